Context: an optimization exercise on an open-source flow, tuned for small area, a short achievable clock period and few clock cycles. The choices shown serve that exercise and are no tape-out recipe.
Function was checked by simulation only, so behaviour that the tests miss may differ from the original.
Runs are listed by start time; runs that overlapped did not see each other's results, and the first one shown may already differ from the original design.
Some runs may be left out. An edit can pass the tests and still lose a function that they never use.

File: design/flow/config.mk
export PLATFORM = sky130hd
export DESIGN_NAME = lua_cpu
export DESIGN_NICKNAME = lua_cpu
export VERILOG_FILES = /design/flow/design.v
export SDC_FILE = /design/flow/constraint.sdc
export NUM_CORES = 4
export LEC_CHECK = 0
export CAP_MARGIN = 20
export CORE_MARGIN = 2
export CORE_UTILIZATION = 30
export PLACE_DENSITY = 0.4
export SLEW_MARGIN = 20
File: design/flow/constraint.sdc
create_clock -name core_clock -period 13.0 [get_ports {clk}]
set_input_delay 2.6000 -clock core_clock [delete_from_list [all_inputs] [get_ports {clk}]]
set_output_delay 2.6000 -clock core_clock [all_outputs]
set_load 0.01 [all_outputs]
File: design/flow/design.v
package lua_cpu_pkg;
	typedef logic [32-1:0] word_t;
	typedef logic [5-1:0] reg_idx_t;
	typedef logic [5-1:0] ttag_t;
	typedef logic [6-1:0] opcode_t;
	typedef enum logic [1:0] {
		instr_in_progress = 2'd0,
		instr_done = 2'd1,
		instr_not_impl = 2'd3
	} instr_status_e;
	typedef enum logic [1:0] {
		src_instr = 2'd0,
		src_dumper = 2'd1,
		src_external = 2'd3
	} write_src_e;
	typedef enum logic [1:0] {
		cmd_run = 2'd0,
		cmd_load_reg = 2'd1,
		cmd_load_type = 2'd2,
		cmd_load_base = 2'd3
	} cmd_e;
	typedef enum logic [3:0] {
		ex_idle = 4'd0,
		ex_fetch_pc = 4'd1,
		ex_fetch_instr = 4'd2,
		ex_exec_instr = 4'd3,
		ex_store_pc = 4'd4,
		ex_store_regs = 4'd5,
		ex_load_reg = 4'd6,
		ex_load_type = 4'd7,
		ex_load_base = 4'd8,
		ex_finish = 4'd15
	} ex_state_e;
	typedef enum logic [1:0] {
		dp_idle = 2'd0,
		dp_value = 2'd1,
		dp_type = 2'd2,
		dp_end = 2'd3
	} dump_phase_e;
endpackage
`timescale 1ns/1ps
module lua_cpu (
	input logic clk,
	input logic rst,
	input logic start,
	input lua_cpu_pkg::cmd_e n,
	input lua_cpu_pkg::word_t dataa,
	input lua_cpu_pkg::word_t datab,
	output logic done,
	output lua_cpu_pkg::word_t result,
	output lua_cpu_pkg::word_t mem_address,
	output lua_cpu_pkg::word_t mem_writedata,
	output logic mem_read,
	output logic mem_write,
	input lua_cpu_pkg::word_t mem_readdata,
	input logic mem_waitrequest
);
	localparam logic [2:0] S_IDLE = 3'd0;
	localparam logic [2:0] S_RPC = 3'd1;	 
	localparam logic [2:0] S_FETCH = 3'd2;	 
	localparam logic [2:0] S_DUMP = 3'd3;	 
	localparam logic [2:0] S_DUMPT = 3'd4;	 
	logic [2:0] st;
	logic rd, wr;
	logic [31:0] addr, wdata, ir, ci20;
	logic [4:0] tl;
	logic ex;
	logic ld_v, ld_t;
	logic [31:0] ld_addr, ld_data;
	logic [31:0] base;
	logic [31:0] V [32];
	logic [4:0] T [32];
	logic [31:0] vv, vt, dirty;
	assign mem_read = rd;
	assign mem_write = wr;
	assign mem_address = addr;
	assign mem_writedata = wdata;
	assign result = ir;
	logic acc;
	assign acc = (rd || wr) && !mem_waitrequest;
	logic in_move;
	assign in_move = (mem_readdata[6-1:0] == 6'd0);
	logic [31:0] ffs_oh;
	logic [4:0] ffs_idx;
	logic any_dirty;
	always_comb begin
		logic seen;
		seen = 1'b0;
		ffs_idx = '0;
		for (int i = 0; i < 32; i++) begin
			ffs_oh[i] = dirty[i] && !seen;
			seen = seen | dirty[i];
		end
		for (int k = 0; k < 5; k++) begin
			ffs_idx[k] = 1'b0;
			for (int i = 0; i < 32; i++)
				if (i[k]) ffs_idx[k] = ffs_idx[k] | ffs_oh[i];
		end
		any_dirty = |dirty;
	end
	logic [4:0] ir_a, ir_b;
	assign ir_a = ir[10:6];
	assign ir_b = ir[18:14];
	logic [31:0] rsel;
	logic [31:0] rdv;
	logic [4:0] rdt;
	always_comb begin
		for (int i = 0; i < 32; i++)
			rsel[i] = ex ? (ir_b == 5'(i)) : ffs_oh[i];
		rdv = '0;
		rdt = '0;
		for (int i = 0; i < 32; i++) begin
			rdv = rdv | (V[i] & {32{rsel[i] & vv[i]}});
			rdt = rdt | (T[i] & {5{rsel[i] & vt[i]}});
		end
	end
	logic [31:0] ld_ofs;
	logic ld_hit;
	logic [4:0] widx;
	logic wen_v, wen_t;
	logic [31:0] wdv;
	logic [4:0] wdt;
	always_comb begin
		ld_ofs = ld_addr - base;
		ld_hit = (ld_ofs[31:8] == 24'd0);
		widx = ex ? ir_a : ld_ofs[7:3];
		wen_v = ex || (ld_v && ld_hit);
		wen_t = ex || (ld_t && ld_hit);
		wdv = ex ? rdv : ld_data;
		wdt = ex ? rdt : ld_data[4:0];
	end
	always_ff @(posedge clk) begin
		for (int i = 0; i < 32; i++) begin
			if (wen_v && widx == 5'(i)) V[i] <= wdv;
			if (wen_t && widx == 5'(i)) T[i] <= wdt;
		end
	end
	always_ff @(posedge clk or posedge rst) begin
		if (rst) begin
			vv <= '0;
			vt <= '0;
		end else begin
			for (int i = 0; i < 32; i++) begin
				if (wen_v && widx == 5'(i)) vv[i] <= 1'b1;
				if (wen_t && widx == 5'(i)) vt[i] <= 1'b1;
			end
		end
	end
	always_ff @(posedge clk) begin
		ld_addr <= dataa;
		ld_data <= datab;
	end
	always_ff @(posedge clk or posedge rst) begin
		if (rst) begin
			ld_v <= 1'b0;
			ld_t <= 1'b0;
			base <= '0;
		end else begin
			ld_v <= (st == S_IDLE) && start && (n == lua_cpu_pkg::cmd_load_reg);
			ld_t <= (st == S_IDLE) && start && (n == lua_cpu_pkg::cmd_load_type);
			if ((st == S_IDLE) && start && (n == lua_cpu_pkg::cmd_load_base))
				base <= dataa;
		end
	end
	always_ff @(posedge clk or posedge rst) begin
		if (rst) begin
			st <= S_IDLE;
			rd <= 1'b0;
			wr <= 1'b0;
			done <= 1'b0;
			ex <= 1'b0;
			dirty <= '0;
		end else begin
			done <= 1'b0;
			ex <= 1'b0;
			if (ex)
				dirty[ir_a] <= 1'b1;
			case (st)
				S_IDLE: begin
					if (start) begin
						if (n == lua_cpu_pkg::cmd_run) begin
							rd <= 1'b1;
							st <= S_RPC;
						end else
							done <= 1'b1;
					end
				end
				S_RPC: if (acc) st <= S_FETCH;
				S_FETCH: begin
					if (acc) begin
						if (in_move)
							ex <= 1'b1;
						else begin
							rd <= 1'b0;
							wr <= 1'b1;
							st <= S_DUMP;
						end
					end
				end
				S_DUMP: begin
					if (acc) begin
						if (any_dirty) begin
							dirty <= dirty & ~ffs_oh;
							st <= S_DUMPT;
						end else begin
							wr <= 1'b0;
							done <= 1'b1;
							st <= S_IDLE;
						end
					end
				end
				S_DUMPT: if (acc) st <= S_DUMP;
				default: st <= S_IDLE;
			endcase
		end
	end
	always_ff @(posedge clk) begin
		case (st)
			S_IDLE: begin
				addr <= dataa + 32'd20;
				ci20 <= dataa + 32'd20;
			end
			S_RPC: if (acc) addr <= mem_readdata;
			S_FETCH: begin
				if (acc) begin
					ir <= mem_readdata;
					wdata <= addr + 32'd4;
					addr <= in_move ? addr + 32'd4 : ci20;
				end
			end
			S_DUMP: begin
				if (acc) begin
					addr <= base + {ffs_idx, 3'b000};
					wdata <= rdv;
					tl <= rdt;
				end
			end
			S_DUMPT: begin
				if (acc) begin
					addr <= addr + 32'd4;
					wdata <= {27'd0, tl};
				end
			end
			default: ;
		endcase
	end
endmodule
File: design/flow/run.sh
#!/bin/bash
# synth_recipe.tcl (not shown) runs the flow's synth.tcl, then flattens the netlist and writes it again
# the make line also repeats each setting of config.mk as NAME=value (left out here)
make -C /OpenROAD-flow-scripts/flow DESIGN_CONFIG=/design/flow/config.mk WORK_HOME=/design/flow/orfs CLKGATE_MAP_FILE= SYNTH_SCRIPT=/design/flow/synth_recipe.tcl finish
==> impl_metrics.ini, run 1 <==
[synth]
synth-edff-count = 1317
synth-seq-area-share = 0.735
netlist_area_um2 = 60200
synth_top_cell_by_area = edfxtp_1
synth_cells = 4048
synth_top_area_share = 0.657
synth-warning-count = 3
syn_area_per_cell_um2 = 14.9
synth_area_leaders = edfxtp_1 (66%), dfrtp_1 (5.7%), a22oi_1 (3.5%)
syn_nets = 4192
synth_cell_types = 95
synth-seq-cells = 1518
postSynth.asyncResetShare = 0.0903
synth_flop_cell = edfxtp_1

[final_layout]
drive_above_1_share = 0.134
nFillCells = 19100
layout_commonest_cell = edfxtp_1
nets = 4518
layout_common_cells = edfxtp_1 (1317), nand2_1 (336), a22oi_1 (279)
area_growth_pct = 19.7
multi_input_area_um2 = 15600
ff_latch_area_um2 = 44300

[critical_path]
worstPathMaxFanout = 9
reg2reg_from = dirty[0]$_DFF_PP0_
cpPeakStageDelay_ns = 0.58
crit_start = dirty[0]$_DFF_PP0_
critPathLaunchType = flip-flop
required_ns = 13.53
crit_chain = nor4_4, nand2_1, nor3_1, nand3_1, a21oi_1, nor3_1, nand3_1, or3b_2, ha_1, inv_1, fa_1, nor2b_1, o21ai_0, a21oi_1, o21ai_0, or3_1, nor3_1, nand3_1, xnor2_1, o221ai_1, o21a_1
cp_num_buf_inv = 1
crit_slowest_cell = nor4_4
cp_data_arrival_time_ns = 6.53
crit_family = simple AND/OR/NAND/NOR gates
critPathKind = flip-flop to flip-flop
cp-end-kind = flip-flop

[sta]
slew_headroom = 0.215
fmax_mhz = 167
skew_ns = 0.0477
fin_crit_ns = 6.00
fin_crit_sh = 0.461
setup_violations = 0
slew_viol_final = 0
holdWs_ns = 0.452
rsz0062_at_grt = no
fin_tns_setup_ns = 0
hold_viol_final = 0
worst_slew_pin_slew_ns = 1.16

[route]
drtIter0Drc = 3846
ant_nets = 0
viasPerCell = 5.32
wl_um = 218000
drt_pass1_iterations = 6
routedWlPerCell_um = 30.4
drc = 0
num_vias = 38200

[floorplanning]
rows = 164
die_h_um = 452
dieArea_um2 = 204000
pin_count = 201
die_w_um = 452
start_util = 0.302
core_area_um2 = 200000

[outcome]
status = timing/DRC/antenna clean

[placement]
gp_routability_congestion = 0.864
dp_hpwl_um = 139000
port_buffers = 200

[global_route]
grt_overflow = 0
globalRouteTotalUtil = 0.211
grt_max_degree = 64
grt_pass1_wl_um = 305000
grt_pass1_vias = 37500
antenna_found_initial = 6

[clock_network]
hold_buffers = 0
clk_pin_slew_ns = 0.06
clock-sinks = 1518
cts_resized = 0
clock_latency_ns = 0.82
h-tree-depth = 4
cts_buffer_depth = 3
clockRootBuffer = clkbuf_16
cts_made_buffers = 172
cts_tree = built
postCtsSetupRepairBufs = 0

[run]
max_cap_violations = 0

[min_path]
hold_class = flip-flop to flip-flop
hp-start = vv[30]$_DFFE_PP0P_
-- path summary, 6_finish.rpt --
path,to,slack [ns],cells past startpoint
hold / removal,vv[30]$_DFFE_PP0P_,0.45,1
max in group asynchronous,vt[15]$_DFFE_PP0P_,8.88,4
min in group asynchronous,base[11]$_DFFE_PP0P_,2.18,2
setup / recovery,addr[29]$_DFFE_PP_,7.00,21
setup reg to reg,addr[29]$_DFFE_PP_,7.00,21
hold reg to reg,vv[30]$_DFFE_PP0P_,0.45,1
-- stage by stage --
stage	utilization	instance area, um2	setup slack (ns)	instances
2_1_floorplan	-	60200	6.73	4048
3_3_place_gp	0.333	66500	7.15	6851
3_5_place_dp	0.333	66600	7.10	6856
4_1_cts	0.361	72000	7.03	7168
5_1_grt	0.361	72000	6.44	7169
6_report	0.361	72000	7.00	7171
-- metal layers --
layer	routed length, um	part of all wire	global-route usage	vias up
li1	-	-	-	16800
met1	97400	0.45	0.293	19900
met2	105000	0.48	0.347	1204
met3	11200	0.051	0.0299	240
met4	4590	0.021	0.0481	4
met5	23	0.00011	0	-
-- state kept, by name (all words and copies together), names as in the netlist, 3 cells and up --
| name | count |
|---|---|
| T | 160 |
| V | 1024 |
| addr | 32 |
| base | 32 |
| ci20 | 32 |
| dirty | 32 |
| ir | 32 |
| ld_addr | 32 |
| ld_data | 32 |
| st | 3 |
| tl | 5 |
| vt | 32 |
| vv | 32 |
| wdata | 32 |
-- synth_stat cells (59+ instances only) --
master,n
or2_1,63
nand4_1,124
nand2_1,337
xnor2_1,69
nand3_1,91
a22oi_1,279
clkbuf_1,155
edfxtp_1,1317
nor2_1,195
a21oi_1,157
a222oi_1,76
o21ai_2,59
dfrtp_1,137
dfxtp_1,64
inv_1,70
o21ai_0,74
a221oi_1,94
-- worst reg2reg max path, stage by stage, from the launching register on --
cell and delay (ns):
dfrtp_1 0.51, nor4_4 0.59, nand2_1 0.24, nor3_1 0.46, nand3_1 0.37, a21oi_1 0.27, nor3_1 0.08, nand3_1 0.08
or3b_2 0.13, ha_1 0.16, inv_1 0.06, fa_1 0.42, nor2b_1 0.13, o21ai_0 0.15, a21oi_1 0.22, o21ai_0 0.25
or3_1 0.50, nor3_1 0.42, nand3_1 0.15, xnor2_1 0.23, o221ai_1 0.15, o21a_1 0.14
-- cell families after synthesis --
family                   count (synthesis)  synth area share
AO/OA/AOI/OAI                         1017             0.126
AND/OR/NAND/NOR                       1057            0.0875
flip-flops                            1518             0.735
multiplexers                            45           0.00842
XOR/XNOR                               105            0.0153
buffers and inverters                  264            0.0185
adder cells (fa/ha/maj)                 42           0.00885
-- area by class of cell --
type                            instances  share of cell area
Antenna cell                            3            0.000104
Clock buffer                          234              0.0655
Clock inverter                         78              0.0104
Inverter                               70             0.00372
Multi-Input combinational cell       2266               0.216
Sequential cell                      1518               0.614
Tap cell                             2656              0.0461
Timing Repair Buffer                  346              0.0436
Testbench counts, summed over its fixed seeds: cycles 44,547.
Power of run 1 is not shown: the default activity estimate is doubtful for this run.
==> inputs of run 2 (changes only) <==
--- a/design/flow/design.v
+++ b/design/flow/design.v
@@ -62,11 +62,13 @@
 	localparam logic [2:0] S_DUMPT = 3'd4;	 
 	logic [2:0] st;
 	logic rd, wr;
-	logic [31:0] addr, wdata, ir, ci20;
+	logic [31:0] addr, wdata, ir;
 	logic [4:0] tl;
 	logic ex;
 	logic ld_v, ld_t;
-	logic [31:0] ld_addr, ld_data;
+	logic ld_hit;
+	logic [4:0] ld_idx;
+	logic [31:0] ld_data;
 	logic [31:0] base;
 	logic [31:0] V [32];
 	logic [4:0] T [32];
@@ -80,23 +82,30 @@
 	assign acc = (rd || wr) && !mem_waitrequest;
 	logic in_move;
 	assign in_move = (mem_readdata[6-1:0] == 6'd0);
+	logic [31:0] d_eff, ffs_oh_c;
+	logic [4:0] ffs_idx_c;
 	logic [31:0] ffs_oh;
 	logic [4:0] ffs_idx;
 	logic any_dirty;
 	always_comb begin
 		logic seen;
+		for (int i = 0; i < 32; i++)
+			d_eff[i] = dirty[i] | (ex && ir[10:6] == 5'(i));
 		seen = 1'b0;
-		ffs_idx = '0;
 		for (int i = 0; i < 32; i++) begin
-			ffs_oh[i] = dirty[i] && !seen;
-			seen = seen | dirty[i];
+			ffs_oh_c[i] = d_eff[i] && !seen;
+			seen = seen | d_eff[i];
 		end
 		for (int k = 0; k < 5; k++) begin
-			ffs_idx[k] = 1'b0;
+			ffs_idx_c[k] = 1'b0;
 			for (int i = 0; i < 32; i++)
-				if (i[k]) ffs_idx[k] = ffs_idx[k] | ffs_oh[i];
-		end
-		any_dirty = |dirty;
+				if (i[k]) ffs_idx_c[k] = ffs_idx_c[k] | ffs_oh_c[i];
+		end
+	end
+	always_ff @(posedge clk) begin
+		ffs_oh <= ffs_oh_c;
+		ffs_idx <= ffs_idx_c;
+		any_dirty <= |d_eff;
 	end
 	logic [4:0] ir_a, ir_b;
 	assign ir_a = ir[10:6];
@@ -114,16 +123,12 @@
 			rdt = rdt | (T[i] & {5{rsel[i] & vt[i]}});
 		end
 	end
-	logic [31:0] ld_ofs;
-	logic ld_hit;
 	logic [4:0] widx;
 	logic wen_v, wen_t;
 	logic [31:0] wdv;
 	logic [4:0] wdt;
 	always_comb begin
-		ld_ofs = ld_addr - base;
-		ld_hit = (ld_ofs[31:8] == 24'd0);
-		widx = ex ? ir_a : ld_ofs[7:3];
+		widx = ex ? ir_a : ld_idx;
 		wen_v = ex || (ld_v && ld_hit);
 		wen_t = ex || (ld_t && ld_hit);
 		wdv = ex ? rdv : ld_data;
@@ -146,8 +151,11 @@
 			end
 		end
 	end
-	always_ff @(posedge clk) begin
-		ld_addr <= dataa;
+	logic [31:0] slot_ofs;
+	assign slot_ofs = dataa - base;
+	always_ff @(posedge clk) begin
+		ld_hit <= (slot_ofs[31:8] == 24'd0);
+		ld_idx <= slot_ofs[7:3];
 		ld_data <= datab;
 	end
 	always_ff @(posedge clk or posedge rst) begin
@@ -218,14 +226,13 @@
 		case (st)
 			S_IDLE: begin
 				addr <= dataa + 32'd20;
-				ci20 <= dataa + 32'd20;
 			end
 			S_RPC: if (acc) addr <= mem_readdata;
 			S_FETCH: begin
 				if (acc) begin
 					ir <= mem_readdata;
 					wdata <= addr + 32'd4;
-					addr <= in_move ? addr + 32'd4 : ci20;
+					addr <= in_move ? addr + 32'd4 : dataa + 32'd20;	 
 				end
 			end
 			S_DUMP: begin
--- a/design/flow/config.mk
+++ b/design/flow/config.mk
@@ -5,6 +5,7 @@
 export SDC_FILE = /design/flow/constraint.sdc
 export NUM_CORES = 4
 export LEC_CHECK = 0
+export ABC_CLOCK_PERIOD_IN_PS = 4000
 export CAP_MARGIN = 20
 export CORE_MARGIN = 2
 export CORE_UTILIZATION = 30
==> run 2 against run 1 <==
Net effect: final cell count down 5.9%; register-to-register slack improved by 0.18 ns; highest routed layer unchanged; final area is 3.7% lower; largest cell class unchanged; sequential share of layout area grew 1.3 points; count of clock-buffer cells in the layout increased by 2; maximum frequency grew 3.1%; die area shrank 3.5%; global-route usage rose by 2.9 points; hold slack better by 0.0042 ns; flip-flop and latch count decreased by 20; worst setup slack improved by 0.18 ns; first-iteration DRC count increased by 14%; still clean.
==> impl_metrics.ini, run 2 <==
[sta]
fin_crit_ns = 5.82
fin_crit_sh = 0.448
skew_ns = 0.0440
fin_tns_setup_ns = 0
hold_viol_final = 0
rsz0062_at_grt = no
setup_violations = 0
slew_viol_final = 0
slew_headroom = 0.225
fmax_mhz = 172
worst_slew_pin_slew_ns = 1.16

[synth]
synth-warning-count = 3
syn_nets = 3917
netlist_area_um2 = 58100
synth_top_cell_by_area = edfxtp_1
synth_flop_cell = edfxtp_1
synth_cells = 3771
yosys.cell_count.top_type = edfxtp_1
synth-edff-count = 1285
synth_area_leaders = edfxtp_1 (66%), dfrtp_1 (5.9%), a22oi_1 (4.6%)
synth_common_cells = edfxtp_1 (1285), a22oi_1 (354), nor2_1 (232), nand2_1 (147), clkbuf_1 (143)
syn_area_per_cell_um2 = 15.4
synth-seq-cells = 1498
synth_cell_types = 86
synth-seq-area-share = 0.750
synth_top_area_share = 0.665
postSynth.asyncResetShare = 0.0915

[critical_path]
cp_data_arrival_time_ns = 6.44
required_ns = 13.62
critPathLaunchType = flip-flop
cp-end-kind = flip-flop
worstPathMaxFanout = 53
critPathKind = flip-flop to flip-flop

[outcome]
status = timing/DRC/antenna clean

[clock_network]
h-tree-depth = 4
cts_made_buffers = 166
clock_latency_ns = 0.83
clockRootBuffer = clkbuf_16
cts_tree = built
cts_buffer_depth = 3
clock-sinks = 1498
postCtsSetupRepairBufs = 0
clk_pin_slew_ns = 0.06
hold_buffers = 0
cts_resized = 0

[global_route]
grt_pass1_vias = 36600
globalRouteTotalUtil = 0.240
grt_max_degree = 54
grt_pass1_wl_um = 325000
antenna_found_initial = 17
grt_overflow = 0

[final_layout]
design_area_um2 = 69400
top_register = V
layout_commonest_cell = edfxtp_1
largest_reg_flops = 1024
reg_top3 = V (1024), T (160)
area_growth_pct = 19.5
nets = 4217
drive_above_1_share = 0.138
layout_common_cells = edfxtp_1 (1285), a22oi_1 (354), clkdlybuf4s50_1 (200)

[floorplanning]
core_area_um2 = 192000
start_util = 0.302
pin_count = 201
die_w_um = 444
rows = 161
die_h_um = 444
dieArea_um2 = 197000

[route]
drt_pass1_iterations = 8
drc = 0
num_vias = 37700
wl_um = 242000
ant_nets = 0
routedWlPerCell_um = 35.8
drtIter0Drc = 4379
viasPerCell = 5.59

[placement]
gp_routability_congestion = 0.849
place_area_um2 = 63800
dp_hpwl_um = 144000
port_buffers = 200

[run]
max_cap_violations = 0

[min_path]
hold_class = flip-flop to flip-flop
[run 2: worst max-delay path: stages (launching register included)]
cell      delay, ns
dfrtp_4        0.55
buf_4          0.54
buf_4          0.61
nand3_1        0.36
o22ai_1        0.72
and2_2         0.27
buf_4          0.39
buf_4          0.49
a222oi_1       0.21
nand4_1        0.13
or4_1          0.22
nor2_1         0.07
nor2_1         0.59
buf_4          0.36
[run 2: kinds of logic after synthesis]
group,Yosys count,synth area share
xor gates and xnor gates,94,0.0142
adders and majority gates,45,0.00978
AOI/OAI and AO/OA,910,0.117
buffers and inverters,272,0.0184
and+or+nand+nor,900,0.0804
muxes,52,0.0100
DFF,1498,0.750
[run 2: path summary, 6_finish.rpt]
check | start | to | slack [ns] | depth (start not counted)
min in group asynchronous | rst | base[24]$_DFFE_PP0P_ | 2.19 | 2
hold reg to reg | vt[0]$_DFFE_PP0P_ | vt[0]$_DFFE_PP0P_ | 0.46 | 1
hold / removal | vt[0]$_DFFE_PP0P_ | vt[0]$_DFFE_PP0P_ | 0.46 | 1
setup / recovery | ex$_DFF_PP0_ | V[23][2]$_DFFE_PP_ | 7.18 | 13
setup reg to reg | ex$_DFF_PP0_ | V[23][2]$_DFFE_PP_ | 7.18 | 13
max in group asynchronous | rst | vv[2]$_DFFE_PP0P_ | 8.85 | 4
[run 2: area by class of cell]
type / instances / area [um2]
fillers: 18200 / 123000
clock inverters: 73 / 847
inverters: 87 / 332
diodes: 7 / 17.5
flip-flops and latches: 1498 / 43500
repair buffers: 317 / 2930
clock buffers: 236 / 4680
multi-input cells: 2001 / 13900
well taps: 2526 / 3160
[run 2: through the flow]
stage	cells	util	worst slack (ns)	hold slack, ns
4_1_cts	6737	0.360	7.36	0.459
3_5_place_dp	6428	0.332	6.85	0.444
2_1_floorplan	3771	-	6.73	0.430
3_3_place_gp	6426	0.331	6.87	0.442
5_1_grt	6740	0.361	7.08	0.471
6_report	6745	0.361	7.18	0.456
[run 2: routing by layer]
layer	share of wire	up-vias	track usage
met4	0.025	2	0.0587
met3	0.061	277	0.0351
li1	-	15700	-
met2	0.47	1451	0.389
met5	0.000045	-	0
met1	0.44	20200	0.339
Testbench counts for the RTL of run 2, summed over its fixed seeds: cycles 44,547.
Power of run 2 is not shown: the default activity estimate is doubtful for this run.
==> inputs of run 3 (changes only) <==
--- a/design/flow/config.mk
+++ b/design/flow/config.mk
@@ -8,6 +8,6 @@
 export ABC_CLOCK_PERIOD_IN_PS = 4000
 export CAP_MARGIN = 20
 export CORE_MARGIN = 2
-export CORE_UTILIZATION = 30
-export PLACE_DENSITY = 0.4
+export CORE_UTILIZATION = 55
+export PLACE_DENSITY = 0.65
 export SLEW_MARGIN = 20
==> run 3 against run 2 <==
Net effect: still clean on timing, DRC and antenna; final cell count is 17% lower; via count increased by 1.9%; routed wire length decreased by 19%; flip-flop and latch count unchanged; critical path type unchanged; critical endpoint is now V[26][31]$_DFFE_PP_; largest cell class unchanged; highest routed layer unchanged.
==> impl_metrics.ini, run 3 <==
[sta]
fin_tns_setup_ns = 0
skew_ns = 0.0399
holdWs_ns = 0.455
fin_crit_sh = 0.427
fin_crit_ns = 5.55
slew_headroom = 0.300
setup_violations = 0
slew_viol_final = 0
hold_viol_final = 0
worst_slew_pin_slew_ns = 1.05
fmax_mhz = 180
rsz0062_at_grt = no

[synth]
syn_nets = 3917
synth_top_area_share = 0.665
synth_area_leaders = edfxtp_1 (66%), dfrtp_1 (5.9%), a22oi_1 (4.6%)
synth_top_cell_by_area = edfxtp_1
synth_cell_types = 86
synth_common_cells = edfxtp_1 (1285), a22oi_1 (354), nor2_1 (232), nand2_1 (147), clkbuf_1 (143)
synth_cells = 3771
synth-warning-count = 3
yosys.cell_count.top_type = edfxtp_1
postSynth.asyncResetShare = 0.0915
synth-seq-cells = 1498
synth_flop_cell = edfxtp_1
synth-seq-area-share = 0.750
synth-edff-count = 1285
syn_area_per_cell_um2 = 15.4
netlist_area_um2 = 58100

[route]
viasPerCell = 6.90
ant_nets = 0
drtIter0Drc = 6630
num_vias = 38400
drt_pass1_iterations = 9
wl_um = 195000
drc = 0
routedWlPerCell_um = 35.1

[placement]
gp_routability_congestion = 0.916
post-place-cells = 5279
dp_hpwl_um = 109000
port_buffers = 200

[floorplanning]
rows = 119
die_h_um = 329
start_util = 0.553
core_area_um2 = 105000
die_w_um = 329
dieArea_um2 = 108000
pin_count = 201

[clock_network]
clock_latency_ns = 0.78
postCtsSetupRepairBufs = 0
cts_tree = built
clk_pin_slew_ns = 0.06
clock-sinks = 1498
cts_resized = 0
cts_made_buffers = 152
hold_buffers = 0
cts_buffer_depth = 3
clockRootBuffer = clkbuf_16
h-tree-depth = 4

[outcome]
status = timing/DRC/antenna clean

[final_layout]
layout_common_cells = edfxtp_1 (1285), a22oi_1 (354), clkdlybuf4s50_1 (200)
drive_above_1_share = 0.128
layout_commonest_cell = edfxtp_1
final_cells = 5565
top_register = V
area_growth_pct = 16.0
final_util = 0.642
reg_top3 = V (1024), T (160)
largest_reg_flops = 1024
nets = 4189

[global_route]
grt_pass1_wl_um = 271000
globalRouteTotalUtil = 0.359
grt_pass1_vias = 36100
antenna_found_initial = 9
grt_max_degree = 75
grt_overflow = 0

[critical_path]
reg2reg_from = ex$_DFF_PP0_
cp-end-kind = flip-flop
rrSetupSlack_ns = 7.45
crit_slowest_cell = buf_4
critPathKind = flip-flop to flip-flop
cp_data_arrival_time_ns = 6.16
required_ns = 13.61
cpPeakStageDelay_ns = 0.83
critPathLaunchType = flip-flop
r2r.worst_path.cells = 11
crit_chain = buf_4, nand3_1, o22ai_1, and2_2, buf_4, a222oi_1, nand4_1, or4_1, nor2_1, nor2_1, buf_4
regToRegEndpoint = V[26][31]$_DFFE_PP_
cp_common_cell = buf_4
worstPathMaxFanout = 73

[min_path]
hold_class = flip-flop to flip-flop
hold_depth = 1
whs_endpoint = vv[9]$_DFFE_PP0P_
hp-start = vv[9]$_DFFE_PP0P_

[run]
max_cap_violations = 0
## run 3: per-stage QoR
stage / area, um2 / worst slack, ns
2_1_floorplan: 58100 / 6.73
3_3_place_gp: 62200 / 6.73
3_5_place_dp: 62200 / 6.74
4_1_cts: 67300 / 7.53
5_1_grt: 67300 / 7.27
6_report: 67400 / 7.45
## run 3: worst max-delay path: cells and delay by family (launching register included)
family	cells	cell delay, ns
buf+inv	3	1.64
compound gates	2	0.76
simple gates	6	2.26
flops	1	0.60
## run 3: per-layer routing
layer	global-route usage	wire length (um)	up-vias	part of all wire
li1	-	-	15600	-
met1	0.507	73400	19400	0.38
met2	0.546	87500	2892	0.45
met3	0.0879	26400	478	0.14
met4	0.135	7720	16	0.040
met5	0	115	-	0.00059
## run 3: worst max path at each step
stage,startpoint,to,slack (ns)
6_report,ex$_DFF_PP0_,V[26][31]$_DFFE_PP_,7.45
3_3_place_gp,dataa[23],ld_hit$_DFF_P_,6.73
5_1_grt,dataa[23],ld_hit$_DFF_P_,7.27
2_1_floorplan,rst,base[0]$_DFFE_PP0P_,6.73
3_5_place_dp,dataa[23],ld_hit$_DFF_P_,6.74
4_1_cts,dataa[23],ld_hit$_DFF_P_,7.53
## run 3: area by class of cell
| type | count | area, um2 |
|---|---|---|
| Sequential cell | 1498 | 43500 |
| Clock inverter | 91 | 1110 |
| Antenna cell | 4 | 10.0 |
| Timing Repair Buffer | 303 | 2800 |
| Inverter | 87 | 332 |
| Tap cell | 1391 | 1740 |
| Multi-Input combinational cell | 2001 | 13800 |
| Clock buffer | 190 | 4000 |
| Fill cell | 7517 | 37600 |
## run 3: kinds of logic (layout without fill, tap and decap cells)
family	Yosys count	in the layout	share of synthesized area
simple gates	900	900	0.0804
xor+xnor	94	94	0.0142
buf+inv	272	671	0.0184
mux	52	52	0.0100
compound gates	910	910	0.117
other cells	0	4	0
fa+ha+maj	45	45	0.00978
flops	1498	1498	0.750
Power of run 3 is not shown: the default activity estimate is doubtful for this run.
==> inputs of run 4 (changes only) <==
==> design/flow/design.v (replaced) <==
package lua_cpu_pkg;
	typedef logic [32-1:0] word_t;
	typedef logic [5-1:0] reg_idx_t;
	typedef logic [5-1:0] ttag_t;
	typedef logic [6-1:0] opcode_t;
	typedef enum logic [1:0] {
		instr_in_progress = 2'd0,
		instr_done = 2'd1,
		instr_not_impl = 2'd3
	} instr_status_e;
	typedef enum logic [1:0] {
		src_instr = 2'd0,
		src_dumper = 2'd1,
		src_external = 2'd3
	} write_src_e;
	typedef enum logic [1:0] {
		cmd_run = 2'd0,
		cmd_load_reg = 2'd1,
		cmd_load_type = 2'd2,
		cmd_load_base = 2'd3
	} cmd_e;
	typedef enum logic [3:0] {
		ex_idle = 4'd0,
		ex_fetch_pc = 4'd1,
		ex_fetch_instr = 4'd2,
		ex_exec_instr = 4'd3,
		ex_store_pc = 4'd4,
		ex_store_regs = 4'd5,
		ex_load_reg = 4'd6,
		ex_load_type = 4'd7,
		ex_load_base = 4'd8,
		ex_finish = 4'd15
	} ex_state_e;
	typedef enum logic [1:0] {
		dp_idle = 2'd0,
		dp_value = 2'd1,
		dp_type = 2'd2,
		dp_end = 2'd3
	} dump_phase_e;
endpackage
`timescale 1ns/1ps
module lua_cpu (
	input logic clk,
	input logic rst,
	input logic start,
	input lua_cpu_pkg::cmd_e n,
	input lua_cpu_pkg::word_t dataa,
	input lua_cpu_pkg::word_t datab,
	output logic done,
	output lua_cpu_pkg::word_t result,
	output lua_cpu_pkg::word_t mem_address,
	output lua_cpu_pkg::word_t mem_writedata,
	output logic mem_read,
	output logic mem_write,
	input lua_cpu_pkg::word_t mem_readdata,
	input logic mem_waitrequest
);
	localparam logic [2:0] S_IDLE = 3'd0;
	localparam logic [2:0] S_RPC = 3'd1;	 
	localparam logic [2:0] S_FETCH = 3'd2;	 
	localparam logic [2:0] S_DUMP = 3'd3;	 
	localparam logic [2:0] S_DUMPT = 3'd4;	 
	logic [2:0] st;
	logic rd, wr;
	logic [31:0] addr, wdata, ir;
	logic [4:0] tl;
	logic ex;	 
	logic [4:0] widx, ridx;
	logic wen_v, wen_t, ren;
	logic [31:0] ldv_data;
	logic [4:0] ldt_data;
	logic [31:0] base;
	logic [31:0] V [32];
	logic [4:0] T [32];
	logic [31:0] val, dirty;
	logic any_dirty;
	assign mem_read = rd;
	assign mem_write = wr;
	assign mem_address = addr;
	assign mem_writedata = wdata;
	assign result = ir;
	logic acc;
	assign acc = (rd || wr) && !mem_waitrequest;
	logic in_move, move_acc;
	assign in_move = (mem_readdata[6-1:0] == 6'd0);
	assign move_acc = (st == S_FETCH) && acc && in_move;
	logic ld_val, ld_type;
	assign ld_val = start && (n == lua_cpu_pkg::cmd_load_reg);
	assign ld_type = start && (n == lua_cpu_pkg::cmd_load_type);
	logic [7:0] lo_ofs;
	logic lo_nb;	 
	logic slot_hit;
	always_comb begin
		logic [23:0] x, y;
		{lo_nb, lo_ofs} = {1'b0, dataa[7:0]} + {1'b0, ~base[7:0]} + 9'd1;
		x = dataa[31:8];
		y = ~base[31:8];
		slot_hit = ((x[0] ^ y[0]) == lo_nb);
		for (int i = 1; i < 24; i++)
			slot_hit = slot_hit & ((x[i] ^ y[i]) == (x[i-1] | y[i-1]));
	end
	logic [4:0] jnext;
	logic anynext;
	always_comb begin : ffs
		logic [31:0] d_eff;
		for (int i = 0; i < 32; i++)
			d_eff[i] = dirty[i] | (ex && widx == 5'(i));
		jnext = '0;
		for (int i = 31; i >= 0; i--)
			if (d_eff[i]) jnext = 5'(i);
		anynext = |d_eff;
	end
	always_ff @(posedge clk) begin
		any_dirty <= anynext;
		ridx <= move_acc ? mem_readdata[18:14] : jnext;
		widx <= move_acc ? mem_readdata[10:6] : lo_ofs[7:3];
		ldv_data <= ld_val ? datab : 32'd0;
		ldt_data <= ld_type ? datab[4:0] : 5'd0;
	end
	always_ff @(posedge clk or posedge rst) begin
		if (rst) begin
			ex <= 1'b0;
			wen_v <= 1'b0;
			wen_t <= 1'b0;
			ren <= 1'b0;
			base <= '0;
		end else begin
			ex <= move_acc;
			wen_v <= move_acc || (ld_val && slot_hit);
			wen_t <= move_acc || (ld_type && slot_hit);
			ren <= !(ld_val || ld_type);
			if (start && (n == lua_cpu_pkg::cmd_load_base))
				base <= dataa;
		end
	end
	logic [31:0] rdv;
	logic [4:0] rdt;
	always_comb begin
		logic s;
		rdv = '0;
		rdt = '0;
		for (int i = 0; i < 32; i++) begin
			s = (ridx == 5'(i)) && val[i] && ren;
			rdv = rdv | (V[i] & {32{s}});
			rdt = rdt | (T[i] & {5{s}});
		end
	end
	logic [31:0] wdv;
	logic [4:0] wdt;
	assign wdv = rdv | ldv_data;
	assign wdt = rdt | ldt_data;
	always_ff @(posedge clk) begin
		for (int i = 0; i < 32; i++) begin
			if (widx == 5'(i) && (wen_v || (wen_t && !val[i]))) V[i] <= wdv;
			if (widx == 5'(i) && (wen_t || (wen_v && !val[i]))) T[i] <= wdt;
		end
	end
	always_ff @(posedge clk or posedge rst) begin
		if (rst)
			val <= '0;
		else
			for (int i = 0; i < 32; i++)
				if (widx == 5'(i) && (wen_v || wen_t)) val[i] <= 1'b1;
	end
	always_ff @(posedge clk) begin
		for (int i = 0; i < 32; i++) begin
			if (start)
				dirty[i] <= 1'b0;
			else if (ex && widx == 5'(i))
				dirty[i] <= 1'b1;
			else if ((st == S_DUMP) && acc && ridx == 5'(i))
				dirty[i] <= 1'b0;
		end
	end
	always_ff @(posedge clk or posedge rst) begin
		if (rst) begin
			st <= S_IDLE;
			rd <= 1'b0;
			wr <= 1'b0;
			done <= 1'b0;
		end else begin
			done <= 1'b0;
			case (st)
				S_IDLE: begin
					if (start) begin
						if (n == lua_cpu_pkg::cmd_run) begin
							rd <= 1'b1;
							st <= S_RPC;
						end else
							done <= 1'b1;
					end
				end
				S_RPC: if (acc) st <= S_FETCH;
				S_FETCH: begin
					if (acc && !in_move) begin
						rd <= 1'b0;
						wr <= 1'b1;
						st <= S_DUMP;
					end
				end
				S_DUMP: begin
					if (acc) begin
						if (any_dirty)
							st <= S_DUMPT;
						else begin
							wr <= 1'b0;
							done <= 1'b1;
							st <= S_IDLE;
						end
					end
				end
				S_DUMPT: if (acc) st <= S_DUMP;
				default: st <= S_IDLE;
			endcase
		end
	end
	always_ff @(posedge clk) begin
		case (st)
			S_IDLE: begin
				addr <= dataa + 32'd20;
				wdata <= dataa + 32'd20;
			end
			S_RPC: if (acc) addr <= mem_readdata;
			S_FETCH: begin
				if (acc) begin
					ir <= mem_readdata;
					if (in_move)
						addr <= addr + 32'd4;
					else begin
						addr <= wdata;
						wdata <= addr + 32'd4;
					end
				end
			end
			S_DUMP: begin
				if (acc) begin
					addr <= base + {ridx, 3'b000};
					wdata <= rdv;
					tl <= rdt;
				end
			end
			S_DUMPT: begin
				if (acc) begin
					addr <= addr + 32'd4;
					wdata <= {27'd0, tl};
				end
			end
			default: ;
		endcase
	end
endmodule
==> run 4 against run 3 <==
Net effect: still clean; utilization decreased by 0.36 points; first-iteration DRC count is 1.7% higher; final area fell by 2.0%; via count is 3.4% higher; worst setup slack improved by 0.54 ns; die area shrank 1.1%; sequential share of layout area shrank 0.98 points; final cell count rose by 0.14%; largest cell class unchanged.
==> impl_metrics.ini, run 4 <==
[outcome]
status = timing/DRC/antenna clean

[clock_network]
clock-sinks = 1439
hold_buffers = 0
cts_buffer_depth = 3
clock_latency_ns = 0.77
clk_pin_slew_ns = 0.06
cts_resized = 0
cts_made_buffers = 147
h-tree-depth = 4
postCtsSetupRepairBufs = 0
clockRootBuffer = clkbuf_16
cts_tree = built

[final_layout]
nets = 4209
layout_commonest_cell = edfxtp_1
multi_input_area_um2 = 14600
area_growth_pct = 15.0
layout_common_cells = edfxtp_1 (1285), a22oi_1 (319), nand2_1 (205)
nFillCells = 7603
top_register = V
drive_above_1_share = 0.105
reg_top3 = V (1024), T (160)
largest_reg_flops = 1024
ff_latch_area_um2 = 42000

[critical_path]
cp-end-kind = flip-flop
cp_common_cell = nand3_1
critPathKind = input port to flip-flop
critPathLaunchType = input port
cp_data_arrival_time_ns = 5.48
cpPeakStageDelay_ns = 0.69
worstPathMaxFanout = 7
rrSetupSlack_ns = 8.09
required_ns = 13.47
crit_chain = clkdlybuf4s50_1, nand3_1, nor2_1, nand3_1, xnor2_1, o21ai_0, a211oi_1, o221ai_1
crit_slowest_cell = nor2_1

[sta]
fin_tns_setup_ns = 0
slew_headroom = 0.231
worst_slew_pin_slew_ns = 1.14
rsz0062_at_grt = no
fin_crit_ns = 5.01
fmax_mhz = 200
hold_viol_final = 0
fin_crit_sh = 0.385
setup_violations = 0
skew_ns = 0.0375
slew_viol_final = 0

[synth]
netlist_area_um2 = 57400
synth-simple-area-share = 0.0906
synth-edff-count = 1285
synth_comb_area_leader = compound AO/OA/AOI/OAI gates
synth_flop_cell = edfxtp_1
synth_common_cells = edfxtp_1 (1285), a22oi_1 (319), nand2_1 (205), a21oi_1 (151), nand3_1 (142)
synth_area_leaders = edfxtp_1 (67%), a22oi_1 (4.2%), dfrtp_1 (3.2%)
syn_area_per_cell_um2 = 15.0
synth-compound-area-share = 0.127
yosys.cell_count.top_type = edfxtp_1
synth_cell_types = 79
synth-warning-count = 3
yosys.area_share.adder = 0.00859
postSynth.asyncResetShare = 0.0514
synth_top_cell_by_area = edfxtp_1
synth-seq-area-share = 0.732
syn_nets = 3976
synth_cells = 3836
synth_top_area_share = 0.672
synth_xor_area_frac = 0.0166
synth-seq-cells = 1439
synth.area.mux_share = 0.00283

[min_path]
hold_class = flip-flop to flip-flop

[route]
ant_nets = 0
drtIter0Drc = 6743
drt_pass1_iterations = 6
wl_um = 211000
routedWlPerCell_um = 37.8
viasPerCell = 7.12
num_vias = 39700
drc = 0

[floorplanning]
pin_count = 201
die_h_um = 327
die_w_um = 327
core_area_um2 = 103000
dieArea_um2 = 107000
rows = 118
start_util = 0.555

[run]
max_cap_violations = 0

[global_route]
grt_overflow = 0
grt_pass1_vias = 36900
globalRouteTotalUtil = 0.391
antenna_found_initial = 11
grt_max_degree = 56
grt_pass1_wl_um = 290000

[placement]
port_buffers = 200
gp_routability_congestion = 0.974
dp_hpwl_um = 123000
-- run 4: changes by cell type after synthesis, sizes merged, moves of 35 or more --
cell    previous run  this run
buf               42        96
nor2             232       137
a221oi            50       118
and3              16        58
nand2            149       205
inv               86        45
a22oi            354       319
a22o              47       133
mux2              48        10
a21oi             83       151
a222oi           105        24
dfrtp            137        74
-- run 4: worst max-delay path, delay by kind of cell --
family                 cells  cell delay (ns)
buffers and inverters      1             0.66
AND/OR/NAND/NOR            3             1.24
XOR/XNOR                   1             0.40
AO/OA/AOI/OAI              3             0.56
-- run 4: stage by stage --
stage	setup WS (ns)	cells	hold slack [ns]	cell area, um2	utilization
2_1_floorplan	6.96	3836	0.441	57400	-
3_3_place_gp	7.04	5298	0.471	61400	0.593
3_5_place_dp	7.02	5299	0.480	61400	0.593
4_1_cts	7.81	5568	0.488	66000	0.638
5_1_grt	7.86	5569	0.520	66000	0.638
6_report	7.99	5573	0.492	66000	0.638
-- run 4: layout make-up --
cell class,instances,area share
Tap cell,1380,0.0261
Timing Repair Buffer,312,0.0437
Antenna cell,4,0.000152
Sequential cell,1439,0.637
Clock buffer,198,0.0618
Clock inverter,71,0.00767
Multi-Input combinational cell,2124,0.221
Inverter,45,0.00260
-- run 4: cells by family (layout without fill, tap and decap cells) --
| group | count (synthesis) | count (layout) |
|---|---|---|
| flops | 1439 | 1439 |
| compound gates | 993 | 993 |
| simple gates | 968 | 968 |
| buf+inv | 273 | 626 |
| xor+xnor | 109 | 109 |
| fa+ha+maj | 39 | 39 |
| mux | 15 | 15 |
| other cells | 0 | 4 |
-- run 4: path summary, 6_finish.rpt --
check | startpoint | depth (start not counted) | endpoint
min in group asynchronous | rst | 2 | ex$_DFF_PP0_
worst max register to register | ridx[0]$_DFF_P_ | 8 | V[17][28]$_DFFE_PP_
worst max-delay path | dataa[7] | 8 | addr[22]$_DFFE_PP_
worst min-delay path | dirty[1]$_SDFFE_PP0P_ | 2 | dirty[1]$_SDFFE_PP0P_
max in group asynchronous | rst | 3 | base[19]$_DFFE_PP0P_
worst min register to register | dirty[1]$_SDFFE_PP0P_ | 2 | dirty[1]$_SDFFE_PP0P_
-- run 4: per-layer routing --
metal  part of all wire  vias to the layer above  track usage
li1                   -                    15800            -
met1               0.36                    19900        0.527
met2               0.45                     3334        0.601
met3               0.14                      604        0.113
met4              0.050                       12        0.163
met5            0.00040                        -            0
Testbench counts for the RTL of run 4, summed over its fixed seeds: cycles 44,547.
Power of run 4 is not shown: the default activity estimate is doubtful for this run.
==> inputs of run 5 (changes only) <==
==> design/flow/flow/run.sh (new file) <==
#!/bin/bash
# The standard layout (standard.sh, unchanged synthesis), with the
# timing repair after CTS and global routing asked to aim well below the
# clock period. Constraints and the clock period are the design's.
bash standard.sh SETUP_SLACK_MARGIN=8.7 finish > standard.log 2>&1
==> design/flow/standard.sh (new file) <==
#!/bin/bash
# synth_recipe.tcl (not shown) runs the flow's synth.tcl, then flattens the netlist and writes it again
# the make line also repeats each setting of config.mk as NAME=value (left out here)
make -C /OpenROAD-flow-scripts/flow DESIGN_CONFIG=/design/flow/config.mk WORK_HOME=/design/flow/orfs CLKGATE_MAP_FILE= SYNTH_SCRIPT=/design/flow/synth_recipe.tcl "${@:-finish}"
removed: design/flow/run.sh
==> run 5 against run 4 <==
Net effect: highest routed layer unchanged; utilization grew 0.64 points; synthesized area unchanged; first-iteration DRC count is 5.9% higher; count of clock-buffer cells in the layout grew 3; final area is 1.0% higher; clock skew is 0.0058 ns lower; critical path depth grew 2; final cell count increased by 0.95%.
==> impl_metrics.ini, run 5 <==
[final_layout]
top_register = V
largest_reg_flops = 1024
final_cells = 5626
drive_above_1_share = 0.128
nets = 4259
final_util = 0.644
design_area_um2 = 66700
nFillCells = 7545
ff_latch_area_um2 = 42000
layout_common_cells = edfxtp_1 (1285), a22oi_1 (319), nand2_1 (203)
multi_input_area_um2 = 14800
reg_top3 = V (1024), T (160)
layout_commonest_cell = edfxtp_1
area_growth_pct = 16.2

[global_route]
grt_max_degree = 56
grt_pass1_vias = 36900
antenna_found_initial = 18
globalRouteTotalUtil = 0.392
grt_pass1_wl_um = 290000
grt_overflow = 0

[critical_path]
cp_data_arrival_time_ns = 4.82
required_ns = 13.51
critPathLaunchType = flip-flop
critPathKind = flip-flop to flip-flop
worstPathMaxFanout = 32
cpPeakStageDelay_ns = 0.73
r2r.worst_path.cells = 10
cp_common_cell = buf_4
cp-end-kind = flip-flop
crit_chain = buf_4, nor4bb_2, buf_4, and2_2, buf_4, a22o_1, a221oi_1, nand4_1, or3_1, or2_2
crit_slowest_cell = and2_2

[clock_network]
cts_made_buffers = 147
clk_pin_slew_ns = 0.06
clock_latency_ns = 0.79
h-tree-depth = 4
clockRootBuffer = clkbuf_16
hold_buffers = 0
cts_tree = built
cts_buffer_depth = 3
clock-sinks = 1439

[placement]
dp_hpwl_um = 122000
post-place-cells = 5301
gp_routability_congestion = 0.950
place_area_um2 = 61400
port_buffers = 200

[synth]
synth_cell_types = 79
yosys.cell_count.top_type = edfxtp_1
synth_area_leaders = edfxtp_1 (67%), a22oi_1 (4.2%), dfrtp_1 (3.2%)
syn_nets = 3976
synth_comb_area_leader = compound AO/OA/AOI/OAI gates
netlist_area_um2 = 57400
synth_common_cells = edfxtp_1 (1285), a22oi_1 (319), nand2_1 (205), a21oi_1 (151), nand3_1 (142)
synth_xor_area_frac = 0.0166
synth-simple-area-share = 0.0906
syn_area_per_cell_um2 = 15.0
postSynth.asyncResetShare = 0.0514
synth_cells = 3836
synth-seq-area-share = 0.732
synth-edff-count = 1285
synth_flop_cell = edfxtp_1
synth_top_area_share = 0.672
synth.area.mux_share = 0.00283
synth_top_cell_by_area = edfxtp_1
synth-warning-count = 3
yosys.area_share.adder = 0.00859
synth-compound-area-share = 0.127
synth-seq-cells = 1439

[run]
max_cap_violations = 0

[sta]
rsz0062_at_grt = yes
fmax_mhz = 232
fin_crit_ns = 4.31
worst_slew_pin_slew_ns = 1.23
setup_violations = 0
hold_viol_final = 0
slew_headroom = 0.179
skew_ns = 0.0317
slew_viol_final = 0
fin_tns_setup_ns = 0
fin_crit_sh = 0.331

[route]
wl_um = 211000
routedWlPerCell_um = 37.5
met3_length_um = 30300
drt_pass1_iterations = 6
ant_nets = 0
drc = 0
num_vias = 40000
drt-met1-wl_um = 75300
top_layer = met5
wl_met2_um = 93700
drtIter0Drc = 7142
viasPerCell = 7.10

[floorplanning]
start_util = 0.555
die_w_um = 327
pin_count = 201
die_h_um = 327
dieArea_um2 = 107000
rows = 118
core_area_um2 = 103000

[min_path]
hold_class = flip-flop to flip-flop
hold_depth = 2

[outcome]
status = timing/DRC/antenna clean
==> run 5: cell counts after synthesis <==
Identical to the previous run, type by type.
==> run 5: cells by family after synthesis <==
logic type | count (synthesis)
flops | 1439
mux | 15
compound gates | 993
xor+xnor | 109
simple gates | 968
fa+ha+maj | 39
buf+inv | 273
==> run 5: path summary, 6_finish.rpt <==
path                                       start               endpoint  slack, ns
setup / recovery                 ridx[2]$_DFF_P_      V[7][7]$_DFFE_PP_       8.69
max in group asynchronous                    rst   base[16]$_DFFE_PP0P_       9.43
setup reg to reg                 ridx[2]$_DFF_P_      V[7][7]$_DFFE_PP_       8.69
hold reg to reg            dirty[1]$_SDFFE_PP0P_  dirty[1]$_SDFFE_PP0P_       0.49
hold / removal             dirty[1]$_SDFFE_PP0P_  dirty[1]$_SDFFE_PP0P_       0.49
min in group asynchronous                    rst    val[13]$_DFFE_PP0P_       2.38
==> run 5: area by class of cell <==
type | count | area share
repair buffers | 362 | 0.0477
clock inverters | 71 | 0.0103
clock buffers | 201 | 0.0615
well taps | 1380 | 0.0259
multi-input cells | 2124 | 0.221
diodes | 4 | 0.000150
flip-flops and latches | 1439 | 0.630
inverters | 45 | 0.00266
==> run 5: routing by layer <==
layer / vias up / global-route usage
met3: 663 / 0.111
met1: 19900 / 0.531
li1: 16000 / -
met5: - / 0.00621
met2: 3391 / 0.590
met4: 30 / 0.183
==> run 5: repair_timing <==
| action | in CTS | in global routing |
|---|---|---|
| pin swaps | 4 | 3 |
| gates resized for setup | 90 | 40 |
| endpoints found under the setup margin | 782 | 705 |
| setup buffers | 42 | 4 |
==> run 5: through the flow <==
step / hold WS [ns] / worst slack, ns
2_1_floorplan: 0.441 / 8.70
3_3_place_gp: 0.468 / 7.51
3_5_place_dp: 0.477 / 7.47
4_1_cts: 0.485 / 8.54
5_1_grt: 0.506 / 8.67
6_report: 0.488 / 8.69
==> run 5: critical path: cells and delay by family, from the launching register on <==
family | cells | cell delay (ns)
DFF | 1 | 0.32
AOI/OAI and AO/OA | 2 | 0.25
and+or+nand+nor | 5 | 2.26
buffers and inverters | 3 | 1.16
Power of run 5 is not shown: the default activity estimate is doubtful for this run.
==> inputs of run 6 (changes only) <==
==> design/flow/flow/run.sh (replaced) <==
#!/bin/bash
# The standard layout (standard.sh, unchanged synthesis) with these
# optimiser settings changed; constraints and clock period are the design's:
#  - timing repair aims for a large setup margin (a period well below 13 ns)
#  - sizing may pick cells of any footprint
#  - ports are buffered with buf_4 cells
bash standard.sh SETUP_SLACK_MARGIN=9 MATCH_CELL_FOOTPRINT=0 \
	"BUFFER_PORTS_ARGS=-buffer_cell sky130_fd_sc_hd__buf_4" finish > standard.log 2>&1
==> run 6 against run 5 <==
Net effect: global-route usage is essentially flat; worst setup slack better by 0.26 ns; hold slack better by 0.0058 ns; synthesized cell count did not move; clock skew down 0.0020 ns; largest cell class unchanged; non-clock buffer count up 1; routed wire length is essentially flat; final area barely moved.
==> impl_metrics.ini, run 6 <==
[placement]
dp_hpwl_um = 121000
port_buffers = 200
post-place-cells = 5297
gp_routability_congestion = 0.966

[sta]
fin_tns_setup_ns = 0
slew_viol_final = 0
setup_violations = 0
skew_ns = 0.0297
worst_slew_pin_slew_ns = 1.15
fin_crit_ns = 4.05
fin_crit_sh = 0.312
fmax_mhz = 247
slew_headroom = 0.235
hold_viol_final = 0
rsz0062_at_grt = yes

[critical_path]
critPathLaunchType = flip-flop
crit_family = flip-flops
cp-end-kind = output port
required_ns = 10.40
critPathKind = flip-flop to output port
cp_data_arrival_time_ns = 1.45
crit_slowest_cell = edfxtp_1
worstPathMaxFanout = 4
crit_chain = buf_6
cp_num_buf_inv = 1
cpPeakStageDelay_ns = 0.51

[clock_network]
cts_made_buffers = 146
clock_latency_ns = 0.78
h-tree-depth = 4
clock-sinks = 1439
clockRootBuffer = clkbuf_16
cts_buffer_depth = 3
hold_buffers = 0
clk_pin_slew_ns = 0.06
cts_tree = built

[global_route]
grt_pass1_wl_um = 290000
grt_overflow = 0
globalRouteTotalUtil = 0.391
grt_pass1_vias = 36900
antenna_found_initial = 10
grt_max_degree = 56

[route]
drtIter0Drc = 7090
viasPerCell = 7.11
drt_pass1_iterations = 6
routedWlPerCell_um = 37.5
num_vias = 40000
wl_um = 211000
ant_nets = 0
drc = 0

[synth]
synth_area_leaders = edfxtp_1 (67%), a22oi_1 (4.2%), dfrtp_1 (3.2%)
netlist_area_um2 = 57400
synth_cell_types = 79
synth_comb_area_leader = compound AO/OA/AOI/OAI gates
postSynth.asyncResetShare = 0.0514
syn_nets = 3976
synth_top_cell_by_area = edfxtp_1
synth.area.mux_share = 0.00283
synth_top_area_share = 0.672
syn_area_per_cell_um2 = 15.0
yosys.cell_count.top_type = edfxtp_1
synth-edff-count = 1285
synth-warning-count = 3
yosys.area_share.adder = 0.00859
synth-simple-area-share = 0.0906
synth_cells = 3836
synth_flop_cell = edfxtp_1
synth_xor_area_frac = 0.0166
synth-seq-cells = 1439
synth-compound-area-share = 0.127
synth-seq-area-share = 0.732
synth_common_cells = edfxtp_1 (1285), a22oi_1 (319), nand2_1 (205), a21oi_1 (151), nand3_1 (142)

[floorplanning]
die_w_um = 327
rows = 118
start_util = 0.555
pin_count = 201
die_h_um = 327
core_area_um2 = 103000
dieArea_um2 = 107000

[outcome]
status = timing/DRC/antenna clean

[final_layout]
nFillCells = 7511
layout_common_cells = edfxtp_1 (1285), buf_4 (329), a22oi_1 (319)
final_cells = 5632
top_register = V
nets = 4261
largest_reg_flops = 1024
layout_commonest_cell = edfxtp_1
area_growth_pct = 16.1
drive_above_1_share = 0.182
reg_top3 = V (1024), T (160)

[min_path]
hold_class = flip-flop to flip-flop

[run]
max_cap_violations = 0
==> run 6: cell types whose count changed in the layout (fill, tap and decap cells not counted), sizes merged, moves of 7 or more <==
cell / change
buf: +202
clkdlybuf4s50: -121
dlygate4sd2: -65
clkinv: -14
dlymetal6s2s: -14
clkbuf: +7
==> run 6: through the flow <==
step	util	instance area [um2]	setup slack (ns)	hold slack (ns)
after floorplan	-	57600	8.78	0.441
after global placement	0.590	61000	7.84	0.470
after detailed placement	0.590	61000	7.87	0.476
after CTS	0.641	66400	8.90	0.484
after global routing	0.644	66600	8.92	0.517
final	0.644	66600	8.95	0.494
==> run 6: worst register-to-register path, cell delays in order, from the launching register on <==
cell      delay (ns)
dfxtp_1         0.32
buf_6           0.27
and4b_1         0.34
and2_2          0.32
buf_4           0.40
a222oi_1        0.80
nand3_1         0.19
or4_4           0.65
or2_4           0.41
==> run 6: cells by family (layout without fill, tap and decap cells) <==
family | Yosys count | count (layout)
AO/OA/AOI/OAI | 993 | 993
XOR/XNOR | 109 | 109
adder cells (fa/ha/maj) | 39 | 39
buffers and inverters | 273 | 680
flip-flops | 1439 | 1439
multiplexers | 15 | 15
other | 0 | 7
AND/OR/NAND/NOR | 968 | 970
==> run 6: cell type report <==
class	instances	area, um2	area share
timing repair buffer	363	2860	0.0429
clock inverter	63	732	0.0110
antenna	7	17.5	0.000263
sequential	1439	42000	0.631
tap	1380	1730	0.0259
multi-input combinational	2126	15000	0.225
clock buffer	209	4100	0.0615
inverter	45	178	0.00267
==> run 6: layer usage <==
metal  wire, um  track usage  vias up
met3      30000        0.100      615
li1           -            -    16000
met5        121            0        -
met2      94900        0.600     3365
met4      10900        0.176       14
met1      75400        0.531    20100
==> run 6: worst paths after layout <==
check                                            from               endpoint  slack [ns]  cells after the start
min in group asynchronous                         rst           ex$_DFF_PP0_        2.03                      2
worst min-delay path            dirty[1]$_SDFFE_PP0P_  dirty[1]$_SDFFE_PP0P_        0.49                      2
worst max register to register        ridx[2]$_DFF_P_    V[26][12]$_DFFE_PP_        8.98                      8
worst max-delay path               addr[22]$_DFFE_PP_        mem_address[22]        8.95                      1
worst min register to register  dirty[1]$_SDFFE_PP0P_  dirty[1]$_SDFFE_PP0P_        0.49                      2
max in group asynchronous                         rst   base[15]$_DFFE_PP0P_        9.75                      3
==> run 6: repair_timing <==
action / 4_1_cts / 5_1_grt
pin swaps: 3 / 2
setup buffers: 37 / 16
resized for setup: 82 / 29
endpoints found under the setup margin: 1273 / 621
hold endpoints to repair: 0 / 0
gates cloned: 2 / 0
Power of run 6 is not shown: the default activity estimate is doubtful for this run.
==> inputs of run 7 (changes only) <==
--- a/design/flow/design.v
+++ b/design/flow/design.v
@@ -66,7 +66,7 @@
 	logic [4:0] tl;
 	logic ex;	 
 	logic [4:0] widx, ridx;
-	logic wen_v, wen_t, ren;
+	logic wen_v, wen_t;
 	logic [31:0] ldv_data;
 	logic [4:0] ldt_data;
 	logic [31:0] base;
@@ -100,19 +100,32 @@
 			slot_hit = slot_hit & ((x[i] ^ y[i]) == (x[i-1] | y[i-1]));
 	end
 	logic [4:0] jnext;
+	logic [31:0] jnext_oh;
 	logic anynext;
 	always_comb begin : ffs
 		logic [31:0] d_eff;
+		logic seen;
 		for (int i = 0; i < 32; i++)
 			d_eff[i] = dirty[i] | (ex && widx == 5'(i));
-		jnext = '0;
-		for (int i = 31; i >= 0; i--)
-			if (d_eff[i]) jnext = 5'(i);
-		anynext = |d_eff;
-	end
+		seen = 1'b0;
+		for (int i = 0; i < 32; i++) begin
+			jnext_oh[i] = d_eff[i] && !seen;
+			seen = seen | d_eff[i];
+		end
+		for (int k = 0; k < 5; k++) begin
+			jnext[k] = 1'b0;
+			for (int i = 0; i < 32; i++)
+				if (i[k]) jnext[k] = jnext[k] | jnext_oh[i];
+		end
+		anynext = seen;
+	end
+	logic [31:0] rsel;
 	always_ff @(posedge clk) begin
 		any_dirty <= anynext;
-		ridx <= move_acc ? mem_readdata[18:14] : jnext;
+		ridx <= jnext;
+		for (int i = 0; i < 32; i++)
+			rsel[i] <= !(ld_val || ld_type) &&
+				(move_acc ? (mem_readdata[18:14] == 5'(i)) : jnext_oh[i]);
 		widx <= move_acc ? mem_readdata[10:6] : lo_ofs[7:3];
 		ldv_data <= ld_val ? datab : 32'd0;
 		ldt_data <= ld_type ? datab[4:0] : 5'd0;
@@ -122,28 +135,30 @@
 			ex <= 1'b0;
 			wen_v <= 1'b0;
 			wen_t <= 1'b0;
-			ren <= 1'b0;
 			base <= '0;
 		end else begin
 			ex <= move_acc;
 			wen_v <= move_acc || (ld_val && slot_hit);
 			wen_t <= move_acc || (ld_type && slot_hit);
-			ren <= !(ld_val || ld_type);
 			if (start && (n == lua_cpu_pkg::cmd_load_base))
 				base <= dataa;
 		end
 	end
+	logic [31:0] rdv_raw;
+	logic [4:0] rdt_raw;
+	logic rvalid;
 	logic [31:0] rdv;
 	logic [4:0] rdt;
 	always_comb begin
-		logic s;
-		rdv = '0;
-		rdt = '0;
-		for (int i = 0; i < 32; i++) begin
-			s = (ridx == 5'(i)) && val[i] && ren;
-			rdv = rdv | (V[i] & {32{s}});
-			rdt = rdt | (T[i] & {5{s}});
-		end
+		rdv_raw = '0;
+		rdt_raw = '0;
+		for (int i = 0; i < 32; i++) begin
+			rdv_raw = rdv_raw | (V[i] & {32{rsel[i]}});
+			rdt_raw = rdt_raw | (T[i] & {5{rsel[i]}});
+		end
+		rvalid = |(rsel & val);
+		rdv = rdv_raw & {32{rvalid}};
+		rdt = rdt_raw & {5{rvalid}};
 	end
 	logic [31:0] wdv;
 	logic [4:0] wdt;
@@ -168,7 +183,7 @@
 				dirty[i] <= 1'b0;
 			else if (ex && widx == 5'(i))
 				dirty[i] <= 1'b1;
-			else if ((st == S_DUMP) && acc && ridx == 5'(i))
+			else if ((st == S_DUMP) && acc && rsel[i])
 				dirty[i] <= 1'b0;
 		end
 	end
==> run 7 against run 6 <==
Net effect: global-route usage is 1.4 points lower; count of clock-buffer cells in the layout decreased by 17; critical path depth increased by 6; via count about the same; register-to-register slack lost 0.09 ns; maximum frequency is 1.3% lower; utilization is 0.24 points higher; first-iteration DRC count down 8.6%; final cell count is essentially flat; clock skew increased by 0.0057 ns; highest routed layer unchanged.
==> impl_metrics.ini, run 7 <==
[synth]
synth_comb_area_leader = compound AO/OA/AOI/OAI gates
synth-warning-count = 3
synth_xor_area_frac = 0.0165
yosys.area_share.adder = 0.00837
synth-seq-cells = 1470
synth.area.mux_share = 0.00271
synth_common_cells = edfxtp_1 (1285), a22oi_1 (474), nand2_1 (190), a21oi_1 (176), nor2_1 (168)
synth-edff-count = 1285
synth-simple-area-share = 0.0775
synth_area_leaders = edfxtp_1 (67%), a22oi_1 (6.2%), dfxtp_1 (3.9%)
synth-seq-area-share = 0.739
syn_area_per_cell_um2 = 15.0
synth_cells = 3839
postSynth.asyncResetShare = 0.0497
synth-compound-area-share = 0.137
netlist_area_um2 = 57700
synth_flop_cell = edfxtp_1
synth_top_cell_by_area = edfxtp_1
syn_nets = 3979
synth_cell_types = 96
yosys.cell_count.top_type = edfxtp_1
synth_top_area_share = 0.669

[route]
drtIter0Drc = 6482
viasPerCell = 7.10
num_vias = 40000
drt_pass1_iterations = 8
drc = 0
ant_nets = 0
routedWlPerCell_um = 36.5
wl_um = 205000

[critical_path]
critPathKind = flip-flop to flip-flop
crit_start = rsel[29]$_DFF_P_
required_ns = 13.48
critPathLaunchType = flip-flop
cp-end-kind = flip-flop
reg2reg_from = rsel[29]$_DFF_P_
worstPathMaxFanout = 32
cp_data_arrival_time_ns = 4.58

[sta]
slew_headroom = 0.0679
worst_slew_pin_slew_ns = 1.38
slew_viol_final = 0
fin_crit_sh = 0.316
skew_ns = 0.0354
rsz0062_at_grt = yes
hold_viol_final = 0
fmax_mhz = 244
fin_crit_ns = 4.11
setup_violations = 0
fin_tns_setup_ns = 0

[placement]
gp_routability_congestion = 0.963
place_area_um2 = 61700
dp_hpwl_um = 110000
port_buffers = 200

[floorplanning]
dieArea_um2 = 108000
die_w_um = 328
core_area_um2 = 104000
rows = 118
start_util = 0.556
pin_count = 201
die_h_um = 328

[global_route]
grt.met2_usage = 0.586
grt_pass1_wl_um = 283000
grt-busiest-layer = met2
use_met3 = 0.0896
globalRouteTotalUtil = 0.378
grt_max_degree = 63
grt_pass1_vias = 37400
antenna_found_initial = 8
grtUsageMet1 = 0.512
grt_overflow = 0

[final_layout]
largest_reg_flops = 1024
layout_common_cells = edfxtp_1 (1285), a22oi_1 (472), buf_4 (347)
top_register = V
drive_above_1_share = 0.187
layout_commonest_cell = edfxtp_1
reg_top3 = V (1024), T (160)
design_area_um2 = 67100
area_growth_pct = 16.2
nets = 4270

[clock_network]
cts_buffer_depth = 3
clock-sinks = 1470
hold_buffers = 0
cts_tree = built
clk_pin_slew_ns = 0.06
h-tree-depth = 4
clockRootBuffer = clkbuf_16
clock_latency_ns = 0.76
cts_made_buffers = 147

[min_path]
hp-start = dirty[22]$_SDFFE_PP0P_
hold_class = flip-flop to flip-flop

[outcome]
status = timing/DRC/antenna clean

[run]
max_cap_violations = 0
==> run 7: cell count changes after synthesis, moves of 32 or more <==
cell and change:
a22o_1 -45, a22oi_1 +155, and3_1 -46, buf_2 -42, dfxtp_1 +32, nand2b_1 +48
nand3_1 -33, o21ai_0 -42
==> run 7: stage by stage <==
stage          instances   util  hold WS [ns]  worst slack, ns
5_1_grt             5629  0.646         0.505             8.96
3_5_place_dp        5305  0.594         0.462             8.21
2_1_floorplan       3839      -         0.428             8.71
4_1_cts             5606  0.643         0.471             8.95
3_3_place_gp        5305  0.594         0.458             8.25
6_report            5630  0.646         0.471             8.89
==> run 7: logic make-up after synthesis <==
| group | Yosys count |
|---|---|
| and+or+nand+nor | 860 |
| AOI/OAI and AO/OA | 1079 |
| muxes | 14 |
| DFF | 1470 |
| adders and majority gates | 38 |
| xor gates and xnor gates | 109 |
| buffers and inverters | 269 |
==> run 7: what timing repair did <==
action                                   CTS  global route
pin swaps                                  0             1
setup buffers                             32            17
resized for setup                         44            10
cloned                                     1             3
endpoints found under the setup margin  1061           210
==> run 7: per-layer routing <==
metal	vias up	routed length [um]
li1	16000	-
met1	20100	73500
met2	3350	93700
met3	573	28200
met4	4	9770
met5	-	23
==> run 7: worst paths after layout <==
check | endpoint | slack, ns | cells past startpoint
setup / recovery | V[28][9]$_DFFE_PP_ | 8.89 | 7
hold / removal | dirty[22]$_SDFFE_PP0P_ | 0.47 | 2
setup reg to reg | V[28][9]$_DFFE_PP_ | 8.89 | 7
hold reg to reg | dirty[22]$_SDFFE_PP0P_ | 0.47 | 2
max in group asynchronous | st[0]$_DFFE_PP0P_ | 9.82 | 3
min in group asynchronous | val[0]$_DFFE_PP0P_ | 2.03 | 2
==> run 7: final cells by class <==
cell class,count,area [um2]
clock buffer,192,3980
clock inverter,76,707
inverter,44,174
antenna,1,2.50
multi-input combinational,2104,15000
fill,7536,36700
tap,1380,1730
sequential,1470,42700
timing repair buffer,363,2820
==> run 7: critical path, stage by stage, from the launching register on <==
cell and delay (ns):
dfxtp_2 0.79, buf_4 0.70, a221oi_1 0.22, nand4_1 0.17, or3_2 0.13, buf_4 0.70, o41ai_2 0.45, nand2b_2 0.55
Testbench counts for the RTL of run 7, summed over its fixed seeds: cycles 44,547.
Power of run 7 is not shown: the default activity estimate is doubtful for this run.
==> inputs of run 8 (changes only) <==
==> design/flow/config.mk (replaced) <==
export PLATFORM = sky130hd
export DESIGN_NAME = lua_cpu
export DESIGN_NICKNAME = lua_cpu
export VERILOG_FILES = /design/flow/design.v
export SDC_FILE = /design/flow/constraint.sdc
export NUM_CORES = 4
export LEC_CHECK = 0
export ABC_CLOCK_PERIOD_IN_PS = 2000
export CAP_MARGIN = 20
export CORE_MARGIN = 2
export CORE_UTILIZATION = 45
export PLACE_DENSITY = 0.55
export SLEW_MARGIN = 20
==> run 8 against run 7 <==
Net effect: still clean on timing, DRC and antenna; first-iteration DRC count is 8.8% lower; flip-flop and latch count stayed put; via count is 1.1% lower; non-clock buffer count is 27 higher; utilization is 11 points lower; critical path type is now flip-flop to output port; critical endpoint is now mem_writedata[19]; largest cell class unchanged; highest routed layer unchanged.
==> impl_metrics.ini, run 8 <==
[critical_path]
worstPathMaxFanout = 2
cpPeakStageDelay_ns = 0.51
cp_data_arrival_time_ns = 1.47
crit_family = flip-flops
crit_start = wdata[19]$_DFFE_PP_
cp_num_buf_inv = 1
r2r.worst_path.cells = 8
crit_cells = 1
required_ns = 10.40
reg2reg_from = rsel[6]$_DFF_P_
crit_slowest_cell = edfxtp_1
cp-end-kind = output port
crit_chain = buf_6
critPathLaunchType = flip-flop
critPathKind = flip-flop to output port

[synth]
postSynth.asyncResetShare = 0.0497
syn_nets = 3979
netlist_area_um2 = 57700
synth-seq-area-share = 0.739
synth_common_cells = edfxtp_1 (1285), a22oi_1 (474), nand2_1 (190), a21oi_1 (176), nor2_1 (168)
synth-seq-cells = 1470
synth_area_leaders = edfxtp_1 (67%), a22oi_1 (6.2%), dfxtp_1 (3.9%)
synth-edff-count = 1285
synth_top_area_share = 0.669
synth_cell_types = 96
yosys.cell_count.top_type = edfxtp_1
synth-warning-count = 3
syn_area_per_cell_um2 = 15.0
synth_top_cell_by_area = edfxtp_1
synth_cells = 3839
synth_flop_cell = edfxtp_1

[global_route]
grt_pass1_wl_um = 301000
grt_max_degree = 56
globalRouteTotalUtil = 0.332
grt_pass1_vias = 37700
grt_overflow = 0
antenna_found_initial = 14

[route]
drc = 0
viasPerCell = 6.65
ant_nets = 0
drt_pass1_iterations = 6
wl_um = 220000
routedWlPerCell_um = 37.0
num_vias = 39600
drtIter0Drc = 5910

[floorplanning]
die_w_um = 362
dieArea_um2 = 131000
rows = 131
start_util = 0.453
die_h_um = 362
core_area_um2 = 127000
pin_count = 201

[sta]
slew_viol_final = 0
hold_viol_final = 0
holdWs_ns = 0.467
fmax_mhz = 245
slew_headroom = 0.170
rsz0062_at_grt = yes
skew_ns = 0.0301
fin_crit_sh = 0.313
worst_slew_pin_slew_ns = 1.25
fin_ws_ns = 8.93
setup_violations = 0
fin_crit_ns = 4.07
fin_tns_setup_ns = 0

[placement]
gp_routability_congestion = 0.898
dp_slack_ns = 7.96
dp_hpwl_um = 121000
port_buffers = 200

[clock_network]
clock_latency_ns = 0.81
cts_buffer_depth = 3
clockRootBuffer = clkbuf_16
cts_tree = built
clock-sinks = 1470
clk_pin_slew_ns = 0.06
h-tree-depth = 4
cts_made_buffers = 155

[final_layout]
area_growth_pct = 17.6
ff_latch_area_um2 = 42700
layout_commonest_cell = edfxtp_1
reg_top3 = V (1024), T (160)
layout_common_cells = edfxtp_1 (1285), a22oi_1 (472), buf_4 (336)
drive_above_1_share = 0.191
multi_input_area_um2 = 14900
largest_reg_flops = 1024
top_register = V
nFillCells = 10500
nets = 4301

[outcome]
status = timing/DRC/antenna clean

[min_path]
hold_depth = 2
hp-start = dirty[22]$_SDFFE_PP0P_
hold_class = flip-flop to flip-flop

[run]
max_cap_violations = 0
run 8: cell counts after synthesis:
Identical to the previous run, type by type.
run 8: worst register-to-register path: stages, from the launching register on:
cell	delay (ns)
dfxtp_2	0.33
buf_4	0.45
buf_4	0.65
a22oi_1	0.22
nand4_1	0.14
or3_4	0.45
buf_6	0.51
o41ai_2	0.38
nand2b_2	0.52
run 8: area by class of cell:
class | instances | area share
repair buffers | 390 | 0.0463
clock inverters | 82 | 0.00995
clock buffers | 199 | 0.0622
diodes | 3 | 0.000111
inverters | 44 | 0.00267
flip-flops and latches | 1470 | 0.629
multi-input cells | 2100 | 0.219
well taps | 1662 | 0.0306
run 8: worst paths after layout:
path	slack, ns	to
worst max-delay path	8.93	mem_writedata[19]
worst min-delay path	0.47	dirty[22]$_SDFFE_PP0P_
worst max register to register	9.07	V[9][15]$_DFFE_PP_
worst min register to register	0.47	dirty[22]$_SDFFE_PP0P_
max in group asynchronous	9.87	val[7]$_DFFE_PP0P_
min in group asynchronous	1.95	base[3]$_DFFE_PP0P_
run 8: metal layers:
| layer | share of wire | routed length [um] | track usage |
|---|---|---|---|
| met1 | 0.39 | 85200 | 0.447 |
| met2 | 0.46 | 102000 | 0.527 |
| met3 | 0.11 | 23400 | 0.0724 |
| met4 | 0.042 | 9230 | 0.132 |
| met5 | 0.00044 | 96 | 0 |
run 8: kinds of logic (layout without fill, tap and decap cells):
logic type / count (synthesis) / after routing / synth area share
buf+inv: 269 / 715 / 0.0184
mux: 14 / 14 / 0.00271
compound gates: 1079 / 1079 / 0.137
simple gates: 860 / 860 / 0.0775
flops: 1470 / 1470 / 0.739
fa+ha+maj: 38 / 38 / 0.00837
other cells: 0 / 3 / 0
xor+xnor: 109 / 109 / 0.0165
run 8: repair_timing:
action / 4_1_cts / 5_1_grt
hold endpoints to repair: 0 / 0
hold buffers: 0 / 0
gates resized for setup: 77 / 9
setup buffers: 46 / 13
endpoints found under the setup margin: 881 / 175
pin swaps: 0 / 1
run 8: stage by stage:
stage / util / instances / area [um2]
after floorplan: - / 3839 / 58000
after global placement: 0.488 / 5607 / 62200
after detailed placement: 0.488 / 5607 / 62200
after CTS: 0.532 / 5934 / 67700
after global routing: 0.533 / 5947 / 67900
final: 0.533 / 5950 / 67900
Power of run 8 is not shown: the default activity estimate is doubtful for this run.
==> inputs of run 9 (changes only) <==
--- a/design/flow/design.v
+++ b/design/flow/design.v
@@ -74,9 +74,10 @@
 	logic [4:0] T [32];
 	logic [31:0] val, dirty;
 	logic any_dirty;
+	logic [31:0] addr_o;
 	assign mem_read = rd;
 	assign mem_write = wr;
-	assign mem_address = addr;
+	assign mem_address = addr_o;
 	assign mem_writedata = wdata;
 	assign result = ir;
 	logic acc;
@@ -229,20 +230,38 @@
 			endcase
 		end
 	end
+	logic [31:0] ci20;
+	always_comb begin : savedpc_addr
+		logic [5:0] lo;
+		logic [26:0] hi, hi1;
+		lo = {1'b0, dataa[4:0]} + 6'd20;
+		hi = dataa[31:5];
+		hi1 = dataa[31:5] + 27'd1;
+		ci20 = {lo[5] ? hi1 : hi, lo[4:0]};
+	end
 	always_ff @(posedge clk) begin
 		case (st)
 			S_IDLE: begin
-				addr <= dataa + 32'd20;
-				wdata <= dataa + 32'd20;
-			end
-			S_RPC: if (acc) addr <= mem_readdata;
+				addr <= ci20;
+				wdata <= ci20;
+				if (start)
+					addr_o <= ci20;
+			end
+			S_RPC: begin
+				if (acc) begin
+					addr <= mem_readdata;
+					addr_o <= mem_readdata;
+				end
+			end
 			S_FETCH: begin
 				if (acc) begin
 					ir <= mem_readdata;
-					if (in_move)
+					if (in_move) begin
 						addr <= addr + 32'd4;
-					else begin
+						addr_o <= addr + 32'd4;
+					end else begin
 						addr <= wdata;
+						addr_o <= wdata;
 						wdata <= addr + 32'd4;
 					end
 				end
@@ -250,6 +269,7 @@
 			S_DUMP: begin
 				if (acc) begin
 					addr <= base + {ridx, 3'b000};
+					addr_o <= base + {ridx, 3'b000};
 					wdata <= rdv;
 					tl <= rdt;
 				end
@@ -257,6 +277,7 @@
 			S_DUMPT: begin
 				if (acc) begin
 					addr <= addr + 32'd4;
+					addr_o <= addr + 32'd4;
 					wdata <= {27'd0, tl};
 				end
 			end
==> run 9 against run 8 <==
Net effect: still clean on timing, DRC and antenna; critical path depth unchanged; hold slack gained 0.0090 ns; global-route usage fell by 0.15 points; utilization is essentially flat; die area up 1.8%; non-clock buffer count is 35 lower; final cell count increased by 2.3%; count of clock-buffer cells in the layout up 23; highest routed layer unchanged.
==> impl_metrics.ini, run 9 <==
[synth]
yosys.cell_count.top_type = edfxtp_1
synth-seq-cells = 1502
synth-edff-count = 1317
synth-seq-area-share = 0.742
netlist_area_um2 = 58800
synth_cell_types = 87
syn_nets = 4065
synth_common_cells = edfxtp_1 (1317), a22oi_1 (461), a21oi_1 (225), nand2_1 (202), clkbuf_1 (182)
synth_cells = 3924
postSynth.asyncResetShare = 0.0486
synth_area_leaders = edfxtp_1 (67%), a22oi_1 (5.9%), dfxtp_1 (3.8%)
synth_top_cell_by_area = edfxtp_1
synth_flop_cell = edfxtp_1
synth_top_area_share = 0.673
synth-warning-count = 3
syn_area_per_cell_um2 = 15.0

[sta]
worst_slew_pin_slew_ns = 1.18
fin_ws_ns = 8.91
fin_crit_ns = 4.09
holdWs_ns = 0.476
setup_violations = 0
hold_viol_final = 0
fin_tns_setup_ns = 0
slew_viol_final = 0
fmax_mhz = 244
fin_crit_sh = 0.315
slew_headroom = 0.205
skew_ns = 0.0315
rsz0062_at_grt = yes

[global_route]
grt_pass1_vias = 37900
grt_max_degree = 72
grt_pass1_wl_um = 304000
grt_overflow = 0
globalRouteTotalUtil = 0.331
antenna_found_initial = 7

[floorplanning]
die_w_um = 365
rows = 132
die_h_um = 365
dieArea_um2 = 133000
core_area_um2 = 129000
pin_count = 201
start_util = 0.454

[outcome]
status = timing/DRC/antenna clean

[run]
max_cap_violations = 0

[clock_network]
h-tree-depth = 4
cts_made_buffers = 160
hold_buffers = 0
cts_tree = built
clockRootBuffer = clkbuf_16
clk_pin_slew_ns = 0.06
clock-sinks = 1502
clock_latency_ns = 0.81
cts_buffer_depth = 3

[final_layout]
nets = 4346
layout_common_cells = edfxtp_1 (1317), a22oi_1 (461), buf_4 (296)
reg_top3 = V (1024), T (160)
drive_above_1_share = 0.180
area_growth_pct = 17.6
layout_commonest_cell = edfxtp_1
largest_reg_flops = 1024
top_register = V
nFillCells = 10800

[critical_path]
cpPeakStageDelay_ns = 0.51
cp_data_arrival_time_ns = 1.49
worstPathMaxFanout = 2
critPathLaunchType = flip-flop
required_ns = 10.40
cp_num_buf_inv = 1
cp-end-kind = output port
crit_chain = buf_6
critPathKind = flip-flop to output port
crit_slowest_cell = edfxtp_1
crit_family = flip-flops

[placement]
port_buffers = 200
dp_hpwl_um = 121000
gp_routability_congestion = 0.913
dp_slack_ns = 7.94

[route]
wl_um = 222000
drtIter0Drc = 5820
drc = 0
routedWlPerCell_um = 36.4
num_vias = 40200
viasPerCell = 6.60
drt_pass1_iterations = 8
ant_nets = 0

[min_path]
hold_class = flip-flop to flip-flop
==> run 9: cell types whose count changed in the layout (fill, tap and decap cells not counted), sizes merged, moves of 13 or more <==
cell,change
a21oi,+46
a22oi,-13
buf,-34
clkbuf,+22
clkinv,-19
edfxtp,+32
inv,+15
nand2b,-25
nand4,+17
nor2,-14
o21ai,+17
==> run 9: through the flow <==
step | util | instances | area [um2]
after CTS | 0.532 | 6076 | 68900
after global routing | 0.533 | 6083 | 69100
after global placement | 0.488 | 5754 | 63200
after detailed placement | 0.489 | 5755 | 63300
final | 0.533 | 6085 | 69100
after floorplan | - | 3924 | 59100
==> run 9: per-layer routing <==
| metal | track usage | up-vias | part of all wire |
|---|---|---|---|
| li1 | - | 16300 | - |
| met1 | 0.457 | 20900 | 0.39 |
| met2 | 0.519 | 2574 | 0.46 |
| met3 | 0.0748 | 412 | 0.11 |
| met4 | 0.109 | 8 | 0.034 |
| met5 | 0 | - | 0.00019 |
==> run 9: worst reg2reg max path: stages (launching register included) <==
cell,delay [ns]
dfxtp_2,0.60
buf_4,0.50
a22o_1,0.31
a221oi_1,0.23
nand3_1,0.14
o41ai_2,1.00
nand2b_2,0.61
==> run 9: worst paths after layout <==
| check | from | to | slack, ns | depth (start not counted) |
|---|---|---|---|---|
| worst max-delay path | wdata[14]$_DFFE_PP_ | mem_writedata[14] | 8.91 | 1 |
| worst min-delay path | dirty[31]$_SDFFE_PP0P_ | dirty[31]$_SDFFE_PP0P_ | 0.48 | 2 |
| worst max register to register | rsel[13]$_DFF_P_ | V[1][6]$_DFFE_PP_ | 9.17 | 6 |
| worst min register to register | dirty[31]$_SDFFE_PP0P_ | dirty[31]$_SDFFE_PP0P_ | 0.48 | 2 |
| max in group asynchronous | rst | rd$_DFFE_PP0P_ | 10.31 | 3 |
| min in group asynchronous | rst | base[3]$_DFFE_PP0P_ | 1.69 | 2 |
==> run 9: logic make-up after synthesis <==
logic type / count (synthesis) / synth area share
AND/OR/NAND/NOR: 854 / 0.0757
flip-flops: 1502 / 0.742
buffers and inverters: 286 / 0.0187
AO/OA/AOI/OAI: 1124 / 0.137
adder cells (fa/ha/maj): 39 / 0.00843
XOR/XNOR: 108 / 0.0161
multiplexers: 11 / 0.00209
==> run 9: final cells by class <==
class,count,area (um2),area share
diodes,2,5.00,0.0000725
clock buffers,222,4430,0.0641
clock inverters,76,736,0.0107
inverters,50,194,0.00281
multi-input cells,2136,15000,0.217
flip-flops and latches,1502,43700,0.632
well taps,1742,2180,0.0316
repair buffers,355,2910,0.0422
==> run 9: what timing repair did <==
| item | CTS | global route |
|---|---|---|
| setup endpoints to repair | 1059 | 249 |
| pin swaps | 1 | 4 |
| setup buffers | 23 | 7 |
| hold endpoints to repair | 0 | 0 |
| gates resized for setup | 86 | 6 |
Testbench counts for the RTL of run 9, summed over its fixed seeds: cycles 44,547.
Power of run 9 is not shown: the default activity estimate is doubtful for this run.
==> inputs of run 10 (changes only) <==
--- a/design/flow/design.v
+++ b/design/flow/design.v
@@ -61,7 +61,8 @@
 	localparam logic [2:0] S_DUMP = 3'd3;	 
 	localparam logic [2:0] S_DUMPT = 3'd4;	 
 	logic [2:0] st;
-	logic rd, wr;
+	logic rd, wr;	 
+	logic req;	 
 	logic [31:0] addr, wdata, ir;
 	logic [4:0] tl;
 	logic ex;	 
@@ -81,7 +82,7 @@
 	assign mem_writedata = wdata;
 	assign result = ir;
 	logic acc;
-	assign acc = (rd || wr) && !mem_waitrequest;
+	assign acc = req && !mem_waitrequest;
 	logic in_move, move_acc;
 	assign in_move = (mem_readdata[6-1:0] == 6'd0);
 	assign move_acc = (st == S_FETCH) && acc && in_move;
@@ -121,11 +122,15 @@
 		anynext = seen;
 	end
 	logic [31:0] rsel;
+	logic [31:0] val_next;
+	always_comb
+		for (int i = 0; i < 32; i++)
+			val_next[i] = val[i] | (widx == 5'(i) && (wen_v || wen_t));
 	always_ff @(posedge clk) begin
 		any_dirty <= anynext;
 		ridx <= jnext;
 		for (int i = 0; i < 32; i++)
-			rsel[i] <= !(ld_val || ld_type) &&
+			rsel[i] <= !(ld_val || ld_type) && val_next[i] &&
 				(move_acc ? (mem_readdata[18:14] == 5'(i)) : jnext_oh[i]);
 		widx <= move_acc ? mem_readdata[10:6] : lo_ofs[7:3];
 		ldv_data <= ld_val ? datab : 32'd0;
@@ -145,21 +150,15 @@
 				base <= dataa;
 		end
 	end
-	logic [31:0] rdv_raw;
-	logic [4:0] rdt_raw;
-	logic rvalid;
 	logic [31:0] rdv;
 	logic [4:0] rdt;
 	always_comb begin
-		rdv_raw = '0;
-		rdt_raw = '0;
-		for (int i = 0; i < 32; i++) begin
-			rdv_raw = rdv_raw | (V[i] & {32{rsel[i]}});
-			rdt_raw = rdt_raw | (T[i] & {5{rsel[i]}});
-		end
-		rvalid = |(rsel & val);
-		rdv = rdv_raw & {32{rvalid}};
-		rdt = rdt_raw & {5{rvalid}};
+		rdv = '0;
+		rdt = '0;
+		for (int i = 0; i < 32; i++) begin
+			rdv = rdv | (V[i] & {32{rsel[i]}});
+			rdt = rdt | (T[i] & {5{rsel[i]}});
+		end
 	end
 	logic [31:0] wdv;
 	logic [4:0] wdt;
@@ -175,8 +174,7 @@
 		if (rst)
 			val <= '0;
 		else
-			for (int i = 0; i < 32; i++)
-				if (widx == 5'(i) && (wen_v || wen_t)) val[i] <= 1'b1;
+			val <= val_next;
 	end
 	always_ff @(posedge clk) begin
 		for (int i = 0; i < 32; i++) begin
@@ -184,7 +182,7 @@
 				dirty[i] <= 1'b0;
 			else if (ex && widx == 5'(i))
 				dirty[i] <= 1'b1;
-			else if ((st == S_DUMP) && acc && rsel[i])
+			else if ((st == S_DUMP) && acc && ridx == 5'(i))
 				dirty[i] <= 1'b0;
 		end
 	end
@@ -193,6 +191,7 @@
 			st <= S_IDLE;
 			rd <= 1'b0;
 			wr <= 1'b0;
+			req <= 1'b0;
 			done <= 1'b0;
 		end else begin
 			done <= 1'b0;
@@ -201,6 +200,7 @@
 					if (start) begin
 						if (n == lua_cpu_pkg::cmd_run) begin
 							rd <= 1'b1;
+							req <= 1'b1;
 							st <= S_RPC;
 						end else
 							done <= 1'b1;
@@ -220,6 +220,7 @@
 							st <= S_DUMPT;
 						else begin
 							wr <= 1'b0;
+							req <= 1'b0;
 							done <= 1'b1;
 							st <= S_IDLE;
 						end
@@ -243,7 +244,6 @@
 		case (st)
 			S_IDLE: begin
 				addr <= ci20;
-				wdata <= ci20;
 				if (start)
 					addr_o <= ci20;
 			end
@@ -256,13 +256,13 @@
 			S_FETCH: begin
 				if (acc) begin
 					ir <= mem_readdata;
+					wdata <= addr + 32'd4;
 					if (in_move) begin
 						addr <= addr + 32'd4;
 						addr_o <= addr + 32'd4;
 					end else begin
-						addr <= wdata;
-						addr_o <= wdata;
-						wdata <= addr + 32'd4;
+						addr <= ci20;
+						addr_o <= ci20;
 					end
 				end
 			end
==> run 10 against run 9 <==
Net effect: worst setup slack improved by 0.086 ns; synthesized area decreased by 1.7%; die area down 1.7%; via count down 6.0%; still clean; count of clock-buffer cells in the layout up 13.
==> impl_metrics.ini, run 10 <==
[global_route]
grt_pass1_wl_um = 288000
globalRouteTotalUtil = 0.317
grt_max_degree = 66
grt_overflow = 0
grt_pass1_vias = 36000
antenna_found_initial = 10

[route]
drt_pass1_iterations = 6
ant_nets = 0
drc = 0
num_vias = 37800
routedWlPerCell_um = 36.4
wl_um = 210000
drtIter0Drc = 5989
viasPerCell = 6.53

[final_layout]
multi_input_area_um2 = 13800
drive_above_1_share = 0.170
reg_top3 = V (1024), T (160)
layout_common_cells = edfxtp_1 (1317), a22oi_1 (460), buf_4 (284)
final_util = 0.527
top_register = V
nFillCells = 10600
layout_commonest_cell = edfxtp_1
nets = 4127
ff_latch_area_um2 = 43700
area_growth_pct = 16.3
largest_reg_flops = 1024
design_area_um2 = 67200

[critical_path]
cp_data_arrival_time_ns = 1.41
cpPeakStageDelay_ns = 0.45
cp-end-kind = output port
required_ns = 10.40
crit_chain = buf_6
crit_slowest_cell = edfxtp_1
crit_family = flip-flops
critPathKind = flip-flop to output port
critPathLaunchType = flip-flop
worstPathMaxFanout = 1
cp_num_buf_inv = 1

[sta]
slew_headroom = 0.203
slew_viol_final = 0
hold_viol_final = 0
fin_crit_sh = 0.308
skew_ns = 0.0260
fmax_mhz = 249
rsz0062_at_grt = yes
fin_tns_setup_ns = 0
worst_slew_pin_slew_ns = 1.20
setup_violations = 0
fin_crit_ns = 4.01

[placement]
dp_hpwl_um = 113000
gp_routability_congestion = 0.893
place_area_um2 = 62000
port_buffers = 200

[synth]
synth-seq-cells = 1503
synth-seq-area-share = 0.756
syn_nets = 3872
synth-warning-count = 3
synth_area_leaders = edfxtp_1 (68%), a22oi_1 (6.1%), dfxtp_1 (3.9%)
synth_cell_types = 72
synth_common_cells = edfxtp_1 (1317), a22oi_1 (469), nand2_1 (182), a21oi_1 (159), clkbuf_1 (157)
yosys.cell_count.top_type = edfxtp_1
synth_cells = 3731
synth_top_cell_by_area = edfxtp_1
synth-edff-count = 1317
synth_top_area_share = 0.685
netlist_area_um2 = 57700
synth_flop_cell = edfxtp_1
postSynth.asyncResetShare = 0.0492
syn_area_per_cell_um2 = 15.5

[clock_network]
cts_made_buffers = 156
clock-sinks = 1503
h-tree-depth = 4
hold_buffers = 0
clk_pin_slew_ns = 0.06
cts_tree = built
cts_buffer_depth = 3
clockRootBuffer = clkbuf_16
clock_latency_ns = 0.80

[run]
max_cap_violations = 0

[floorplanning]
pin_count = 201
rows = 131
start_util = 0.453
die_w_um = 362
dieArea_um2 = 131000
die_h_um = 362
core_area_um2 = 128000

[outcome]
status = timing/DRC/antenna clean

[min_path]
hold_class = flip-flop to flip-flop
[run 10: path summary, 6_finish.rpt]
path	from	end	slack (ns)	cells after the start
setup / recovery	wdata[3]$_DFFE_PP_	mem_writedata[3]	8.99	1
hold / removal	dirty[5]$_SDFFE_PP0P_	dirty[5]$_SDFFE_PP0P_	0.48	2
setup reg to reg	widx[0]$_DFF_P_	rsel[29]$_DFF_P_	9.39	7
hold reg to reg	dirty[5]$_SDFFE_PP0P_	dirty[5]$_SDFFE_PP0P_	0.48	2
max in group asynchronous	rst	val[25]$_DFF_PP0_	10.02	3
min in group asynchronous	rst	done$_DFF_PP0_	1.75	2
[run 10: layout make-up]
cell class	count	share of cell area
flip-flops and latches	1503	0.650
multi-input cells	1967	0.205
clock inverters	54	0.00680
inverters	51	0.00309
well taps	1662	0.0310
repair buffers	307	0.0360
diodes	6	0.000224
clock buffers	235	0.0671
[run 10: worst register-to-register path: cells and delay by family (launching register included)]
kind            cells  cell delay [ns]
simple gates        4             1.68
buf+inv             1             0.23
flops               1             0.85
compound gates      2             0.78
[run 10: cell families after synthesis]
logic type,count (synthesis),synth area share
multiplexers,11,0.00210
buffers and inverters,262,0.0171
AND/OR/NAND/NOR,803,0.0772
adder cells (fa/ha/maj),39,0.00858
AO/OA/AOI/OAI,1001,0.122
XOR/XNOR,112,0.0170
flip-flops,1503,0.756
[run 10: through the flow]
step	hold slack (ns)	setup WS [ns]	instances
6_report	0.475	8.99	5785
5_1_grt	0.501	8.94	5781
4_1_cts	0.477	8.93	5772
3_5_place_dp	0.469	7.46	5482
3_3_place_gp	0.463	7.54	5482
2_1_floorplan	0.454	8.22	3731
[run 10: repair_timing]
action / CTS / global route
pin swaps: 2 / 6
endpoints found under the setup margin: 58 / 67
cloned: 0 / 1
setup buffers: 1 / 6
gates resized for setup: 25 / 7
hold endpoints to repair: 0 / 0
[run 10: per-layer routing]
layer | GRT usage | part of all wire | vias up
li1 | - | - | 15500
met1 | 0.440 | 0.40 | 19800
met2 | 0.498 | 0.46 | 2145
met3 | 0.0640 | 0.096 | 353
met4 | 0.115 | 0.039 | 6
met5 | 0.00629 | 0.00063 | -
Testbench counts for the RTL of run 10, summed over its fixed seeds: cycles 44,547.
Power of run 10 is not shown: the default activity estimate is doubtful for this run.
==> inputs of run 11 (changes only) <==
==> design/flow/design.v: back to that of run 7 <==
--- a/design/flow/flow/run.sh
+++ b/design/flow/flow/run.sh
@@ -4,5 +4,5 @@
 #  - timing repair aims for a large setup margin (a period well below 13 ns)
 #  - sizing may pick cells of any footprint
 #  - ports are buffered with buf_4 cells
-bash standard.sh SETUP_SLACK_MARGIN=9 MATCH_CELL_FOOTPRINT=0 \
+bash standard.sh SETUP_SLACK_MARGIN=9.5 MATCH_CELL_FOOTPRINT=0 \
 	"BUFFER_PORTS_ARGS=-buffer_cell sky130_fd_sc_hd__buf_4" finish > standard.log 2>&1
==> run 11 against run 10 <==
Net effect: still clean on timing, DRC and antenna; flip-flop and latch count decreased by 33; sequential share of layout area decreased by 3.5 points; final area grew 3.4%; die area about the same; global-route usage grew 1.4 points; critical endpoint is now mem_writedata[19].
==> impl_metrics.ini, run 11 <==
[final_layout]
reg_top3 = V (1024), T (160)
largest_reg_flops = 1024
area_growth_pct = 20.3
nets = 4348
top_register = V
layout_common_cells = edfxtp_1 (1285), a22oi_1 (472), buf_4 (305)
layout_commonest_cell = edfxtp_1
drive_above_1_share = 0.219

[critical_path]
critPathLaunchType = flip-flop
cp-end-kind = output port
crit_family = flip-flops
required_ns = 10.40
worstPathMaxFanout = 2
crit_chain = buf_6
rrSetupSlack_ns = 9.43
critPathKind = flip-flop to output port
cpPeakStageDelay_ns = 0.51
cp_num_buf_inv = 1
cp_data_arrival_time_ns = 1.50
crit_slowest_cell = edfxtp_1

[clock_network]
hold_buffers = 0
clock-sinks = 1470
clockRootBuffer = clkbuf_16
clock_latency_ns = 0.82
h-tree-depth = 4
cts_buffer_depth = 3
clk_pin_slew_ns = 0.06
cts_made_buffers = 154
cts_tree = built

[run]
max_cap_violations = 0

[sta]
slew_viol_final = 0
rsz0062_at_grt = yes
fin_tns_setup_ns = 0
skew_ns = 0.0352
fin_crit_sh = 0.315
fin_crit_ns = 4.10
worst_slew_pin_slew_ns = 1.19
holdWs_ns = 0.480
hold_viol_final = 0
fin_ws_ns = 8.90
slew_headroom = 0.207
setup_violations = 0
fmax_mhz = 244

[global_route]
globalRouteTotalUtil = 0.331
grt_pass1_vias = 37600
grt_max_degree = 64
grt_overflow = 0
grt_pass1_wl_um = 301000
antenna_found_initial = 8

[floorplanning]
rows = 131
dieArea_um2 = 131000
pin_count = 201
die_w_um = 362
start_util = 0.453
die_h_um = 362
core_area_um2 = 127000

[synth]
synth-seq-area-share = 0.739
syn_nets = 3979
synth-seq-cells = 1470
synth-edff-count = 1285
yosys.cell_count.top_type = edfxtp_1
synth_flop_cell = edfxtp_1
synth_cells = 3839
synth_cell_types = 96
synth-warning-count = 3
postSynth.asyncResetShare = 0.0497
synth_area_leaders = edfxtp_1 (67%), a22oi_1 (6.2%), dfxtp_1 (3.9%)
synth_top_cell_by_area = edfxtp_1
netlist_area_um2 = 57700
syn_area_per_cell_um2 = 15.0
synth_common_cells = edfxtp_1 (1285), a22oi_1 (474), nand2_1 (190), a21oi_1 (176), nor2_1 (168)
synth_top_area_share = 0.669

[route]
wl_um = 221000
routedWlPerCell_um = 36.8
ant_nets = 0
drt_pass1_iterations = 7
drc = 0
drtIter0Drc = 5680
num_vias = 39700
viasPerCell = 6.61

[placement]
gp_routability_congestion = 0.895
dp_hpwl_um = 118000
port_buffers = 200
dp_slack_ns = 7.98

[min_path]
hold_class = flip-flop to flip-flop

[outcome]
status = timing/DRC/antenna clean
## run 11: area by class of cell
type                            instances  area, um2
Timing Repair Buffer                  435       3820
Fill cell                           10400      57900
Sequential cell                      1470      42700
Inverter                               44        206
Antenna cell                            3       7.51
Clock inverter                         63        728
Multi-Input combinational cell       2103      15600
Tap cell                             1662       2080
Clock buffer                          223       4280
## run 11: kinds of logic after synthesis
logic type      Yosys count  synth area share
mux                      14           0.00271
xor+xnor                109            0.0165
simple gates            860            0.0775
fa+ha+maj                38           0.00837
compound gates         1079             0.137
buf+inv                 269            0.0184
flops                  1470             0.739
## run 11: final timing paths
kind	from	to	cells past startpoint
worst max-delay path	wdata[19]$_DFFE_PP_	mem_writedata[19]	1
worst min-delay path	dirty[22]$_SDFFE_PP0P_	dirty[22]$_SDFFE_PP0P_	2
worst max register to register	rsel[4]$_DFF_P_	wdata[5]$_DFFE_PP_	8
worst min register to register	dirty[22]$_SDFFE_PP0P_	dirty[22]$_SDFFE_PP0P_	2
max in group asynchronous	rst	val[7]$_DFFE_PP0P_	4
min in group asynchronous	rst	ex$_DFF_PP0_	3
## run 11: what timing repair did
| action | CTS | global route |
|---|---|---|
| setup endpoints to repair | 1233 | 772 |
| gates resized for setup | 174 | 100 |
| setup buffers | 64 | 43 |
| pin swaps | 20 | 33 |
| cloned | 2 | 2 |
## run 11: per-stage QoR
step / instances / instance area [um2] / util
after floorplan: 3839 / 58200 / -
after detailed placement: 5600 / 62300 / 0.489
after global placement: 5599 / 62300 / 0.489
after global routing: 6000 / 69400 / 0.545
final: 6003 / 69400 / 0.545
after CTS: 5952 / 68600 / 0.538
## run 11: metal layers
| metal | global-route usage | vias up | wire length [um] |
|---|---|---|---|
| li1 | - | 16200 | - |
| met1 | 0.446 | 20600 | 86200 |
| met2 | 0.533 | 2463 | 104000 |
| met3 | 0.0652 | 443 | 22000 |
| met4 | 0.126 | 2 | 8790 |
| met5 | 0 | - | 13 |
Testbench counts for the RTL of run 11, summed over its fixed seeds: cycles 44,547.
Power of run 11 is not shown: the default activity estimate is doubtful for this run.
==> inputs of run 12 (changes only) <==
--- a/design/flow/design.v
+++ b/design/flow/design.v
@@ -61,26 +61,27 @@
 	localparam logic [2:0] S_DUMP = 3'd3;	 
 	localparam logic [2:0] S_DUMPT = 3'd4;	 
 	logic [2:0] st;
-	logic rd, wr;
+	logic rd, wr;	 
+	logic req;	 
 	logic [31:0] addr, wdata, ir;
 	logic [4:0] tl;
 	logic ex;	 
 	logic [4:0] widx, ridx;
 	logic wen_v, wen_t;
-	logic [31:0] ldv_data;
-	logic [4:0] ldt_data;
+	logic ldv, ldt;	 
 	logic [31:0] base;
 	logic [31:0] V [32];
 	logic [4:0] T [32];
 	logic [31:0] val, dirty;
 	logic any_dirty;
+	logic [31:0] addr_o;
 	assign mem_read = rd;
 	assign mem_write = wr;
-	assign mem_address = addr;
+	assign mem_address = addr_o;
 	assign mem_writedata = wdata;
 	assign result = ir;
 	logic acc;
-	assign acc = (rd || wr) && !mem_waitrequest;
+	assign acc = req && !mem_waitrequest;
 	logic in_move, move_acc;
 	assign in_move = (mem_readdata[6-1:0] == 6'd0);
 	assign move_acc = (st == S_FETCH) && acc && in_move;
@@ -120,50 +121,50 @@
 		anynext = seen;
 	end
 	logic [31:0] rsel;
+	logic [31:0] val_next;
+	always_comb
+		for (int i = 0; i < 32; i++)
+			val_next[i] = val[i] | (widx == 5'(i) && (wen_v || wen_t));
 	always_ff @(posedge clk) begin
 		any_dirty <= anynext;
 		ridx <= jnext;
 		for (int i = 0; i < 32; i++)
-			rsel[i] <= !(ld_val || ld_type) &&
+			rsel[i] <= !(ld_val || ld_type) && val_next[i] &&
 				(move_acc ? (mem_readdata[18:14] == 5'(i)) : jnext_oh[i]);
 		widx <= move_acc ? mem_readdata[10:6] : lo_ofs[7:3];
-		ldv_data <= ld_val ? datab : 32'd0;
-		ldt_data <= ld_type ? datab[4:0] : 5'd0;
 	end
 	always_ff @(posedge clk or posedge rst) begin
 		if (rst) begin
 			ex <= 1'b0;
 			wen_v <= 1'b0;
 			wen_t <= 1'b0;
+			ldv <= 1'b0;
+			ldt <= 1'b0;
 			base <= '0;
 		end else begin
 			ex <= move_acc;
+			ldv <= ld_val;
+			ldt <= ld_type;
 			wen_v <= move_acc || (ld_val && slot_hit);
 			wen_t <= move_acc || (ld_type && slot_hit);
 			if (start && (n == lua_cpu_pkg::cmd_load_base))
 				base <= dataa;
 		end
 	end
-	logic [31:0] rdv_raw;
-	logic [4:0] rdt_raw;
-	logic rvalid;
 	logic [31:0] rdv;
 	logic [4:0] rdt;
 	always_comb begin
-		rdv_raw = '0;
-		rdt_raw = '0;
-		for (int i = 0; i < 32; i++) begin
-			rdv_raw = rdv_raw | (V[i] & {32{rsel[i]}});
-			rdt_raw = rdt_raw | (T[i] & {5{rsel[i]}});
-		end
-		rvalid = |(rsel & val);
-		rdv = rdv_raw & {32{rvalid}};
-		rdt = rdt_raw & {5{rvalid}};
+		rdv = '0;
+		rdt = '0;
+		for (int i = 0; i < 32; i++) begin
+			rdv = rdv | (V[i] & {32{rsel[i]}});
+			rdt = rdt | (T[i] & {5{rsel[i]}});
+		end
 	end
 	logic [31:0] wdv;
 	logic [4:0] wdt;
-	assign wdv = rdv | ldv_data;
-	assign wdt = rdt | ldt_data;
+	assign wdv = rdv | (addr & {32{ldv}});
+	assign wdt = rdt | (addr[4:0] & {5{ldt}});
 	always_ff @(posedge clk) begin
 		for (int i = 0; i < 32; i++) begin
 			if (widx == 5'(i) && (wen_v || (wen_t && !val[i]))) V[i] <= wdv;
@@ -174,8 +175,7 @@
 		if (rst)
 			val <= '0;
 		else
-			for (int i = 0; i < 32; i++)
-				if (widx == 5'(i) && (wen_v || wen_t)) val[i] <= 1'b1;
+			val <= val_next;
 	end
 	always_ff @(posedge clk) begin
 		for (int i = 0; i < 32; i++) begin
@@ -183,7 +183,7 @@
 				dirty[i] <= 1'b0;
 			else if (ex && widx == 5'(i))
 				dirty[i] <= 1'b1;
-			else if ((st == S_DUMP) && acc && rsel[i])
+			else if ((st == S_DUMP) && acc && ridx == 5'(i))
 				dirty[i] <= 1'b0;
 		end
 	end
@@ -192,6 +192,7 @@
 			st <= S_IDLE;
 			rd <= 1'b0;
 			wr <= 1'b0;
+			req <= 1'b0;
 			done <= 1'b0;
 		end else begin
 			done <= 1'b0;
@@ -200,6 +201,7 @@
 					if (start) begin
 						if (n == lua_cpu_pkg::cmd_run) begin
 							rd <= 1'b1;
+							req <= 1'b1;
 							st <= S_RPC;
 						end else
 							done <= 1'b1;
@@ -219,6 +221,7 @@
 							st <= S_DUMPT;
 						else begin
 							wr <= 1'b0;
+							req <= 1'b0;
 							done <= 1'b1;
 							st <= S_IDLE;
 						end
@@ -229,27 +232,45 @@
 			endcase
 		end
 	end
+	logic [31:0] ci20;
+	always_comb begin : savedpc_addr
+		logic [5:0] lo;
+		logic [26:0] hi, hi1;
+		lo = {1'b0, dataa[4:0]} + 6'd20;
+		hi = dataa[31:5];
+		hi1 = dataa[31:5] + 27'd1;
+		ci20 = {lo[5] ? hi1 : hi, lo[4:0]};
+	end
 	always_ff @(posedge clk) begin
 		case (st)
 			S_IDLE: begin
-				addr <= dataa + 32'd20;
-				wdata <= dataa + 32'd20;
-			end
-			S_RPC: if (acc) addr <= mem_readdata;
+				addr <= (n == lua_cpu_pkg::cmd_run) ? ci20 : datab;
+				if (start)
+					addr_o <= ci20;
+			end
+			S_RPC: begin
+				if (acc) begin
+					addr <= mem_readdata;
+					addr_o <= mem_readdata;
+				end
+			end
 			S_FETCH: begin
 				if (acc) begin
 					ir <= mem_readdata;
-					if (in_move)
+					wdata <= addr + 32'd4;
+					if (in_move) begin
 						addr <= addr + 32'd4;
-					else begin
-						addr <= wdata;
-						wdata <= addr + 32'd4;
+						addr_o <= addr + 32'd4;
+					end else begin
+						addr <= ci20;
+						addr_o <= ci20;
 					end
 				end
 			end
 			S_DUMP: begin
 				if (acc) begin
 					addr <= base + {ridx, 3'b000};
+					addr_o <= base + {ridx, 3'b000};
 					wdata <= rdv;
 					tl <= rdt;
 				end
@@ -257,6 +278,7 @@
 			S_DUMPT: begin
 				if (acc) begin
 					addr <= addr + 32'd4;
+					addr_o <= addr + 32'd4;
 					wdata <= {27'd0, tl};
 				end
 			end
--- a/design/flow/flow/run.sh
+++ b/design/flow/flow/run.sh
@@ -4,5 +4,5 @@
 #  - timing repair aims for a large setup margin (a period well below 13 ns)
 #  - sizing may pick cells of any footprint
 #  - ports are buffered with buf_4 cells
-bash standard.sh SETUP_SLACK_MARGIN=9.5 MATCH_CELL_FOOTPRINT=0 \
+bash standard.sh SETUP_SLACK_MARGIN=9 MATCH_CELL_FOOTPRINT=0 \
 	"BUFFER_PORTS_ARGS=-buffer_cell sky130_fd_sc_hd__buf_4" finish > standard.log 2>&1
==> run 12 against run 11 <==
Net effect: global-route usage down 0.20 points; synthesized area about the same; clock skew down 0.0034 ns; worst setup slack worse by 0.013 ns; count of clock-buffer cells in the layout down 21; flip-flop and latch count down 2; utilization down 2.1 points; critical endpoint is now addr[28]$_DFFE_PP_; highest routed layer unchanged; routed wire length down 0.72%; hold slack better by 0.013 ns; final area down 3.8%; sequential share of layout area up 2.9 points; still clean on timing, DRC and antenna.
==> impl_metrics.ini, run 12 <==
[final_layout]
area_growth_pct = 15.7
antenna_cells = 0
top_register = V
largest_reg_flops = 1024
nets = 4192
reg_top3 = V (1024), T (160)
layout_common_cells = edfxtp_1 (1317), a22oi_1 (462), buf_4 (272)
nFillCells = 10600
layout_commonest_cell = edfxtp_1
drive_above_1_share = 0.159

[synth]
synth_comb_area_leader = compound AO/OA/AOI/OAI gates
synth-warning-count = 3
synth-simple-area-share = 0.0768
synth_area_leaders = edfxtp_1 (68%), a22oi_1 (6.1%), dfrtp_1 (3.3%)
synth_cell_types = 85
synth.area.mux_share = 0.00329
synth-seq-cells = 1468
synth_common_cells = edfxtp_1 (1317), a22oi_1 (466), nand2_1 (236), a21oi_1 (161), clkbuf_1 (159)
yosys.area_share.adder = 0.00858
synth_xor_area_frac = 0.0162
syn_nets = 3954
synth_top_cell_by_area = edfxtp_1
postSynth.asyncResetShare = 0.0518
syn_area_per_cell_um2 = 15.1
synth_cells = 3813
synth-edff-count = 1317
yosys.cell_count.top_type = edfxtp_1
synth-seq-area-share = 0.744
synth-compound-area-share = 0.134
synth_top_area_share = 0.685
synth_flop_cell = edfxtp_1
netlist_area_um2 = 57800

[clock_network]
clock-sinks = 1468
clk_pin_slew_ns = 0.06
h-tree-depth = 4
clockRootBuffer = clkbuf_16
clock_latency_ns = 0.80
hold_buffers = 0
cts_tree = built
cts_made_buffers = 153
cts_buffer_depth = 3

[route]
ant_nets = 0
drtIter0Drc = 6560
viasPerCell = 6.66
drt_pass1_iterations = 5
wl_um = 219000
routedWlPerCell_um = 37.6
drc = 0
num_vias = 38900

[placement]
gp_routability_congestion = 0.914
port_buffers = 200
dp_hpwl_um = 120000

[global_route]
grt_pass1_wl_um = 298000
antenna_found_initial = 9
globalRouteTotalUtil = 0.329
grt_max_degree = 60
grt_pass1_vias = 36800
grt_overflow = 0

[min_path]
hold_class = flip-flop to flip-flop
hold_depth = 2

[outcome]
status = timing/DRC/antenna clean

[critical_path]
critPathLaunchType = input port
worstPathMaxFanout = 7
cp_data_arrival_time_ns = 4.66
critPathKind = input port to flip-flop
r2r.worst_path.cells = 9
required_ns = 13.55
cp-end-kind = flip-flop

[sta]
rsz0062_at_grt = yes
worst_slew_pin_slew_ns = 1.23
hold_viol_final = 0
slew_viol_final = 0
fin_crit_sh = 0.316
fin_crit_ns = 4.11
skew_ns = 0.0318
slew_headroom = 0.181
fmax_mhz = 243
setup_violations = 0
fin_tns_setup_ns = 0

[floorplanning]
rows = 131
dieArea_um2 = 131000
die_w_um = 362
pin_count = 201
die_h_um = 362
start_util = 0.453
core_area_um2 = 128000

[run]
max_cap_violations = 0
-- run 12: changes by cell type in the layout (fill, tap and decap cells not counted), sizes merged, moves of 37 or more --
cell and delta:
or4 +45, nand2 +43, and2 -43, a21o +42, nand2b -43, o21ai +90
dfxtp -37, buf -132, nor2 -80
-- run 12: logic make-up after synthesis --
logic type / Yosys count
AO/OA/AOI/OAI: 1093
XOR/XNOR: 106
adder cells (fa/ha/maj): 39
buffers and inverters: 271
flip-flops: 1468
multiplexers: 18
AND/OR/NAND/NOR: 818
-- run 12: layout make-up --
| class | count | area [um2] | share of cell area |
|---|---|---|---|
| Sequential cell | 1468 | 43000 | 0.644 |
| Multi-Input combinational cell | 2075 | 14500 | 0.218 |
| Clock buffer | 202 | 4180 | 0.0626 |
| Timing Repair Buffer | 301 | 2400 | 0.0359 |
| Tap cell | 1662 | 2080 | 0.0311 |
| Clock inverter | 72 | 423 | 0.00633 |
| Inverter | 52 | 200 | 0.00300 |
-- run 12: worst paths after layout --
path	start	endpoint	slack [ns]
max	dataa[7]	addr[28]$_DFFE_PP_	8.89
min	dirty[24]$_SDFFE_PP0P_	dirty[24]$_SDFFE_PP0P_	0.49
max reg2reg	ridx[0]$_DFF_P_	addr_o[31]$_DFFE_PP_	9.22
min reg2reg	dirty[24]$_SDFFE_PP0P_	dirty[24]$_SDFFE_PP0P_	0.49
max in group asynchronous	rst	base[20]$_DFFE_PP0P_	10.29
min in group asynchronous	rst	ex$_DFF_PP0_	1.79
-- run 12: what timing repair did --
action / 4_1_cts / 5_1_grt
endpoints found under the hold margin: 0 / 0
resized for setup: 40 / 18
gates cloned: 1 / 0
endpoints found under the setup margin: 91 / 44
pin swaps: 5 / 10
setup buffers: 5 / 4
-- run 12: per-stage QoR --
step / hold slack [ns] / cell area (um2) / utilization / setup WS (ns) / instances
after global routing: 0.508 / 66800 / 0.524 / 8.86 / 5832
after global placement: 0.477 / 61800 / 0.485 / 7.27 / 5544
after detailed placement: 0.483 / 61800 / 0.485 / 7.15 / 5546
after floorplan: 0.454 / 58000 / - / 8.32 / 3813
after CTS: 0.496 / 66600 / 0.523 / 8.91 / 5826
final: 0.493 / 66800 / 0.524 / 8.89 / 5832
-- run 12: metal layers --
layer | global-route usage | vias to the layer above | wire length, um
met5 | 0 | - | 47
met4 | 0.128 | 6 | 8840
met3 | 0.0548 | 371 | 21900
met2 | 0.513 | 2348 | 101000
met1 | 0.464 | 20300 | 87200
li1 | - | 15800 | -
-- run 12: worst max-delay path: stages --
cell and delay, ns:
buf_4 0.10, inv_1 0.13, or4_4 0.63, or4_4 0.56, xnor2_2 0.17, a22oi_1 0.14
o211ai_1 0.13, o21bai_1 0.19
Testbench counts for the RTL of run 12, summed over its fixed seeds: cycles 44,547.
Power of run 12 is not shown: the default activity estimate is doubtful for this run.
==> inputs of run 13 (changes only) <==
--- a/design/flow/config.mk
+++ b/design/flow/config.mk
@@ -9,5 +9,6 @@
 export CAP_MARGIN = 20
 export CORE_MARGIN = 2
 export CORE_UTILIZATION = 45
+export CTS_BUF_LIST = sky130_fd_sc_hd__clkbuf_8
 export PLACE_DENSITY = 0.55
 export SLEW_MARGIN = 20
==> run 13 against run 12 <==
Net effect: still clean on timing, DRC and antenna; routed wire length rose by 0.26%; global-route usage rose by 0.15 points; non-clock buffer count rose by 3; utilization barely moved; sequential share of layout area barely moved; critical path type is now flip-flop to output port; critical endpoint is now mem_writedata[11]; largest cell class unchanged; highest routed layer unchanged.
==> impl_metrics.ini, run 13 <==
[outcome]
status = timing/DRC/antenna clean

[floorplanning]
pin_count = 201
rows = 131
dieArea_um2 = 131000
die_w_um = 362
core_area_um2 = 128000
die_h_um = 362
start_util = 0.453

[synth]
netlist_area_um2 = 57800
yosys.cell_count.top_type = edfxtp_1
synth_top_cell_by_area = edfxtp_1
synth_cell_types = 85
synth_common_cells = edfxtp_1 (1317), a22oi_1 (466), nand2_1 (236), a21oi_1 (161), clkbuf_1 (159)
synth-edff-count = 1317
syn_nets = 3954
postSynth.asyncResetShare = 0.0518
synth-warning-count = 3
synth-seq-cells = 1468
syn_area_per_cell_um2 = 15.1
synth_top_area_share = 0.685
synth_cells = 3813
synth_flop_cell = edfxtp_1
synth-seq-area-share = 0.744
synth_area_leaders = edfxtp_1 (68%), a22oi_1 (6.1%), dfrtp_1 (3.3%)

[clock_network]
cts_buffer_depth = 3
cts_tree = built
cts_made_buffers = 231
clock-sinks = 1468
clock_latency_ns = 0.96
clk_pin_slew_ns = 0.06
clockRootBuffer = clkbuf_8
h-tree-depth = 4
hold_buffers = 0

[sta]
rsz0062_at_grt = yes
hold_viol_final = 0
slew_viol_final = 0
worst_slew_pin_slew_ns = 1.19
fin_crit_sh = 0.324
fin_crit_ns = 4.21
fin_tns_setup_ns = 0
setup_violations = 0
slew_headroom = 0.207
fmax_mhz = 238
skew_ns = 0.0493

[route]
drt_pass1_iterations = 6
routedWlPerCell_um = 36.7
drc = 0
num_vias = 39200
wl_um = 220000
ant_nets = 0
viasPerCell = 6.54
drtIter0Drc = 6223

[critical_path]
cp-end-kind = output port
reg2reg_from = rsel[22]$_DFF_P_
worstPathMaxFanout = 1
crit_chain = buf_6
crit_family = flip-flops
required_ns = 10.40
regToRegEndpoint = V[7][26]$_DFFE_PP_
r2r.worst_path.cells = 6
rrSetupSlack_ns = 9.35
crit_slowest_cell = edfxtp_1
critPathKind = flip-flop to output port
critPathLaunchType = flip-flop
cp_data_arrival_time_ns = 1.61
cp_num_buf_inv = 1
cpPeakStageDelay_ns = 0.47

[final_layout]
top_register = V
largest_reg_flops = 1024
layout_common_cells = edfxtp_1 (1317), a22oi_1 (462), clkbuf_8 (247)
nets = 4273
reg_top3 = V (1024), T (160)
drive_above_1_share = 0.176
area_growth_pct = 15.7
layout_commonest_cell = edfxtp_1

[run]
max_cap_violations = 0

[min_path]
hold_depth = 2
hp-start = dirty[12]$_SDFFE_PP0P_
hold_class = flip-flop to flip-flop
whs_endpoint = dirty[12]$_SDFFE_PP0P_

[placement]
dp_hpwl_um = 120000
port_buffers = 200
gp_routability_congestion = 0.914

[global_route]
grt_max_degree = 60
grt_pass1_vias = 37600
grt_pass1_wl_um = 300000
grt_overflow = 0
antenna_found_initial = 10
globalRouteTotalUtil = 0.331
## run 13: per-stage QoR
stage | cell area (um2) | setup WS, ns | util | hold WS [ns] | cells
floorplan | 58000 | 8.32 | - | 0.454 | 3813
global placement | 61800 | 7.27 | 0.485 | 0.477 | 5544
detailed placement | 61800 | 7.15 | 0.485 | 0.483 | 5546
CTS | 66600 | 8.72 | 0.522 | 0.497 | 5977
global route | 66800 | 8.76 | 0.524 | 0.508 | 5989
finish | 66800 | 8.79 | 0.524 | 0.501 | 5992
## run 13: cells by family after synthesis
group | share of synthesized area
xor gates and xnor gates | 0.0162
adders and majority gates | 0.00858
muxes | 0.00329
DFF | 0.744
buffers and inverters | 0.0179
AOI/OAI and AO/OA | 0.134
and+or+nand+nor | 0.0768
## run 13: timing repair
action / CTS / global route
pin swaps: 1 / 12
gates cloned: 1 / 0
setup buffers: 3 / 9
setup endpoints to repair: 141 / 126
resized for setup: 85 / 40
## run 13: cell type report
| type | count | area [um2] |
|---|---|---|
| tap | 1662 | 2080 |
| clock buffer | 247 | 3400 |
| multi-input combinational | 2075 | 14500 |
| inverter | 52 | 203 |
| timing repair buffer | 304 | 2690 |
| fill | 10700 | 60700 |
| sequential | 1468 | 43000 |
| clock inverter | 180 | 967 |
| antenna | 4 | 10.0 |
## run 13: layer usage
metal	vias up	wire, um	GRT usage	part of all wire
met5	-	46	0	0.00021
met4	6	8480	0.122	0.039
met3	421	22000	0.0630	0.10
met2	2349	102000	0.519	0.46
met1	20400	87100	0.461	0.40
li1	16000	-	-	-
## run 13: worst max path at each step
| stage | startpoint | end | depth (start not counted) |
|---|---|---|---|
| floorplan | dataa[7] | addr[28]$_DFFE_PP_ | 8 |
| global placement | mem_waitrequest | rsel[15]$_DFF_P_ | 8 |
| detailed placement | mem_waitrequest | rsel[13]$_DFF_P_ | 8 |
| CTS | wdata[11]$_DFFE_PP_ | mem_writedata[11] | 1 |
| global route | wdata[15]$_DFFE_PP_ | mem_writedata[15] | 1 |
| finish | wdata[11]$_DFFE_PP_ | mem_writedata[11] | 1 |
Power of run 13 is not shown: the default activity estimate is doubtful for this run.
==> inputs of run 14 (changes only) <==
--- a/design/flow/design.v
+++ b/design/flow/design.v
@@ -68,7 +68,8 @@
 	logic ex;	 
 	logic [4:0] widx, ridx;
 	logic wen_v, wen_t;
-	logic ldv, ldt;	 
+	logic [31:0] ldv_data;
+	logic [4:0] ldt_data;
 	logic [31:0] base;
 	logic [31:0] V [32];
 	logic [4:0] T [32];
@@ -132,19 +133,17 @@
 			rsel[i] <= !(ld_val || ld_type) && val_next[i] &&
 				(move_acc ? (mem_readdata[18:14] == 5'(i)) : jnext_oh[i]);
 		widx <= move_acc ? mem_readdata[10:6] : lo_ofs[7:3];
+		ldv_data <= ld_val ? datab : 32'd0;
+		ldt_data <= ld_type ? datab[4:0] : 5'd0;
 	end
 	always_ff @(posedge clk or posedge rst) begin
 		if (rst) begin
 			ex <= 1'b0;
 			wen_v <= 1'b0;
 			wen_t <= 1'b0;
-			ldv <= 1'b0;
-			ldt <= 1'b0;
 			base <= '0;
 		end else begin
 			ex <= move_acc;
-			ldv <= ld_val;
-			ldt <= ld_type;
 			wen_v <= move_acc || (ld_val && slot_hit);
 			wen_t <= move_acc || (ld_type && slot_hit);
 			if (start && (n == lua_cpu_pkg::cmd_load_base))
@@ -163,8 +162,8 @@
 	end
 	logic [31:0] wdv;
 	logic [4:0] wdt;
-	assign wdv = rdv | (addr & {32{ldv}});
-	assign wdt = rdt | (addr[4:0] & {5{ldt}});
+	assign wdv = rdv | ldv_data;
+	assign wdt = rdt | ldt_data;
 	always_ff @(posedge clk) begin
 		for (int i = 0; i < 32; i++) begin
 			if (widx == 5'(i) && (wen_v || (wen_t && !val[i]))) V[i] <= wdv;
@@ -244,7 +243,7 @@
 	always_ff @(posedge clk) begin
 		case (st)
 			S_IDLE: begin
-				addr <= (n == lua_cpu_pkg::cmd_run) ? ci20 : datab;
+				addr <= ci20;
 				if (start)
 					addr_o <= ci20;
 			end
--- a/design/flow/config.mk
+++ b/design/flow/config.mk
@@ -9,6 +9,7 @@
 export CAP_MARGIN = 20
 export CORE_MARGIN = 2
 export CORE_UTILIZATION = 45
-export CTS_BUF_LIST = sky130_fd_sc_hd__clkbuf_8
+export CTS_CLUSTER_DIAMETER = 100
+export CTS_CLUSTER_SIZE = 24
 export PLACE_DENSITY = 0.55
 export SLEW_MARGIN = 20
==> run 14 against run 13 <==
Net effect: via count decreased by 5.1%; sequential share of layout area rose by 3.6 points; routed wire length fell by 4.8%; final cell count shrank 5.8%; clock skew is 0.0078 ns lower; non-clock buffer count grew 15; hold slack worse by 0.020 ns; synthesized cell count decreased by 2.2%; register-to-register slack improved by 0.04 ns.
==> impl_metrics.ini, run 14 <==
[critical_path]
cpPeakStageDelay_ns = 0.46
worstPathMaxFanout = 7
reg2reg_from = widx[2]$_DFF_P_
r2r.worst_path.cells = 4
crit_chain = buf_4, nor4_4, nand2_2, and3_4, or2_2, a222oi_1, o21ai_1
crit_slowest_cell = or2_2
critPathLaunchType = input port
cp_num_buf_inv = 1
crit_family = simple AND/OR/NAND/NOR gates
rrSetupSlack_ns = 9.39
cp-end-kind = flip-flop
regToRegEndpoint = V[1][19]$_DFFE_PP_
critPathKind = input port to flip-flop
cp_data_arrival_time_ns = 4.45
required_ns = 13.43

[sta]
slew_headroom = 0.191
slew_viol_final = 0
setup_violations = 0
fmax_mhz = 249
fin_crit_sh = 0.309
skew_ns = 0.0414
fin_crit_ns = 4.01
rsz0062_at_grt = no
fin_tns_setup_ns = 0
worst_slew_pin_slew_ns = 1.21
hold_viol_final = 0

[route]
ant_nets = 0
num_vias = 37200
wl_um = 209000
drtIter0Drc = 5873
drc = 0
routedWlPerCell_um = 37.1
drt_pass1_iterations = 6
viasPerCell = 6.59

[synth]
synth-warning-count = 3
synth_cells = 3731
syn_area_per_cell_um2 = 15.5
synth-seq-cells = 1503
synth_top_area_share = 0.685
synth_flop_cell = edfxtp_1
synth-edff-count = 1317
synth_top_cell_by_area = edfxtp_1
netlist_area_um2 = 57700
synth_area_leaders = edfxtp_1 (68%), a22oi_1 (6.1%), dfxtp_1 (3.9%)
synth_common_cells = edfxtp_1 (1317), a22oi_1 (469), nand2_1 (182), a21oi_1 (159), clkbuf_1 (157)
yosys.cell_count.top_type = edfxtp_1
syn_nets = 3872
synth_cell_types = 72
postSynth.asyncResetShare = 0.0492
synth-seq-area-share = 0.756

[floorplanning]
dieArea_um2 = 131000
pin_count = 201
rows = 131
die_h_um = 362
start_util = 0.453
core_area_um2 = 128000
die_w_um = 362

[final_layout]
drive_above_1_share = 0.147
nets = 4056
nFillCells = 10800
largest_reg_flops = 1024
layout_common_cells = edfxtp_1 (1317), a22oi_1 (460), buf_4 (317)
top_register = V
area_growth_pct = 11.4
layout_commonest_cell = edfxtp_1
reg_top3 = V (1024), T (160)
final_util = 0.505

[min_path]
hold_class = flip-flop to flip-flop
hold_depth = 2
hp-start = dirty[5]$_SDFFE_PP0P_
whs_endpoint = dirty[5]$_SDFFE_PP0P_

[clock_network]
h-tree-depth = 3
clock-sinks = 1503
cts_buffer_depth = 3
clk_pin_slew_ns = 0.10
clockRootBuffer = clkbuf_16
cts_made_buffers = 72
clock_latency_ns = 0.71
hold_buffers = 0
cts_tree = built

[global_route]
globalRouteTotalUtil = 0.314
grt_overflow = 0
grt_max_degree = 66
grt_pass1_vias = 35400
antenna_found_initial = 11
grt_pass1_wl_um = 286000

[placement]
gp_routability_congestion = 0.893
port_buffers = 200
dp_hpwl_um = 113000

[outcome]
status = timing/DRC/antenna clean

[run]
max_cap_violations = 0
-- run 14: cell families after synthesis --
| group | after synthesis | share of synthesized area |
|---|---|---|
| flops | 1503 | 0.756 |
| xor+xnor | 112 | 0.0170 |
| simple gates | 803 | 0.0772 |
| buf+inv | 262 | 0.0171 |
| mux | 11 | 0.00210 |
| compound gates | 1001 | 0.122 |
| fa+ha+maj | 39 | 0.00858 |
-- run 14: through the flow --
| stage | cells | setup WS [ns] | area (um2) | hold slack, ns |
|---|---|---|---|---|
| after global routing | 5640 | 8.99 | 64300 | 0.508 |
| after floorplan | 3731 | 8.22 | 58100 | 0.454 |
| final | 5643 | 8.99 | 64300 | 0.482 |
| after CTS | 5622 | 9.01 | 64200 | 0.482 |
| after detailed placement | 5482 | 7.46 | 62000 | 0.469 |
| after global placement | 5482 | 7.54 | 62000 | 0.463 |
-- run 14: worst max path at each step --
stage | startpoint | end | depth (start not counted)
3_5_place_dp | mem_waitrequest | rsel[18]$_DFF_P_ | 10
2_1_floorplan | mem_waitrequest | rsel[10]$_DFF_P_ | 8
6_report | mem_readdata[5] | addr_o[4]$_DFFE_PP_ | 7
4_1_cts | wdata[6]$_DFFE_PP_ | mem_writedata[6] | 1
5_1_grt | mem_readdata[5] | addr_o[5]$_DFFE_PP_ | 7
3_3_place_gp | mem_waitrequest | rsel[16]$_DFF_P_ | 10
-- run 14: final cells by class --
type,count,area [um2],area share
Timing Repair Buffer,319,2420,0.0376
Multi-Input combinational cell,1968,13800,0.215
Clock buffer,127,2040,0.0317
Antenna cell,6,15.0,0.000233
Inverter,51,208,0.00323
Sequential cell,1503,43700,0.679
Tap cell,1662,2080,0.0323
Clock inverter,7,83.8,0.00130
-- run 14: routing by layer --
metal,track usage,wire [um]
met3,0.0476,20000
met4,0.111,7600
met5,0,35
met1,0.446,84000
met2,0.496,97500
-- run 14: repair_timing --
action	CTS	global route
setup buffers	5	14
gates resized for setup	9	5
gates cloned	1	1
endpoints found under the hold margin	0	0
endpoints found under the setup margin	54	44
pin swaps	5	8
-- run 14: worst reg2reg max path, cell delays in order, from the launching register on --
cell and delay [ns]:
dfxtp_1 0.60, nor4_1 0.83, nand2_1 0.33, a21oi_4 0.73
buf_4 0.72
Testbench counts for the RTL of run 14, summed over its fixed seeds: cycles 44,547.
Power of run 14 is not shown: the default activity estimate is doubtful for this run.
==> inputs of run 15 (changes only) <==
--- a/design/flow/config.mk
+++ b/design/flow/config.mk
@@ -10,6 +10,6 @@
 export CORE_MARGIN = 2
 export CORE_UTILIZATION = 45
 export CTS_CLUSTER_DIAMETER = 100
-export CTS_CLUSTER_SIZE = 24
+export CTS_CLUSTER_SIZE = 28
 export PLACE_DENSITY = 0.55
 export SLEW_MARGIN = 20
==> run 15 against run 14 <==
Net effect: routed wire length shrank 0.33%; worst setup slack better by 0.020 ns; clock skew is 0.0026 ns lower; maximum frequency up 0.49%; via count hardly changed; global-route usage shrank 0.13 points; sequential share of layout area rose by 0.18 points; flip-flop and latch count did not move; final area is 0.26% lower; critical path depth decreased by 6; synthesized cell count stayed put; hold slack better by 0.0011 ns; highest routed layer unchanged.
==> impl_metrics.ini, run 15 <==
[synth]
synth_top_area_share = 0.685
postSynth.asyncResetShare = 0.0492
synth_flop_cell = edfxtp_1
synth-warning-count = 3
synth-seq-area-share = 0.756
synth_area_leaders = edfxtp_1 (68%), a22oi_1 (6.1%), dfxtp_1 (3.9%)
synth-seq-cells = 1503
synth_cells = 3731
synth-edff-count = 1317
netlist_area_um2 = 57700
synth_common_cells = edfxtp_1 (1317), a22oi_1 (469), nand2_1 (182), a21oi_1 (159), clkbuf_1 (157)
syn_nets = 3872
synth_cell_types = 72
synth_top_cell_by_area = edfxtp_1
syn_area_per_cell_um2 = 15.5
yosys.cell_count.top_type = edfxtp_1

[global_route]
grt_max_degree = 66
globalRouteTotalUtil = 0.313
grt_pass1_wl_um = 285000
grt_pass1_vias = 35200
antenna_found_initial = 8
grt_overflow = 0

[min_path]
hold_class = flip-flop to flip-flop

[placement]
dp_hpwl_um = 113000
port_buffers = 200
gp_routability_congestion = 0.893

[critical_path]
cp_num_buf_inv = 1
required_ns = 10.40
cp_data_arrival_time_ns = 1.39
cp-end-kind = output port
cpPeakStageDelay_ns = 0.48
crit_slowest_cell = edfxtp_1
crit_chain = buf_6
critPathLaunchType = flip-flop
worstPathMaxFanout = 1
critPathKind = flip-flop to output port
rrSetupSlack_ns = 9.35
crit_family = flip-flops

[floorplanning]
die_w_um = 362
dieArea_um2 = 131000
die_h_um = 362
start_util = 0.453
rows = 131
core_area_um2 = 128000
pin_count = 201

[sta]
fin_crit_ns = 3.99
worst_slew_pin_slew_ns = 1.21
skew_ns = 0.0389
fin_tns_setup_ns = 0
slew_headroom = 0.191
fin_crit_sh = 0.307
slew_viol_final = 0
rsz0062_at_grt = yes
setup_violations = 0
hold_viol_final = 0
fmax_mhz = 250

[final_layout]
largest_reg_flops = 1024
ff_latch_area_um2 = 43700
nFillCells = 10800
top_register = V
layout_common_cells = edfxtp_1 (1317), a22oi_1 (460), buf_4 (296)
multi_input_area_um2 = 13800
nets = 4040
layout_commonest_cell = edfxtp_1
reg_top3 = V (1024), T (160)
drive_above_1_share = 0.144
area_growth_pct = 11.2

[route]
viasPerCell = 6.61
num_vias = 37200
drc = 0
wl_um = 208000
ant_nets = 0
routedWlPerCell_um = 37.1
drt_pass1_iterations = 6
drtIter0Drc = 5953

[clock_network]
clock_latency_ns = 0.76
clockRootBuffer = clkbuf_16
clk_pin_slew_ns = 0.12
cts_made_buffers = 61
clock-sinks = 1503
hold_buffers = 0
cts_buffer_depth = 3
cts_tree = built
h-tree-depth = 2

[outcome]
status = timing/DRC/antenna clean

[run]
max_cap_violations = 0
run 15: through the flow:
step / instances / utilization / setup slack, ns / hold WS [ns] / area [um2]
2_1_floorplan: 3731 / - / 8.22 / 0.454 / 58100
3_3_place_gp: 5482 / 0.486 / 7.54 / 0.463 / 62000
3_5_place_dp: 5482 / 0.486 / 7.46 / 0.469 / 62000
4_1_cts: 5600 / 0.502 / 8.96 / 0.484 / 64000
5_1_grt: 5615 / 0.503 / 8.98 / 0.508 / 64200
6_report: 5617 / 0.503 / 9.01 / 0.483 / 64200
run 15: layer usage:
metal,GRT usage,share of wire
met5,0,0.00011
met4,0.107,0.039
met3,0.0488,0.092
met2,0.495,0.46
met1,0.443,0.40
run 15: cell type report:
class,instances,share of cell area
Clock inverter,11,0.00339
Timing Repair Buffer,315,0.0384
Inverter,51,0.00324
Tap cell,1662,0.0324
Antenna cell,4,0.000156
Sequential cell,1503,0.681
Multi-Input combinational cell,1967,0.215
Clock buffer,104,0.0266
run 15: worst min-delay path, delay by kind of cell, from the launching register on:
| family | cells | cell delay, ns |
|---|---|---|
| DFF | 1 | 0.32 |
| AOI/OAI and AO/OA | 2 | 0.12 |
run 15: logic make-up after synthesis:
kind of cell / Yosys count / share of synthesized area
xor+xnor: 112 / 0.0170
mux: 11 / 0.00210
fa+ha+maj: 39 / 0.00858
compound gates: 1001 / 0.122
simple gates: 803 / 0.0772
buf+inv: 262 / 0.0171
flops: 1503 / 0.756
run 15: repair_timing:
item,in CTS,in global routing
endpoints found under the setup margin,56,45
setup buffers,2,13
resized for setup,24,5
endpoints found under the hold margin,0,0
cloned,1,0
pin swaps,3,6
run 15: path summary, 6_finish.rpt:
| path | start | endpoint | depth (start not counted) |
|---|---|---|---|
| max in group asynchronous | rst | base[21]$_DFFE_PP0P_ | 3 |
| hold reg to reg | dirty[5]$_SDFFE_PP0P_ | dirty[5]$_SDFFE_PP0P_ | 2 |
| min in group asynchronous | rst | done$_DFF_PP0_ | 2 |
| hold / removal | dirty[5]$_SDFFE_PP0P_ | dirty[5]$_SDFFE_PP0P_ | 2 |
| setup reg to reg | widx[2]$_DFF_P_ | V[1][26]$_DFFE_PP_ | 4 |
| setup / recovery | wdata[6]$_DFFE_PP_ | mem_writedata[6] | 1 |
Power of run 15 is not shown: the default activity estimate is doubtful for this run.
==> inputs of run 16 (changes only) <==
--- a/design/flow/config.mk
+++ b/design/flow/config.mk
@@ -6,10 +6,10 @@
 export NUM_CORES = 4
 export LEC_CHECK = 0
 export ABC_CLOCK_PERIOD_IN_PS = 2000
-export CAP_MARGIN = 20
+export CAP_MARGIN = 10
 export CORE_MARGIN = 2
 export CORE_UTILIZATION = 45
 export CTS_CLUSTER_DIAMETER = 100
-export CTS_CLUSTER_SIZE = 28
+export CTS_CLUSTER_SIZE = 26
 export PLACE_DENSITY = 0.55
-export SLEW_MARGIN = 20
+export SLEW_MARGIN = 10
==> run 16 against run 15 <==
Net effect: register-to-register slack better by 0.03 ns; first-iteration DRC count decreased by 1.6%; hold slack is essentially flat; utilization is essentially flat; sequential share of layout area fell by 0.052 points; clock skew fell by 0.014 ns; non-clock buffer count is 4 higher.
==> impl_metrics.ini, run 16 <==
[floorplanning]
rows = 131
die_h_um = 362
dieArea_um2 = 131000
start_util = 0.453
die_w_um = 362
core_area_um2 = 128000
pin_count = 201

[critical_path]
regToRegEndpoint = rsel[29]$_DFF_P_
reg2reg_from = widx[0]$_DFF_P_
cp-endpoint = addr_o[4]$_DFFE_PP_
r2r.worst_path.cells = 7
critPathKind = input port to flip-flop
crit_start = mem_readdata[3]
cp_data_arrival_time_ns = 4.41
cp-end-kind = flip-flop
rrSetupSlack_ns = 9.38
worstPathMaxFanout = 7
critPathLaunchType = input port
required_ns = 13.41

[sta]
fin_crit_ns = 3.99
rsz0062_at_grt = no
slew_headroom = 0.147
fin_crit_sh = 0.307
skew_ns = 0.0251
setup_violations = 0
worst_slew_pin_slew_ns = 1.28
fmax_mhz = 250
slew_viol_final = 0
holdWs_ns = 0.483
fin_tns_setup_ns = 0
hold_viol_final = 0

[synth]
yosys.cell_count.top_type = edfxtp_1
synth-seq-cells = 1503
synth_flop_cell = edfxtp_1
synth_top_cell_by_area = edfxtp_1
postSynth.asyncResetShare = 0.0492
synth_cell_types = 72
syn_area_per_cell_um2 = 15.5
synth_area_leaders = edfxtp_1 (68%), a22oi_1 (6.1%), dfxtp_1 (3.9%)
synth-warning-count = 3
synth_cells = 3731
synth-edff-count = 1317
synth-seq-area-share = 0.756
synth_top_area_share = 0.685
netlist_area_um2 = 57700
syn_nets = 3872
synth_common_cells = edfxtp_1 (1317), a22oi_1 (469), nand2_1 (182), a21oi_1 (159), clkbuf_1 (157)

[clock_network]
cts_made_buffers = 68
clockRootBuffer = clkbuf_16
h-tree-depth = 3
cts_tree = built
clock-sinks = 1503
clock_latency_ns = 0.69
clk_pin_slew_ns = 0.10
cts_buffer_depth = 3

[global_route]
use_met3 = 0.0505
globalRouteTotalUtil = 0.314
grt_max_degree = 66
grtUsageMet1 = 0.444
grt_overflow = 0
antenna_found_initial = 10
grt-busiest-layer = met2
grt_pass1_vias = 35300
grt_pass1_wl_um = 286000
grt.met2_usage = 0.500

[final_layout]
largest_reg_flops = 1024
area_growth_pct = 11.2
top_register = V
drive_above_1_share = 0.146
reg_top3 = V (1024), T (160)
layout_common_cells = edfxtp_1 (1317), a22oi_1 (460), buf_4 (315)
layout_commonest_cell = edfxtp_1
nets = 4052

[placement]
gp_routability_congestion = 0.893
dp_hpwl_um = 113000
port_buffers = 200

[run]
max_cap_violations = 0

[min_path]
hold_class = flip-flop to flip-flop

[route]
wl_um = 209000
drtIter0Drc = 5857
viasPerCell = 6.62
drc = 0
ant_nets = 0
drt_pass1_iterations = 6
num_vias = 37300
routedWlPerCell_um = 37.2

[outcome]
status = timing/DRC/antenna clean
run 16: cell counts after synthesis:
Identical to the previous run, type by type.
run 16: cells by family (layout without fill, tap and decap cells):
logic type / Yosys count / in the layout / share of synthesized area
flip-flops: 1503 / 1503 / 0.756
XOR/XNOR: 112 / 112 / 0.0170
multiplexers: 11 / 11 / 0.00210
other: 0 / 5 / 0
buffers and inverters: 262 / 495 / 0.0171
adder cells (fa/ha/maj): 39 / 39 / 0.00858
AND/OR/NAND/NOR: 803 / 805 / 0.0772
AO/OA/AOI/OAI: 1001 / 1001 / 0.122
run 16: worst min path at each step:
stage                            from                     end  slack [ns]  cells after the start
2_1_floorplan  dirty[27]$_SDFFE_PP0P_  dirty[27]$_SDFFE_PP0P_        0.45                      2
3_3_place_gp    dirty[5]$_SDFFE_PP0P_   dirty[5]$_SDFFE_PP0P_        0.46                      2
3_5_place_dp    dirty[5]$_SDFFE_PP0P_   dirty[5]$_SDFFE_PP0P_        0.47                      2
4_1_cts         dirty[5]$_SDFFE_PP0P_   dirty[5]$_SDFFE_PP0P_        0.48                      2
5_1_grt        dirty[21]$_SDFFE_PP0P_  dirty[21]$_SDFFE_PP0P_        0.51                      2
6_report        dirty[5]$_SDFFE_PP0P_   dirty[5]$_SDFFE_PP0P_        0.48                      2
run 16: area by class of cell:
cell class                 instances  area, um2
sequential                      1503      43700
antenna                            5       12.5
inverter                          51        208
clock buffer                     116       1910
timing repair buffer             319       2430
tap                             1662       2080
multi-input combinational       1968      13800
clock inverter                     9       95.1
fill                           10800      63300
run 16: per-layer routing:
layer / up-vias / share of wire / routed length [um]
li1: 15200 / - / -
met1: 19700 / 0.40 / 83500
met2: 2071 / 0.47 / 98500
met3: 288 / 0.098 / 20400
met4: 4 / 0.033 / 6970
met5: - / 0.00011 / 22
run 16: through the flow:
| step | cells | util | setup slack [ns] | area [um2] |
|---|---|---|---|---|
| final | 5633 | 0.504 | 9.01 | 64200 |
| after global routing | 5630 | 0.504 | 8.99 | 64200 |
| after CTS | 5613 | 0.502 | 8.99 | 64100 |
| after detailed placement | 5482 | 0.486 | 7.46 | 62000 |
| after global placement | 5482 | 0.486 | 7.54 | 62000 |
| after floorplan | 3731 | - | 8.22 | 58100 |
run 16: critical path, stage by stage:
cell	delay [ns]
buf_4	0.13
nor4_4	0.32
nand2_2	0.14
and3_4	0.24
or2_2	0.45
a222oi_1	0.38
o21ai_1	0.13
run 16: repair_timing:
item | CTS | global route
pin swaps | 5 | 8
hold buffers | 0 | 0
endpoints found under the setup margin | 56 | 60
gates resized for setup | 9 | 7
gates cloned | 1 | 1
setup buffers | 5 | 14
Power of run 16 is not shown: the default activity estimate is doubtful for this run.
==> inputs of run 17 (changes only) <==
==> design/flow/config.mk (replaced) <==
export PLATFORM = sky130hd
export DESIGN_NAME = lua_cpu
export DESIGN_NICKNAME = lua_cpu
export VERILOG_FILES = /design/flow/design.v
export SDC_FILE = /design/flow/constraint.sdc
export NUM_CORES = 4
export LEC_CHECK = 0
export ABC_CLOCK_PERIOD_IN_PS = 2000
export CAP_MARGIN = 20
export CORE_MARGIN = 2
export CORE_UTILIZATION = 55
export CTS_CLUSTER_DIAMETER = 100
export CTS_CLUSTER_SIZE = 28
export PLACE_DENSITY = 0.65
export SLEW_MARGIN = 20
==> run 17 against run 16 <==
Net effect: still clean on timing, DRC and antenna; global-route usage grew 4.5 points; sequential share of layout area grew 0.83 points; register-to-register slack gained 0.11 ns; final cell count shrank 5.7%; synthesized area is the same; first-iteration DRC count grew 9.8%.
==> impl_metrics.ini, run 17 <==
[outcome]
status = timing/DRC/antenna clean

[global_route]
grt_max_degree = 66
grt_pass1_vias = 35100
grt_overflow = 0
antenna_found_initial = 7
globalRouteTotalUtil = 0.360
grt_pass1_wl_um = 269000

[critical_path]
critPathKind = flip-flop to output port
critPathLaunchType = flip-flop
regToRegEndpoint = rsel[29]$_DFF_P_
crit_start = wdata[0]$_DFFE_PP_
r2r.worst_path.cells = 7
rrSetupSlack_ns = 9.49
crit_cells = 1
crit_slowest_cell = edfxtp_1
cp_data_arrival_time_ns = 1.37
crit_chain = buf_4
cp_num_buf_inv = 1
cp-end-kind = output port
cp-endpoint = mem_writedata[0]
cpPeakStageDelay_ns = 0.46
crit_family = flip-flops
required_ns = 10.40
reg2reg_from = widx[2]$_DFF_P_
worstPathMaxFanout = 1

[synth]
yosys.cell_count.top_type = edfxtp_1
syn_nets = 3872
synth_flop_cell = edfxtp_1
synth-warning-count = 3
synth_common_cells = edfxtp_1 (1317), a22oi_1 (469), nand2_1 (182), a21oi_1 (159), clkbuf_1 (157)
synth-seq-area-share = 0.756
synth-seq-cells = 1503
synth_area_leaders = edfxtp_1 (68%), a22oi_1 (6.1%), dfxtp_1 (3.9%)
synth_top_area_share = 0.685
synth_cell_types = 72
synth_cells = 3731
synth_top_cell_by_area = edfxtp_1
postSynth.asyncResetShare = 0.0492
syn_area_per_cell_um2 = 15.5
synth-edff-count = 1317
netlist_area_um2 = 57700

[sta]
hold_viol_final = 0
fin_crit_ns = 3.97
fmax_mhz = 252
fin_tns_setup_ns = 0
holdWs_ns = 0.490
skew_ns = 0.0292
rsz0062_at_grt = no
slew_headroom = 0.228
fin_crit_sh = 0.306
setup_violations = 0
worst_slew_pin_slew_ns = 1.15
slew_viol_final = 0

[min_path]
hold_class = flip-flop to flip-flop
hp-start = dirty[22]$_SDFFE_PP0P_

[route]
viasPerCell = 7.01
wl_um = 195000
drtIter0Drc = 6432
num_vias = 37300
routedWlPerCell_um = 36.8
ant_nets = 0
drc = 0
drt_pass1_iterations = 8

[clock_network]
clock_latency_ns = 0.75
clock-sinks = 1503
cts_tree = built
cts_buffer_depth = 3
cts_made_buffers = 60
h-tree-depth = 2
hold_buffers = 0
clk_pin_slew_ns = 0.11
clockRootBuffer = clkbuf_16

[final_layout]
area_growth_pct = 9.89
layout_common_cells = edfxtp_1 (1317), a22oi_1 (460), buf_4 (295)
drive_above_1_share = 0.138
top_register = V
final_util = 0.611
nets = 4021
layout_commonest_cell = edfxtp_1
design_area_um2 = 63400
reg_top3 = V (1024), T (160)
largest_reg_flops = 1024

[placement]
dp_hpwl_um = 104000
gp_routability_congestion = 0.917
port_buffers = 200
place_area_um2 = 61600

[floorplanning]
core_area_um2 = 104000
dieArea_um2 = 108000
die_w_um = 328
die_h_um = 328
start_util = 0.556
rows = 118
pin_count = 201

[run]
max_cap_violations = 0
-- run 17: cell counts after synthesis --
No cell type changed its count.
-- run 17: metrics by stage --
step	setup WS (ns)	cells
after floorplan	8.22	3731
after global routing	9.00	5311
after detailed placement	7.49	5190
final	9.03	5312
after CTS	9.00	5305
after global placement	7.59	5190
-- run 17: repair_timing --
item                       4_1_cts  5_1_grt
setup endpoints to repair       39       37
cloned                           1        0
pin swaps                        3        4
resized for setup                9        4
setup buffers                    3        4
-- run 17: layout make-up --
type                       count  area, um2
sequential                  1503      43700
fill                        7802      40300
multi-input combinational   1967      13800
timing repair buffer         297       2250
tap                         1380       1730
clock buffer                 105       1690
inverter                      51        208
clock inverter                 6       80.1
antenna                        3       7.51
-- run 17: cell families after synthesis --
logic type	count (synthesis)	share of synthesized area
AOI/OAI and AO/OA	1001	0.122
and+or+nand+nor	803	0.0772
buffers and inverters	262	0.0171
adders and majority gates	39	0.00858
DFF	1503	0.756
xor gates and xnor gates	112	0.0170
muxes	11	0.00210
-- run 17: per-layer routing --
metal	GRT usage	vias up	part of all wire	wire length (um)
met1	0.498	19100	0.37	72600
met3	0.0752	400	0.12	23400
met2	0.564	2572	0.46	90400
met4	0.138	4	0.045	8880
met5	0	-	0.00014	28
li1	-	15200	-	-
-- run 17: worst min-delay path by stage --
| stage | to | slack (ns) | cells after the start |
|---|---|---|---|
| 3_3_place_gp | dirty[27]$_SDFFE_PP0P_ | 0.46 | 2 |
| 2_1_floorplan | dirty[27]$_SDFFE_PP0P_ | 0.45 | 2 |
| 4_1_cts | dirty[22]$_SDFFE_PP0P_ | 0.49 | 2 |
| 5_1_grt | dirty[5]$_SDFFE_PP0P_ | 0.52 | 2 |
| 6_report | dirty[22]$_SDFFE_PP0P_ | 0.49 | 2 |
| 3_5_place_dp | dirty[20]$_SDFFE_PP0P_ | 0.48 | 2 |
Power of run 17 is not shown: the default activity estimate is doubtful for this run.
==> inputs of run 18 (changes only) <==
--- a/design/flow/design.v
+++ b/design/flow/design.v
@@ -75,10 +75,9 @@
 	logic [4:0] T [32];
 	logic [31:0] val, dirty;
 	logic any_dirty;
-	logic [31:0] addr_o;
 	assign mem_read = rd;
 	assign mem_write = wr;
-	assign mem_address = addr_o;
+	assign mem_address = addr;
 	assign mem_writedata = wdata;
 	assign result = ir;
 	logic acc;
@@ -244,32 +243,22 @@
 		case (st)
 			S_IDLE: begin
 				addr <= ci20;
-				if (start)
-					addr_o <= ci20;
-			end
-			S_RPC: begin
-				if (acc) begin
-					addr <= mem_readdata;
-					addr_o <= mem_readdata;
-				end
-			end
+			end
+			S_RPC: if (acc) addr <= mem_readdata;
 			S_FETCH: begin
 				if (acc) begin
 					ir <= mem_readdata;
 					wdata <= addr + 32'd4;
 					if (in_move) begin
 						addr <= addr + 32'd4;
-						addr_o <= addr + 32'd4;
 					end else begin
 						addr <= ci20;
-						addr_o <= ci20;
 					end
 				end
 			end
 			S_DUMP: begin
 				if (acc) begin
 					addr <= base + {ridx, 3'b000};
-					addr_o <= base + {ridx, 3'b000};
 					wdata <= rdv;
 					tl <= rdt;
 				end
@@ -277,7 +266,6 @@
 			S_DUMPT: begin
 				if (acc) begin
 					addr <= addr + 32'd4;
-					addr_o <= addr + 32'd4;
 					wdata <= {27'd0, tl};
 				end
 			end
--- a/design/flow/config.mk
+++ b/design/flow/config.mk
@@ -8,8 +8,8 @@
 export ABC_CLOCK_PERIOD_IN_PS = 2000
 export CAP_MARGIN = 20
 export CORE_MARGIN = 2
-export CORE_UTILIZATION = 55
+export CORE_UTILIZATION = 45
 export CTS_CLUSTER_DIAMETER = 100
 export CTS_CLUSTER_SIZE = 28
-export PLACE_DENSITY = 0.65
+export PLACE_DENSITY = 0.55
 export SLEW_MARGIN = 20
==> run 18 against run 17 <==
Net effect: register-to-register slack got worse by 0.17 ns; hold slack got worse by 0.0016 ns; final area decreased by 0.39%; maximum frequency decreased by 0.70%; flip-flop and latch count decreased by 32; critical path depth unchanged; final cell count increased by 5.4%; routed wire length increased by 6.7%; count of clock-buffer cells in the layout decreased by 8; synthesized cell count decreased by 0.32%.
==> impl_metrics.ini, run 18 <==
[sta]
hold_viol_final = 0
setup_violations = 0
rsz0062_at_grt = yes
fin_tns_setup_ns = 0
fmax_mhz = 250
slew_headroom = 0.234
fin_crit_sh = 0.308
skew_ns = 0.0372
worst_slew_pin_slew_ns = 1.15
slew_viol_final = 0
fin_ws_ns = 9.00
fin_crit_ns = 4.00

[route]
drc = 0
wl_um = 208000
drt_pass1_iterations = 5
routedWlPerCell_um = 37.2
num_vias = 36900
drtIter0Drc = 5698
viasPerCell = 6.60
ant_nets = 0

[floorplanning]
start_util = 0.453
pin_count = 201
die_h_um = 360
dieArea_um2 = 129000
core_area_um2 = 126000
die_w_um = 360
rows = 130

[global_route]
antenna_found_initial = 14
grt_pass1_vias = 34500
grt_overflow = 0
globalRouteTotalUtil = 0.314
grt_pass1_wl_um = 283000
grt_max_degree = 53

[critical_path]
critPathKind = flip-flop to output port
cp_data_arrival_time_ns = 1.40
worstPathMaxFanout = 3
crit_family = flip-flops
crit_slowest_cell = edfxtp_1
cp_num_buf_inv = 1
required_ns = 10.40
cpPeakStageDelay_ns = 0.49
cp-end-kind = output port
critPathLaunchType = flip-flop
crit_chain = buf_6

[synth]
synth_area_leaders = edfxtp_1 (68%), a22oi_1 (6.2%), dfxtp_1 (3.9%)
synth-compound-area-share = 0.126
synth_top_cell_by_area = edfxtp_1
syn_nets = 3860
synth_cells = 3719
synth-edff-count = 1285
synth_comb_area_leader = compound AO/OA/AOI/OAI gates
synth-warning-count = 3
syn_area_per_cell_um2 = 15.3
synth-seq-cells = 1471
synth-seq-area-share = 0.750
yosys.cell_count.top_type = edfxtp_1
synth_xor_area_frac = 0.0162
synth_common_cells = edfxtp_1 (1285), a22oi_1 (469), nand2_1 (192), a21oi_1 (158), clkbuf_1 (148)
synth.area.mux_share = 0.00216
synth-simple-area-share = 0.0787
postSynth.asyncResetShare = 0.0503
synth_cell_types = 76
synth_flop_cell = edfxtp_1
netlist_area_um2 = 56900
synth_top_area_share = 0.678
yosys.area_share.adder = 0.00871

[clock_network]
cts_tree = built
clk_pin_slew_ns = 0.11
clock-sinks = 1471
cts_buffer_depth = 3
cts_made_buffers = 60
h-tree-depth = 2
clock_latency_ns = 0.76
clockRootBuffer = clkbuf_16

[final_layout]
final_cells = 5600
layout_commonest_cell = edfxtp_1
reg_top3 = V (1024), T (160)
drive_above_1_share = 0.148
top_register = V
layout_common_cells = edfxtp_1 (1285), a22oi_1 (465), buf_4 (309)
nets = 4038
area_growth_pct = 11.1
largest_reg_flops = 1024
design_area_um2 = 63200

[placement]
gp_routability_congestion = 0.882
dp_slack_ns = 7.23
port_buffers = 200
post-place-cells = 5442
dp_hpwl_um = 113000
place_area_um2 = 61000

[run]
max_cap_violations = 0

[outcome]
status = timing/DRC/antenna clean

[min_path]
hold_class = flip-flop to flip-flop
## run 18: changes by cell type in the layout (fill, tap and decap cells not counted), moves of 9 or more
cell and change:
buf_6 +18, edfxtp_1 -32, nand2b_1 +10, buf_4 +14, o21ai_0 +9
## run 18: cell type report
cell class	instances	area (um2)
Timing Repair Buffer	329	2550
Antenna cell	5	12.5
Clock inverter	13	160
Multi-Input combinational cell	1975	13800
Clock buffer	97	1640
Fill cell	10700	62400
Tap cell	1650	2060
Sequential cell	1471	42700
Inverter	60	234
## run 18: logic make-up after synthesis
group,Yosys count
AOI/OAI and AO/OA,1011
xor gates and xnor gates,105
adders and majority gates,39
buffers and inverters,274
DFF,1471
muxes,11
and+or+nand+nor,808
## run 18: layer usage
layer  track usage  vias up  part of all wire
met5             0        -          0.000034
met1         0.444    19400              0.40
met2         0.504     2057              0.47
met4         0.104        2             0.037
met3        0.0444      281             0.094
li1              -    15200                 -
## run 18: worst paths after layout
check | from | end | slack (ns) | cells after the start
max | addr[26]$_DFFE_PP_ | mem_address[26] | 9.00 | 1
min | dirty[4]$_SDFFE_PP0P_ | dirty[4]$_SDFFE_PP0P_ | 0.49 | 2
max reg2reg | widx[4]$_DFF_P_ | V[16][23]$_DFFE_PP_ | 9.32 | 5
min reg2reg | dirty[4]$_SDFFE_PP0P_ | dirty[4]$_SDFFE_PP0P_ | 0.49 | 2
max in group asynchronous | rst | base[31]$_DFFE_PP0P_ | 9.82 | 3
min in group asynchronous | rst | ex$_DFF_PP0_ | 2.04 | 2
## run 18: through the flow
stage	util	hold slack [ns]
finish	0.503	0.488
global route	0.503	0.526
CTS	0.502	0.485
detailed placement	0.485	0.470
global placement	0.485	0.461
floorplan	-	0.442
## run 18: repair_timing
action	CTS	global route
gates cloned	1	0
hold buffers	0	0
setup buffers	28	14
endpoints found under the setup margin	77	26
pin swaps	1	6
resized for setup	20	7
endpoints found under the hold margin	0	0
Testbench counts for the RTL of run 18, summed over its fixed seeds: cycles 44,547.
Power of run 18 is not shown: the default activity estimate is doubtful for this run.
==> inputs of run 19 (changes only) <==
--- a/design/flow/config.mk
+++ b/design/flow/config.mk
@@ -8,8 +8,8 @@
 export ABC_CLOCK_PERIOD_IN_PS = 2000
 export CAP_MARGIN = 20
 export CORE_MARGIN = 2
-export CORE_UTILIZATION = 45
+export CORE_UTILIZATION = 55
 export CTS_CLUSTER_DIAMETER = 100
 export CTS_CLUSTER_SIZE = 28
-export PLACE_DENSITY = 0.55
+export PLACE_DENSITY = 0.65
 export SLEW_MARGIN = 20
==> run 19 against run 18 <==
Net effect: die area decreased by 18%; register-to-register slack worse by 0.05 ns; via count is essentially flat; still clean; global-route usage is 4.2 points higher; sequential share of layout area rose by 0.62 points; non-clock buffer count shrank 17; clock skew is 0.012 ns lower; hold slack better by 0.0087 ns.
==> impl_metrics.ini, run 19 <==
[outcome]
status = timing/DRC/antenna clean

[clock_network]
cts_tree = built
clock_latency_ns = 0.73
cts_made_buffers = 59
hold_buffers = 0
cts_buffer_depth = 3
clk_pin_slew_ns = 0.11
clock-sinks = 1471
h-tree-depth = 2
clockRootBuffer = clkbuf_16

[global_route]
grt_pass1_wl_um = 266000
globalRouteTotalUtil = 0.356
antenna_found_initial = 9
grt_max_degree = 56
grt_pass1_vias = 34900
grt_overflow = 0

[synth]
synth_cell_types = 76
synth-seq-cells = 1471
synth_top_cell_by_area = edfxtp_1
synth_cells = 3719
synth_area_leaders = edfxtp_1 (68%), a22oi_1 (6.2%), dfxtp_1 (3.9%)
synth_xor_area_frac = 0.0162
netlist_area_um2 = 56900
synth.area.mux_share = 0.00216
synth_top_area_share = 0.678
synth_comb_area_leader = compound AO/OA/AOI/OAI gates
yosys.cell_count.top_type = edfxtp_1
synth-warning-count = 3
postSynth.asyncResetShare = 0.0503
synth-simple-area-share = 0.0787
synth_common_cells = edfxtp_1 (1285), a22oi_1 (469), nand2_1 (192), a21oi_1 (158), clkbuf_1 (148)
yosys.area_share.adder = 0.00871
synth_flop_cell = edfxtp_1
syn_nets = 3860
synth-seq-area-share = 0.750
synth-compound-area-share = 0.126
syn_area_per_cell_um2 = 15.3
synth-edff-count = 1285

[route]
drt-met1-wl_um = 70900
drc = 0
wl_um = 192000
num_vias = 36900
routedWlPerCell_um = 36.1
drtIter0Drc = 6729
top_layer = met5
wl_met2_um = 87800
viasPerCell = 6.97
ant_nets = 0
met3_length_um = 23600
drt_pass1_iterations = 5

[floorplanning]
dieArea_um2 = 106000
die_w_um = 326
rows = 117
start_util = 0.557
pin_count = 201
core_area_um2 = 102000
die_h_um = 326

[critical_path]
worstPathMaxFanout = 4
critPathLaunchType = flip-flop
required_ns = 10.40
crit_chain = buf_6
cp_num_buf_inv = 1
critPathKind = flip-flop to output port
cp-endpoint = mem_address[9]
rrSetupSlack_ns = 9.27
crit_cells = 1
crit_slowest_cell = edfxtp_1
crit_family = flip-flops
cp_data_arrival_time_ns = 1.38
r2r.worst_path.cells = 5
cp-end-kind = output port
crit_start = addr[9]$_DFFE_PP_
reg2reg_from = widx[4]$_DFF_P_
cpPeakStageDelay_ns = 0.49
regToRegEndpoint = V[18][16]$_DFFE_PP_

[sta]
fmax_mhz = 251
worst_slew_pin_slew_ns = 1.13
fin_crit_ns = 3.98
slew_headroom = 0.243
slew_viol_final = 0
setup_violations = 0
skew_ns = 0.0248
fin_tns_setup_ns = 0
fin_crit_sh = 0.306
rsz0062_at_grt = yes
hold_viol_final = 0

[placement]
place_area_um2 = 60600
gp_routability_congestion = 0.927
port_buffers = 200
dp_hpwl_um = 103000

[final_layout]
nets = 4020
area_growth_pct = 10.1
layout_commonest_cell = edfxtp_1
design_area_um2 = 62600
largest_reg_flops = 1024
drive_above_1_share = 0.144
layout_common_cells = edfxtp_1 (1285), a22oi_1 (465), buf_4 (308)
reg_top3 = V (1024), T (160)
top_register = V

[run]
max_cap_violations = 0

[min_path]
hold_class = flip-flop to flip-flop
==> run 19: cell counts after synthesis <==
Identical to the previous run, type by type.
==> run 19: layout make-up <==
class | count | area, um2
Sequential cell | 1471 | 42700
Fill cell | 7741 | 39600
Multi-Input combinational cell | 1975 | 13800
Timing Repair Buffer | 312 | 2370
Tap cell | 1368 | 1710
Clock buffer | 100 | 1650
Inverter | 60 | 234
Clock inverter | 10 | 106
Antenna cell | 5 | 12.5
==> run 19: kinds of logic after synthesis <==
family / Yosys count
DFF: 1471
AOI/OAI and AO/OA: 1011
and+or+nand+nor: 808
buffers and inverters: 274
xor gates and xnor gates: 105
adders and majority gates: 39
muxes: 11
==> run 19: timing repair <==
action / CTS / global route
gates resized for setup: 5 / 5
setup endpoints to repair: 62 / 38
pin swaps: 1 / 4
setup buffers: 20 / 9
gates cloned: 1 / 0
==> run 19: worst reg2reg max path, stage by stage, from the launching register on <==
cell and delay [ns]:
dfxtp_1 0.59, nor2b_1 0.91, nor3b_1 0.52, nand2_1 0.24, a21oi_4 0.53, buf_4 0.57
==> run 19: worst min path at each step <==
stage                     depth (start not counted)              startpoint                      to  slack (ns)
after global routing                              2   dirty[4]$_SDFFE_PP0P_   dirty[4]$_SDFFE_PP0P_        0.52
after floorplan                                   2  dirty[31]$_SDFFE_PP0P_       any_dirty$_DFF_P_        0.44
after global placement                            2   dirty[4]$_SDFFE_PP0P_   dirty[4]$_SDFFE_PP0P_        0.46
after detailed placement                          2  dirty[24]$_SDFFE_PP0P_  dirty[24]$_SDFFE_PP0P_        0.48
final                                             2  dirty[27]$_SDFFE_PP0P_  dirty[27]$_SDFFE_PP0P_        0.50
after CTS                                         2  dirty[24]$_SDFFE_PP0P_  dirty[24]$_SDFFE_PP0P_        0.49
==> run 19: metal layers <==
layer | global-route usage | vias up
li1 | - | 15100
met1 | 0.498 | 18800
met2 | 0.549 | 2632
met3 | 0.0724 | 385
met4 | 0.155 | 4
met5 | 0 | -
==> run 19: metrics by stage <==
stage	utilization	worst slack (ns)	hold slack (ns)	instances
2_1_floorplan	-	8.57	0.442	3719
3_3_place_gp	0.593	7.37	0.462	5155
3_5_place_dp	0.593	7.29	0.480	5156
4_1_cts	0.612	8.98	0.495	5287
5_1_grt	0.613	8.99	0.516	5300
6_report	0.613	9.02	0.497	5301
Power of run 19 is not shown: the default activity estimate is doubtful for this run.
==> inputs of run 20 (changes only) <==
==> design/flow/flow/run.sh (replaced) <==
#!/bin/bash
# The standard layout (standard.sh, unchanged synthesis) with these
# optimiser settings changed; constraints and clock period are the design's:
#  - timing repair aims for a large setup margin (a period well below 13 ns)
#  - sizing may pick cells of any footprint
#  - ports are buffered with buf_2 cells
bash standard.sh SETUP_SLACK_MARGIN=9 MATCH_CELL_FOOTPRINT=0 \
	"BUFFER_PORTS_ARGS=-buffer_cell sky130_fd_sc_hd__buf_2" finish > standard.log 2>&1
==> run 20 against run 19 <==
Net effect: final area decreased by 0.81%; synthesized cell count unchanged; largest cell class unchanged; highest routed layer unchanged; die area unchanged; still clean on timing, DRC and antenna.
==> impl_metrics.ini, run 20 <==
[outcome]
status = timing/DRC/antenna clean

[min_path]
hold_depth = 2
hold_class = flip-flop to flip-flop
hp-start = dirty[21]$_SDFFE_PP0P_

[critical_path]
crit_chain = buf_2
cp-end-kind = output port
cp_data_arrival_time_ns = 1.39
crit_family = flip-flops
critPathLaunchType = flip-flop
r2r.worst_path.cells = 5
worstPathMaxFanout = 4
cp_num_buf_inv = 1
crit_start = addr[15]$_DFFE_PP_
regToRegEndpoint = V[16][28]$_DFFE_PP_
cpPeakStageDelay_ns = 0.48
critPathKind = flip-flop to output port
cp-endpoint = mem_address[15]
crit_slowest_cell = edfxtp_1
crit_cells = 1
required_ns = 10.40
rrSetupSlack_ns = 9.17
reg2reg_from = widx[4]$_DFF_P_

[route]
ant_nets = 0
drt_pass1_iterations = 6
num_vias = 37100
drtIter0Drc = 6437
drc = 0
routedWlPerCell_um = 36.5
viasPerCell = 7.00
wl_um = 193000

[floorplanning]
rows = 117
start_util = 0.557
die_h_um = 326
core_area_um2 = 102000
pin_count = 201
die_w_um = 326
dieArea_um2 = 106000

[sta]
slew_headroom = 0.290
fin_tns_setup_ns = 0
fin_crit_sh = 0.307
worst_slew_pin_slew_ns = 1.06
fin_crit_ns = 3.99
hold_viol_final = 0
fmax_mhz = 251
rsz0062_at_grt = yes
slew_viol_final = 0
skew_ns = 0.0229
setup_violations = 0

[synth]
synth_cell_types = 76
synth-warning-count = 3
synth-edff-count = 1285
syn_nets = 3860
synth-seq-cells = 1471
synth_top_cell_by_area = edfxtp_1
synth_area_leaders = edfxtp_1 (68%), a22oi_1 (6.2%), dfxtp_1 (3.9%)
synth_top_area_share = 0.678
synth_flop_cell = edfxtp_1
yosys.cell_count.top_type = edfxtp_1
synth_cells = 3719
postSynth.asyncResetShare = 0.0503
synth-seq-area-share = 0.750
syn_area_per_cell_um2 = 15.3
netlist_area_um2 = 56900
synth_common_cells = edfxtp_1 (1285), a22oi_1 (469), nand2_1 (192), a21oi_1 (158), clkbuf_1 (148)

[placement]
post-place-cells = 5151
port_buffers = 200
gp_routability_congestion = 0.911
dp_hpwl_um = 103000

[clock_network]
clk_pin_slew_ns = 0.11
clock_latency_ns = 0.74
cts_made_buffers = 59
cts_tree = built
h-tree-depth = 2
clockRootBuffer = clkbuf_16
cts_buffer_depth = 3
clock-sinks = 1471

[final_layout]
nFillCells = 7787
layout_commonest_cell = edfxtp_1
final_util = 0.608
largest_reg_flops = 1024
area_growth_pct = 9.22
top_register = V
layout_common_cells = edfxtp_1 (1285), a22oi_1 (465), buf_2 (197)
reg_top3 = V (1024), T (160)
final_cells = 5300
drive_above_1_share = 0.143
nets = 4015

[global_route]
antenna_found_initial = 9
grt_pass1_vias = 35000
grt_overflow = 0
globalRouteTotalUtil = 0.359
grt_pass1_wl_um = 268000
grt_max_degree = 56

[run]
max_cap_violations = 0
run 20: layer usage:
layer,wire length [um],part of all wire,vias to the layer above,GRT usage
li1,-,-,15100,-
met1,71100,0.37,19000,0.496
met2,88800,0.46,2578,0.562
met3,22800,0.12,409,0.0613
met4,10800,0.056,2,0.167
met5,13,0.000067,-,0
run 20: final cells by class:
class	count	area, um2	share of cell area
clock inverter	8	77.6	0.00125
inverter	60	234	0.00377
clock buffer	104	1680	0.0270
tap	1368	1710	0.0276
sequential	1471	42700	0.688
antenna	7	17.5	0.000282
multi-input combinational	1976	13800	0.223
timing repair buffer	306	1840	0.0296
run 20: worst min path at each step:
stage | to | slack (ns)
detailed placement | dirty[4]$_SDFFE_PP0P_ | 0.48
finish | dirty[21]$_SDFFE_PP0P_ | 0.50
floorplan | any_dirty$_DFF_P_ | 0.44
global placement | dirty[4]$_SDFFE_PP0P_ | 0.46
CTS | dirty[4]$_SDFFE_PP0P_ | 0.49
global route | dirty[27]$_SDFFE_PP0P_ | 0.53
run 20: what timing repair did:
action / in CTS / in global routing
resized for setup: 4 / 12
setup buffers: 16 / 11
endpoints found under the setup margin: 71 / 61
pin swaps: 2 / 6
hold buffers: 0 / 0
cloned: 2 / 0
run 20: kinds of logic (layout without fill, tap and decap cells):
family / count (synthesis) / in the layout / share of synthesized area
other: 0 / 7 / 0
adders and majority gates: 39 / 39 / 0.00871
and+or+nand+nor: 808 / 810 / 0.0787
AOI/OAI and AO/OA: 1011 / 1011 / 0.126
xor gates and xnor gates: 105 / 105 / 0.0162
DFF: 1471 / 1471 / 0.750
muxes: 11 / 11 / 0.00216
buffers and inverters: 274 / 478 / 0.0183
run 20: per-stage QoR:
step	instance area (um2)	setup slack, ns	hold WS, ns
floorplan	57200	8.57	0.442
detailed placement	60000	7.21	0.477
global placement	60000	7.42	0.461
global route	62100	8.96	0.528
CTS	61900	8.96	0.491
finish	62100	9.01	0.497
Power of run 20 is not shown: the default activity estimate is doubtful for this run.
==> inputs of run 21 (changes only) <==
==> design/flow/flow/run.sh (replaced) <==
#!/bin/bash
# The standard layout (standard.sh, unchanged synthesis) with these
# optimiser settings changed; constraints and clock period are the design's:
#  - timing repair aims for a large setup margin (a period well below 13 ns)
#  - sizing may pick cells of any footprint
#  - ports are buffered with buf_4 cells
bash standard.sh SETUP_SLACK_MARGIN=9.15 MATCH_CELL_FOOTPRINT=0 \
	"BUFFER_PORTS_ARGS=-buffer_cell sky130_fd_sc_hd__buf_4" finish > standard.log 2>&1
--- a/design/flow/config.mk
+++ b/design/flow/config.mk
@@ -8,8 +8,8 @@
 export ABC_CLOCK_PERIOD_IN_PS = 2000
 export CAP_MARGIN = 20
 export CORE_MARGIN = 2
-export CORE_UTILIZATION = 55
+export CORE_UTILIZATION = 45
 export CTS_CLUSTER_DIAMETER = 100
 export CTS_CLUSTER_SIZE = 28
-export PLACE_DENSITY = 0.65
+export PLACE_DENSITY = 0.55
 export SLEW_MARGIN = 20
==> run 21 against run 20 <==
Net effect: still clean on timing, DRC and antenna; clock skew increased by 0.011 ns; global-route usage shrank 4.5 points; count of clock-buffer cells in the layout fell by 4; maximum frequency shrank 0.43%; first-iteration DRC count shrank 14%; critical endpoint is now mem_address[6].
==> impl_metrics.ini, run 21 <==
[clock_network]
cts_made_buffers = 60
clockRootBuffer = clkbuf_16
clock_latency_ns = 0.75
h-tree-depth = 2
clock-sinks = 1471
cts_tree = built
hold_buffers = 0
cts_buffer_depth = 3
clk_pin_slew_ns = 0.11

[route]
ant_nets = 0
viasPerCell = 6.56
num_vias = 36800
routedWlPerCell_um = 37.0
drt_pass1_iterations = 6
drc = 0
drtIter0Drc = 5509
wl_um = 207000

[sta]
slew_headroom = 0.259
fmax_mhz = 250
worst_slew_pin_slew_ns = 1.11
fin_tns_setup_ns = 0
hold_viol_final = 0
skew_ns = 0.0342
setup_violations = 0
slew_viol_final = 0
rsz0062_at_grt = yes
fin_crit_ns = 4.00
fin_crit_sh = 0.308

[critical_path]
cp-end-kind = output port
crit_chain = buf_6
required_ns = 10.40
critPathKind = flip-flop to output port
cpPeakStageDelay_ns = 0.49
cp_num_buf_inv = 1
worstPathMaxFanout = 4
crit_family = flip-flops
cp_data_arrival_time_ns = 1.40
critPathLaunchType = flip-flop
crit_slowest_cell = edfxtp_1

[global_route]
antenna_found_initial = 7
grt_pass1_vias = 34900
grt_pass1_wl_um = 284000
grt_overflow = 0
grt_max_degree = 53
globalRouteTotalUtil = 0.314

[final_layout]
layout_commonest_cell = edfxtp_1
layout_common_cells = edfxtp_1 (1285), a22oi_1 (463), buf_4 (239)
final_cells = 5613
nets = 4048
area_growth_pct = 12.0
largest_reg_flops = 1024
final_util = 0.507
drive_above_1_share = 0.153
reg_top3 = V (1024), T (160)
top_register = V
design_area_um2 = 63700

[synth]
synth-edff-count = 1285
synth_top_cell_by_area = edfxtp_1
syn_nets = 3860
postSynth.asyncResetShare = 0.0503
synth-seq-area-share = 0.750
synth-simple-area-share = 0.0787
synth_top_area_share = 0.678
synth_cells = 3719
synth_xor_area_frac = 0.0162
synth-seq-cells = 1471
yosys.cell_count.top_type = edfxtp_1
synth_area_leaders = edfxtp_1 (68%), a22oi_1 (6.2%), dfxtp_1 (3.9%)
yosys.area_share.adder = 0.00871
synth_flop_cell = edfxtp_1
synth-warning-count = 3
syn_area_per_cell_um2 = 15.3
synth_common_cells = edfxtp_1 (1285), a22oi_1 (469), nand2_1 (192), a21oi_1 (158), clkbuf_1 (148)
netlist_area_um2 = 56900
synth_cell_types = 76
synth.area.mux_share = 0.00216
synth-compound-area-share = 0.126
synth_comb_area_leader = compound AO/OA/AOI/OAI gates

[placement]
dp_hpwl_um = 112000
post-place-cells = 5442
place_area_um2 = 61000
gp_routability_congestion = 0.870
port_buffers = 200

[run]
max_cap_violations = 0

[floorplanning]
rows = 130
core_area_um2 = 126000
pin_count = 201
start_util = 0.453
die_w_um = 360
die_h_um = 360
dieArea_um2 = 129000

[outcome]
status = timing/DRC/antenna clean

[min_path]
hold_class = flip-flop to flip-flop
run 21: cell type report:
class | instances | area (um2)
repair buffers | 339 | 2940
inverters | 60 | 234
clock inverters | 14 | 153
clock buffers | 100 | 1650
well taps | 1650 | 2060
fillers | 10600 | 61900
multi-input cells | 1975 | 13900
flip-flops and latches | 1471 | 42700
diodes | 4 | 10.0
run 21: timing repair:
item                                    CTS  global route
cloned                                    1             0
resized for setup                        86            28
pin swaps                                 5            12
endpoints found under the setup margin  141           142
setup buffers                            34            18
run 21: final timing paths:
path	endpoint	from	cells after the start	slack [ns]
setup reg to reg	V[17][16]$_DFFE_PP_	widx[4]$_DFF_P_	5	9.34
max in group asynchronous	base[24]$_DFFE_PP0P_	rst	3	9.82
setup / recovery	mem_address[6]	addr[6]$_DFFE_PP_	1	9.00
hold reg to reg	dirty[24]$_SDFFE_PP0P_	dirty[24]$_SDFFE_PP0P_	2	0.50
hold / removal	dirty[24]$_SDFFE_PP0P_	dirty[24]$_SDFFE_PP0P_	2	0.50
min in group asynchronous	ex$_DFF_PP0_	rst	2	2.01
run 21: cell families after synthesis:
family,count (synthesis)
DFF,1471
AOI/OAI and AO/OA,1011
and+or+nand+nor,808
buffers and inverters,274
xor gates and xnor gates,105
adders and majority gates,39
muxes,11
run 21: per-stage QoR:
stage	setup slack (ns)	hold slack [ns]
2_1_floorplan	8.58	0.442
3_3_place_gp	7.37	0.465
3_5_place_dp	7.26	0.480
4_1_cts	8.94	0.494
5_1_grt	8.95	0.520
6_report	9.00	0.496
run 21: routing by layer:
metal	wire (um)	up-vias	global-route usage
met5	0	-	0
met4	6960	0	0.0918
met3	18400	256	0.0410
met2	98500	1942	0.508
met1	83600	19400	0.447
li1	-	15200	-
Power of run 21 is not shown: the default activity estimate is doubtful for this run.
==> inputs of run 22 (changes only) <==
==> design/flow/flow/run.sh (replaced) <==
#!/bin/bash
# The standard layout (standard.sh, unchanged synthesis) with these
# optimiser settings changed; constraints and clock period are the design's:
#  - timing repair aims for a large setup margin (a period well below 13 ns)
#  - sizing may pick cells of any footprint
#  - ports are buffered with buf_2 cells
bash standard.sh SETUP_SLACK_MARGIN=9 MATCH_CELL_FOOTPRINT=0 \
	"BUFFER_PORTS_ARGS=-buffer_cell sky130_fd_sc_hd__buf_2" finish > standard.log 2>&1
--- a/design/flow/config.mk
+++ b/design/flow/config.mk
@@ -8,8 +8,8 @@
 export ABC_CLOCK_PERIOD_IN_PS = 2000
 export CAP_MARGIN = 20
 export CORE_MARGIN = 2
-export CORE_UTILIZATION = 45
+export CORE_UTILIZATION = 55
 export CTS_CLUSTER_DIAMETER = 100
-export CTS_CLUSTER_SIZE = 28
-export PLACE_DENSITY = 0.55
+export CTS_CLUSTER_SIZE = 26
+export PLACE_DENSITY = 0.65
 export SLEW_MARGIN = 20
==> run 22 against run 21 <==
Net effect: still clean on timing, DRC and antenna; synthesized cell count did not move; maximum frequency rose by 0.73%; die area fell by 18%; highest routed layer is now met5.
==> impl_metrics.ini, run 22 <==
[outcome]
status = timing/DRC/antenna clean

[synth]
synth_top_area_share = 0.678
netlist_area_um2 = 56900
synth-seq-cells = 1471
synth_top_cell_by_area = edfxtp_1
syn_nets = 3860
synth_flop_cell = edfxtp_1
synth_cell_types = 76
synth_area_leaders = edfxtp_1 (68%), a22oi_1 (6.2%), dfxtp_1 (3.9%)
yosys.cell_count.top_type = edfxtp_1
synth_common_cells = edfxtp_1 (1285), a22oi_1 (469), nand2_1 (192), a21oi_1 (158), clkbuf_1 (148)
synth_cells = 3719
postSynth.asyncResetShare = 0.0503
synth-warning-count = 3
synth-seq-area-share = 0.750
synth-edff-count = 1285
syn_area_per_cell_um2 = 15.3

[placement]
gp_routability_congestion = 0.911
port_buffers = 200
dp_hpwl_um = 103000

[clock_network]
cts_tree = built
cts_made_buffers = 67
clock-sinks = 1471
h-tree-depth = 3
clock_latency_ns = 0.68
clockRootBuffer = clkbuf_16
cts_buffer_depth = 3
clk_pin_slew_ns = 0.11
hold_buffers = 0

[critical_path]
rrSetupSlack_ns = 9.16
r2r.worst_path.cells = 5
critPathKind = flip-flop to output port
required_ns = 10.40
crit_chain = buf_2
worstPathMaxFanout = 3
cp-end-kind = output port
crit_cells = 1
critPathLaunchType = flip-flop
cp_num_buf_inv = 1
cp_data_arrival_time_ns = 1.38
cpPeakStageDelay_ns = 0.51
crit_family = flip-flops
crit_slowest_cell = edfxtp_1

[final_layout]
drive_above_1_share = 0.142
layout_commonest_cell = edfxtp_1
largest_reg_flops = 1024
reg_top3 = V (1024), T (160)
layout_common_cells = edfxtp_1 (1285), a22oi_1 (465), buf_2 (197)
area_growth_pct = 9.47
top_register = V
nets = 4007

[route]
drc = 0
routedWlPerCell_um = 36.5
num_vias = 37100
wl_um = 193000
drt_pass1_iterations = 6
viasPerCell = 7.00
ant_nets = 0
drtIter0Drc = 6484

[floorplanning]
start_util = 0.557
rows = 117
pin_count = 201
die_h_um = 326
dieArea_um2 = 106000
die_w_um = 326
core_area_um2 = 102000

[global_route]
grt_overflow = 0
antenna_found_initial = 12
grt_max_degree = 56
grt_pass1_wl_um = 267000
globalRouteTotalUtil = 0.359
grt_pass1_vias = 34900

[min_path]
hold_depth = 2
hold_class = flip-flop to flip-flop

[sta]
fin_crit_ns = 3.98
fin_crit_sh = 0.306
rsz0062_at_grt = no
slew_headroom = 0.293
setup_violations = 0
fmax_mhz = 252
worst_slew_pin_slew_ns = 1.06
hold_viol_final = 0
slew_viol_final = 0
fin_tns_setup_ns = 0
skew_ns = 0.0255

[run]
max_cap_violations = 0
[run 22: metrics by stage]
| stage | instances | setup slack, ns | hold slack [ns] | utilization | area (um2) |
|---|---|---|---|---|---|
| finish | 5295 | 9.02 | 0.492 | 0.609 | 62300 |
| CTS | 5278 | 9.01 | 0.491 | 0.608 | 62100 |
| global placement | 5151 | 7.42 | 0.461 | 0.588 | 60000 |
| floorplan | 3719 | 8.57 | 0.442 | - | 57200 |
| detailed placement | 5151 | 7.21 | 0.477 | 0.588 | 60000 |
| global route | 5290 | 9.00 | 0.528 | 0.609 | 62300 |
[run 22: final cells by class]
| type | instances | area (um2) |
|---|---|---|
| inverter | 60 | 234 |
| multi-input combinational | 1976 | 13800 |
| sequential | 1471 | 42700 |
| tap | 1368 | 1710 |
| clock inverter | 6 | 53.8 |
| clock buffer | 115 | 1940 |
| fill | 7739 | 39900 |
| antenna | 9 | 22.5 |
| timing repair buffer | 290 | 1730 |
[run 22: worst min-delay path, delay by kind of cell (launching register included)]
| family | cells | cell delay [ns] |
|---|---|---|
| DFF | 1 | 0.32 |
| AOI/OAI and AO/OA | 2 | 0.13 |
[run 22: timing repair]
item	in CTS	in global routing
setup buffers	4	7
resized for setup	7	12
cloned	2	0
setup endpoints to repair	79	59
pin swaps	5	8
[run 22: cell families (layout without fill, tap and decap cells)]
| group | count (synthesis) | in the layout | share of synthesized area |
|---|---|---|---|
| muxes | 11 | 11 | 0.00216 |
| and+or+nand+nor | 808 | 810 | 0.0787 |
| AOI/OAI and AO/OA | 1011 | 1011 | 0.126 |
| xor gates and xnor gates | 105 | 105 | 0.0162 |
| buffers and inverters | 274 | 471 | 0.0183 |
| adders and majority gates | 39 | 39 | 0.00871 |
| other | 0 | 9 | 0 |
| DFF | 1471 | 1471 | 0.750 |
[run 22: worst paths after layout]
path,start,to
max reg2reg,widx[4]$_DFF_P_,V[16][18]$_DFFE_PP_
max in group asynchronous,rst,base[26]$_DFFE_PP0P_
max,addr[0]$_DFFE_PP_,mem_address[0]
min in group asynchronous,rst,ex$_DFF_PP0_
min reg2reg,dirty[17]$_SDFFE_PP0P_,dirty[17]$_SDFFE_PP0P_
min,dirty[17]$_SDFFE_PP0P_,dirty[17]$_SDFFE_PP0P_
[run 22: metal layers]
metal,part of all wire,up-vias,GRT usage
met4,0.052,8,0.159
li1,-,15100,-
met2,0.46,2485,0.564
met1,0.37,19100,0.496
met3,0.11,402,0.0624
met5,0.00025,-,0
Power of run 22 is not shown: the default activity estimate is doubtful for this run.
==> inputs of run 23 (changes only) <==
==> design/flow/flow/run.sh (replaced) <==
#!/bin/bash
# The standard layout (standard.sh, unchanged synthesis) with these
# optimiser settings changed; constraints and clock period are the design's:
#  - timing repair aims for a large setup margin (a period well below 13 ns)
#  - sizing may pick cells of any footprint
#  - ports are buffered with buf_1 cells
bash standard.sh SETUP_SLACK_MARGIN=9 MATCH_CELL_FOOTPRINT=0 \
	"BUFFER_PORTS_ARGS=-buffer_cell sky130_fd_sc_hd__buf_1" finish > standard.log 2>&1
==> run 23 against run 22 <==
Net effect: first-iteration DRC count fell by 5.5%; synthesized area unchanged; clock skew increased by 0.045 ns; die area stayed put; maximum frequency shrank 0.22%; critical path type is now input port to flip-flop; sequential share of layout area rose by 0.35 points; register-to-register slack improved by 0.15 ns; critical endpoint is now rsel[6]$_DFF_P_; still clean on timing, DRC and antenna; via count shrank 0.45%; synthesized cell count did not move; hold slack lost 0.0026 ns.
==> impl_metrics.ini, run 23 <==
[outcome]
status = timing/DRC/antenna clean

[synth]
synth-seq-cells = 1471
synth-edff-count = 1285
postSynth.asyncResetShare = 0.0503
synth_cells = 3719
synth-seq-area-share = 0.750
synth_area_leaders = edfxtp_1 (68%), a22oi_1 (6.2%), dfxtp_1 (3.9%)
synth_flop_cell = edfxtp_1
syn_nets = 3860
synth_common_cells = edfxtp_1 (1285), a22oi_1 (469), nand2_1 (192), a21oi_1 (158), clkbuf_1 (148)
synth_top_cell_by_area = edfxtp_1
synth_cell_types = 76
synth-warning-count = 3
synth_top_area_share = 0.678
netlist_area_um2 = 56900
yosys.cell_count.top_type = edfxtp_1
syn_area_per_cell_um2 = 15.3

[floorplanning]
die_w_um = 326
start_util = 0.557
core_area_um2 = 102000
pin_count = 201
die_h_um = 326
rows = 117
dieArea_um2 = 106000

[final_layout]
area_growth_pct = 8.92
reg_top3 = V (1024), T (160)
layout_common_cells = edfxtp_1 (1285), a22oi_1 (465), buf_1 (191)
largest_reg_flops = 1024
final_util = 0.606
top_register = V
layout_commonest_cell = edfxtp_1
drive_above_1_share = 0.0926
nets = 4005
design_area_um2 = 61900

[clock_network]
clk_pin_slew_ns = 0.10
cts_buffer_depth = 3
clockRootBuffer = clkbuf_16
clock-sinks = 1471
cts_tree = built
cts_made_buffers = 67
h-tree-depth = 3
clock_latency_ns = 0.70
hold_buffers = 0

[placement]
place_area_um2 = 59800
dp_hpwl_um = 104000
port_buffers = 200
gp_routability_congestion = 0.912
dp_slack_ns = 7.22

[critical_path]
crit_slowest_cell = and3b_4
critPathKind = input port to flip-flop
cp_data_arrival_time_ns = 4.49
cp-end-kind = flip-flop
required_ns = 13.51
crit_chain = buf_1, buf_4, and3b_4, inv_1, o21ai_2, buf_4, nor3b_1
cp_common_cell = buf_4
r2r.worst_path.cells = 5
worstPathMaxFanout = 37
critPathLaunchType = input port
cpPeakStageDelay_ns = 0.70

[sta]
slew_viol_final = 0
fin_crit_sh = 0.306
fin_crit_ns = 3.98
hold_viol_final = 0
rsz0062_at_grt = yes
skew_ns = 0.0701
fin_ws_ns = 9.02
worst_slew_pin_slew_ns = 1.15
slew_headroom = 0.234
fin_tns_setup_ns = 0
fmax_mhz = 251
setup_violations = 0

[route]
routedWlPerCell_um = 36.1
drt_pass1_iterations = 9
ant_nets = 0
viasPerCell = 6.98
wl_um = 191000
drtIter0Drc = 6129
num_vias = 36900
drc = 0

[global_route]
grt_overflow = 0
grt_pass1_wl_um = 263000
antenna_found_initial = 7
globalRouteTotalUtil = 0.353
grt_max_degree = 72
grt_pass1_vias = 34500

[run]
max_cap_violations = 0

[min_path]
hold_class = flip-flop to flip-flop
hold_depth = 2
[run 23: path summary, 6_finish.rpt]
kind | from | endpoint | slack (ns)
setup reg to reg | widx[1]$_DFF_P_ | V[10][28]$_DFFE_PP_ | 9.31
max in group asynchronous | rst | val[3]$_DFF_PP0_ | 10.29
hold / removal | dirty[4]$_SDFFE_PP0P_ | dirty[4]$_SDFFE_PP0P_ | 0.49
min in group asynchronous | rst | done$_DFF_PP0_ | 1.81
setup / recovery | start | rsel[6]$_DFF_P_ | 9.02
hold reg to reg | dirty[4]$_SDFFE_PP0P_ | dirty[4]$_SDFFE_PP0P_ | 0.49
[run 23: per-stage QoR]
stage          cells  hold WS [ns]
2_1_floorplan   3719         0.442
3_3_place_gp    5153         0.463
3_5_place_dp    5155         0.475
4_1_cts         5275         0.489
5_1_grt         5282         0.536
6_report        5286         0.489
[run 23: area by class of cell]
cell class                      count  area (um2)
Sequential cell                  1471       42700
Timing Repair Buffer              289        1490
Antenna cell                        8        20.0
Multi-Input combinational cell   1975       13800
Inverter                           60         236
Clock inverter                      7        60.1
Fill cell                        7795       40200
Tap cell                         1368        1710
Clock buffer                      108        1880
[run 23: layer usage]
layer | global-route usage | share of wire
met1 | 0.489 | 0.38
met2 | 0.549 | 0.46
met3 | 0.0703 | 0.12
met4 | 0.152 | 0.047
met5 | 0 | 0.000063
[run 23: timing repair]
| action | in CTS | in global routing |
|---|---|---|
| resized for setup | 10 | 16 |
| pin swaps | 4 | 5 |
| setup endpoints to repair | 60 | 56 |
| hold endpoints to repair | 0 | 0 |
| gates cloned | 1 | 0 |
| setup buffers | 4 | 2 |
[run 23: worst max-delay path: cells and delay by family]
kind / cells / cell delay [ns]
and+or+nand+nor: 2 / 0.81
buffers and inverters: 4 / 0.94
AOI/OAI and AO/OA: 1 / 0.09
[run 23: cells by family (layout without fill, tap and decap cells)]
family | Yosys count | after routing | share of synthesized area
flops | 1471 | 1471 | 0.750
compound gates | 1011 | 1011 | 0.126
simple gates | 808 | 809 | 0.0787
buf+inv | 274 | 464 | 0.0183
xor+xnor | 105 | 105 | 0.0162
fa+ha+maj | 39 | 39 | 0.00871
mux | 11 | 11 | 0.00216
other cells | 0 | 8 | 0
Power of run 23 is not shown: the default activity estimate is doubtful for this run.
==> inputs of run 24 (changes only) <==
==> design/flow/flow/run.sh (replaced) <==
#!/bin/bash
# The standard layout (standard.sh, unchanged synthesis) with these
# optimiser settings changed; constraints and clock period are the design's:
#  - timing repair aims for a large setup margin (a period well below 13 ns)
#  - sizing may pick cells of any footprint
#  - ports are buffered with buf_2 cells
bash standard.sh SETUP_SLACK_MARGIN=9 MATCH_CELL_FOOTPRINT=0 \
	"BUFFER_PORTS_ARGS=-buffer_cell sky130_fd_sc_hd__buf_2" finish > standard.log 2>&1
--- a/design/flow/config.mk
+++ b/design/flow/config.mk
@@ -8,8 +8,8 @@
 export ABC_CLOCK_PERIOD_IN_PS = 2000
 export CAP_MARGIN = 20
 export CORE_MARGIN = 2
-export CORE_UTILIZATION = 55
+export CORE_UTILIZATION = 62
 export CTS_CLUSTER_DIAMETER = 100
 export CTS_CLUSTER_SIZE = 26
-export PLACE_DENSITY = 0.65
+export PLACE_DENSITY = 0.72
 export SLEW_MARGIN = 20
==> run 24 against run 23 <==
Net effect: still clean on timing, DRC and antenna; maximum frequency up 0.38%; count of clock-buffer cells in the layout up 7; first-iteration DRC count up 14%; synthesized cell count unchanged; final cell count down 2.9%; final area up 0.53%; routed wire length down 1.7%; die area down 11%; via count up 2.0%; sequential share of layout area down 0.36 points; utilization up 7.6 points.
==> impl_metrics.ini, run 24 <==
[route]
wl_um = 187000
ant_nets = 0
viasPerCell = 7.33
num_vias = 37600
drt_pass1_iterations = 8
drc = 0
routedWlPerCell_um = 36.5
drtIter0Drc = 7002

[clock_network]
cts_tree = built
clk_pin_slew_ns = 0.11
cts_buffer_depth = 3
clock_latency_ns = 0.68
clockRootBuffer = clkbuf_16
clock-sinks = 1471
hold_buffers = 0
cts_made_buffers = 67
h-tree-depth = 3

[floorplanning]
die_h_um = 307
die_w_um = 307
rows = 111
core_area_um2 = 91200
pin_count = 201
dieArea_um2 = 94200
start_util = 0.623

[final_layout]
drive_above_1_share = 0.145
largest_reg_flops = 1024
layout_commonest_cell = edfxtp_1
top_register = V
design_area_um2 = 62300
reg_top3 = V (1024), T (160)
area_growth_pct = 9.49
nets = 4018
layout_common_cells = edfxtp_1 (1285), a22oi_1 (465), buf_2 (195)

[synth]
synth-warning-count = 3
yosys.cell_count.top_type = edfxtp_1
synth_top_cell_by_area = edfxtp_1
synth_cells = 3719
synth_common_cells = edfxtp_1 (1285), a22oi_1 (469), nand2_1 (192), a21oi_1 (158), clkbuf_1 (148)
synth-seq-cells = 1471
synth-seq-area-share = 0.750
syn_area_per_cell_um2 = 15.3
postSynth.asyncResetShare = 0.0503
synth_cell_types = 76
synth_area_leaders = edfxtp_1 (68%), a22oi_1 (6.2%), dfxtp_1 (3.9%)
synth_flop_cell = edfxtp_1
synth-edff-count = 1285
syn_nets = 3860
netlist_area_um2 = 56900
synth_top_area_share = 0.678

[critical_path]
worstPathMaxFanout = 7
cp_data_arrival_time_ns = 4.41
critPathLaunchType = input port
r2r.worst_path.cells = 5
cp-end-kind = flip-flop
critPathKind = input port to flip-flop
required_ns = 13.44
crit_start = dataa[7]
reg2reg_from = widx[4]$_DFF_P_

[min_path]
hold_depth = 2
hold_class = flip-flop to flip-flop
hp-start = dirty[4]$_SDFFE_PP0P_

[placement]
port_buffers = 200
dp_hpwl_um = 99500
dp_slack_ns = 7.23
gp_routability_congestion = 0.945
place_area_um2 = 59900

[global_route]
grt_max_degree = 70
antenna_found_initial = 6
globalRouteTotalUtil = 0.396
grt_pass1_vias = 35100
grt_pass1_wl_um = 259000
grt_overflow = 0

[sta]
slew_viol_final = 0
rsz0062_at_grt = yes
fin_crit_sh = 0.305
fin_tns_setup_ns = 0
holdWs_ns = 0.480
hold_viol_final = 0
worst_slew_pin_slew_ns = 1.07
fin_ws_ns = 9.03
fin_crit_ns = 3.97
slew_headroom = 0.280
skew_ns = 0.0368
fmax_mhz = 252
setup_violations = 0

[outcome]
status = timing/DRC/antenna clean

[run]
max_cap_violations = 0
==> run 24: path summary, 6_finish.rpt <==
path	to	slack, ns
max	addr[18]$_DFFE_PP_	9.03
min	dirty[4]$_SDFFE_PP0P_	0.48
max reg2reg	V[16][19]$_DFFE_PP_	9.14
min reg2reg	dirty[4]$_SDFFE_PP0P_	0.48
max in group asynchronous	base[29]$_DFFE_PP0P_	9.94
min in group asynchronous	ex$_DFF_PP0_	1.81
==> run 24: worst max-delay path, stage by stage <==
cell and delay, ns:
buf_12 0.10, nand4_1 0.16, or4_4 0.63, or3_4 0.41, xnor2_2 0.15, o22ai_1 0.09, a221o_1 0.27
==> run 24: layout make-up <==
| class | instances | area (um2) |
|---|---|---|
| timing repair buffer | 301 | 1920 |
| inverter | 60 | 234 |
| clock buffer | 115 | 1920 |
| fill | 6184 | 29000 |
| clock inverter | 9 | 111 |
| antenna | 16 | 40.0 |
| multi-input combinational | 1976 | 13800 |
| sequential | 1471 | 42700 |
| tap | 1186 | 1480 |
==> run 24: metrics by stage <==
step,cells,util
floorplan,3719,-
global placement,4970,0.656
detailed placement,4974,0.657
CTS,5105,0.680
finish,5134,0.683
global route,5123,0.682
==> run 24: kinds of logic after synthesis <==
| family | count (synthesis) | synth area share |
|---|---|---|
| fa+ha+maj | 39 | 0.00871 |
| mux | 11 | 0.00216 |
| flops | 1471 | 0.750 |
| buf+inv | 274 | 0.0183 |
| compound gates | 1011 | 0.126 |
| xor+xnor | 105 | 0.0162 |
| simple gates | 808 | 0.0787 |
==> run 24: metal layers <==
layer	global-route usage	up-vias	wire length (um)
li1	-	15100	-
met1	0.545	19000	65300
met2	0.598	3126	84800
met3	0.100	422	27300
met4	0.187	0	9930
met5	0	-	0
==> run 24: timing repair <==
item                                    4_1_cts  5_1_grt
setup buffers                                 5       12
endpoints found under the hold margin         0        0
pin swaps                                     4        7
endpoints found under the setup margin       52       61
gates resized for setup                       5       23
cloned                                        2        0
Power of run 24 is not shown: the default activity estimate is doubtful for this run.
==> inputs of run 25 (changes only) <==
--- a/design/flow/design.v
+++ b/design/flow/design.v
@@ -68,8 +68,7 @@
 	logic ex;	 
 	logic [4:0] widx, ridx;
 	logic wen_v, wen_t;
-	logic [31:0] ldv_data;
-	logic [4:0] ldt_data;
+	logic ldv, ldt;	 
 	logic [31:0] base;
 	logic [31:0] V [32];
 	logic [4:0] T [32];
@@ -132,17 +131,19 @@
 			rsel[i] <= !(ld_val || ld_type) && val_next[i] &&
 				(move_acc ? (mem_readdata[18:14] == 5'(i)) : jnext_oh[i]);
 		widx <= move_acc ? mem_readdata[10:6] : lo_ofs[7:3];
-		ldv_data <= ld_val ? datab : 32'd0;
-		ldt_data <= ld_type ? datab[4:0] : 5'd0;
 	end
 	always_ff @(posedge clk or posedge rst) begin
 		if (rst) begin
 			ex <= 1'b0;
 			wen_v <= 1'b0;
 			wen_t <= 1'b0;
+			ldv <= 1'b0;
+			ldt <= 1'b0;
 			base <= '0;
 		end else begin
 			ex <= move_acc;
+			ldv <= ld_val;
+			ldt <= ld_type;
 			wen_v <= move_acc || (ld_val && slot_hit);
 			wen_t <= move_acc || (ld_type && slot_hit);
 			if (start && (n == lua_cpu_pkg::cmd_load_base))
@@ -161,8 +162,8 @@
 	end
 	logic [31:0] wdv;
 	logic [4:0] wdt;
-	assign wdv = rdv | ldv_data;
-	assign wdt = rdt | ldt_data;
+	assign wdv = rdv | (ir & {32{ldv}});
+	assign wdt = rdt | (ir[4:0] & {5{ldt}});
 	always_ff @(posedge clk) begin
 		for (int i = 0; i < 32; i++) begin
 			if (widx == 5'(i) && (wen_v || (wen_t && !val[i]))) V[i] <= wdv;
@@ -243,6 +244,7 @@
 		case (st)
 			S_IDLE: begin
 				addr <= ci20;
+				ir <= datab;	 
 			end
 			S_RPC: if (acc) addr <= mem_readdata;
 			S_FETCH: begin
--- a/design/flow/config.mk
+++ b/design/flow/config.mk
@@ -8,8 +8,8 @@
 export ABC_CLOCK_PERIOD_IN_PS = 2000
 export CAP_MARGIN = 20
 export CORE_MARGIN = 2
-export CORE_UTILIZATION = 62
+export CORE_UTILIZATION = 55
 export CTS_CLUSTER_DIAMETER = 100
 export CTS_CLUSTER_SIZE = 26
-export PLACE_DENSITY = 0.72
+export PLACE_DENSITY = 0.65
 export SLEW_MARGIN = 20
==> run 25 against run 24 <==
Net effect: final area down 0.44%; routed wire length up 5.1%; worst setup slack worse by 0.062 ns; final cell count up 2.8%; register-to-register slack better by 0.34 ns; count of clock-buffer cells in the layout down 36; hold slack better by 0.016 ns; non-clock buffer count up 49; via count down 0.41%; critical path type is now flip-flop to output port; critical endpoint is now result[10]; highest routed layer is now met5.
==> impl_metrics.ini, run 25 <==
[synth]
postSynth.asyncResetShare = 0.0529
synth-seq-cells = 1436
synth-warning-count = 3
synth_common_cells = edfxtp_1 (1285), a22oi_1 (457), nand2_1 (193), a21oi_1 (160), clkbuf_1 (142)
synth_area_leaders = edfxtp_1 (68%), a22oi_1 (6.1%), dfrtp_1 (3.4%)
synth_top_cell_by_area = edfxtp_1
netlist_area_um2 = 56500
synth_cell_types = 86
synth-edff-count = 1285
synth_flop_cell = edfxtp_1
yosys.cell_count.top_type = edfxtp_1
syn_nets = 3818
synth_cells = 3677
synth-seq-area-share = 0.744
synth_top_area_share = 0.683
syn_area_per_cell_um2 = 15.4

[clock_network]
clockRootBuffer = clkbuf_16
h-tree-depth = 2
hold_buffers = 0
cts_made_buffers = 61
clock_latency_ns = 0.75
cts_tree = built
cts_buffer_depth = 3
clock-sinks = 1436
clk_pin_slew_ns = 0.11

[floorplanning]
start_util = 0.555
core_area_um2 = 102000
rows = 117
pin_count = 201
die_h_um = 324
die_w_um = 324
dieArea_um2 = 105000

[route]
num_vias = 37500
ant_nets = 0
wl_um = 197000
routedWlPerCell_um = 37.3
viasPerCell = 7.10
drc = 0
drtIter0Drc = 6590
drt_pass1_iterations = 5

[final_layout]
largest_reg_flops = 1024
top_register = V
drive_above_1_share = 0.155
area_growth_pct = 9.80
layout_common_cells = edfxtp_1 (1285), a22oi_1 (457), buf_2 (198)
layout_commonest_cell = edfxtp_1
nets = 4026
reg_top3 = V (1024), T (160)

[sta]
holdWs_ns = 0.496
slew_viol_final = 0
setup_violations = 0
rsz0062_at_grt = yes
hold_viol_final = 0
worst_slew_pin_slew_ns = 1.12
fin_tns_setup_ns = 0
fin_crit_sh = 0.310
skew_ns = 0.0371
fin_crit_ns = 4.03
slew_headroom = 0.253
fmax_mhz = 248

[critical_path]
required_ns = 10.40
cpPeakStageDelay_ns = 0.43
worstPathMaxFanout = 2
critPathKind = flip-flop to output port
crit_slowest_cell = edfxtp_1
cp-end-kind = output port
crit_chain = buf_12, buf_6
critPathLaunchType = flip-flop
cp_data_arrival_time_ns = 1.43

[global_route]
globalRouteTotalUtil = 0.366
grt_overflow = 0
grt_pass1_vias = 35100
grt_pass1_wl_um = 270000
antenna_found_initial = 5
grt_max_degree = 71

[placement]
gp_routability_congestion = 0.924
port_buffers = 200
dp_hpwl_um = 107000

[min_path]
hold_class = flip-flop to flip-flop

[run]
max_cap_violations = 0

[outcome]
status = timing/DRC/antenna clean
-- run 25: metal layers --
layer | vias to the layer above | GRT usage | wire length [um]
li1 | 15100 | - | -
met5 | - | 0 | 30
met3 | 473 | 0.0667 | 24000
met2 | 2701 | 0.559 | 88500
met1 | 19200 | 0.509 | 72300
met4 | 4 | 0.184 | 12300
-- run 25: critical path: cells and delay by family, from the launching register on --
family / cells / cell delay [ns]
flops: 1 / 0.43
buf+inv: 2 / 0.28
-- run 25: repair_timing --
action / in CTS / in global routing
setup endpoints to repair: 103 / 44
gates resized for setup: 3 / 13
pin swaps: 0 / 2
setup buffers: 51 / 9
gates cloned: 0 / 1
-- run 25: kinds of logic (layout without fill, tap and decap cells) --
group                    after synthesis  count (layout)  share of synthesized area
flip-flops                          1436            1436                      0.744
AO/OA/AOI/OAI                       1035            1035                      0.131
AND/OR/NAND/NOR                      751             752                     0.0729
buffers and inverters                262             491                     0.0181
XOR/XNOR                             110             110                     0.0171
multiplexers                          44              44                    0.00873
adder cells (fa/ha/maj)               39              39                    0.00877
other                                  0               1                          0
-- run 25: area by class of cell --
type                       count  area (um2)
multi-input combinational   1980       14100
fill                        7680       39700
clock inverter                 6        93.8
clock buffer                  79        1590
tap                         1368        1710
antenna                        1        2.50
timing repair buffer         350        2200
inverter                      56         226
sequential                  1436       42000
-- run 25: path summary, 6_finish.rpt --
path / slack (ns) / cells after the start / startpoint / endpoint
min in group asynchronous: 1.79 / 2 / rst / val[19]$_DFF_PP0_
hold reg to reg: 0.50 / 2 / dirty[28]$_SDFFE_PP0P_ / dirty[28]$_SDFFE_PP0P_
max in group asynchronous: 10.13 / 4 / rst / base[26]$_DFFE_PP0P_
setup / recovery: 8.97 / 2 / ir[10]$_DFFE_PP_ / result[10]
hold / removal: 0.50 / 2 / dirty[28]$_SDFFE_PP0P_ / dirty[28]$_SDFFE_PP0P_
setup reg to reg: 9.48 / 6 / rsel[17]$_DFF_P_ / V[1][10]$_DFFE_PP_
-- run 25: metrics by stage --
| step | std cells | area [um2] | setup slack, ns | util |
|---|---|---|---|---|
| after floorplan | 3677 | 56800 | 8.89 | - |
| after global placement | 5125 | 59700 | 7.98 | 0.587 |
| after detailed placement | 5125 | 59700 | 7.95 | 0.587 |
| after CTS | 5261 | 61800 | 8.92 | 0.607 |
| after global routing | 5275 | 62000 | 8.94 | 0.609 |
| final | 5276 | 62000 | 8.97 | 0.609 |
Testbench counts for the RTL of run 25, summed over its fixed seeds: cycles 44,547.
Power of run 25 is not shown: the default activity estimate is doubtful for this run.
==> inputs of run 26 (changes only) <==
--- a/design/flow/config.mk
+++ b/design/flow/config.mk
@@ -8,8 +8,8 @@
 export ABC_CLOCK_PERIOD_IN_PS = 2000
 export CAP_MARGIN = 20
 export CORE_MARGIN = 2
-export CORE_UTILIZATION = 55
+export CORE_UTILIZATION = 50
 export CTS_CLUSTER_DIAMETER = 100
 export CTS_CLUSTER_SIZE = 26
-export PLACE_DENSITY = 0.65
+export PLACE_DENSITY = 0.6
 export SLEW_MARGIN = 20
==> run 26 against run 25 <==
Net effect: register-to-register slack got worse by 0.06 ns; sequential share of layout area decreased by 0.24 points; global-route usage is 2.2 points lower; critical path type unchanged.
==> impl_metrics.ini, run 26 <==
[outcome]
status = timing/DRC/antenna clean

[synth]
synth_cell_types = 86
synth-seq-cells = 1436
synth-simple-area-share = 0.0729
synth-warning-count = 3
synth_flop_cell = edfxtp_1
netlist_area_um2 = 56500
synth_cells = 3677
synth_top_area_share = 0.683
synth_xor_area_frac = 0.0171
synth_comb_area_leader = compound AO/OA/AOI/OAI gates
syn_nets = 3818
synth.area.mux_share = 0.00873
synth-compound-area-share = 0.131
yosys.cell_count.top_type = edfxtp_1
syn_area_per_cell_um2 = 15.4
yosys.area_share.adder = 0.00877
synth_common_cells = edfxtp_1 (1285), a22oi_1 (457), nand2_1 (193), a21oi_1 (160), clkbuf_1 (142)
synth_area_leaders = edfxtp_1 (68%), a22oi_1 (6.1%), dfrtp_1 (3.4%)
synth_top_cell_by_area = edfxtp_1
synth-seq-area-share = 0.744
postSynth.asyncResetShare = 0.0529
synth-edff-count = 1285

[floorplanning]
pin_count = 201
core_area_um2 = 112000
die_h_um = 340
rows = 123
start_util = 0.503
die_w_um = 340
dieArea_um2 = 116000

[critical_path]
cp_data_arrival_time_ns = 1.41
worstPathMaxFanout = 2
required_ns = 10.40
critPathKind = flip-flop to output port
critPathLaunchType = flip-flop
cp-end-kind = output port

[final_layout]
area_growth_pct = 10.2
final_cells = 5398
layout_common_cells = edfxtp_1 (1285), a22oi_1 (457), buf_2 (195)
drive_above_1_share = 0.153
nets = 4012
largest_reg_flops = 1024
reg_top3 = V (1024), T (160)
antenna_cells = 0
top_register = V
layout_commonest_cell = edfxtp_1

[global_route]
antenna_found_initial = 3
grt_overflow = 0
grt_pass1_wl_um = 277000
grt_pass1_vias = 35100
grt_max_degree = 56
globalRouteTotalUtil = 0.344

[placement]
gp_routability_congestion = 0.928
post-place-cells = 5256
dp_hpwl_um = 110000
port_buffers = 200

[sta]
fin_crit_sh = 0.308
slew_viol_final = 0
rsz0062_at_grt = yes
fin_tns_setup_ns = 0
fmax_mhz = 250
hold_viol_final = 0
setup_violations = 0
worst_slew_pin_slew_ns = 1.16
slew_headroom = 0.225
skew_ns = 0.0449
fin_crit_ns = 4.01

[route]
drc = 0
routedWlPerCell_um = 37.5
drtIter0Drc = 5983
ant_nets = 0
num_vias = 37200
drt_pass1_iterations = 6
wl_um = 202000
viasPerCell = 6.89

[clock_network]
clockRootBuffer = clkbuf_16
clock-sinks = 1436
clock_latency_ns = 0.70
cts_tree = built
hold_buffers = 0
cts_made_buffers = 66
clk_pin_slew_ns = 0.11
cts_buffer_depth = 3
h-tree-depth = 3

[run]
max_cap_violations = 0

[min_path]
hold_class = flip-flop to flip-flop
## run 26: cell counts after synthesis
No cell type changed its count.
## run 26: cell type report
cell class | count | area [um2]
clock inverter | 11 | 124
sequential | 1436 | 42000
timing repair buffer | 330 | 2060
multi-input combinational | 1981 | 14200
fill | 9032 | 50000
clock buffer | 84 | 1750
inverter | 56 | 226
tap | 1500 | 1880
## run 26: worst paths after layout
kind	from	endpoint	slack [ns]	cells after the start
setup / recovery	ir[2]$_DFFE_PP_	result[2]	8.99	2
hold / removal	dirty[29]$_SDFFE_PP0P_	dirty[29]$_SDFFE_PP0P_	0.50	2
setup reg to reg	rsel[18]$_DFF_P_	T[7][4]$_DFFE_PP_	9.42	6
hold reg to reg	dirty[29]$_SDFFE_PP0P_	dirty[29]$_SDFFE_PP0P_	0.50	2
max in group asynchronous	rst	base[30]$_DFFE_PP0P_	9.91	4
min in group asynchronous	rst	val[18]$_DFF_PP0_	2.07	3
## run 26: logic make-up after synthesis
family / after synthesis
DFF: 1436
and+or+nand+nor: 751
AOI/OAI and AO/OA: 1035
adders and majority gates: 39
muxes: 44
buffers and inverters: 262
xor gates and xnor gates: 110
## run 26: routing by layer
layer / track usage / vias up / share of wire / wire length [um]
li1: - / 15100 / - / -
met1: 0.481 / 19200 / 0.38 / 77200
met2: 0.535 / 2510 / 0.46 / 92800
met3: 0.0650 / 361 / 0.11 / 22400
met4: 0.142 / 0 / 0.048 / 9790
met5: 0 / - / 0 / 0
## run 26: metrics by stage
| step | worst slack [ns] | instance area (um2) | hold WS [ns] | util |
|---|---|---|---|---|
| 6_report | 8.99 | 62200 | 0.495 | 0.555 |
| 5_1_grt | 8.94 | 62200 | 0.517 | 0.555 |
| 4_1_cts | 8.96 | 62100 | 0.487 | 0.554 |
| 3_5_place_dp | 7.91 | 59800 | 0.471 | 0.533 |
| 3_3_place_gp | 7.98 | 59800 | 0.466 | 0.533 |
| 2_1_floorplan | 8.89 | 56800 | 0.446 | - |
## run 26: timing repair
action | 4_1_cts | 5_1_grt
setup buffers | 38 | 6
setup endpoints to repair | 117 | 36
cloned | 2 | 0
resized for setup | 9 | 9
pin swaps | 1 | 1
## run 26: critical path, cell delays in order (launching register included)
cell and delay, ns:
edfxtp_1 0.43, buf_12 0.17, buf_6 0.12
Power of run 26 is not shown: the default activity estimate is doubtful for this run.

## separate check: timing with driven ports
In the flow no input, the clock included, has a driving cell. The finished layouts below were timed again as built, in two steps. Step 1: set_driving_cell puts a clkbuf_16 on clk and a buf_2 on each other input, an assumption about the parent block. Step 2, shift: input delay + t, output delay - t, t = (earliest + latest rising clock arrival at the registers) / 2. This alone moves slack from input paths to output paths. a / b / c = ideal / step 1 / step 2; a / b = the first two.
run | shift t [ns] | setup WS [ns] | worst setup path at the end | slew at the worst register clock pin (ns) | cell pins on the clock port's net
run 1 | 0.875 | 7.004 / 7.004 / 7.004 | register to register | 0.07 / 0.07 | 1
run 2 | 0.900 | 7.181 / 7.181 / 6.771 | input to register | 0.07 / 0.07 | 1
run 3 | 0.843 | 7.449 / 7.449 / 6.720 | input to register | 0.07 / 0.07 | 1
run 4 | 0.822 | 7.989 / 8.016 / 7.195 | input to register | 0.07 / 0.07 | 1
run 5 | 0.850 | 8.691 / 8.664 / 7.916 | input to register | 0.07 / 0.07 | 1
run 6 | 0.833 | 8.949 / 8.881 / 8.192 | input to register | 0.07 / 0.07 | 1
run 7 | 0.827 | 8.895 / 8.895 / 8.310 | input to register | 0.07 / 0.07 | 1
run 8 | 0.873 | 8.926 / 8.847 / 8.302 | input to register | 0.07 / 0.07 | 1
run 9 | 0.879 | 8.905 / 8.826 / 8.242 | input to register | 0.06 / 0.06 | 1
run 10 | 0.873 | 8.991 / 8.909 / 8.294 | input to register | 0.06 / 0.06 | 1
run 11 | 0.883 | 8.900 / 8.821 / 8.546 | input to register | 0.07 / 0.07 | 1
run 12 | 0.859 | 8.887 / 8.893 / 8.063 | input to register | 0.07 / 0.07 | 1
run 13 | 1.018 | 8.793 / 8.718 / 7.990 | input to register | 0.07 / 0.07 | 1
run 14 | 0.767 | 8.986 / 8.974 / 8.278 | input to register | 0.11 / 0.11 | 1
run 15 | 0.824 | 9.005 / 8.923 / 8.338 | input to register | 0.12 / 0.12 | 1
run 16 | 0.758 | 9.008 / 8.991 / 8.312 | input to register | 0.11 / 0.11 | 1
run 17 | 0.815 | 9.027 / 8.950 / 8.324 | input to register | 0.12 / 0.12 | 1
run 18 | 0.817 | 8.999 / 8.921 / 8.289 | input to register | 0.12 / 0.12 | 1
run 19 | 0.794 | 9.018 / 8.942 / 8.266 | input to register | 0.12 / 0.12 | 1
run 20 | 0.798 | 9.012 / 8.939 / 8.298 | input to register | 0.12 / 0.12 | 1
run 21 | 0.815 | 8.995 / 8.916 / 8.350 | input to register | 0.12 / 0.12 | 1
run 22 | 0.730 | 9.024 / 8.957 / 8.346 | input to register | 0.11 / 0.11 | 1
run 23 | 0.741 | 9.016 / 8.973 / 8.323 | input to register | 0.11 / 0.11 | 1
run 24 | 0.735 | 9.031 / 8.962 / 8.284 | input to register | 0.11 / 0.11 | 1
run 25 | 0.807 | 8.969 / 8.894 / 8.330 | input to register | 0.12 / 0.12 | 1
run 26 | 0.752 | 8.993 / 8.919 / 8.325 | input to register | 0.11 / 0.11 | 1
After both steps every run listed still meets setup and hold. The setup slack of run 12, which loses most, moves by +0.006 ns with the drivers and by -0.824 ns with both steps.
